What follows belongs to an exercise in optimizing a design on an open flow for small area and few clock cycles per item; a production flow would make more cautious choices. RTL that was checked went through simulation tests only; none was proved equivalent to the original. The runs stand in the order in which they began. Some may have run side by side, so a run need not build on the results above it, and the first need not be the original design. The series may have gaps, and a smaller design here may also do less where the tests do not look. For runs 2 to 8, 10 and 21 to 23, only the layout was checked, not whether the RTL still works. No activity file was given, so power comes from the tool's default toggle rates.

$ cat flow/config.mk
export PLATFORM = sky130hd
export DESIGN_NAME = ref_seq_reader
export DESIGN_NICKNAME = ref_seq_reader
export VERILOG_FILES = /design/flow/design.v
export SDC_FILE = /design/flow/constraint.sdc
export NUM_CORES = 4
export LEC_CHECK = 0
export CAP_MARGIN = 20
export CORE_MARGIN = 2
export CORE_UTILIZATION = 45
export PLACE_DENSITY = 0.6
export SLEW_MARGIN = 20
$ cat flow/constraint.sdc
create_clock -name core_clock -period 5.0 [get_ports {clk}]
set_input_delay 1.0000 -clock core_clock [delete_from_list [all_inputs] [get_ports {clk}]]
set_output_delay 1.0000 -clock core_clock [all_outputs]
set_load 0.01 [all_outputs]
$ cat flow/design.v
package ref_seq_reader_pkg;
  localparam int ADDR_W = 25;
  localparam int LEN_W  = 25;
  typedef enum logic [1:0] {
    ST_IDLE = 2'd0,
    ST_REQ  = 2'd1,
    ST_WAIT = 2'd2
  } state_t;
  function automatic int cnt_w(input int n);
    if (n > 1) cnt_w = $clog2(n);
    else cnt_w = 1;
  endfunction
endpackage
module ref_block_fifo #(
  parameter int WIDTH = 256,
  parameter int DEPTH = 8
) (
  input  logic                   clk,
  input  logic                   rst,
  input  logic                   wr_en,
  input  logic [WIDTH-1:0]       wr_data,
  input  logic                   rd_en,
  output logic [WIDTH-1:0]       rd_data,
  output logic                   empty,
  output logic [$clog2(DEPTH):0] count
);
  localparam int AW = $clog2(DEPTH);
  localparam int CW = AW + 1;
  logic [WIDTH-1:0] mem [DEPTH];
  logic [AW-1:0]    wr_ptr;
  logic [AW-1:0]    rd_ptr;
  logic             do_wr;
  logic             do_rd;
  always_comb begin
    do_rd = rd_en & (count != '0);
    do_wr = wr_en & ((count != CW'(DEPTH)) | do_rd);
  end
  always_ff @(posedge clk) begin
    if (do_wr) mem[wr_ptr] <= wr_data;
  end
  always_ff @(posedge clk) begin
    if (rst) begin
      wr_ptr <= '0;
      rd_ptr <= '0;
      count  <= '0;
    end else begin
      if (do_wr) wr_ptr <= wr_ptr + AW'(1);
      if (do_rd) rd_ptr <= rd_ptr + AW'(1);
      count <= count + CW'(do_wr) - CW'(do_rd);
    end
  end
  assign rd_data = mem[rd_ptr];
  assign empty   = (count == '0);
endmodule
module ref_seq_reader #(
  parameter int REF_LENGTH = 128,
  parameter int DRAM_WIDTH = 128,
  parameter int FIFO_DEPTH = 8
) (
  input  logic                  clk,
  input  logic                  rst,
  input  logic [ref_seq_reader_pkg::ADDR_W-1:0] ref_addr_in,
  input  logic [ref_seq_reader_pkg::LEN_W-1:0] ref_length_in,
  input  logic                  ref_info_valid_in,
  output logic [2*REF_LENGTH-1:0] ref_seq_block_out,
  output logic                  ref_seq_block_valid_out,
  input  logic                  ref_seq_block_rdy_in,
  output logic [ref_seq_reader_pkg::ADDR_W-1:0] dram_rd_addr_out,
  output logic                  dram_rd_req_out,
  input  logic                  dram_rd_ack_in,
  input  logic [DRAM_WIDTH-1:0] dram_rd_data_in,
  input  logic                  dram_rd_data_valid_in,
  output logic                  busy_out,
  output logic                  job_overflow_out
);
  localparam int BLOCK_W = 2 * REF_LENGTH;
  localparam int BEATS   = BLOCK_W / DRAM_WIDTH;
  localparam int CW      = ref_seq_reader_pkg::LEN_W + $clog2(BEATS);
  localparam int SW      = ref_seq_reader_pkg::cnt_w(BEATS);
  localparam int RW      = $clog2(FIFO_DEPTH) + 1;
  ref_seq_reader_pkg::state_t             state;
  logic [ref_seq_reader_pkg::ADDR_W-1:0]  job_addr;
  logic [CW-1:0]      job_total;
  logic [CW-1:0]      req_idx;
  logic [CW-1:0]      rcv_idx;
  logic [SW-1:0]      req_sub;
  logic [SW-1:0]      asm_cnt;
  logic [RW-1:0]      reserved;
  logic               pend_valid;
  logic [ref_seq_reader_pkg::ADDR_W-1:0]  pend_addr;
  logic [ref_seq_reader_pkg::LEN_W-1:0]   pend_len;
  logic               overflow;
  logic               rd_req;
  logic [ref_seq_reader_pkg::ADDR_W-1:0]  rd_addr;
  logic [BLOCK_W-1:0] asm_data;
  logic               ack, beat0_ack, rcv, push, pop, desc_ok, last_ack, last_rcv;
  logic               fifo_empty;
  logic [RW-1:0]      fifo_count;
  logic [RW-1:0]      reserved_nxt;
  logic [CW-1:0]      req_idx_nxt;
  logic [CW-1:0]      rcv_idx_nxt;
  logic [SW-1:0]      req_sub_nxt;
  logic [ref_seq_reader_pkg::ADDR_W-1:0]  ld_addr;
  logic [ref_seq_reader_pkg::LEN_W-1:0]   ld_len;
  logic [BLOCK_W-1:0] asm_block;
  logic [BLOCK_W-1:0] fifo_data;
  always_comb begin
    ack          = rd_req & dram_rd_ack_in;
    beat0_ack    = ack & (req_sub == '0);
    rcv          = dram_rd_data_valid_in & (state != ref_seq_reader_pkg::ST_IDLE);
    push         = rcv & (asm_cnt == SW'(BEATS - 1));
    pop          = ~fifo_empty & ref_seq_block_rdy_in;
    desc_ok      = ref_info_valid_in & (ref_length_in != '0);
    req_idx_nxt  = req_idx + CW'(ack);
    rcv_idx_nxt  = rcv_idx + CW'(rcv);
    req_sub_nxt  = req_sub;
    if (ack) req_sub_nxt = (req_sub == SW'(BEATS - 1)) ? '0 : req_sub + SW'(1);
    reserved_nxt = reserved + RW'(beat0_ack) - RW'(pop);
    last_ack     = ack & (req_idx_nxt == job_total);
    last_rcv     = rcv & (rcv_idx_nxt == job_total);
    ld_addr      = pend_valid ? pend_addr : ref_addr_in;
    ld_len       = pend_valid ? pend_len : ref_length_in;
    asm_block    = BLOCK_W'({dram_rd_data_in, asm_data} >> DRAM_WIDTH);
  end
  always_ff @(posedge clk) begin
    if (rst) begin
      state      <= ref_seq_reader_pkg::ST_IDLE;
      job_addr   <= '0;
      job_total  <= '0;
      req_idx    <= '0;
      rcv_idx    <= '0;
      req_sub    <= '0;
      asm_cnt    <= '0;
      reserved   <= '0;
      pend_valid <= 1'b0;
      pend_addr  <= '0;
      pend_len   <= '0;
      overflow   <= 1'b0;
      rd_req     <= 1'b0;
      rd_addr    <= '0;
      asm_data   <= '0;
    end else begin
      req_idx  <= req_idx_nxt;
      rcv_idx  <= rcv_idx_nxt;
      req_sub  <= req_sub_nxt;
      reserved <= reserved_nxt;
      if (rcv) begin
        asm_data <= asm_block;
        asm_cnt  <= (asm_cnt == SW'(BEATS - 1)) ? '0 : asm_cnt + SW'(1);
      end
      case (state)
        ref_seq_reader_pkg::ST_IDLE: begin
          if (pend_valid || desc_ok) begin
            state     <= ref_seq_reader_pkg::ST_REQ;
            job_addr  <= ld_addr;
            job_total <= CW'(ld_len) * CW'(BEATS);
            req_idx   <= '0;
            rcv_idx   <= '0;
            req_sub   <= '0;
            rd_req    <= (reserved_nxt < RW'(FIFO_DEPTH));
            rd_addr   <= ld_addr;
            pend_valid <= pend_valid & desc_ok;
            if (pend_valid && desc_ok) begin
              pend_addr <= ref_addr_in;
              pend_len  <= ref_length_in;
            end
          end
        end
        default: begin
          if (desc_ok) begin
            if (pend_valid) begin
              overflow <= 1'b1;
            end else begin
              pend_valid <= 1'b1;
              pend_addr  <= ref_addr_in;
              pend_len   <= ref_length_in;
            end
          end
          if (state == ref_seq_reader_pkg::ST_REQ) begin
            if (last_ack) begin
              rd_req <= 1'b0;
              state  <= last_rcv ? ref_seq_reader_pkg::ST_IDLE : ref_seq_reader_pkg::ST_WAIT;
            end else begin
              rd_req  <= (req_sub_nxt != '0) | (reserved_nxt < RW'(FIFO_DEPTH));
              rd_addr <= job_addr + ref_seq_reader_pkg::ADDR_W'(req_idx_nxt);
            end
          end else if (last_rcv) begin
            state <= ref_seq_reader_pkg::ST_IDLE;
          end
        end
      endcase
    end
  end
  ref_block_fifo #(
    .WIDTH (BLOCK_W),
    .DEPTH (FIFO_DEPTH)
  ) u_fifo (
    .clk     (clk),
    .rst     (rst),
    .wr_en   (push),
    .wr_data (asm_block),
    .rd_en   (pop),
    .rd_data (fifo_data),
    .empty   (fifo_empty),
    .count   (fifo_count)
  );
  assign ref_seq_block_valid_out = ~fifo_empty;
  assign ref_seq_block_out       = fifo_empty ? '0 : fifo_data;
  assign dram_rd_req_out         = rd_req;
  assign dram_rd_addr_out        = rd_addr;
  assign busy_out                = (state != ref_seq_reader_pkg::ST_IDLE) | pend_valid | (fifo_count != '0);
  assign job_overflow_out        = overflow;
endmodule
$ cat flow/run.sh
#!/bin/bash
# synth_recipe.tcl (not shown) runs the flow's synth.tcl, then flattens the netlist and writes it again
# the make line also repeats each setting of config.mk as NAME=value (left out here)
make -C /OpenROAD-flow-scripts/flow DESIGN_CONFIG=/design/flow/config.mk WORK_HOME=/design/flow/orfs CLKGATE_MAP_FILE= SYNTH_SCRIPT=/design/flow/synth_recipe.tcl finish
==> results.txt, run 1 <==
run status=no timing/DRC/antenna violations; DRC violation count after routing=0; area used by multi-input combinational logic=0.0237 sq mm; area of the mapped netlist=slightly above 0.09 sq mm; Net Switching=between 10000 and 15000 uW; final setup vio count=0; share of total power in sequential cells=0.418; slew at the pin with the worst max-slew slack=around 0.85 ns; global router's overall resource usage=0.213; clock power share=0.343; number of synthesis warnings=2; Seq. cell area=0.0681 sq mm; area share of fa/ha/maj cells after synthesis=0.00630; final core utilization=0.539; cell type of the slowest stage on the worst timing path=sky130_fd_sc_hd__dfxtp_4; mux share of post-synthesis cell area=0.158; IO Pins=469; first-pass GRT wire length=333000 um; H-tree depth=4; compound-gate portion of the synthesized area=0.0290; Power Total=52800 uW; commonest cells after routing, fill and taps aside=sky130_fd_sc_hd__edfxtp_1 (2048), sky130_fd_sc_hd__mux4_2 (512), sky130_fd_sc_hd__clkdlybuf4s50_1 (467); worst-case headroom to the max-slew limit=0.430; startpoint-to-endpoint class of the critical path=reg -> out; Worst Clk Skew=~0.056 ns; number of sinks on the clock net=approximately 2.4k; Antenna Nets Post-Route=0; startpoint types=register; Post-synth EDFFs=2048; Hold Vio Cnt, Final=0; initial standard-cell utilization of the core=0.453; Crit path largest cell delay=0.83 ns; xor/xnor cell area share of the yosys netlist=0.0101; power density of the placed cells=478 mW/mm^2; Hold/Removal Path Class=reg -> reg; Worst Path Arrival=3.69 ns; Post-Synthesis Net Count=around 5.4k; TritonCTS clock tree=built; Chip Height=458 um; highest attainable clock frequency=0.213 GHz; antenna violations before repair=14; number of global-route vias before repair=just over 50k; Final Net Count=~6k; dominant combinational cell family by area after synthesis=multiplexers; CTS root buffer=sky130_fd_sc_hd__clkbuf_16; Total Neg Setup Slack=0 ns; register bit total from synthesis=2377; internal power consumption=about 39000 uW; Max Cap Viol=0; total number of vias=roughly 50k; post-placement setup slack=-0.105 ns; worst IR drop on VDD=390 uV; number of unique standard cell types used by synthesis=84; first-pass iteration count of the detailed router=5; global route total overflow=0; vias per inst=5.62; Area Overhead vs Synth=19.0%; min Tclk post-route=4.69 ns; row count=166; sum of routed wire length over all layers=roughly 220000 um; commonest non-fill, non-tap cell in the layout=sky130_fd_sc_hd__edfxtp_1; clock buffer count from CTS=237; proportion of layout cells with a drive suffix above 1=0.190; post-synthesis instance total=5196; Avg Cell Area, Syn=17.9 sq um; drt wl/cell=25.8 um; number of filler instances in the final layout=16.2k; post-synthesis async set-or-reset flop share=0; unrepaired setup endpoints after global routing=false; Slew Limit Fails=0; ys flop type=sky130_fd_sc_hd__edfxtp_1; First DRT Iteration DRCs=about 4.1k; hpwl dp=between 100000 and 150000 um; clock latency (worst-skew pair)=0.88 ns; maximum net fanout on the critical path=40; Final WS setup=0.306 ns; crit end category=primary output; full die area=0.210 sq mm; clock transition at the register clock pins on the worst setup and hold paths after CTS=0.06 ns; Core Region=0.205 sq mm; routability-driven placement congestion ratio=0.862; simple-gate share of the synthesized area=0.0501; switching share of power=0.269; Die Wd=approximately 460 um; endpoint required time on the critical path=approximately 4.0 ns; static leakage=0.0353 uW; buffer levels on the longest clock path=3; combinational share of power=0.239; post-synthesis sequential area ratio=0.733; IO buf count=468; fraction of the cycle the final worst path needs=0.939; Cell Chain, Critical Path=buf_4 > mux4_2 > mux2i_1 > nor2_1 > clkdlybuf4s50_1; pin count of the biggest net entering global routing=105
==> area by class of cell <==
type | count | area share
multi-input cells | 2475 | 0.214
inverters | 43 | 0.00150
well taps | 2688 | 0.0304
clock inverters | 119 | 0.0129
repair buffers | 690 | 0.0652
diodes | 6 | 0.000136
clock buffers | 334 | 0.0600
flip-flops and latches | 2377 | 0.616
==> logic make-up (layout without fill, tap and decap cells) <==
group | Yosys count | after routing
compound gates | 430 | 430
xor+xnor | 106 | 106
fa+ha+maj | 45 | 45
buf+inv | 344 | 1186
flops | 2377 | 2377
mux | 824 | 824
other cells | 0 | 6
simple gates | 1070 | 1070
==> power by group through the flow <==
stage | Sequential, uW | Combinational, uW | Clock (uW)
3_3_place_gp | 22500 | 12900 | 0
2_1_floorplan | 22300 | 7140 | 0
6_report | 22100 | 12600 | 18100
4_1_cts | 22100 | 12900 | 18500
5_1_grt | 22100 | 13500 | 19300
3_5_place_dp | 22500 | 12900 | 0
==> per-stage QoR <==
step                instance area [sq um]  hold slack [ns]  instances
global route                       111000            0.471       8729
floorplan                           93100            0.436       5196
detailed placement                 102000            0.446       8272
global placement                   102000            0.441       8272
finish                             111000            0.452       8732
CTS                                111000            0.454       8725
==> critical path: cells and delay by family (launching register included) <==
kind	cells	cell delay (ns)
buffers and inverters	2	1.31
flip-flops	1	0.83
multiplexers	2	0.41
AND/OR/NAND/NOR	1	0.23
==> cells in the mapped netlist, types with 8 or more instances <==
| master | number | area, sq um |
|---|---|---|
| sky130_fd_sc_hd__a211oi_1 | 73 | 548 |
| sky130_fd_sc_hd__a21o_1 | 13 | 97.6 |
| sky130_fd_sc_hd__a21oi_1 | 215 | 1080 |
| sky130_fd_sc_hd__a21oi_2 | 9 | 78.8 |
| sky130_fd_sc_hd__and2_1 | 23 | 144 |
| sky130_fd_sc_hd__and3_1 | 22 | 138 |
| sky130_fd_sc_hd__and4_1 | 11 | 96.3 |
| sky130_fd_sc_hd__buf_1 | 93 | 349 |
| sky130_fd_sc_hd__clkbuf_1 | 193 | 724 |
| sky130_fd_sc_hd__dfxtp_1 | 329 | 6590 |
| sky130_fd_sc_hd__edfxtp_1 | 2048 | 61500 |
| sky130_fd_sc_hd__ha_1 | 42 | 526 |
| sky130_fd_sc_hd__inv_1 | 41 | 154 |
| sky130_fd_sc_hd__mux2i_1 | 312 | 3120 |
| sky130_fd_sc_hd__mux4_2 | 512 | 11500 |
| sky130_fd_sc_hd__nand2_1 | 406 | 1520 |
| sky130_fd_sc_hd__nand2b_1 | 15 | 93.8 |
| sky130_fd_sc_hd__nand3_1 | 37 | 185 |
| sky130_fd_sc_hd__nand4_1 | 20 | 125 |
| sky130_fd_sc_hd__nor2_1 | 425 | 1600 |
| sky130_fd_sc_hd__nor2b_1 | 8 | 50.1 |
| sky130_fd_sc_hd__nor3_1 | 36 | 180 |
| sky130_fd_sc_hd__nor4_1 | 20 | 125 |
| sky130_fd_sc_hd__o2111ai_1 | 10 | 87.6 |
| sky130_fd_sc_hd__o21a_1 | 10 | 75.1 |
| sky130_fd_sc_hd__o21ai_0 | 26 | 130 |
| sky130_fd_sc_hd__xnor2_1 | 51 | 447 |
| sky130_fd_sc_hd__xor2_1 | 54 | 473 |
==> path summary, 6_finish.rpt <==
check	from	end	slack, ns	cells past startpoint
min reg2reg	pend_len[15]$_SDFFE_PP0P_	pend_len[15]$_SDFFE_PP0P_	0.45	2
max	register	ref_seq_block_out[126]	0.31	5
max reg2reg	rd_req$_SDFFE_PP0P_	rd_addr[23]$_SDFFE_PP0P_	0.94	15
min	pend_len[15]$_SDFFE_PP0P_	pend_len[15]$_SDFFE_PP0P_	0.45	2
==> sequential cells by signal, summed over array words and instances, names as in the netlist, named ones only <==
name	cells
pend_addr	25
job_addr	25
job_total	25
rcv_idx	26
rd_addr	25
rd_req	1
req_sub	1
asm_cnt	1
req_idx	26
reserved	4
u_fifo.rd_ptr	3
asm_data	128
u_fifo.wr_ptr	3
pend_valid	1
u_fifo.count	4
u_fifo.mem	2048
state	2
overflow	1
pend_len	25
==> timing repair <==
item,CTS,global route
hold endpoints to repair,0,0
setup buffers,0,1
hold buffers,0,0
setup endpoints to repair,0,1
resized for setup,0,0
==> routing by layer <==
metal / routed length (um) / track usage / vias up
met4: 5850 / 0.0658 / 12
met1: 97900 / 0.293 / 25806
met5: 77 / 0 / -
met2: 110000 / 0.348 / 1231
li1: - / - / 21747
met3: 11200 / 0.0351 / 293
Testbench counts, summed over its fixed seeds: cycles 23,343, blocks 5,250.
==> inputs of run 2 (changes only) <==
==> flow/design.v (replaced) <==
package ref_seq_reader_pkg;
  localparam int ADDR_W = 25;
  localparam int LEN_W  = 25;
endpackage
module ref_seq_reader #(
  parameter int REF_LENGTH = 128,
  parameter int DRAM_WIDTH = 128,
  parameter int NB         = 2,    
  parameter int ASM        = 0,    
  parameter int BYP_D      = 1,    
  parameter int BYP_P      = 1     
) (
  input  logic                  clk,
  input  logic                  rst,
  input  logic [ref_seq_reader_pkg::ADDR_W-1:0] ref_addr_in,
  input  logic [ref_seq_reader_pkg::LEN_W-1:0] ref_length_in,
  input  logic                  ref_info_valid_in,
  output logic [2*REF_LENGTH-1:0] ref_seq_block_out,
  output logic                  ref_seq_block_valid_out,
  input  logic                  ref_seq_block_rdy_in,
  output logic [ref_seq_reader_pkg::ADDR_W-1:0] dram_rd_addr_out,
  output logic                  dram_rd_req_out,
  input  logic                  dram_rd_ack_in,
  input  logic [DRAM_WIDTH-1:0] dram_rd_data_in,
  input  logic                  dram_rd_data_valid_in,
  output logic                  busy_out,
  output logic                  job_overflow_out
);
  localparam int AW = ref_seq_reader_pkg::ADDR_W;
  localparam int LW = ref_seq_reader_pkg::LEN_W;
  localparam int DW = DRAM_WIDTH;
  localparam int PW = (NB > 1) ? $clog2(NB) : 1;
  localparam int RW = $clog2(NB + 1);
  logic          cur_valid;
  logic [AW-1:0] rd_addr;
  logic [LW:0]   rem;           
  logic          pend_valid;
  logic [AW-1:0] pend_addr;
  logic [LW-1:0] pend_len;
  logic          overflow;
  logic [RW-1:0] res;           
  logic [DW-1:0] mem_lo [NB];
  logic [DW-1:0] mem_hi [NB];
  logic [DW-1:0] asm_lo;
  logic [NB-1:0] full;
  logic [PW-1:0] wp, rp;
  logic          wh;
  logic desc_ok, credit, req, ack, last, take, pop, push, byp, valid;
  logic [PW-1:0] wp_inc, rp_inc;
  always_comb begin
    desc_ok = ref_info_valid_in & (ref_length_in != '0);
    byp     = (BYP_D != 0) & ~full[rp] & dram_rd_data_valid_in & wh;
    valid   = full[rp] | byp;
    pop     = valid & ref_seq_block_rdy_in;
    push    = dram_rd_data_valid_in & wh;
    credit  = (res != RW'(NB)) | ((BYP_P != 0) & pop);
    if (ASM != 0) req = cur_valid & (~rem[0] | credit);
    else          req = cur_valid & (rem[0] | credit);
    ack     = req & dram_rd_ack_in;
    last    = ack & (rem == (LW+1)'(1));
    take    = (ASM != 0) ? (ack & rem[0]) : (ack & ~rem[0]);
    wp_inc  = (NB > 1 && wp == PW'(NB - 1)) ? '0 : wp + PW'(1);
    rp_inc  = (NB > 1 && rp == PW'(NB - 1)) ? '0 : rp + PW'(1);
    if (NB == 1) begin wp_inc = '0; rp_inc = '0; end
  end
  always_ff @(posedge clk) begin
    if (rst) begin
      cur_valid  <= 1'b0;
      pend_valid <= 1'b0;
      overflow   <= 1'b0;
      res        <= '0;
      full       <= '0;
      wp         <= '0;
      rp         <= '0;
      wh         <= 1'b0;
    end else begin
      res <= res + RW'(take) - RW'(pop);
      if (ack) begin
        rd_addr <= rd_addr + AW'(1);
        rem     <= rem - (LW+1)'(1);
      end
      if (~cur_valid | last) begin
        if (pend_valid) begin
          cur_valid  <= 1'b1;
          rd_addr    <= pend_addr;
          rem        <= {pend_len, 1'b0};
          pend_valid <= 1'b0;
          if (desc_ok) overflow <= 1'b1;
        end else begin
          cur_valid <= desc_ok;
          if (desc_ok) begin
            rd_addr <= ref_addr_in;
            rem     <= {ref_length_in, 1'b0};
          end
        end
      end else if (desc_ok) begin
        if (pend_valid) overflow <= 1'b1;
        else begin
          pend_valid <= 1'b1;
          pend_addr  <= ref_addr_in;
          pend_len   <= ref_length_in;
        end
      end
      if (dram_rd_data_valid_in) wh <= ~wh;
      if (push) wp <= wp_inc;
      if (pop) rp <= rp_inc;
      for (int i = 0; i < NB; i++) begin
        if (push && wp == PW'(i)) full[i] <= 1'b1;
        if (pop && rp == PW'(i)) full[i] <= 1'b0;
      end
    end
  end
  always_ff @(posedge clk) begin
    if (dram_rd_data_valid_in) begin
      if (!wh) begin
        if (ASM != 0) asm_lo <= dram_rd_data_in;
        else mem_lo[wp] <= dram_rd_data_in;
      end else begin
        mem_hi[wp] <= dram_rd_data_in;
        if (ASM != 0) mem_lo[wp] <= asm_lo;
      end
    end
  end
  always_comb begin
    if (full[rp]) ref_seq_block_out = {mem_hi[rp], mem_lo[rp]};
    else if (ASM != 0) ref_seq_block_out = {dram_rd_data_in, asm_lo};
    else ref_seq_block_out = {dram_rd_data_in, mem_lo[rp]};
  end
  assign ref_seq_block_valid_out = valid;
  assign dram_rd_req_out         = req;
  assign dram_rd_addr_out        = rd_addr;
  assign busy_out                = cur_valid | pend_valid | (res != '0);
  assign job_overflow_out        = overflow;
endmodule
==> run 2 against run 1 <==
Final cell count down 67%; critical endpoint is now ref_seq_block_out[146]; synthesized cell count shrank 70%; clock skew is 0.038 ns lower; highest routed layer unchanged; combinational power is 86% lower; critical path type unchanged.
==> results.txt, run 2 <==
run status=no timing/DRC/antenna violations; Worst Path Arrival=between 3 and 4 ns; clock latency (worst-skew pair)=0.58 ns; vias per inst=around 5.3; min Tclk post-route=roughly 4.3 ns; DRC violation count after routing=0; global route total overflow=0; Core Region=0.0553 sq mm; IO buf count=468; H-tree depth=3; worst setup path startpoint=rp$_SDFFE_PP0P_; startpoint types=register; Post-Synthesis Net Count=1743; Die Wd=around 240 um; placed insts=2713; clock transition at the register clock pins on the worst setup and hold paths after CTS=0.06 ns; CTS root buffer=sky130_fd_sc_hd__clkbuf_16; Final Net Count=2227; pin count of the biggest net entering global routing=between 80 and 90; global router's overall resource usage=0.216; proportion of layout cells with a drive suffix above 1=0.141; Worst Setup EP=ref_seq_block_out[146]; first-pass iteration count of the detailed router=5; First DRT Iteration DRCs=967; power density of the placed cells=approximately 390 mW/mm^2; number of filler instances in the final layout=4282; Synth area leader=sky130_fd_sc_hd__edfxtp_1; total number of vias=15.1k; Slew Limit Fails=0; non-filler cells, final=2839; postcts setup bufs=0; TritonCTS clock tree=built; Avg Cell Area, Syn=16.3 sq um; biggest area contributors in the synthesized netlist=sky130_fd_sc_hd__edfxtp_1 (73%), sky130_fd_sc_hd__mux2_2 (5.8%), sky130_fd_sc_hd__mux2i_1 (5.2%); routability-driven placement congestion ratio=0.791; sum of routed wire length over all layers=63900 um; final setup vio count=0; worst-case headroom to the max-slew limit=0.364; cell area after placement=0.0309 sq mm; maximum net fanout on the critical path=around 70; antenna violations before repair=8; cell with the most instances after synthesis=sky130_fd_sc_hd__edfxtp_1; number of global-route vias before repair=15.0k; setup slack on the worst flop-to-flop path=1.46 ns; number of unique standard cell types used by synthesis=44; Hold Vio Cnt, Final=0; buffer levels on the longest clock path=3; unrepaired setup endpoints after global routing=false; commonest non-fill, non-tap cell in the layout=sky130_fd_sc_hd__edfxtp_1; number of synthesis warnings=1; FF-to-FF path depth=12; Antenna Nets Post-Route=0; post-synthesis sequential area ratio=0.737; highest attainable clock frequency=0.235 GHz; full die area=0.0580 sq mm; IO Pins=469; Post-synth EDFFs=613; clock buffer count from CTS=68; register bit total from synthesis=624; Worst Clk Skew=0.0185 ns; Final Cell Area=0.0331 sq mm; post-synthesis instance total=between 1.5k and 2k; registers with the most flip-flops=mem_hi (256), mem_lo (256), rem (26); leading post-synthesis cells by instance count=sky130_fd_sc_hd__edfxtp_1 (613), sky130_fd_sc_hd__nand2_1 (141), sky130_fd_sc_hd__mux2i_1 (130); hpwl dp=roughly 43000 um; Area Overhead vs Synth=31.0%; row count=86; Power Total=12800 uW; total of hold buffers inserted after clock tree synthesis=0; slew at the pin with the worst max-slew slack=0.953 ns; Total Neg Setup Slack=0 ns; fraction of the cycle the final worst path needs=0.851; Chip Height=241 um; initial standard-cell utilization of the core=0.457; area of the mapped netlist=0.0253 sq mm; crit end category=primary output; static leakage=0.0109 uW; Max Cap Viol=0; fraction of post-synthesis cell area in the top cell type by area=0.729; CTS resizes=0; ys flop type=sky130_fd_sc_hd__edfxtp_1; first-pass GRT wire length=between 90000 and 100000 um; drt wl/cell=22.5 um; post-synthesis async set-or-reset flop share=0; critical register-to-register path startpoint=rp$_SDFFE_PP0P_; worst IR drop on VDD=about 240 uV; number of sinks on the clock net=~620; FF-to-FF End=res[1]$_SDFF_PP0_; endpoint required time on the critical path=4.00 ns; Hold/Removal Path Class=reg -> reg; startpoint-to-endpoint class of the critical path=reg -> out; commonest cells after routing, fill and taps aside=sky130_fd_sc_hd__edfxtp_1 (613), sky130_fd_sc_hd__clkdlybuf4s50_1 (468), sky130_fd_sc_hd__nand2_1 (141)
## run 2: worst min path at each step
stage | cells past startpoint | start | to | slack, ns
after detailed placement | 2 | overflow$_SDFFE_PP0P_ | overflow$_SDFFE_PP0P_ | 0.46
after global routing | 2 | overflow$_SDFFE_PP0P_ | overflow$_SDFFE_PP0P_ | 0.52
after global placement | 2 | overflow$_SDFFE_PP0P_ | overflow$_SDFFE_PP0P_ | 0.46
after CTS | 2 | overflow$_SDFFE_PP0P_ | overflow$_SDFFE_PP0P_ | 0.48
after floorplan | 2 | full[0]$_SDFFE_PP0P_ | full[0]$_SDFFE_PP0P_ | 0.47
final | 2 | overflow$_SDFFE_PP0P_ | overflow$_SDFFE_PP0P_ | 0.47
## run 2: area by class of cell
type                    instances  area [sq um]  share of cell area
diodes                          4          10.0            0.000302
clock buffers                  91          1870              0.0566
clock inverters                31           290             0.00877
inverters                       8          30.0            0.000907
multi-input cells             828          6220               0.188
flip-flops and latches        624         18600               0.563
well taps                     748           936              0.0283
repair buffers                505          5100               0.154
## run 2: where the power goes
part / switching, uW / internal [uW]
Sequential: 115 / 6030
Clock: 1950 / 2930
Combinational: 874 / 881
Total: 2940 / 9850
## run 2: logic make-up (layout without fill, tap and decap cells)
logic type	Yosys count	in the layout	synth area share
buffers and inverters	99	635	0.0180
AO/OA/AOI/OAI	237	237	0.0610
other	0	4	0
AND/OR/NAND/NOR	271	271	0.0522
multiplexers	259	259	0.109
XOR/XNOR	53	53	0.0184
adder cells (fa/ha/maj)	8	8	0.00396
flip-flops	624	624	0.737
## run 2: critical path, stage by stage, from the launching register on
cell,delay [ns]
sky130_fd_sc_hd__dfxtp_1,0.46
sky130_fd_sc_hd__mux2i_4,0.68
sky130_fd_sc_hd__buf_12,0.38
sky130_fd_sc_hd__buf_4,0.37
sky130_fd_sc_hd__nand2_1,0.08
sky130_fd_sc_hd__o21ai_0,0.07
sky130_fd_sc_hd__clkdlybuf4s50_1,0.60
## run 2: through the flow
| stage | utilization | setup WS (ns) | hold slack, ns |
|---|---|---|---|
| final | 0.598 | 0.743 | 0.474 |
| after global routing | 0.598 | 0.484 | 0.516 |
| after CTS | 0.598 | 0.670 | 0.480 |
| after detailed placement | 0.559 | 1.04 | 0.465 |
| after global placement | 0.559 | 1.05 | 0.456 |
| after floorplan | - | 0.0966 | 0.467 |
## run 2: layer usage
metal,up-vias,GRT usage,share of wire
li1,7029,-,-
met4,10,0.0711,0.024
met2,455,0.348,0.48
met1,7485,0.283,0.42
met5,-,0,0.0011
met3,80,0.0623,0.078
==> inputs of run 3 (changes only) <==
--- a/flow/design.v
+++ b/flow/design.v
@@ -5,7 +5,7 @@
 module ref_seq_reader #(
   parameter int REF_LENGTH = 128,
   parameter int DRAM_WIDTH = 128,
-  parameter int NB         = 2,    
+  parameter int NB         = 4,    
   parameter int ASM        = 0,    
   parameter int BYP_D      = 1,    
   parameter int BYP_P      = 1     
@@ -80,22 +80,17 @@
         rem     <= rem - (LW+1)'(1);
       end
       if (~cur_valid | last) begin
+        cur_valid <= pend_valid;
         if (pend_valid) begin
-          cur_valid  <= 1'b1;
-          rd_addr    <= pend_addr;
-          rem        <= {pend_len, 1'b0};
-          pend_valid <= 1'b0;
-          if (desc_ok) overflow <= 1'b1;
+          rd_addr <= pend_addr;
+          rem     <= {pend_len, 1'b0};
+        end
+      end
+      if (~cur_valid | last) pend_valid <= 1'b0;
+      if (desc_ok) begin
+        if (pend_valid & cur_valid) begin
+          overflow <= 1'b1;
         end else begin
-          cur_valid <= desc_ok;
-          if (desc_ok) begin
-            rd_addr <= ref_addr_in;
-            rem     <= {ref_length_in, 1'b0};
-          end
-        end
-      end else if (desc_ok) begin
-        if (pend_valid) overflow <= 1'b1;
-        else begin
           pend_valid <= 1'b1;
           pend_addr  <= ref_addr_in;
           pend_len   <= ref_length_in;
==> run 3 against run 2 <==
Clock skew grew 0.020 ns; hold slack is essentially flat; area after synthesis grew 76%; clock power grew 71%; non-clock buffer count grew 31; wire length grew 59%; sequential cell count grew 518.
==> results.txt, run 3 <==
Most common cell on crit path=sky130_fd_sc_hd__mux2_2; row count=approximately 120; Worst Path Arrival=3.31 ns; H-tree depth=3; share of total power in sequential cells=0.506; Synth area leader=sky130_fd_sc_hd__edfxtp_1; commonest cells after routing, fill and taps aside=sky130_fd_sc_hd__edfxtp_1 (1125), sky130_fd_sc_hd__clkdlybuf4s50_1 (468), sky130_fd_sc_hd__mux4_2 (256); Crit path largest cell delay=0.57 ns; number of global-route vias before repair=23.0k; Antenna Nets Post-Route=0; Worst Hold Depth=1; highest attainable clock frequency=~0.23 GHz; dominant combinational cell family by area after synthesis=multiplexers; Max Cap Viol=0; final hold slack=0.473 ns; commonest non-fill, non-tap cell in the layout=sky130_fd_sc_hd__edfxtp_1; proportion of layout cells with a drive suffix above 1=0.266; drt wl/cell=26.2 um; worst-case headroom to the max-slew limit=0.347; register bit total from synthesis=1142; fraction of the cycle the final worst path needs=0.862; fraction of post-synthesis cell area in the top cell type by area=0.762; number of sinks on the clock net=1142; hold path start=overflow$_SDFFE_PP0P_; worst IR drop on VDD=282 uV; setup slack on the worst flop-to-flop path=1.62 ns; IO Pins=approximately 470; clock latency (worst-skew pair)=around 0.70 ns; area used by multi-input combinational logic=around 0.0098 sq mm; xor/xnor cell area share of the yosys netlist=0.00849; First DRT Iteration DRCs=1855; Worst Clk Skew=0.0385 ns; clock buffer count from CTS=114; critical register-to-register path startpoint=rp[1]$_SDFFE_PP0P_; post-synthesis sequential area ratio=0.770; pin count of the biggest net entering global routing=61; registers with the most flip-flops=mem_hi (512), mem_lo (512), rem (26); Hold/Removal Path Class=reg -> reg; post-synthesis async set-or-reset flop share=0; Hold Vio Cnt, Final=0; Chip Height=about 320 um; internal power consumption=16800 uW; antenna violations before repair=6; number of unique standard cell types used by synthesis=59; Area Overhead vs Synth=23.8%; global router's overall resource usage=0.201; full die area=0.101 sq mm; Core Region=0.0980 sq mm; global route total overflow=0; vias per inst=about 5.6; post-synthesis instance total=roughly 1.9k; leading post-synthesis cells by instance count=sky130_fd_sc_hd__edfxtp_1 (1125), sky130_fd_sc_hd__mux4_2 (256), sky130_fd_sc_hd__mux2_2 (131); biggest area contributors in the synthesized netlist=sky130_fd_sc_hd__edfxtp_1 (76%), sky130_fd_sc_hd__mux4_2 (13%), sky130_fd_sc_hd__mux2_2 (3.3%); Power Total=around 22000 uW; initial standard-cell utilization of the core=0.452; crit end category=primary output; simple-gate share of the synthesized area=0.0139; area share of fa/ha/maj cells after synthesis=0.00440; DRC violation count after routing=0; TritonCTS clock tree=built; CP bufs+invs=2; Post-Synthesis Net Count=2129; logic depth of the worst setup path including buffers=5; number of synthesis warnings=1; slew at the pin with the worst max-slew slack=between 0.9 and 1 ns; worst setup path startpoint=rp[1]$_SDFFE_PP0P_; Seq. cell area=approximately 0.034 sq mm; routability-driven placement congestion ratio=~0.8; mux share of post-synthesis cell area=0.178; Die Wd=318 um; cell type of the slowest stage on the worst timing path=sky130_fd_sc_hd__mux2_8; kind of cell adding the most delay to the critical path=multiplexers; hpwl dp=approximately 63000 um; endpoint required time on the critical path=4.00 ns; FF-to-FF path depth=7; CTS root buffer=sky130_fd_sc_hd__clkbuf_16; postcts setup bufs=0; total number of vias=21.7k; static leakage=0.0173 uW; Total Neg Setup Slack=0 ns; clock power share=0.385; compound-gate portion of the synthesized area=0.0146; IO buf count=468; number of filler instances in the final layout=7236; placed insts=3661; min Tclk post-route=4.31 ns; run status=no timing/DRC/antenna violations; CTS resizes=0; first-pass iteration count of the detailed router=5; first-pass GRT wire length=~150000 um; total of hold buffers inserted after clock tree synthesis=0; FF-to-FF End=rd_addr[7]$_DFFE_PN_; unrepaired setup endpoints after global routing=false; ys flop type=sky130_fd_sc_hd__edfxtp_1; final setup vio count=0; non-filler cells, final=3874; clock transition at the register clock pins on the worst setup and hold paths after CTS=0.06 ns; Net Switching=4810 uW; sum of routed wire length over all layers=102000 um; Worst Hold Endpoint=overflow$_SDFFE_PP0P_; Avg Cell Area, Syn=roughly 23 sq um; Final Net Count=2689; power density of the placed cells=between 300 and 400 mW/mm^2; Post-synth EDFFs=1125; buffer levels on the longest clock path=3; startpoint types=register; switching share of power=0.222; Cell Chain, Critical Path=mux2_2 > mux2_8 > buf_12 > mux2_2 > clkdlybuf4s50_1; cell with the most instances after synthesis=sky130_fd_sc_hd__edfxtp_1; area of the mapped netlist=about 0.044 sq mm; maximum net fanout on the critical path=60; startpoint-to-endpoint class of the critical path=reg -> out; combinational share of power=0.109; Slew Limit Fails=0
==> run 3: cell count changes in the layout (fill, tap and decap cells not counted), sizes merged, moves of 50 or more <==
cell	delta
nand2	-124
mux4	+256
o22ai	-50
mux2i	-128
clkbuf	+50
edfxtp	+512
o21ai	-121
==> run 3: metal layers <==
layer  vias to the layer above  global-route usage  part of all wire
li1                       9328                   -                 -
met1                     11406               0.269              0.41
met2                       746               0.331              0.49
met3                       168              0.0402             0.063
met4                         6              0.0725             0.030
met5                         -                   0           0.00038
==> run 3: kinds of logic after synthesis <==
group | count (synthesis)
XOR/XNOR | 43
adder cells (fa/ha/maj) | 15
AND/OR/NAND/NOR | 102
multiplexers | 432
AO/OA/AOI/OAI | 87
flip-flops | 1142
buffers and inverters | 109
==> run 3: worst max path at each step <==
stage / to / slack, ns
floorplan: mem_lo[0][0]$_DFFE_PP_ / 0.18
global placement: rem[1]$_DFFE_PN_ / 0.80
detailed placement: rd_addr[9]$_DFFE_PN_ / 0.68
CTS: ref_seq_block_out[206] / 0.58
global route: ref_seq_block_out[251] / 0.49
finish: ref_seq_block_out[246] / 0.69
==> run 3: power by group through the flow <==
stage | Sequential (uW) | Combinational, uW | Clock, uW
3_5_place_dp | 11200 | 2400 | 0
2_1_floorplan | 11100 | 1180 | 0
5_1_grt | 11000 | 2510 | 8910
4_1_cts | 11000 | 2410 | 8540
3_3_place_gp | 11100 | 2380 | 0
6_report | 11000 | 2360 | 8330
==> run 3: cell type report <==
| class | count | area share |
|---|---|---|
| flip-flops and latches | 1142 | 0.622 |
| multi-input cells | 679 | 0.178 |
| repair buffers | 536 | 0.103 |
| clock buffers | 141 | 0.0544 |
| well taps | 1287 | 0.0293 |
| clock inverters | 70 | 0.0123 |
| inverters | 17 | 0.00116 |
| diodes | 2 | 0.0000912 |
==> run 3: stage by stage <==
stage,utilization,setup slack [ns],cell area [sq um]
2_1_floorplan,-,0.179,44300
3_3_place_gp,0.523,0.800,51200
3_5_place_dp,0.523,0.676,51200
4_1_cts,0.560,0.582,54900
5_1_grt,0.560,0.489,54900
6_report,0.560,0.688,54900
==> inputs of run 4 (changes only) <==
--- a/flow/design.v
+++ b/flow/design.v
@@ -5,7 +5,7 @@
 module ref_seq_reader #(
   parameter int REF_LENGTH = 128,
   parameter int DRAM_WIDTH = 128,
-  parameter int NB         = 4,    
+  parameter int NB         = 3,    
   parameter int ASM        = 0,    
   parameter int BYP_D      = 1,    
   parameter int BYP_P      = 1     
==> run 4 against run 3 <==
Largest cell class unchanged; total power fell by 22%; critical endpoint is now ref_seq_block_out[236]; wire length fell by 17%; synthesized cell count is 23% higher; register-to-register slack improved by 0.33 ns; still clean; sequential share of layout area fell by 2.9 points; global-route usage up 0.45 points; setup slack better by 0.14 ns; clock power fell by 19%.
==> results.txt, run 4 <==
Die Wd=284 um; Area Overhead vs Synth=25.9%; fraction of post-synthesis cell area in the top cell type by area=0.738; global router's overall resource usage=0.206; register bit total from synthesis=~900; Seq. cell area=0.0264 sq mm; Final WS setup=0.823 ns; Antenna Nets Post-Route=0; power density of the placed cells=379 mW/mm^2; post-synthesis sequential area ratio=0.746; Final Net Count=3033; static leakage=0.0145 uW; number of unique standard cell types used by synthesis=59; number of sinks on the clock net=884; final hold slack=0.482 ns; Slew Limit Fails=0; row count=102; Worst Clk Skew=between 0.015 and 0.02 ns; post-placement setup slack=1.11 ns; area share of fa/ha/maj cells after synthesis=0.00212; cell with the most instances after synthesis=sky130_fd_sc_hd__edfxtp_1; proportion of layout cells with a drive suffix above 1=0.0837; maximum net fanout on the critical path=29; unrepaired setup endpoints after global routing=false; Max Cap Viol=0; Synth area leader=sky130_fd_sc_hd__edfxtp_1; total of hold buffers inserted after clock tree synthesis=0; slew at the pin with the worst max-slew slack=~0.99 ns; final core utilization=0.574; crit end category=primary output; min Tclk post-route=4.18 ns; area used by multi-input combinational logic=0.00843 sq mm; postcts setup bufs=0; sum of routed wire length over all layers=between 80000 and 90000 um; clock latency (worst-skew pair)=0.64 ns; mux share of post-synthesis cell area=0.0870; CTS root buffer=sky130_fd_sc_hd__clkbuf_16; compound-gate portion of the synthesized area=0.0738; simple-gate share of the synthesized area=0.0623; IO Pins=469; H-tree depth=3; IO buf count=468; Post-Synthesis Net Count=2564; first-pass GRT wire length=127000 um; CTS resizes=0; startpoint types=register; number of filler instances in the final layout=just over 6k; dominant combinational cell family by area after synthesis=multiplexers; Post-synth EDFFs=between 800 and 900; first-pass iteration count of the detailed router=5; number of global-route vias before repair=20.8k; highest attainable clock frequency=approximately 0.24 GHz; TritonCTS clock tree=built; Hold Vio Cnt, Final=0; hpwl dp=about 53000 um; leading post-synthesis cells by instance count=sky130_fd_sc_hd__edfxtp_1 (869), sky130_fd_sc_hd__nand2_1 (278), sky130_fd_sc_hd__o21ai_0 (260); pin count of the biggest net entering global routing=135; post-synthesis async set-or-reset flop share=0; clock transition at the register clock pins on the worst setup and hold paths after CTS=0.06 ns; total number of vias=20.8k; ys flop type=sky130_fd_sc_hd__edfxtp_1; DRC violation count after routing=0; full die area=a little over 0.08 sq mm; run status=no timing/DRC/antenna violations; Chip Height=284 um; clock buffer count from CTS=90; fraction of the cycle the final worst path needs=0.835; worst IR drop on VDD=261 uV; First DRT Iteration DRCs=approximately 1.5k; area of the mapped netlist=0.0354 sq mm; initial standard-cell utilization of the core=0.456; commonest non-fill, non-tap cell in the layout=sky130_fd_sc_hd__edfxtp_1; registers with the most flip-flops=mem_hi (384), mem_lo (384), rem (26); drt wl/cell=21.4 um; xor/xnor cell area share of the yosys netlist=0.0106; number of synthesis warnings=1; worst-case headroom to the max-slew limit=0.337; global route total overflow=0; biggest area contributors in the synthesized netlist=sky130_fd_sc_hd__edfxtp_1 (74%), sky130_fd_sc_hd__mux2i_1 (7.3%), sky130_fd_sc_hd__o21ai_0 (3.7%); buffer levels on the longest clock path=3; endpoint required time on the critical path=about 4.0 ns; startpoint-to-endpoint class of the critical path=reg -> out; commonest cells after routing, fill and taps aside=sky130_fd_sc_hd__edfxtp_1 (869), sky130_fd_sc_hd__clkdlybuf4s50_1 (468), sky130_fd_sc_hd__nand2_1 (278); routability-driven placement congestion ratio=0.837; vias per inst=5.25; Hold/Removal Path Class=reg -> reg; Avg Cell Area, Syn=14.9 sq um; Core Region=0.0776 sq mm; post-synthesis instance total=2374; Worst Path Arrival=roughly 3.2 ns; antenna violations before repair=7; final setup vio count=0
[run 4: cell type report]
cell class,instances,share of cell area
Tap cell,1040,0.0292
Multi-Input combinational cell,1334,0.189
Clock buffer,110,0.0544
Timing Repair Buffer,513,0.120
Antenna cell,2,0.000112
Sequential cell,884,0.593
Inverter,20,0.00174
Clock inverter,53,0.0128
[run 4: worst paths after layout]
| kind | startpoint | endpoint | slack [ns] | depth (start not counted) |
|---|---|---|---|---|
| worst max-delay path | register | ref_seq_block_out[236] | 0.82 | 7 |
| worst max register to register | rem[0]$_DFFE_PN_ | rem[14]$_DFFE_PN_ | 1.95 | 7 |
| worst min-delay path | overflow$_SDFFE_PP0P_ | overflow$_SDFFE_PP0P_ | 0.48 | 1 |
| worst min register to register | overflow$_SDFFE_PP0P_ | overflow$_SDFFE_PP0P_ | 0.48 | 1 |
[run 4: kinds of logic (layout without fill, tap and decap cells)]
kind of cell / after synthesis / in the layout
AO/OA/AOI/OAI: 468 / 468
XOR/XNOR: 43 / 43
adder cells (fa/ha/maj): 6 / 6
buffers and inverters: 156 / 696
flip-flops: 884 / 884
multiplexers: 302 / 302
other: 0 / 2
AND/OR/NAND/NOR: 515 / 515
[run 4: routing by layer]
metal | global-route usage | vias up | wire (um) | share of wire
met1 | 0.267 | 10157 | 35900 | 0.42
met4 | 0.0605 | 10 | 1910 | 0.023
met2 | 0.348 | 550 | 41800 | 0.49
li1 | - | 9922 | - | -
met3 | 0.0451 | 121 | 4980 | 0.059
met5 | 0 | - | 63 | 0.00074
[run 4: report_power, final]
part	internal, uW	switching, uW
Combinational	759	834
Sequential	8390	109
Clock	4010	2760
Total	13200	3700
[run 4: worst max-delay path, stage by stage (launching register included)]
cell and delay [ns]:
sky130_fd_sc_hd__dfxtp_4 0.76, sky130_fd_sc_hd__buf_12 0.30, sky130_fd_sc_hd__buf_12 0.25, sky130_fd_sc_hd__mux2i_1 0.10, sky130_fd_sc_hd__nor2_1 0.09, sky130_fd_sc_hd__a21oi_1 0.04
sky130_fd_sc_hd__o21ai_0 0.35, sky130_fd_sc_hd__clkdlybuf4s50_1 0.62
[run 4: through the flow]
stage	power [uW]	area (sq um)	std cells	setup TNS [ns]
3_3_place_gp	10200	41500	3791	0
6_report	16900	44500	3956	0
2_1_floorplan	9320	35400	2374	-427.05
4_1_cts	17000	44500	3954	0
3_5_place_dp	10300	41500	3791	0
5_1_grt	17500	44500	3956	0
==> inputs of run 5 (changes only) <==
--- a/flow/design.v
+++ b/flow/design.v
@@ -5,7 +5,7 @@
 module ref_seq_reader #(
   parameter int REF_LENGTH = 128,
   parameter int DRAM_WIDTH = 128,
-  parameter int NB         = 3,    
+  parameter int NB         = 4,    
   parameter int ASM        = 0,    
   parameter int BYP_D      = 1,    
   parameter int BYP_P      = 1     
--- a/flow/config.mk
+++ b/flow/config.mk
@@ -5,8 +5,11 @@
 export SDC_FILE = /design/flow/constraint.sdc
 export NUM_CORES = 4
 export LEC_CHECK = 0
+export ABC_AREA = 1
 export CAP_MARGIN = 20
 export CORE_MARGIN = 2
 export CORE_UTILIZATION = 45
+export CTS_BUF_LIST = sky130_fd_sc_hd__clkbuf_8
+export CTS_CLUSTER_SIZE = 40
 export PLACE_DENSITY = 0.6
 export SLEW_MARGIN = 20
==> run 5 against run 4 <==
Total power is 28% higher; clock skew is 0.013 ns higher; maximum frequency decreased by 13%; synthesized cell count grew 55%; combinational power grew 110%; global-route usage increased by 2.3 points; clock power is 5.5% higher; clock-buffer cell count is 76 higher; final cell count up 44%.
==> results.txt, run 5 <==
run status=no timing/DRC/antenna violations; First DRT Iteration DRCs=~2.5k; Post-synth EDFFs=1125; final setup vio count=0; H-tree depth=4; number of unique standard cell types used by synthesis=37; Worst Path Arrival=3.78 ns; area share of fa/ha/maj cells after synthesis=0.00427; Avg Cell Area, Syn=12.4 sq um; clock buffer count from CTS=approximately 180; Area Overhead vs Synth=21.1%; registers with the most flip-flops=mem_hi (512), mem_lo (512), rem (26); area of the mapped netlist=0.0457 sq mm; IO Pins=between 400 and 500; Chip Height=323 um; fraction of the cycle the final worst path needs=0.956; Antenna Nets Post-Route=0; proportion of layout cells with a drive suffix above 1=0.0711; Cell Chain, Critical Path=buf_12 > nor2_1 > nor2_1 > o21ai_0 > a31oi_1 > clkdlybuf4s50_1; startpoint-to-endpoint class of the critical path=reg -> out; Hold Vio Cnt, Final=0; endpoint required time on the critical path=4.00 ns; min Tclk post-route=4.78 ns; compound-gate portion of the synthesized area=0.0961; static leakage=0.0190 uW; initial standard-cell utilization of the core=0.455; highest attainable clock frequency=approximately 0.21 GHz; number of synthesis warnings=1; drt wl/cell=21.3 um; unrepaired setup endpoints after global routing=false; CTS root buffer=sky130_fd_sc_hd__clkbuf_8; kind of cell adding the most delay to the critical path=buffers and inverters; number of global-route vias before repair=28.9k; Synth area leader=sky130_fd_sc_hd__edfxtp_1; routability-driven placement congestion ratio=0.830; antenna violations before repair=17; Slew Limit Fails=0; global router's overall resource usage=0.229; total of hold buffers inserted after clock tree synthesis=0; worst IR drop on VDD=242 uV; CP bufs+invs=2; Power Total=21500 uW; post-synthesis async set-or-reset flop share=0; non-filler cells, final=roughly 5.7k; Max Cap Viol=0; Final Net Count=between 4k and 5k; cell type of the slowest stage on the worst timing path=sky130_fd_sc_hd__dfxtp_4; first-pass iteration count of the detailed router=5; power density of the placed cells=389 mW/mm^2; commonest non-fill, non-tap cell in the layout=sky130_fd_sc_hd__edfxtp_1; number of sinks on the clock net=approximately 1.1k; vias per inst=between 5 and 6; total number of vias=30.4k; crit end category=primary output; commonest cells after routing, fill and taps aside=sky130_fd_sc_hd__edfxtp_1 (1125), sky130_fd_sc_hd__nor2_1 (971), sky130_fd_sc_hd__o21ai_0 (530); Crit path largest cell delay=a little under 0.9 ns; dominant combinational cell family by area after synthesis=simple AND/OR/NAND/NOR gates; full die area=about 0.10 sq mm; post-placement setup slack=1.00 ns; fraction of post-synthesis cell area in the top cell type by area=0.739; buffer levels on the longest clock path=3; ys flop type=sky130_fd_sc_hd__edfxtp_1; IO buf count=468; Worst Clk Skew=0.0322 ns; Hold/Removal Path Class=reg -> reg; biggest area contributors in the synthesized netlist=sky130_fd_sc_hd__edfxtp_1 (74%), sky130_fd_sc_hd__nor2_1 (8.0%), sky130_fd_sc_hd__o21ai_0 (5.8%); simple-gate share of the synthesized area=0.121; clock latency (worst-skew pair)=0.87 ns; global route total overflow=0; clock transition at the register clock pins on the worst setup and hold paths after CTS=about 0.060 ns; Final WS setup=0.218 ns; leading post-synthesis cells by instance count=sky130_fd_sc_hd__edfxtp_1 (1125), sky130_fd_sc_hd__nor2_1 (980), sky130_fd_sc_hd__o21ai_0 (530); Die Wd=between 300 and 400 um; DRC violation count after routing=0; cell with the most instances after synthesis=sky130_fd_sc_hd__edfxtp_1; Total Neg Setup Slack=0 ns; postcts setup bufs=0; sum of routed wire length over all layers=between 100000 and 150000 um; Core Region=between 0.1 and 0.15 sq mm; Post-Synthesis Net Count=3876; Most common cell on crit path=sky130_fd_sc_hd__nor2_1; slew at the pin with the worst max-slew slack=around 1.1 ns; xor/xnor cell area share of the yosys netlist=0.00537; maximum net fanout on the critical path=158; register bit total from synthesis=1142; worst-case headroom to the max-slew limit=0.276; row count=116; pin count of the biggest net entering global routing=159; first-pass GRT wire length=between 150000 and 200000 um; post-synthesis sequential area ratio=0.747; startpoint types=register; post-synthesis instance total=3677; placed insts=5349; TritonCTS clock tree=built; mux share of post-synthesis cell area=0; hpwl dp=68000 um
## run 5: final timing paths
path / start / end / slack (ns) / cells past startpoint
worst max-delay path: register / ref_seq_block_out[249] / 0.22 / 6
worst min-delay path: overflow$_SDFFE_PP0P_ / overflow$_SDFFE_PP0P_ / 0.46 / 2
worst max register to register: rp[0]$_SDFFE_PP0P_ / res[2]$_SDFF_PP0_ / 2.17 / 19
worst min register to register: overflow$_SDFFE_PP0P_ / overflow$_SDFFE_PP0P_ / 0.46 / 2
## run 5: power breakdown
group / internal (uW) / switching [uW] / leakage (uW)
Combinational: 1370 / 2020 / 0.00670
Clock: 3510 / 3630 / 0.00191
Sequential: 10800 / 143 / 0.0104
## run 5: what timing repair did
item / 4_1_cts / 5_1_grt
endpoints found under the setup margin: 0 / 1
endpoints found under the hold margin: 0 / 0
gates resized for setup: 0 / 1
## run 5: kinds of logic (layout without fill, tap and decap cells)
family | after synthesis | count (layout)
compound gates | 807 | 807
xor+xnor | 28 | 28
fa+ha+maj | 15 | 15
buf+inv | 288 | 929
flops | 1142 | 1142
other cells | 0 | 14
simple gates | 1397 | 1397
## run 5: layer usage
layer | wire length, um | up-vias | global-route usage
li1 | - | 14299 | -
met1 | 52200 | 14930 | 0.308
met2 | 57400 | 942 | 0.364
met3 | 7880 | 220 | 0.0537
met4 | 3420 | 14 | 0.0847
met5 | 91 | - | 0
## run 5: layout make-up
cell class                      count  area (sq um)
Fill cell                        8468         45100
Sequential cell                  1142         34100
Multi-Input combinational cell   2247         10400
Timing Repair Buffer              540          5600
Clock buffer                      186          2560
Tap cell                         1357          1700
Clock inverter                    140           646
Inverter                           63           259
Antenna cell                       14          35.0
## run 5: tightest hold or removal path: stages (launching register included)
cell and delay (ns):
sky130_fd_sc_hd__dfxtp_1 0.31, sky130_fd_sc_hd__nand2_1 0.06, sky130_fd_sc_hd__nand2_1 0.04
## run 5: stage by stage
stage | instance area [sq um] | util | hold WS (ns)
finish | 55300 | 0.551 | 0.460
global route | 55300 | 0.551 | 0.479
floorplan | 45700 | - | 0.465
global placement | 52100 | 0.519 | 0.444
CTS | 55300 | 0.551 | 0.460
detailed placement | 52100 | 0.519 | 0.450
==> inputs of run 6 (changes only) <==
==> flow/config.mk (replaced) <==
export PLATFORM = sky130hd
export DESIGN_NAME = ref_seq_reader
export DESIGN_NICKNAME = ref_seq_reader
export VERILOG_FILES = /design/flow/design.v
export SDC_FILE = /design/flow/constraint.sdc
export NUM_CORES = 4
export LEC_CHECK = 0
export CAP_MARGIN = 20
export CORE_MARGIN = 2
export CORE_UTILIZATION = 45
export CTS_BUF_LIST = sky130_fd_sc_hd__clkbuf_4
export PLACE_DENSITY = 0.6
export SLEW_MARGIN = 20
==> run 6 against run 5 <==
Non-clock buffer count fell by 4; wire length fell by 14%; clock power rose by 7.3%; core utilization rose by 0.87 points; sequential cell count did not move; register-to-register slack got worse by 0.55 ns; clock-buffer cell count rose by 251; sequential power barely moved; largest cell class unchanged.
==> results.txt, run 6 <==
min Tclk post-route=about 4.7 ns; Final Cell Area=approximately 0.055 sq mm; Antenna Nets Post-Route=0; commonest non-fill, non-tap cell in the layout=sky130_fd_sc_hd__edfxtp_1; clock latency (worst-skew pair)=1.12 ns; sum of routed wire length over all layers=between 100000 and 150000 um; IO buf count=between 400 and 500; dominant combinational cell family by area after synthesis=multiplexers; buffer levels on the longest clock path=4; initial standard-cell utilization of the core=0.452; CTS resizes=0; Area Overhead vs Synth=23.7%; global route total overflow=0; Power Total=21000 uW; clock transition at the register clock pins on the worst setup and hold paths after CTS=0.06 ns; cell type of the slowest stage on the worst timing path=sky130_fd_sc_hd__mux2_8; mux share of post-synthesis cell area=0.178; compound-gate portion of the synthesized area=0.0146; Core Region=0.0980 sq mm; antenna violations before repair=7; highest attainable clock frequency=0.211 GHz; number of unique standard cell types used by synthesis=59; Post-Synthesis Net Count=2129; full die area=slightly above 0.1 sq mm; Post-synth EDFFs=1125; CP bufs+invs=2; commonest cells after routing, fill and taps aside=sky130_fd_sc_hd__edfxtp_1 (1125), sky130_fd_sc_hd__clkdlybuf4s50_1 (468), sky130_fd_sc_hd__clkbuf_4 (437); worst-case headroom to the max-slew limit=0.355; Hold/Removal Path Class=in -> reg; power density of the placed cells=about 380 mW/mm^2; number of sinks on the clock net=roughly 1.1k; Hold Vio Cnt, Final=0; Avg Cell Area, Syn=around 23 sq um; unrepaired setup endpoints after global routing=false; leading post-synthesis cells by instance count=sky130_fd_sc_hd__edfxtp_1 (1125), sky130_fd_sc_hd__mux4_2 (256), sky130_fd_sc_hd__mux2_2 (131); post-synthesis async set-or-reset flop share=0; CTS root buffer=sky130_fd_sc_hd__clkbuf_4; First DRT Iteration DRCs=1585; postcts setup bufs=0; post-synthesis sequential area ratio=0.770; slew at the pin with the worst max-slew slack=0.968 ns; TritonCTS clock tree=built; drt wl/cell=24.8 um; Worst Clk Skew=0.0917 ns; H-tree depth=5; Total Neg Setup Slack=0 ns; pin count of the biggest net entering global routing=61; Most common cell on crit path=sky130_fd_sc_hd__mux2_2; simple-gate share of the synthesized area=0.0139; endpoint required time on the critical path=4.00 ns; first-pass GRT wire length=~150000 um; ys flop type=sky130_fd_sc_hd__edfxtp_1; global router's overall resource usage=0.206; final core utilization=0.560; Chip Height=roughly 320 um; Crit path largest cell delay=0.57 ns; Slew Limit Fails=0; proportion of layout cells with a drive suffix above 1=0.339; startpoint types=register; maximum net fanout on the critical path=60; biggest area contributors in the synthesized netlist=sky130_fd_sc_hd__edfxtp_1 (76%), sky130_fd_sc_hd__mux4_2 (13%), sky130_fd_sc_hd__mux2_2 (3.3%); Die Wd=318 um; final setup vio count=0; area share of fa/ha/maj cells after synthesis=0.00440; number of synthesis warnings=1; registers with the most flip-flops=mem_hi (512), mem_lo (512), rem (26); Max Cap Viol=0; setup slack on the worst flop-to-flop path=between 1.5 and 2 ns; IO Pins=around 470; register bit total from synthesis=1142; static leakage=approximately 0.018 uW; clock buffer count from CTS=313; Final WS setup=about 0.27 ns; vias per inst=around 5.5; hpwl dp=approximately 63000 um; crit end category=primary output; post-synthesis instance total=approximately 1.9k; DRC violation count after routing=0; Final Net Count=2888; cell with the most instances after synthesis=sky130_fd_sc_hd__edfxtp_1; row count=between 100 and 150; Synth area leader=sky130_fd_sc_hd__edfxtp_1; fraction of post-synthesis cell area in the top cell type by area=0.762; total number of vias=~23k; worst IR drop on VDD=between 150 and 200 uV; startpoint-to-endpoint class of the critical path=reg -> out; xor/xnor cell area share of the yosys netlist=0.00849; cell area after placement=0.0512 sq mm; fraction of the cycle the final worst path needs=0.946; number of filler instances in the final layout=7416; run status=no timing/DRC/antenna violations; number of global-route vias before repair=24.8k; kind of cell adding the most delay to the critical path=multiplexers; area of the mapped netlist=0.0443 sq mm; Cell Chain, Critical Path=mux2_2 > mux2_8 > buf_12 > mux2_2 > clkdlybuf4s50_1; Worst Path Arrival=3.73 ns; total of hold buffers inserted after clock tree synthesis=0; first-pass iteration count of the detailed router=5; routability-driven placement congestion ratio=0.804; post-placement setup slack=between 0.6 and 0.7 ns
==> run 6: cell count changes after synthesis, sizes merged, moves of 47 or more <==
cell,change
mux2,+174
clkbuf,-91
nor2,-971
a31oi,-120
o22ai,-128
nand3,-71
inv,-47
o21ai,-525
nand2,-276
mux4,+256
==> run 6: cell families (layout without fill, tap and decap cells) <==
kind of cell    count (synthesis)  in the layout
flops                        1142           1142
mux                           432            432
buf+inv                       109           1058
simple gates                  102            102
compound gates                 87             87
xor+xnor                       43             43
fa+ha+maj                      15             15
other cells                     0              4
==> run 6: final cells by class <==
class	count	area, sq um	share of cell area
sequential	1142	34100	0.622
multi-input combinational	679	9800	0.179
timing repair buffer	536	5630	0.103
clock buffer	437	3280	0.0598
tap	1287	1610	0.0294
clock inverter	68	324	0.00591
inverter	17	63.8	0.00116
antenna	4	10.0	0.000182
==> run 6: final timing paths <==
path | endpoint | startpoint | cells after the start
hold / removal | pend_addr[23]$_DFFE_PP_ | ref_addr_in[23] | 1
hold reg to reg | overflow$_SDFFE_PP0P_ | overflow$_SDFFE_PP0P_ | 1
setup reg to reg | rd_addr[9]$_DFFE_PN_ | rp[1]$_SDFFE_PP0P_ | 7
setup / recovery | ref_seq_block_out[251] | rp[1]$_SDFFE_PP0P_ | 5
==> run 6: stage by stage <==
stage / hold WS, ns / instances
floorplan: 0.482 / 1930
global placement: 0.452 / 3661
detailed placement: 0.459 / 3661
CTS: 0.251 / 4166
global route: 0.298 / 4170
finish: 0.437 / 4170
==> run 6: where the power goes <==
part	switching, uW	internal, uW
Combinational	1100	1260
Clock	3570	4090
Sequential	144	10800
Total	4820	16200
==> run 6: worst register-to-register path, cell delays in order, from the launching register on <==
cell and delay, ns:
sky130_fd_sc_hd__dfxtp_1 0.46, sky130_fd_sc_hd__mux2_2 0.43, sky130_fd_sc_hd__o221ai_2 0.52, sky130_fd_sc_hd__buf_4 0.37, sky130_fd_sc_hd__a2111o_1 0.40, sky130_fd_sc_hd__a21o_2 0.20
sky130_fd_sc_hd__buf_4 0.40, sky130_fd_sc_hd__mux2_4 0.37
==> run 6: metal layers <==
metal	track usage	vias up	share of wire
li1	-	9913	-
met1	0.262	11916	0.41
met2	0.333	830	0.50
met3	0.0626	148	0.072
met4	0.0832	6	0.026
met5	0	-	0.00038
==> inputs of run 7 (changes only) <==
--- a/flow/design.v
+++ b/flow/design.v
@@ -5,7 +5,7 @@
 module ref_seq_reader #(
   parameter int REF_LENGTH = 128,
   parameter int DRAM_WIDTH = 128,
-  parameter int NB         = 4,    
+  parameter int NB         = 3,    
   parameter int ASM        = 0,    
   parameter int BYP_D      = 1,    
   parameter int BYP_P      = 1     
==> flow/flow/run.sh (new file) <==
#!/bin/bash
# Standard ORFS layout with smaller port buffers and a leaner clock tree (no dummy loads,
# set sink clusters). All make output goes to layout.log in the work folder.
set -euo pipefail
bash standard.sh \
  "BUFFER_PORTS_ARGS=-buffer_cell sky130_fd_sc_hd__buf_1" \
  "CTS_ARGS=-sink_clustering_enable -repair_clock_nets -dont_use_dummy_load -buf_list sky130_fd_sc_hd__clkbuf_8 -sink_clustering_size 15 -sink_clustering_max_diameter 50" \
  finish > layout.log 2>&1
==> flow/standard.sh (new file) <==
#!/bin/bash
# synth_recipe.tcl (not shown) runs the flow's synth.tcl, then flattens the netlist and writes it again
# the make line also repeats each setting of config.mk as NAME=value (left out here)
make -C /OpenROAD-flow-scripts/flow DESIGN_CONFIG=/design/flow/config.mk WORK_HOME=/design/flow/orfs CLKGATE_MAP_FILE= SYNTH_SCRIPT=/design/flow/synth_recipe.tcl "${@:-finish}"
--- a/flow/config.mk
+++ b/flow/config.mk
@@ -8,6 +8,5 @@
 export CAP_MARGIN = 20
 export CORE_MARGIN = 2
 export CORE_UTILIZATION = 45
-export CTS_BUF_LIST = sky130_fd_sc_hd__clkbuf_4
 export PLACE_DENSITY = 0.6
 export SLEW_MARGIN = 20
removed: flow/run.sh
==> run 7 against run 6 <==
Global-route usage decreased by 0.75 points; sequential share of layout area increased by 4.1 points; first-iteration DRC count decreased by 9.3%; critical path type unchanged; critical endpoint is now ref_seq_block_out[146].
==> results.txt, run 7 <==
Core Region=0.0776 sq mm; CTS resizes=0; register bit total from synthesis=a little under 900; FF-to-FF path depth=6; H-tree depth=3; worst IR drop on VDD=213 uV; Hold Vio Cnt, Final=0; global router's overall resource usage=0.199; hold path start=overflow$_SDFFE_PP0P_; Die Wd=284 um; first-pass GRT wire length=124000 um; hpwl dp=roughly 51000 um; number of global-route vias before repair=21.0k; Synth area leader=sky130_fd_sc_hd__edfxtp_1; Worst Hold Depth=1; startpoint types=register; leading post-synthesis cells by instance count=sky130_fd_sc_hd__edfxtp_1 (869), sky130_fd_sc_hd__nand2_1 (278), sky130_fd_sc_hd__o21ai_0 (260); IO buf count=468; min Tclk post-route=3.99 ns; fraction of post-synthesis cell area in the top cell type by area=0.738; Worst Hold Endpoint=overflow$_SDFFE_PP0P_; post-synthesis sequential area ratio=0.746; Hold/Removal Path Class=reg -> reg; Final Net Count=between 3k and 4k; total of hold buffers inserted after clock tree synthesis=0; IO Pins=469; Post-Synthesis Net Count=around 2.6k; Seq. cell area=0.0264 sq mm; number of filler instances in the final layout=6673; postcts setup bufs=0; fraction of the cycle the final worst path needs=0.798; clock latency (worst-skew pair)=0.70 ns; Slew Limit Fails=0; endpoint required time on the critical path=about 4.0 ns; drt wl/cell=21.1 um; CTS root buffer=sky130_fd_sc_hd__clkbuf_8; antenna violations before repair=5; number of unique standard cell types used by synthesis=59; Post-synth EDFFs=869; cell with the most instances after synthesis=sky130_fd_sc_hd__edfxtp_1; slew at the pin with the worst max-slew slack=1.05 ns; total number of vias=20.8k; clock buffer count from CTS=92; Final Cell Area=between 0.03 and 0.04 sq mm; routability-driven placement congestion ratio=0.831; power density of the placed cells=340 mW/mm^2; Worst Path Arrival=between 2 and 3 ns; Antenna Nets Post-Route=0; area used by multi-input combinational logic=between 0.008 and 0.009 sq mm; Worst Clk Skew=0.0771 ns; pin count of the biggest net entering global routing=98; startpoint-to-endpoint class of the critical path=reg -> out; commonest cells after routing, fill and taps aside=sky130_fd_sc_hd__edfxtp_1 (869), sky130_fd_sc_hd__buf_1 (468), sky130_fd_sc_hd__nand2_1 (278); commonest non-fill, non-tap cell in the layout=sky130_fd_sc_hd__edfxtp_1; biggest area contributors in the synthesized netlist=sky130_fd_sc_hd__edfxtp_1 (74%), sky130_fd_sc_hd__mux2i_1 (7.3%), sky130_fd_sc_hd__o21ai_0 (3.7%); worst-case headroom to the max-slew limit=0.297; Total Neg Setup Slack=0 ns; proportion of layout cells with a drive suffix above 1=0.0724; Avg Cell Area, Syn=14.9 sq um; number of synthesis warnings=1; initial standard-cell utilization of the core=0.456; placed insts=about 3.8k; first-pass iteration count of the detailed router=7; buffer levels on the longest clock path=3; registers with the most flip-flops=mem_hi (384), mem_lo (384), rem (26); Area Overhead vs Synth=12.5%; area of the mapped netlist=0.0354 sq mm; non-filler cells, final=3887; critical register-to-register path startpoint=rp[1]$_SDFFE_PP0P_; global route total overflow=0; vias per inst=5.36; unrepaired setup endpoints after global routing=false; row count=102; run status=no timing/DRC/antenna violations; final setup vio count=0; ys flop type=sky130_fd_sc_hd__edfxtp_1; setup slack on the worst flop-to-flop path=1.84 ns; FF-to-FF End=rd_addr[3]$_DFFE_PN_; clock transition at the register clock pins on the worst setup and hold paths after CTS=0.08 ns; number of sinks on the clock net=884; Power Total=13500 uW; final core utilization=0.513; full die area=0.0809 sq mm; maximum net fanout on the critical path=40; post-synthesis async set-or-reset flop share=0; crit end category=primary output; static leakage=~0.012 uW; DRC violation count after routing=0; TritonCTS clock tree=built; Max Cap Viol=0; Chip Height=284 um; post-synthesis instance total=2374; cell area after placement=0.0385 sq mm; First DRT Iteration DRCs=around 1.4k; sum of routed wire length over all layers=82000 um; highest attainable clock frequency=0.251 GHz
-- run 7: changes by cell type after synthesis, moves of 41 or more --
cell | previous run | this run
sky130_fd_sc_hd__mux2_2 | 131 | 43
sky130_fd_sc_hd__mux4_2 | 256 | 0
sky130_fd_sc_hd__mux2i_1 | 2 | 258
sky130_fd_sc_hd__nand2_1 | 16 | 278
sky130_fd_sc_hd__edfxtp_1 | 1125 | 869
sky130_fd_sc_hd__nor2_1 | 10 | 149
sky130_fd_sc_hd__clkbuf_1 | 47 | 103
sky130_fd_sc_hd__a21oi_1 | 14 | 136
sky130_fd_sc_hd__o21ai_0 | 7 | 260
sky130_fd_sc_hd__mux2_4 | 41 | 0
-- run 7: kinds of logic (layout without fill, tap and decap cells) --
| logic type | after synthesis | in the layout | synth area share |
|---|---|---|---|
| adder cells (fa/ha/maj) | 6 | 6 | 0.00212 |
| AND/OR/NAND/NOR | 515 | 515 | 0.0623 |
| flip-flops | 884 | 884 | 0.746 |
| other | 0 | 3 | 0 |
| XOR/XNOR | 43 | 43 | 0.0106 |
| multiplexers | 302 | 302 | 0.0870 |
| AO/OA/AOI/OAI | 468 | 468 | 0.0738 |
| buffers and inverters | 156 | 626 | 0.0180 |
-- run 7: cell type report --
class,count,share of cell area
well taps,1040,0.0327
multi-input cells,1334,0.212
clock buffers,92,0.0318
repair buffers,514,0.0579
inverters,20,0.00195
flip-flops and latches,884,0.664
diodes,3,0.000189
-- run 7: power breakdown --
group	total [uW]	leakage [uW]	internal, uW	switching, uW
combinational	1210	0.00362	395	817
sequential	8490	0.00809	8380	110
clock	3850	0.000661	1630	2210
-- run 7: how the worst max path moves through the flow --
stage / slack (ns) / from / endpoint / cells after the start
2_1_floorplan: -1.69 / dram_rd_data_valid_in / mem_hi[0][0]$_DFFE_PP_ / 2
3_3_place_gp: 1.32 / dram_rd_data_valid_in / rd_addr[19]$_DFFE_PN_ / 7
3_5_place_dp: 1.25 / dram_rd_data_valid_in / rd_addr[15]$_DFFE_PN_ / 7
4_1_cts: 0.90 / register / ref_seq_block_out[146] / 6
5_1_grt: 0.81 / rp[1]$_SDFFE_PP0P_ / ref_seq_block_out[214] / 7
6_report: 1.01 / register / ref_seq_block_out[146] / 6
-- run 7: per-stage QoR --
step	setup WS (ns)	hold slack, ns
floorplan	-1.69	0.464
global placement	1.32	0.463
detailed placement	1.25	0.462
CTS	0.902	0.440
global route	0.815	0.451
finish	1.01	0.480
-- run 7: worst max-delay path: stages, from the launching register on --
cell and delay, ns:
sky130_fd_sc_hd__dfxtp_4 0.89, sky130_fd_sc_hd__buf_4 0.54, sky130_fd_sc_hd__mux2i_1 0.16, sky130_fd_sc_hd__nor2_1 0.12
sky130_fd_sc_hd__a21oi_1 0.05, sky130_fd_sc_hd__o21ai_0 0.33, sky130_fd_sc_hd__buf_1 0.21
-- run 7: per-layer routing --
metal | routed length (um) | share of wire | global-route usage | vias to the layer above
li1 | - | - | - | 9830
met1 | 34500 | 0.42 | 0.257 | 10348
met2 | 40900 | 0.50 | 0.343 | 555
met3 | 5180 | 0.063 | 0.0449 | 100
met4 | 1360 | 0.017 | 0.0449 | 8
met5 | 54 | 0.00066 | 0 | -
==> inputs of run 8 (changes only) <==
==> flow/flow/run.sh (replaced) <==
#!/bin/bash
# Standard ORFS layout with smaller port buffers and a leaner clock tree (no dummy loads,
# set sink clusters). All make output goes to layout.log in the work folder.
set -euo pipefail
bash standard.sh \
  "BUFFER_PORTS_ARGS=-buffer_cell sky130_fd_sc_hd__buf_1" \
  "CTS_ARGS=-sink_clustering_enable -repair_clock_nets -dont_use_dummy_load -buf_list sky130_fd_sc_hd__clkbuf_4 -sink_clustering_size 10 -sink_clustering_max_diameter 40" \
  finish > layout.log 2>&1
==> run 8 against run 7 <==
First-iteration DRC count grew 0.97%; clock skew rose by 0.061 ns; hold slack got worse by 0.25 ns; combinational power about the same; critical endpoint unchanged; largest cell class unchanged; highest routed layer unchanged.
==> results.txt, run 8 <==
Power Total=13100 uW; TritonCTS clock tree=built; sum of routed wire length over all layers=between 80000 and 90000 um; total of hold buffers inserted after clock tree synthesis=0; clock power share=0.260; hpwl dp=50600 um; Avg Cell Area, Syn=14.9 sq um; Max Cap Viol=0; global route total overflow=0; registers with the most flip-flops=mem_hi (384), mem_lo (384), rem (26); number of synthesis warnings=1; fraction of the cycle the final worst path needs=0.858; drt wl/cell=21.0 um; area used by multi-input combinational logic=0.00843 sq mm; Area Overhead vs Synth=11.7%; fraction of post-synthesis cell area in the top cell type by area=0.738; CTS root buffer=sky130_fd_sc_hd__clkbuf_4; row count=102; post-synthesis async set-or-reset flop share=0; switching share of power=0.240; first-pass GRT wire length=125000 um; static leakage=0.0123 uW; run status=no timing/DRC/antenna violations; Final Cell Area=between 0.03 and 0.04 sq mm; leading post-synthesis cells by instance count=sky130_fd_sc_hd__edfxtp_1 (869), sky130_fd_sc_hd__nand2_1 (278), sky130_fd_sc_hd__o21ai_0 (260); postcts setup bufs=0; cell with the most instances after synthesis=sky130_fd_sc_hd__edfxtp_1; global router's overall resource usage=0.201; first-pass iteration count of the detailed router=5; number of filler instances in the final layout=between 6k and 7k; Antenna Nets Post-Route=0; worst-case headroom to the max-slew limit=0.299; biggest area contributors in the synthesized netlist=sky130_fd_sc_hd__edfxtp_1 (74%), sky130_fd_sc_hd__mux2i_1 (7.3%), sky130_fd_sc_hd__o21ai_0 (3.7%); initial standard-cell utilization of the core=0.456; DRC violation count after routing=0; Seq. cell area=0.0264 sq mm; combinational share of power=0.092; Hold/Removal Path Class=in -> reg; number of unique standard cell types used by synthesis=59; full die area=0.0809 sq mm; routability-driven placement congestion ratio=0.831; endpoint required time on the critical path=around 4 ns; Chip Height=284 um; worst IR drop on VDD=189 uV; number of global-route vias before repair=21.3k; Final Net Count=3074; H-tree depth=4; maximum net fanout on the critical path=40; IO Pins=469; Synth area leader=sky130_fd_sc_hd__edfxtp_1; proportion of layout cells with a drive suffix above 1=0.0847; min Tclk post-route=4.29 ns; startpoint-to-endpoint class of the critical path=reg -> out; pin count of the biggest net entering global routing=98; startpoint types=register; post-placement setup slack=1.25 ns; total number of vias=between 20k and 25k; internal power consumption=roughly 10000 uW; buffer levels on the longest clock path=3; number of sinks on the clock net=884; slew at the pin with the worst max-slew slack=1.05 ns; clock latency (worst-skew pair)=0.94 ns; share of total power in sequential cells=0.647; post-synthesis sequential area ratio=0.746; vias per inst=about 5.4; antenna violations before repair=7; Hold Vio Cnt, Final=0; Die Wd=284 um; clock transition at the register clock pins on the worst setup and hold paths after CTS=0.11 ns; power density of the placed cells=332 mW/mm^2; clock buffer count from CTS=130; ys flop type=sky130_fd_sc_hd__edfxtp_1; final setup vio count=0; commonest cells after routing, fill and taps aside=sky130_fd_sc_hd__edfxtp_1 (869), sky130_fd_sc_hd__buf_1 (468), sky130_fd_sc_hd__nand2_1 (278); Post-Synthesis Net Count=2564; highest attainable clock frequency=0.233 GHz; Worst Path Arrival=around 3.3 ns; Post-synth EDFFs=869; First DRT Iteration DRCs=1452; crit end category=primary output; area of the mapped netlist=0.0354 sq mm; post-synthesis instance total=2374; IO buf count=468; Net Switching=around 3100 uW; Worst Clk Skew=0.138 ns; commonest non-fill, non-tap cell in the layout=sky130_fd_sc_hd__edfxtp_1; CTS resizes=0; cell area after placement=just under 0.04 sq mm; Final WS setup=0.710 ns; Slew Limit Fails=0; unrepaired setup endpoints after global routing=false; register bit total from synthesis=around 900; Core Region=slightly below 0.08 sq mm
run 8: through the flow:
stage               hold WS (ns)   util  instances  setup TNS (ns)
floorplan                  0.464      -       2374         -427.05
global placement           0.463  0.496       3792               0
detailed placement         0.462  0.496       3792               0
CTS                       0.0773  0.509       3922               0
global route               0.104  0.509       3926               0
finish                     0.229  0.509       3926               0
run 8: worst max-delay path, stage by stage, from the launching register on:
cell and delay (ns):
sky130_fd_sc_hd__dfxtp_4 0.89, sky130_fd_sc_hd__buf_4 0.54, sky130_fd_sc_hd__mux2i_1 0.16, sky130_fd_sc_hd__nor2_1 0.12, sky130_fd_sc_hd__a21oi_1 0.05, sky130_fd_sc_hd__o21ai_0 0.33
sky130_fd_sc_hd__buf_1 0.21
run 8: power by group through the flow:
stage	Sequential, uW	Combinational, uW	Clock (uW)
2_1_floorplan	8640	681	0
3_3_place_gp	8650	1200	0
3_5_place_dp	8650	1230	0
4_1_cts	8490	1230	3560
5_1_grt	8510	1330	3850
6_report	8480	1210	3410
run 8: final cells by class:
type,count,share of cell area
multi-input combinational,1334,0.213
sequential,884,0.668
clock buffer,130,0.0247
antenna,4,0.000253
tap,1040,0.0329
inverter,20,0.00196
timing repair buffer,514,0.0583
run 8: logic make-up (layout without fill, tap and decap cells):
group | after synthesis | after routing | share of synthesized area
flip-flops | 884 | 884 | 0.746
other | 0 | 4 | 0
buffers and inverters | 156 | 664 | 0.0180
AND/OR/NAND/NOR | 515 | 515 | 0.0623
multiplexers | 302 | 302 | 0.0870
AO/OA/AOI/OAI | 468 | 468 | 0.0738
adder cells (fa/ha/maj) | 6 | 6 | 0.00212
XOR/XNOR | 43 | 43 | 0.0106
run 8: path summary, 6_finish.rpt:
| kind | from | to | slack, ns | cells after the start |
|---|---|---|---|---|
| worst max-delay path | register | ref_seq_block_out[146] | 0.71 | 6 |
| worst min-delay path | ref_addr_in[0] | pend_addr[0]$_DFFE_PP_ | 0.23 | 1 |
| worst max register to register | rp[1]$_SDFFE_PP0P_ | rem[23]$_DFFE_PN_ | 1.74 | 6 |
| worst min register to register | overflow$_SDFFE_PP0P_ | overflow$_SDFFE_PP0P_ | 0.49 | 1 |
run 8: per-layer routing:
| layer | track usage | share of wire | vias up |
|---|---|---|---|
| met2 | 0.341 | 0.50 | 627 |
| met1 | 0.255 | 0.41 | 10444 |
| li1 | - | - | 9952 |
| met5 | 0 | 0.00067 | - |
| met3 | 0.0538 | 0.067 | 128 |
| met4 | 0.0579 | 0.021 | 8 |
==> inputs of run 9 (changes only) <==
==> flow/design.v (replaced) <==
package ref_seq_reader_pkg;
  localparam int ADDR_W = 25;
  localparam int LEN_W  = 25;
endpackage
module ref_seq_reader #(
  parameter int REF_LENGTH = 128,
  parameter int DRAM_WIDTH = 128,
  parameter int NB         = 3     
) (
  input  logic                  clk,
  input  logic                  rst,
  input  logic [ref_seq_reader_pkg::ADDR_W-1:0] ref_addr_in,
  input  logic [ref_seq_reader_pkg::LEN_W-1:0] ref_length_in,
  input  logic                  ref_info_valid_in,
  output logic [2*REF_LENGTH-1:0] ref_seq_block_out,
  output logic                  ref_seq_block_valid_out,
  input  logic                  ref_seq_block_rdy_in,
  output logic [ref_seq_reader_pkg::ADDR_W-1:0] dram_rd_addr_out,
  output logic                  dram_rd_req_out,
  input  logic                  dram_rd_ack_in,
  input  logic [DRAM_WIDTH-1:0] dram_rd_data_in,
  input  logic                  dram_rd_data_valid_in,
  output logic                  busy_out,
  output logic                  job_overflow_out
);
  localparam int AW = ref_seq_reader_pkg::ADDR_W;
  localparam int LW = ref_seq_reader_pkg::LEN_W;
  localparam int DW = DRAM_WIDTH;
  localparam int RW = $clog2(NB + 1);
  logic          cur_valid;
  logic [AW-1:0] rd_addr;
  logic [LW:0]   rem;           
  logic          pend_valid;
  logic [AW-1:0] pend_addr;
  logic [LW-1:0] pend_len;
  logic          overflow;
  logic [RW-1:0] res;           
  logic [DW-1:0] mem_lo [NB];
  logic [DW-1:0] mem_hi [NB];
  logic [NB-1:0] full;
  logic [NB-1:0] wp, rp;
  logic          wh;            
  logic          desc_ok, credit, req, ack, last, take, pop, push, head_full, byp, valid;
  logic [NB-1:0] sel;
  logic [DW-1:0] out_lo, out_hi;
  always_comb begin
    desc_ok   = ref_info_valid_in & (ref_length_in != '0);
    head_full = |(full & rp);
    byp       = ~head_full & dram_rd_data_valid_in & wh;
    valid     = head_full | byp;
    pop       = valid & ref_seq_block_rdy_in;
    push      = dram_rd_data_valid_in & wh;
    credit    = (res != RW'(NB)) | pop;
    req       = cur_valid & (rem[0] | credit);
    ack       = req & dram_rd_ack_in;
    last      = ack & (rem == (LW+1)'(1));
    take      = ack & ~rem[0];
  end
  always_ff @(posedge clk) begin
    if (rst) begin
      cur_valid  <= 1'b0;
      pend_valid <= 1'b0;
      overflow   <= 1'b0;
      res        <= '0;
      full       <= '0;
      wp         <= NB'(1);
      rp         <= NB'(1);
      wh         <= 1'b0;
    end else begin
      res <= res + RW'(take) - RW'(pop);
      if (ack) begin
        rd_addr <= rd_addr + AW'(1);
        rem     <= rem - (LW+1)'(1);
      end
      if (~cur_valid | last) begin
        cur_valid <= pend_valid;
        if (pend_valid) begin
          rd_addr <= pend_addr;
          rem     <= {pend_len, 1'b0};
        end
        pend_valid <= 1'b0;
      end
      if (desc_ok) begin
        if (pend_valid & cur_valid) begin
          overflow <= 1'b1;
        end else begin
          pend_valid <= 1'b1;
          pend_addr  <= ref_addr_in;
          pend_len   <= ref_length_in;
        end
      end
      if (dram_rd_data_valid_in) wh <= ~wh;
      if (push) wp <= {wp[NB-2:0], wp[NB-1]};
      if (pop) rp <= {rp[NB-2:0], rp[NB-1]};
      full <= (full | (push ? wp : '0)) & ~(pop ? rp : '0);
    end
  end
  always_ff @(posedge clk) begin
    for (int i = 0; i < NB; i++) begin
      if (dram_rd_data_valid_in && !wh && wp[i]) mem_lo[i] <= dram_rd_data_in;
      if (dram_rd_data_valid_in && wh && wp[i]) mem_hi[i] <= dram_rd_data_in;
    end
  end
  always_comb begin
    sel    = rp & full;
    out_lo = '0;
    out_hi = '0;
    for (int i = 0; i < NB; i++) begin
      out_lo = out_lo | ({DW{rp[i]}} & mem_lo[i]);
      out_hi = out_hi | ({DW{sel[i]}} & mem_hi[i]);
    end
    out_hi = out_hi | ({DW{~head_full}} & dram_rd_data_in);
  end
  assign ref_seq_block_out       = {out_hi, out_lo};
  assign ref_seq_block_valid_out = valid;
  assign dram_rd_req_out         = req;
  assign dram_rd_addr_out        = rd_addr;
  assign busy_out                = cur_valid | pend_valid | (res != '0);
  assign job_overflow_out        = overflow;
endmodule
==> flow/flow/run.sh (replaced) <==
#!/bin/bash
# The standard ORFS layout (standard.sh), with two changes to how it is built: the port
# buffers use the smallest buffer cell, and the clock tree is built from clkbuf_8 cells in
# sink clusters of up to 15 flip-flops within 50 um, without dummy loads.
# All of make's output goes to layout.log in the work folder; ORFS's own per-step logs stay
# under orfs/logs.
set -euo pipefail
bash standard.sh \
  "BUFFER_PORTS_ARGS=-buffer_cell sky130_fd_sc_hd__buf_1" \
  "CTS_ARGS=-sink_clustering_enable -repair_clock_nets -dont_use_dummy_load -buf_list sky130_fd_sc_hd__clkbuf_8 -sink_clustering_size 15 -sink_clustering_max_diameter 50" \
  finish > layout.log 2>&1
==> run 9 against run 8 <==
Still clean; non-clock buffer count shrank 3; critical path depth is 1 lower; hold slack improved by 0.25 ns; clock-buffer cell count is 34 lower; via count shrank 6.7%; wire length is 5.5% higher; register-to-register slack worse by 0.91 ns; first-iteration DRC count grew 53%; sequential cell count is the same; area after synthesis fell by 5.2%; clock skew decreased by 0.029 ns; sequential power up 0.7%; largest cell class unchanged.
==> results.txt, run 9 <==
run status=no timing/DRC/antenna violations; post-synthesis sequential area ratio=0.787; Chip Height=around 280 um; initial standard-cell utilization of the core=0.453; cell with the most instances after synthesis=sky130_fd_sc_hd__edfxtp_1; startpoint types=register; placed insts=~3.2k; Max Cap Viol=0; Cell Chain, Critical Path=a222oi_1 > buf_4 > buf_4 > a221o_1 > buf_1; DRC violation count after routing=0; Hold Vio Cnt, Final=0; endpoint required time on the critical path=about 4.0 ns; number of synthesis warnings=3; sum of routed wire length over all layers=87100 um; CTS root buffer=sky130_fd_sc_hd__clkbuf_8; ys flop type=sky130_fd_sc_hd__edfxtp_1; dominant combinational cell family by area after synthesis=compound AO/OA/AOI/OAI gates; final hold slack=0.476 ns; number of unique standard cell types used by synthesis=45; crit end category=primary output; Area Overhead vs Synth=12.8%; Most common cell on crit path=sky130_fd_sc_hd__buf_4; clock power share=0.287; fraction of post-synthesis cell area in the top cell type by area=0.778; number of sinks on the clock net=between 800 and 900; IO buf count=468; CTS resizes=0; biggest area contributors in the synthesized netlist=sky130_fd_sc_hd__edfxtp_1 (78%), sky130_fd_sc_hd__a222oi_1 (3.9%), sky130_fd_sc_hd__a221o_1 (3.8%); commonest cells after routing, fill and taps aside=sky130_fd_sc_hd__edfxtp_1 (869), sky130_fd_sc_hd__buf_1 (468), sky130_fd_sc_hd__inv_1 (144); proportion of layout cells with a drive suffix above 1=0.0895; Antenna Nets Post-Route=0; H-tree depth=3; Synth area leader=sky130_fd_sc_hd__edfxtp_1; register bit total from synthesis=884; final setup vio count=0; Post-Synthesis Net Count=around 2.0k; worst IR drop on VDD=255 uV; highest attainable clock frequency=0.218 GHz; row count=100; area share of fa/ha/maj cells after synthesis=0.00224; Slew Limit Fails=0; power density of the placed cells=~370 mW/mm^2; startpoint-to-endpoint class of the critical path=reg -> out; combinational share of power=0.096; switching share of power=0.237; Core Region=0.0741 sq mm; area of the mapped netlist=between 0.03 and 0.04 sq mm; clock buffer count from CTS=96; registers with the most flip-flops=mem_hi (384), mem_lo (384), rem (26); maximum net fanout on the critical path=58; Total Neg Setup Slack=0 ns; Final Net Count=~2.5k; simple-gate share of the synthesized area=0.0165; Post-synth EDFFs=869; buffer levels on the longest clock path=3; area used by multi-input combinational logic=0.00609 sq mm; first-pass GRT wire length=~130000 um; drt wl/cell=26.6 um; global router's overall resource usage=0.223; commonest non-fill, non-tap cell in the layout=sky130_fd_sc_hd__edfxtp_1; Die Wd=approximately 280 um; vias per inst=6.02; clock transition at the register clock pins on the worst setup and hold paths after CTS=roughly 0.08 ns; Net Switching=3270 uW; TritonCTS clock tree=built; slew at the pin with the worst max-slew slack=1.10 ns; global route total overflow=0; fraction of the cycle the final worst path needs=0.919; pin count of the biggest net entering global routing=78; First DRT Iteration DRCs=2215; total of hold buffers inserted after clock tree synthesis=0; hpwl dp=around 52000 um; post-synthesis async set-or-reset flop share=0; Worst Clk Skew=0.109 ns; Crit path largest cell delay=0.89 ns; unrepaired setup endpoints after global routing=false; static leakage=approximately 0.013 uW; IO Pins=469; worst-case headroom to the max-slew limit=0.269; number of filler instances in the final layout=6141; xor/xnor cell area share of the yosys netlist=0.0123; Seq. cell area=between 0.02 and 0.03 sq mm; Avg Cell Area, Syn=around 18 sq um; min Tclk post-route=4.59 ns; Worst Path Arrival=3.59 ns; first-pass iteration count of the detailed router=9; Hold/Removal Path Class=in -> reg; full die area=roughly 0.077 sq mm; non-filler cells, final=3278; leading post-synthesis cells by instance count=sky130_fd_sc_hd__edfxtp_1 (869), sky130_fd_sc_hd__inv_1 (145), sky130_fd_sc_hd__a222oi_1 (129); share of total power in sequential cells=0.617; post-synthesis instance total=1818; routability-driven placement congestion ratio=0.827; number of global-route vias before repair=~20k; total number of vias=around 20k; compound-gate portion of the synthesized area=0.128; internal power consumption=10600 uW; mux share of post-synthesis cell area=0.0214; antenna violations before repair=6; postcts setup bufs=0; clock latency (worst-skew pair)=0.76 ns; cell type of the slowest stage on the worst timing path=sky130_fd_sc_hd__a222oi_1
## run 9: changes by cell type in the layout (fill, tap and decap cells not counted), moves of 120 or more
cell,previous run,this run
sky130_fd_sc_hd__a21oi_1,136,7
sky130_fd_sc_hd__mux2i_1,258,2
sky130_fd_sc_hd__a221o_1,0,128
sky130_fd_sc_hd__clkbuf_4,130,0
sky130_fd_sc_hd__inv_1,19,144
sky130_fd_sc_hd__a222oi_1,0,129
sky130_fd_sc_hd__a22o_1,0,128
sky130_fd_sc_hd__o21ai_0,260,11
sky130_fd_sc_hd__nor2_1,144,24
sky130_fd_sc_hd__nand2_1,278,11
## run 9: cell families (layout without fill, tap and decap cells)
group | after synthesis | after routing
flip-flops | 884 | 884
multiplexers | 49 | 49
adder cells (fa/ha/maj) | 6 | 6
other | 0 | 7
AND/OR/NAND/NOR | 101 | 101
AO/OA/AOI/OAI | 463 | 463
buffers and inverters | 268 | 752
XOR/XNOR | 47 | 47
## run 9: final timing paths
path                              start                     end  cells past startpoint  slack (ns)
setup / recovery     rp[1]$_SDFFE_PP0N_  ref_seq_block_out[226]                      5        0.41
hold / removal           ref_addr_in[8]  pend_addr[8]$_DFFE_PP_                      1        0.48
setup reg to reg     rp[1]$_SDFFE_PP0N_       rem[25]$_DFFE_PN_                      6        0.83
hold reg to reg   overflow$_SDFFE_PP0P_   overflow$_SDFFE_PP0P_                      1        0.48
## run 9: power by group through the flow
stage | combinational, uW | clock [uW] | sequential [uW]
floorplan | 736 | 0 | 8680
global placement | 1320 | 0 | 8700
detailed placement | 1330 | 0 | 8700
CTS | 1340 | 4080 | 8540
global route | 1430 | 4350 | 8560
finish | 1320 | 3970 | 8540
## run 9: layer usage
metal | vias to the layer above | wire (um) | track usage | share of wire
li1 | 8513 | - | - | -
met1 | 10199 | 36000 | 0.304 | 0.41
met2 | 892 | 41800 | 0.359 | 0.48
met3 | 131 | 6950 | 0.0466 | 0.080
met4 | 0 | 2260 | 0.0719 | 0.026
met5 | - | 0 | 0 | 0
## run 9: cell type report
cell class,instances,area share
tap,969,0.0321
inverter,145,0.0144
clock buffer,96,0.0349
sequential,884,0.698
antenna,7,0.000463
timing repair buffer,511,0.0586
multi-input combinational,666,0.161
## run 9: worst max-delay path: cells and delay by family (launching register included)
family | cells | cell delay (ns)
buffers and inverters | 3 | 1.16
AOI/OAI and AO/OA | 2 | 1.13
DFF | 1 | 0.59
## run 9: through the flow
step / power [uW] / setup WS [ns] / utilization / area [sq um]
2_1_floorplan: 9410 / 0.372 / - / 33500
3_3_place_gp: 10000 / 0.937 / 0.492 / 36500
3_5_place_dp: 10000 / 0.851 / 0.492 / 36500
4_1_cts: 14000 / 0.377 / 0.510 / 37800
5_1_grt: 14300 / 0.277 / 0.510 / 37800
6_report: 13800 / 0.407 / 0.510 / 37800
Testbench counts for the RTL of run 9, summed over its fixed seeds: cycles 22,109, blocks 5,250.
==> inputs of run 10 (changes only) <==
==> flow/design.v (replaced) <==
package ref_seq_reader_pkg;
  localparam int ADDR_W = 25;
  localparam int LEN_W  = 25;
endpackage
module ref_seq_reader #(
  parameter int REF_LENGTH = 128,
  parameter int DRAM_WIDTH = 128,
  parameter int NL         = 4,    
  parameter int NH         = 3     
) (
  input  logic                  clk,
  input  logic                  rst,
  input  logic [ref_seq_reader_pkg::ADDR_W-1:0] ref_addr_in,
  input  logic [ref_seq_reader_pkg::LEN_W-1:0] ref_length_in,
  input  logic                  ref_info_valid_in,
  output logic [2*REF_LENGTH-1:0] ref_seq_block_out,
  output logic                  ref_seq_block_valid_out,
  input  logic                  ref_seq_block_rdy_in,
  output logic [ref_seq_reader_pkg::ADDR_W-1:0] dram_rd_addr_out,
  output logic                  dram_rd_req_out,
  input  logic                  dram_rd_ack_in,
  input  logic [DRAM_WIDTH-1:0] dram_rd_data_in,
  input  logic                  dram_rd_data_valid_in,
  output logic                  busy_out,
  output logic                  job_overflow_out
);
  localparam int AW  = ref_seq_reader_pkg::ADDR_W;
  localparam int LW  = ref_seq_reader_pkg::LEN_W;
  localparam int DW  = DRAM_WIDTH;
  localparam int LRW = $clog2(NL + 1);
  localparam int HRW = $clog2(NH + 1);
  logic           cur_valid;
  logic [AW-1:0]  rd_addr;
  logic [LW:0]    rem;          
  logic           pend_valid;
  logic [AW-1:0]  pend_addr;
  logic [LW-1:0]  pend_len;
  logic           overflow;
  logic [LRW-1:0] lres;         
  logic [HRW-1:0] hres;         
  logic [DW-1:0]  mem_lo [NL];
  logic [DW-1:0]  mem_hi [NH];
  logic [NH-1:0]  hfull;        
  logic [NL-1:0]  lwp, lrp;
  logic [NH-1:0]  hwp, hrp;
  logic           wh;           
  logic           desc_ok, lcredit, hcredit, req, ack, last, pop, head_full, valid;
  logic [NH-1:0]  sel;
  logic [DW-1:0]  out_lo, out_hi;
  always_comb begin
    desc_ok   = ref_info_valid_in & (ref_length_in != '0);
    head_full = |(hfull & hrp);
    valid     = head_full | (dram_rd_data_valid_in & wh);
    pop       = valid & ref_seq_block_rdy_in;
    lcredit   = (lres != LRW'(NL)) | pop;
    hcredit   = (hres != HRW'(NH)) | pop;
    req       = cur_valid & (rem[0] ? hcredit : lcredit);
    ack       = req & dram_rd_ack_in;
    last      = ack & (rem == (LW+1)'(1));
  end
  always_ff @(posedge clk) begin
    if (rst) begin
      cur_valid  <= 1'b0;
      pend_valid <= 1'b0;
      overflow   <= 1'b0;
      lres       <= '0;
      hres       <= '0;
      hfull      <= '0;
      lwp        <= NL'(1);
      lrp        <= NL'(1);
      hwp        <= NH'(1);
      hrp        <= NH'(1);
      wh         <= 1'b0;
    end else begin
      lres <= lres + LRW'(ack & ~rem[0]) - LRW'(pop);
      hres <= hres + HRW'(ack & rem[0]) - HRW'(pop);
      if (ack) begin
        rd_addr <= rd_addr + AW'(1);
        rem     <= rem - (LW+1)'(1);
      end
      if (~cur_valid | last) begin
        cur_valid <= pend_valid;
        if (pend_valid) begin
          rd_addr <= pend_addr;
          rem     <= {pend_len, 1'b0};
        end
        pend_valid <= 1'b0;
      end
      if (desc_ok) begin
        if (pend_valid & cur_valid) begin
          overflow <= 1'b1;
        end else begin
          pend_valid <= 1'b1;
          pend_addr  <= ref_addr_in;
          pend_len   <= ref_length_in;
        end
      end
      if (dram_rd_data_valid_in) begin
        wh <= ~wh;
        if (wh) hwp <= {hwp[NH-2:0], hwp[NH-1]};
        else    lwp <= {lwp[NL-2:0], lwp[NL-1]};
      end
      if (pop) begin
        lrp <= {lrp[NL-2:0], lrp[NL-1]};
        hrp <= {hrp[NH-2:0], hrp[NH-1]};
      end
      hfull <= (hfull | ((dram_rd_data_valid_in & wh) ? hwp : '0)) & ~(pop ? hrp : '0);
    end
  end
  always_ff @(posedge clk) begin
    for (int i = 0; i < NL; i++)
      if (dram_rd_data_valid_in && !wh && lwp[i]) mem_lo[i] <= dram_rd_data_in;
    for (int i = 0; i < NH; i++)
      if (dram_rd_data_valid_in && wh && hwp[i]) mem_hi[i] <= dram_rd_data_in;
  end
  always_comb begin
    sel    = hrp & hfull;
    out_lo = '0;
    out_hi = '0;
    for (int i = 0; i < NL; i++) out_lo = out_lo | ({DW{lrp[i]}} & mem_lo[i]);
    for (int i = 0; i < NH; i++) out_hi = out_hi | ({DW{sel[i]}} & mem_hi[i]);
    out_hi = out_hi | ({DW{~head_full}} & dram_rd_data_in);
  end
  assign ref_seq_block_out       = {out_hi, out_lo};
  assign ref_seq_block_valid_out = valid;
  assign dram_rd_req_out         = req;
  assign dram_rd_addr_out        = rd_addr;
  assign busy_out                = cur_valid | pend_valid | (lres != '0);
  assign job_overflow_out        = overflow;
endmodule
==> run 10 against run 9 <==
Critical path type unchanged; total power increased by 13%; largest power group unchanged; still clean; first-iteration DRC count decreased by 26%; synthesized cell count increased by 18%.
==> results.txt, run 10 <==
leading post-synthesis cells by instance count=sky130_fd_sc_hd__edfxtp_1 (997), sky130_fd_sc_hd__a22oi_1 (256), sky130_fd_sc_hd__nand2_1 (161); proportion of layout cells with a drive suffix above 1=0.0866; Max Cap Viol=0; First DRT Iteration DRCs=1636; power density of the placed cells=363 mW/mm^2; Antenna Nets Post-Route=0; highest attainable clock frequency=0.251 GHz; hold path start=ref_length_in[4]; number of sinks on the clock net=1023; startpoint-to-endpoint class of the critical path=reg -> out; crit end category=primary output; area of the mapped netlist=between 0.03 and 0.04 sq mm; row count=107; startpoint types=register; hpwl dp=55900 um; global route total overflow=0; sum of routed wire length over all layers=97600 um; Hold Vio Cnt, Final=0; full die area=0.0878 sq mm; Chip Height=between 200 and 300 um; register with the highest flop count=mem_lo; maximum net fanout on the critical path=70; Synth area leader=sky130_fd_sc_hd__edfxtp_1; first-pass iteration count of the detailed router=5; worst-case headroom to the max-slew limit=0.283; Hold/Removal Path Class=in -> reg; Worst Hold Depth=1; clock latency (worst-skew pair)=0.75 ns; post-synthesis sequential area ratio=0.793; IO buf count=468; post-synthesis async set-or-reset flop share=0; FF-to-FF path depth=7; first-pass GRT wire length=142000 um; fraction of the cycle the final worst path needs=0.797; IO Pins=469; Area Overhead vs Synth=12.4%; register bit total from synthesis=1023; biggest area contributors in the synthesized netlist=sky130_fd_sc_hd__edfxtp_1 (78%), sky130_fd_sc_hd__a22oi_1 (5.0%), sky130_fd_sc_hd__a221o_1 (3.3%); Avg Cell Area, Syn=about 18 sq um; vias per inst=a little under 6; routability-driven placement congestion ratio=0.809; run status=no timing/DRC/antenna violations; FF-to-FF End=rd_addr[0]$_DFFE_PN_; min Tclk post-route=about 4 ns; H-tree depth=3; Post-Synthesis Net Count=2334; non-filler cells, final=3771; critical register-to-register path startpoint=hrp[1]$_SDFFE_PP0N_; Worst Hold Endpoint=pend_len[4]$_DFFE_PP_; DRC violation count after routing=0; Crit path largest cell delay=0.94 ns; initial standard-cell utilization of the core=0.453; Slew Limit Fails=0; Core Region=0.0849 sq mm; CTS root buffer=sky130_fd_sc_hd__clkbuf_8; ys flop type=sky130_fd_sc_hd__edfxtp_1; final core utilization=0.509; clock buffer count from CTS=106; postcts setup bufs=0; layer carrying the most global-route usage=met2; static leakage=between 0.01 and 0.015 uW; post-synthesis instance total=roughly 2.1k; cell with the most instances after synthesis=sky130_fd_sc_hd__edfxtp_1; Total Neg Setup Slack=0 ns; CTS resizes=0; Cell Chain, Critical Path=a222oi_1 > buf_12 > a221o_1 > buf_1; number of global-route vias before repair=22.3k; Post-synth EDFFs=997; Worst Clk Skew=between 0.1 and 0.15 ns; setup slack on the worst flop-to-flop path=1.56 ns; global-route track usage on met3=0.0492; registers with the most flip-flops=mem_lo (512), mem_hi (384), rem (26); Die Wd=296 um; met2 capacity usage during global routing=0.353; cell type of the slowest stage on the worst timing path=sky130_fd_sc_hd__a222oi_1; worst IR drop on VDD=230 uV; unrepaired setup endpoints after global routing=false; max FFs per register=512; total of hold buffers inserted after clock tree synthesis=0; buffer levels on the longest clock path=3; Worst Path Arrival=~3 ns; met1 layer usage reported by global route=0.288; endpoint required time on the critical path=4.00 ns; number of synthesis warnings=3; slew at the pin with the worst max-slew slack=1.08 ns; Final Net Count=2817; TritonCTS clock tree=built; global router's overall resource usage=0.216; final setup vio count=0; placed insts=3659; drt wl/cell=25.9 um; total number of vias=22.0k; antenna violations before repair=11; number of unique standard cell types used by synthesis=between 50 and 60; commonest non-fill, non-tap cell in the layout=sky130_fd_sc_hd__edfxtp_1; commonest cells after routing, fill and taps aside=sky130_fd_sc_hd__edfxtp_1 (997), sky130_fd_sc_hd__buf_1 (468), sky130_fd_sc_hd__a22oi_1 (256); fraction of post-synthesis cell area in the top cell type by area=0.779; clock transition at the register clock pins on the worst setup and hold paths after CTS=around 0.090 ns; pin count of the biggest net entering global routing=71
-- run 10: changes by cell type after synthesis, sizes merged, moves of 31 or more --
cell	change
a22oi	+256
nand2	+151
inv	-129
a222oi	-128
edfxtp	+128
xor2	+36
xnor2	-31
-- run 10: routing by layer --
metal,share of wire,up-vias
met4,0.029,12
met1,0.41,11372
met3,0.070,163
met2,0.49,780
li1,-,9715
met5,0.00078,-
-- run 10: kinds of logic after synthesis --
kind of cell | after synthesis | share of synthesized area
xor+xnor | 52 | 0.0119
flops | 1023 | 0.793
buf+inv | 154 | 0.0159
mux | 55 | 0.0179
fa+ha+maj | 10 | 0.00345
compound gates | 587 | 0.127
simple gates | 259 | 0.0312
-- run 10: where the power goes --
group          leakage [uW]  total, uW  switching [uW]  internal (uW)
Clock              0.000762       4450            2570           1870
Combinational       0.00361       1400             945            455
Sequential          0.00933       9840             123           9710
Total                0.0137      15700            3640          12000
-- run 10: cell type report --
| type | count | area, sq um |
|---|---|---|
| Fill cell | 7080 | 41700 |
| Sequential cell | 1023 | 30500 |
| Multi-Input combinational cell | 963 | 7420 |
| Antenna cell | 6 | 15.0 |
| Clock buffer | 106 | 1460 |
| Inverter | 17 | 63.8 |
| Timing Repair Buffer | 512 | 2320 |
| Tap cell | 1144 | 1430 |
-- run 10: critical path, delay by kind of cell (launching register included) --
family          cells  cell delay, ns
compound gates      2            1.18
flops               1            0.35
buf+inv             2            0.71
-- run 10: worst max-delay path by stage --
| stage | cells after the start | start | slack (ns) | end |
|---|---|---|---|---|
| after floorplan | 3 | dram_rd_data_valid_in | 0.12 | mem_lo[3][0]$_DFFE_PP_ |
| after global placement | 12 | dram_rd_data_valid_in | 1.39 | lres[2]$_SDFF_PP0_ |
| after detailed placement | 12 | dram_rd_data_valid_in | 1.37 | lres[2]$_SDFF_PP0_ |
| after CTS | 4 | hrp[1]$_SDFFE_PP0N_ | 0.92 | ref_seq_block_out[186] |
| after global routing | 4 | hrp[1]$_SDFFE_PP0N_ | 0.83 | ref_seq_block_out[186] |
| final | 4 | hrp[1]$_SDFFE_PP0N_ | 1.01 | ref_seq_block_out[186] |
-- run 10: metrics by stage --
stage	power (uW)	setup WS [ns]	area [sq um]	hold slack [ns]
finish	15700	1.01	43200	0.470
global route	16300	0.829	43200	0.416
CTS	15900	0.916	43200	0.388
detailed placement	11400	1.37	41700	0.464
global placement	11400	1.39	41700	0.462
floorplan	10800	0.119	38400	0.430
==> inputs of run 11 (changes only) <==
==> flow/design.v: back to that of run 9 <==
--- a/flow/config.mk
+++ b/flow/config.mk
@@ -7,6 +7,6 @@
 export LEC_CHECK = 0
 export CAP_MARGIN = 20
 export CORE_MARGIN = 2
-export CORE_UTILIZATION = 45
-export PLACE_DENSITY = 0.6
+export CORE_UTILIZATION = 65
+export PLACE_DENSITY = 0.75
 export SLEW_MARGIN = 20
==> run 11 against run 10 <==
Critical path depth unchanged; sequential cell count fell by 139; core utilization up 22 points; largest cell class unchanged; maximum frequency decreased by 11%; sequential power down 13%; clock power down about 20%; still clean on timing, DRC and antenna; clock skew shrank 0.052 ns; total power fell by 15%; global-route usage increased by 7.8 points.
==> results.txt, run 11 <==
slew at the pin with the worst max-slew slack=1.16 ns; routability-driven placement congestion ratio=0.865; clock power share=0.265; share of total power in sequential cells=0.638; global-route track usage on met3=0.0757; fraction of post-synthesis cell area in the top cell type by area=0.778; clock latency (worst-skew pair)=about 0.7 ns; Core Region=0.0512 sq mm; met2 capacity usage during global routing=0.452; Final Net Count=2465; Worst Path Arrival=3.46 ns; post-synthesis sequential area ratio=0.787; FF-to-FF path depth=7; postcts setup bufs=0; first-pass iteration count of the detailed router=8; first-pass GRT wire length=around 120000 um; ys flop type=sky130_fd_sc_hd__edfxtp_1; IO buf count=roughly 470; First DRT Iteration DRCs=2495; cell with the most instances after synthesis=sky130_fd_sc_hd__edfxtp_1; TritonCTS clock tree=built; Post-synth EDFFs=869; number of sinks on the clock net=roughly 880; Hold Vio Cnt, Final=0; drt wl/cell=27.0 um; initial standard-cell utilization of the core=0.655; post-synthesis instance total=1818; Net Switching=3140 uW; CTS root buffer=sky130_fd_sc_hd__clkbuf_8; Synth area leader=sky130_fd_sc_hd__edfxtp_1; pin count of the biggest net entering global routing=85; IO Pins=469; proportion of layout cells with a drive suffix above 1=0.0779; leading post-synthesis cells by instance count=sky130_fd_sc_hd__edfxtp_1 (869), sky130_fd_sc_hd__inv_1 (145), sky130_fd_sc_hd__a222oi_1 (129); register bit total from synthesis=884; total number of vias=around 20k; Worst Hold Depth=1; commonest non-fill, non-tap cell in the layout=sky130_fd_sc_hd__edfxtp_1; run status=no timing/DRC/antenna violations; min Tclk post-route=4.46 ns; startpoint-to-endpoint class of the critical path=reg -> out; power density of the placed cells=360 mW/mm^2; Area Overhead vs Synth=10.8%; maximum net fanout on the critical path=67; vias per inst=around 6.6; worst IR drop on VDD=284 uV; Worst Clk Skew=between 0.06 and 0.07 ns; total of hold buffers inserted after clock tree synthesis=0; area used by multi-input combinational logic=0.00609 sq mm; Avg Cell Area, Syn=18.4 sq um; registers with the most flip-flops=mem_hi (384), mem_lo (384), rem (26); buffer levels on the longest clock path=3; layer carrying the most global-route usage=met2; Post-Synthesis Net Count=2008; full die area=0.0534 sq mm; clock transition at the register clock pins on the worst setup and hold paths after CTS=0.09 ns; final hold slack=0.490 ns; Seq. cell area=0.0264 sq mm; row count=83; final setup vio count=0; H-tree depth=3; crit end category=primary output; number of global-route vias before repair=18.9k; global router's overall resource usage=0.295; number of synthesis warnings=3; highest attainable clock frequency=0.224 GHz; worst-case headroom to the max-slew limit=0.225; number of unique standard cell types used by synthesis=45; biggest area contributors in the synthesized netlist=sky130_fd_sc_hd__edfxtp_1 (78%), sky130_fd_sc_hd__a222oi_1 (3.9%), sky130_fd_sc_hd__a221o_1 (3.8%); static leakage=0.0125 uW; combinational share of power=0.098; Slew Limit Fails=0; endpoint required time on the critical path=4.00 ns; sum of routed wire length over all layers=80000 um; startpoint types=register; number of filler instances in the final layout=3205; Total Neg Setup Slack=0 ns; hpwl dp=between 40000 and 50000 um; global route total overflow=0; switching share of power=0.235; Hold/Removal Path Class=reg -> reg; Antenna Nets Post-Route=0; post-synthesis async set-or-reset flop share=0; antenna violations before repair=12; area of the mapped netlist=roughly 0.034 sq mm; internal power consumption=10200 uW; commonest cells after routing, fill and taps aside=sky130_fd_sc_hd__edfxtp_1 (869), sky130_fd_sc_hd__buf_1 (468), sky130_fd_sc_hd__inv_1 (144); clock buffer count from CTS=77; fraction of the cycle the final worst path needs=0.892; DRC violation count after routing=0; unrepaired setup endpoints after global routing=false; Max Cap Viol=0; Die Wd=~230 um; Chip Height=231 um; CTS resizes=0; met1 layer usage reported by global route=0.410
run 11: cell count changes in the layout (fill, tap and decap cells not counted), sizes merged, moves of 11 or more:
cell | previous run | this run
a21oi | 21 | 8
buf | 512 | 501
o2111ai | 5 | 25
a2111oi | 17 | 0
o211ai | 3 | 16
a222oi | 1 | 129
xnor2 | 15 | 46
xor2 | 37 | 1
dfxtp | 26 | 15
inv | 16 | 145
clkbuf | 106 | 77
a22oi | 256 | 0
edfxtp | 997 | 869
nand2 | 162 | 11
run 11: power by group through the flow:
| stage | sequential [uW] | clock [uW] | combinational [uW] |
|---|---|---|---|
| after global placement | 8680 | 0 | 1270 |
| after global routing | 8550 | 3820 | 1400 |
| final | 8530 | 3540 | 1310 |
| after CTS | 8530 | 3580 | 1310 |
| after detailed placement | 8690 | 0 | 1300 |
| after floorplan | 8680 | 0 | 736 |
run 11: path summary, 6_finish.rpt:
kind | startpoint | endpoint | slack (ns)
max | rp[2]$_SDFFE_PP0N_ | ref_seq_block_out[136] | 0.54
min | overflow$_SDFFE_PP0P_ | overflow$_SDFFE_PP0P_ | 0.49
max reg2reg | rp[2]$_SDFFE_PP0N_ | rem[16]$_DFFE_PN_ | 0.79
min reg2reg | overflow$_SDFFE_PP0P_ | overflow$_SDFFE_PP0P_ | 0.49
run 11: critical path, stage by stage, from the launching register on:
cell and delay [ns]:
sky130_fd_sc_hd__dfxtp_4 0.63, sky130_fd_sc_hd__a222oi_1 0.96, sky130_fd_sc_hd__buf_4 0.64, sky130_fd_sc_hd__a221o_1 0.26
sky130_fd_sc_hd__buf_1 0.28
run 11: logic make-up after synthesis:
kind of cell,synth area share
mux,0.0214
compound gates,0.128
fa+ha+maj,0.00224
flops,0.787
buf+inv,0.0324
xor+xnor,0.0123
simple gates,0.0165
run 11: area by class of cell:
type,instances,area share
flip-flops and latches,884,0.711
multi-input cells,666,0.164
repair buffers,501,0.0580
clock buffers,77,0.0285
well taps,680,0.0229
inverters,145,0.0147
diodes,12,0.000809
run 11: routing by layer:
metal,vias to the layer above,share of wire
met5,-,0.00095
met4,12,0.039
met3,176,0.11
met2,1150,0.48
met1,9907,0.38
li1,8454,-
run 11: per-stage QoR:
| stage | total power (uW) | cell area, sq um | setup WS, ns | std cells | utilization |
|---|---|---|---|---|---|
| after floorplan | 9410 | 33500 | 0.372 | 1818 | - |
| after global placement | 9950 | 36000 | 0.943 | 2876 | 0.704 |
| after detailed placement | 9990 | 36000 | 0.851 | 2876 | 0.704 |
| after CTS | 13400 | 37100 | 0.509 | 2953 | 0.725 |
| after global routing | 13800 | 37100 | 0.378 | 2958 | 0.725 |
| final | 13400 | 37100 | 0.540 | 2965 | 0.725 |
Testbench counts for the RTL of run 11, summed over its fixed seeds: cycles 22,109, blocks 5,250.
==> inputs of run 12 (changes only) <==
==> flow/flow/run.sh (replaced) <==
#!/bin/bash
# The standard ORFS layout (standard.sh), with two changes to how it is built: the port
# buffers use the smallest buffer cell, and the clock tree is built from clkbuf_4 cells in
# sink clusters of up to 10 flip-flops within 40 um, without dummy loads.
# All of make's output goes to layout.log in the work folder; ORFS's own per-step logs stay
# under orfs/logs.
set -euo pipefail
bash standard.sh \
  "BUFFER_PORTS_ARGS=-buffer_cell sky130_fd_sc_hd__buf_1" \
  "CTS_ARGS=-sink_clustering_enable -repair_clock_nets -dont_use_dummy_load -buf_list sky130_fd_sc_hd__clkbuf_4 -sink_clustering_size 10 -sink_clustering_max_diameter 40" \
  finish > layout.log 2>&1
--- a/flow/config.mk
+++ b/flow/config.mk
@@ -7,6 +7,6 @@
 export LEC_CHECK = 0
 export CAP_MARGIN = 20
 export CORE_MARGIN = 2
-export CORE_UTILIZATION = 65
-export PLACE_DENSITY = 0.75
+export CORE_UTILIZATION = 45
+export PLACE_DENSITY = 0.6
 export SLEW_MARGIN = 20
==> run 12 against run 11 <==
Non-clock buffer count up 10; sequential power hardly changed; first-iteration DRC count decreased by 4.2%; maximum frequency shrank 5.4%; combinational power about the same; sequential share of layout area is 0.48 points lower; global-route usage shrank 7.2 points; critical path type unchanged; largest power group unchanged.
==> results.txt, run 12 <==
run status=no timing/DRC/antenna violations; buffer levels on the longest clock path=3; clock transition at the register clock pins on the worst setup and hold paths after CTS=0.08 ns; Area Overhead vs Synth=11.5%; number of unique standard cell types used by synthesis=between 40 and 50; number of synthesis warnings=3; ys flop type=sky130_fd_sc_hd__edfxtp_1; worst-case headroom to the max-slew limit=0.250; clock buffer count from CTS=120; number of sinks on the clock net=884; startpoint-to-endpoint class of the critical path=reg -> out; Antenna Nets Post-Route=0; Final Net Count=2518; slew at the pin with the worst max-slew slack=1.12 ns; unrepaired setup endpoints after global routing=false; proportion of layout cells with a drive suffix above 1=0.0989; Worst Clk Skew=0.146 ns; first-pass iteration count of the detailed router=9; maximum net fanout on the critical path=58; CTS resizes=0; startpoint types=register; full die area=0.0767 sq mm; row count=100; commonest cells after routing, fill and taps aside=sky130_fd_sc_hd__edfxtp_1 (869), sky130_fd_sc_hd__buf_1 (468), sky130_fd_sc_hd__inv_1 (144); commonest non-fill, non-tap cell in the layout=sky130_fd_sc_hd__edfxtp_1; leading post-synthesis cells by instance count=sky130_fd_sc_hd__edfxtp_1 (869), sky130_fd_sc_hd__inv_1 (145), sky130_fd_sc_hd__a222oi_1 (129); pin count of the biggest net entering global routing=78; CP bufs+invs=3; register bit total from synthesis=~900; fraction of the cycle the final worst path needs=0.943; Synth area leader=sky130_fd_sc_hd__edfxtp_1; total number of vias=between 15k and 20k; antenna violations before repair=5; Avg Cell Area, Syn=18.4 sq um; total of hold buffers inserted after clock tree synthesis=0; area of the mapped netlist=0.0335 sq mm; registers with the most flip-flops=mem_hi (384), mem_lo (384), rem (26); routability-driven placement congestion ratio=slightly above 0.8; global route total overflow=0; crit end category=primary output; post-synthesis instance total=1818; sum of routed wire length over all layers=roughly 87000 um; postcts setup bufs=0; First DRT Iteration DRCs=between 2k and 2.5k; Hold Vio Cnt, Final=0; post-synthesis async set-or-reset flop share=0; Post-synth EDFFs=869; setup slack on the worst flop-to-flop path=0.86 ns; hpwl dp=about 52000 um; IO buf count=468; Core Region=0.0741 sq mm; worst IR drop on VDD=approximately 230 uV; drt wl/cell=approximately 26 um; Most common cell on crit path=sky130_fd_sc_hd__buf_4; H-tree depth=3; power density of the placed cells=352 mW/mm^2; Cell Chain, Critical Path=a222oi_1 > buf_4 > buf_4 > a221o_1 > buf_1; cell with the most instances after synthesis=sky130_fd_sc_hd__edfxtp_1; fraction of post-synthesis cell area in the top cell type by area=0.778; static leakage=between 0.01 and 0.015 uW; Crit path largest cell delay=0.87 ns; Worst Path Arrival=3.72 ns; endpoint required time on the critical path=4.00 ns; final hold slack=0.287 ns; CTS root buffer=sky130_fd_sc_hd__clkbuf_4; biggest area contributors in the synthesized netlist=sky130_fd_sc_hd__edfxtp_1 (78%), sky130_fd_sc_hd__a222oi_1 (3.9%), sky130_fd_sc_hd__a221o_1 (3.8%); clock latency (worst-skew pair)=0.94 ns; global router's overall resource usage=0.223; min Tclk post-route=4.72 ns; vias per inst=5.99; Final WS setup=0.283 ns; final setup vio count=0; Max Cap Viol=0; Total Neg Setup Slack=0 ns; cell type of the slowest stage on the worst timing path=sky130_fd_sc_hd__a222oi_1; Hold/Removal Path Class=in -> reg; number of global-route vias before repair=20.3k; Chip Height=~280 um; TritonCTS clock tree=built; IO Pins=about 470; Slew Limit Fails=0; post-placement setup slack=0.851 ns; initial standard-cell utilization of the core=0.453; Post-Synthesis Net Count=about 2k; first-pass GRT wire length=roughly 130000 um; highest attainable clock frequency=around 0.21 GHz; post-synthesis sequential area ratio=0.787; Die Wd=277 um; DRC violation count after routing=0; kind of cell adding the most delay to the critical path=buffers and inverters
-- run 12: cell counts after synthesis --
No cell type changed its count.
-- run 12: layout make-up --
| class | count | area [sq um] |
|---|---|---|
| fill | 6219 | 36700 |
| sequential | 884 | 26400 |
| multi-input combinational | 666 | 6090 |
| timing repair buffer | 511 | 2220 |
| tap | 969 | 1210 |
| clock buffer | 120 | 901 |
| inverter | 145 | 544 |
| antenna | 6 | 15.0 |
-- run 12: kinds of logic after synthesis --
| family | share of synthesized area |
|---|---|
| multiplexers | 0.0214 |
| adder cells (fa/ha/maj) | 0.00224 |
| AO/OA/AOI/OAI | 0.128 |
| AND/OR/NAND/NOR | 0.0165 |
| XOR/XNOR | 0.0123 |
| buffers and inverters | 0.0324 |
| flip-flops | 0.787 |
-- run 12: routing by layer --
layer	wire, um	share of wire	GRT usage
met1	36100	0.42	0.302
met2	41600	0.48	0.358
met3	7040	0.081	0.0494
met4	2180	0.025	0.0758
met5	0	0	0
-- run 12: report_power, final --
group	internal (uW)	switching, uW
combinational	450	873
clock	1090	2200
sequential	8410	128
-- run 12: path summary, 6_finish.rpt --
check,endpoint,depth (start not counted),startpoint
worst max-delay path,ref_seq_block_out[224],5,rp[1]$_SDFFE_PP0N_
worst min-delay path,pend_addr[24]$_DFFE_PP_,1,ref_addr_in[24]
worst max register to register,rem[5]$_DFFE_PN_,6,rp[1]$_SDFFE_PP0N_
worst min register to register,overflow$_SDFFE_PP0P_,1,overflow$_SDFFE_PP0P_
-- run 12: metrics by stage --
stage          cell area (sq um)   util  instances  total power (uW)
5_1_grt                    37400  0.505       3299             13700
2_1_floorplan              33500      -       1818              9410
3_3_place_gp               36500  0.492       3175             10000
3_5_place_dp               36500  0.492       3175             10000
4_1_cts                    37400  0.505       3295             13300
6_report                   37400  0.505       3301             13100
==> inputs of run 13 (changes only) <==
==> flow/flow/run.sh (replaced) <==
#!/bin/bash
# The standard ORFS layout (standard.sh), with two changes to how it is built: the port
# buffers use the smallest buffer cell, and the clock tree is built from clkbuf_4 cells in
# sink clusters of up to 8 flip-flops within 30 um, without dummy loads.
# All of make's output goes to layout.log in the work folder; ORFS's own per-step logs stay
# under orfs/logs.
set -euo pipefail
bash standard.sh \
  "BUFFER_PORTS_ARGS=-buffer_cell sky130_fd_sc_hd__buf_1" \
  "CTS_ARGS=-sink_clustering_enable -repair_clock_nets -dont_use_dummy_load -buf_list sky130_fd_sc_hd__clkbuf_4 -sink_clustering_size 8 -sink_clustering_max_diameter 30" \
  finish > layout.log 2>&1
--- a/flow/config.mk
+++ b/flow/config.mk
@@ -7,6 +7,6 @@
 export LEC_CHECK = 0
 export CAP_MARGIN = 20
 export CORE_MARGIN = 2
-export CORE_UTILIZATION = 45
-export PLACE_DENSITY = 0.6
+export CORE_UTILIZATION = 65
+export PLACE_DENSITY = 0.75
 export SLEW_MARGIN = 20
==> run 13 against run 12 <==
Non-clock buffer count decreased by 10; clock skew decreased by 0.065 ns; total power increased by 2.6%; first-iteration DRC count increased by 1.3%; die area decreased by 30%; setup slack improved by 0.058 ns; global-route usage increased by 7.7 points; maximum frequency increased by 1.2%; area after synthesis unchanged; clock power increased by 11%; combinational power about the same.
==> results.txt, run 13 <==
run status=no timing/DRC/antenna violations; internal power consumption=approximately 10000 uW; Avg Cell Area, Syn=18.4 sq um; Post-synth EDFFs=869; Crit path largest cell delay=between 0.9 and 1 ns; IO buf count=468; IO Pins=469; registers with the most flip-flops=mem_hi (384), mem_lo (384), rem (26); Synth area leader=sky130_fd_sc_hd__edfxtp_1; area of the mapped netlist=roughly 0.034 sq mm; fraction of post-synthesis cell area in the top cell type by area=0.778; power density of the placed cells=362 mW/mm^2; CTS resizes=0; cell area after placement=0.0360 sq mm; number of unique standard cell types used by synthesis=45; number of synthesis warnings=3; clock buffer count from CTS=155; full die area=0.0534 sq mm; highest attainable clock frequency=0.215 GHz; Final Cell Area=0.0373 sq mm; First DRT Iteration DRCs=2419; Seq. cell area=roughly 0.026 sq mm; post-synthesis sequential area ratio=0.787; crit end category=primary output; sum of routed wire length over all layers=80300 um; Worst Path Arrival=3.66 ns; static leakage=0.0126 uW; clock transition at the register clock pins on the worst setup and hold paths after CTS=~0.090 ns; Core Region=0.0512 sq mm; cell type of the slowest stage on the worst timing path=sky130_fd_sc_hd__a222oi_1; combinational share of power=0.097; Final Net Count=between 2k and 3k; Max Cap Viol=0; startpoint types=register; Worst Clk Skew=0.0804 ns; final setup vio count=0; drt wl/cell=26.3 um; cell with the most instances after synthesis=sky130_fd_sc_hd__edfxtp_1; worst IR drop on VDD=about 260 uV; postcts setup bufs=0; hpwl dp=48000 um; first-pass iteration count of the detailed router=9; endpoint required time on the critical path=4.00 ns; Die Wd=~230 um; global router's overall resource usage=0.299; Hold/Removal Path Class=in -> reg; switching share of power=0.238; CTS root buffer=sky130_fd_sc_hd__clkbuf_4; antenna violations before repair=13; proportion of layout cells with a drive suffix above 1=0.108; Slew Limit Fails=0; unrepaired setup endpoints after global routing=false; ys flop type=sky130_fd_sc_hd__edfxtp_1; final hold slack=0.198 ns; leading post-synthesis cells by instance count=sky130_fd_sc_hd__edfxtp_1 (869), sky130_fd_sc_hd__inv_1 (145), sky130_fd_sc_hd__a222oi_1 (129); startpoint-to-endpoint class of the critical path=reg -> out; biggest area contributors in the synthesized netlist=sky130_fd_sc_hd__edfxtp_1 (78%), sky130_fd_sc_hd__a222oi_1 (3.9%), sky130_fd_sc_hd__a221o_1 (3.8%); TritonCTS clock tree=built; Hold Vio Cnt, Final=0; commonest cells after routing, fill and taps aside=sky130_fd_sc_hd__edfxtp_1 (869), sky130_fd_sc_hd__buf_1 (468), sky130_fd_sc_hd__clkbuf_4 (155); register bit total from synthesis=884; commonest non-fill, non-tap cell in the layout=sky130_fd_sc_hd__edfxtp_1; post-synthesis async set-or-reset flop share=0; worst-case headroom to the max-slew limit=0.220; area used by multi-input combinational logic=0.00609 sq mm; vias per inst=6.58; post-synthesis instance total=1818; initial standard-cell utilization of the core=0.655; routability-driven placement congestion ratio=0.865; Post-Synthesis Net Count=around 2k; first-pass GRT wire length=118000 um; total of hold buffers inserted after clock tree synthesis=0; clock latency (worst-skew pair)=0.96 ns; Area Overhead vs Synth=11.1%; row count=83; Total Neg Setup Slack=0 ns; global route total overflow=0; Cell Chain, Critical Path=a222oi_1 > buf_4 > a221o_1 > buf_1; min Tclk post-route=4.66 ns; slew at the pin with the worst max-slew slack=1.17 ns; Chip Height=231 um; H-tree depth=4; share of total power in sequential cells=0.632; buffer levels on the longest clock path=3; maximum net fanout on the critical path=between 60 and 70; pin count of the biggest net entering global routing=85; fraction of the cycle the final worst path needs=0.932; number of filler instances in the final layout=approximately 3.2k; Antenna Nets Post-Route=0; clock power share=0.271; DRC violation count after routing=0; number of global-route vias before repair=19.5k; total number of vias=20.1k; number of sinks on the clock net=884; Net Switching=between 3000 and 4000 uW
run 13: worst max-delay path, delay by kind of cell, from the launching register on:
kind	cells	cell delay (ns)
flip-flops	1	0.60
AO/OA/AOI/OAI	2	1.21
buffers and inverters	2	0.88
run 13: final timing paths:
kind              slack (ns)  cells past startpoint                   from                      to
setup / recovery        0.34                      4     rp[2]$_SDFFE_PP0N_  ref_seq_block_out[136]
hold / removal          0.20                      1         ref_addr_in[8]  pend_addr[8]$_DFFE_PP_
setup reg to reg        0.83                      7     rp[2]$_SDFFE_PP0N_       rem[25]$_DFFE_PN_
hold reg to reg         0.49                      1  overflow$_SDFFE_PP0P_   overflow$_SDFFE_PP0P_
run 13: routing by layer:
metal | vias to the layer above | GRT usage | part of all wire
met3 | 179 | 0.0971 | 0.11
li1 | 8684 | - | -
met5 | - | 0 | 0.00071
met1 | 10030 | 0.407 | 0.37
met2 | 1154 | 0.453 | 0.48
met4 | 10 | 0.126 | 0.035
run 13: power groups by stage:
stage	logic (uW)	registers [uW]	clock network [uW]
final	1310	8530	3650
after global routing	1400	8550	4030
after CTS	1310	8530	3740
after detailed placement	1300	8690	0
after global placement	1270	8680	0
after floorplan	736	8680	0
run 13: area by class of cell:
type                       instances  share of cell area
antenna                           16             0.00107
clock buffer                     155              0.0312
inverter                         145              0.0146
multi-input combinational        666               0.164
sequential                       884               0.709
tap                              680              0.0228
timing repair buffer             501              0.0578
run 13: cell families (layout without fill, tap and decap cells):
group,after synthesis,after routing,synth area share
flip-flops,884,884,0.787
AO/OA/AOI/OAI,463,463,0.128
buffers and inverters,268,801,0.0324
AND/OR/NAND/NOR,101,101,0.0165
multiplexers,49,49,0.0214
XOR/XNOR,47,47,0.0123
adder cells (fa/ha/maj),6,6,0.00224
other,0,16,0
run 13: through the flow:
step / worst slack, ns / util / instances / power [uW]
2_1_floorplan: 0.372 / - / 1818 / 9410
3_3_place_gp: 0.943 / 0.704 / 2876 / 9950
3_5_place_dp: 0.851 / 0.704 / 2876 / 9990
4_1_cts: 0.229 / 0.727 / 3031 / 13600
5_1_grt: 0.0945 / 0.727 / 3042 / 14000
6_report: 0.341 / 0.728 / 3047 / 13500
==> inputs of run 14 (changes only) <==
==> flow/flow/run.sh (replaced) <==
#!/bin/bash
# The standard ORFS layout (standard.sh), with two changes to how it is built: the port
# buffers use the smallest buffer cell, and the clock tree is built from clkbuf_8 cells in
# sink clusters of up to 20 flip-flops within 40 um, without dummy loads.
# All of make's output goes to layout.log in the work folder; ORFS's own per-step logs stay
# under orfs/logs.
set -euo pipefail
bash standard.sh \
  "BUFFER_PORTS_ARGS=-buffer_cell sky130_fd_sc_hd__buf_1" \
  "CTS_ARGS=-sink_clustering_enable -repair_clock_nets -dont_use_dummy_load -buf_list sky130_fd_sc_hd__clkbuf_8 -sink_clustering_size 20 -sink_clustering_max_diameter 40" \
  finish > layout.log 2>&1
--- a/flow/config.mk
+++ b/flow/config.mk
@@ -7,6 +7,6 @@
 export LEC_CHECK = 0
 export CAP_MARGIN = 20
 export CORE_MARGIN = 2
-export CORE_UTILIZATION = 65
-export PLACE_DENSITY = 0.75
+export CORE_UTILIZATION = 75
+export PLACE_DENSITY = 0.85
 export SLEW_MARGIN = 20
==> run 14 against run 13 <==
Maximum frequency is 6.0% higher; critical path depth stayed put; clock-buffer cell count is 68 lower; sequential share of layout area is 0.20 points higher; sequential cell count stayed put; sequential power hardly changed; still clean; register-to-register slack better by 0.19 ns; clock skew is 0.031 ns lower; largest power group unchanged.
==> results.txt, run 14 <==
run status=no timing/DRC/antenna violations; Worst Hold Endpoint=pend_addr[5]$_DFFE_PP_; Post-synth EDFFs=a little under 900; routability-driven placement congestion ratio=roughly 0.9; critical register-to-register path startpoint=rp[2]$_SDFFE_PP0N_; vias per inst=7.08; Area Overhead vs Synth=10.8%; clock transition at the register clock pins on the worst setup and hold paths after CTS=0.09 ns; hpwl dp=just under 50000 um; First DRT Iteration DRCs=3085; total number of vias=20.5k; H-tree depth=3; final setup vio count=0; Post-Synthesis Net Count=2008; post-placement setup slack=~1.1 ns; Core Region=0.0441 sq mm; non-filler cells, final=2889; CTS resizes=0; worst IR drop on VDD=429 uV; leading post-synthesis cells by instance count=sky130_fd_sc_hd__edfxtp_1 (869), sky130_fd_sc_hd__inv_1 (145), sky130_fd_sc_hd__a222oi_1 (129); CTS root buffer=sky130_fd_sc_hd__clkbuf_8; post-synthesis async set-or-reset flop share=0; biggest area contributors in the synthesized netlist=sky130_fd_sc_hd__edfxtp_1 (78%), sky130_fd_sc_hd__a222oi_1 (3.9%), sky130_fd_sc_hd__a221o_1 (3.8%); maximum net fanout on the critical path=55; FF-to-FF End=rd_addr[12]$_DFFE_PN_; endpoint required time on the critical path=4.00 ns; Chip Height=215 um; buffer levels on the longest clock path=3; IO buf count=468; setup slack on the worst flop-to-flop path=1.02 ns; commonest non-fill, non-tap cell in the layout=sky130_fd_sc_hd__edfxtp_1; combinational share of power=0.097; highest attainable clock frequency=0.227 GHz; slew at the pin with the worst max-slew slack=1.10 ns; register bit total from synthesis=~880; cell with the most instances after synthesis=sky130_fd_sc_hd__edfxtp_1; placed insts=2788; final core utilization=0.842; FF-to-FF path depth=6; fraction of post-synthesis cell area in the top cell type by area=0.778; Antenna Nets Post-Route=0; global router's overall resource usage=0.351; post-synthesis instance total=1818; Final Net Count=between 2k and 2.5k; sum of routed wire length over all layers=82000 um; switching share of power=0.233; registers with the most flip-flops=mem_hi (384), mem_lo (384), rem (26); Net Switching=3170 uW; Max Cap Viol=0; crit end category=primary output; Slew Limit Fails=0; Hold/Removal Path Class=in -> reg; full die area=roughly 0.046 sq mm; number of synthesis warnings=3; startpoint types=register; global route total overflow=0; Synth area leader=sky130_fd_sc_hd__edfxtp_1; hold path start=ref_addr_in[5]; Worst Hold Depth=1; worst-case headroom to the max-slew limit=0.261; Avg Cell Area, Syn=18.4 sq um; postcts setup bufs=0; antenna violations before repair=13; first-pass iteration count of the detailed router=10; post-synthesis sequential area ratio=0.787; Die Wd=215 um; initial standard-cell utilization of the core=0.760; pin count of the biggest net entering global routing=82; row count=77; total of hold buffers inserted after clock tree synthesis=0; drt wl/cell=between 20 and 30 um; power density of the placed cells=365 mW/mm^2; static leakage=0.0125 uW; Worst Clk Skew=roughly 0.049 ns; DRC violation count after routing=0; internal power consumption=~10000 uW; Final WS setup=approximately 0.6 ns; Total Neg Setup Slack=0 ns; IO Pins=469; Worst Path Arrival=3.40 ns; fraction of the cycle the final worst path needs=0.880; min Tclk post-route=4.40 ns; first-pass GRT wire length=121000 um; number of global-route vias before repair=19.9k; share of total power in sequential cells=0.630; clock power share=0.273; Hold Vio Cnt, Final=0; cell area after placement=about 0.036 sq mm; TritonCTS clock tree=built; unrepaired setup endpoints after global routing=false; area of the mapped netlist=0.0335 sq mm; number of unique standard cell types used by synthesis=45; ys flop type=sky130_fd_sc_hd__edfxtp_1; number of sinks on the clock net=884; startpoint-to-endpoint class of the critical path=reg -> out; Final Cell Area=around 0.037 sq mm; clock latency (worst-skew pair)=0.72 ns; commonest cells after routing, fill and taps aside=sky130_fd_sc_hd__edfxtp_1 (869), sky130_fd_sc_hd__buf_1 (468), sky130_fd_sc_hd__inv_1 (144); proportion of layout cells with a drive suffix above 1=0.0823; clock buffer count from CTS=87
run 14: cell types whose count changed in the layout (fill, tap and decap cells not counted), sizes merged:
cell    delta
diode      -3
buf        +1
clkbuf    -68
run 14: power groups by stage:
stage | Clock, uW | Sequential, uW | Combinational, uW
floorplan | 0 | 8680 | 736
global placement | 0 | 8690 | 1250
detailed placement | 0 | 8710 | 1290
CTS | 3720 | 8550 | 1300
global route | 3950 | 8570 | 1400
finish | 3700 | 8550 | 1320
run 14: kinds of logic (layout without fill, tap and decap cells):
family                   Yosys count  after routing  synth area share
AO/OA/AOI/OAI                    463            463             0.128
XOR/XNOR                          47             47            0.0123
adder cells (fa/ha/maj)            6              6           0.00224
buffers and inverters            268            734            0.0324
flip-flops                       884            884             0.787
multiplexers                      49             49            0.0214
other                              0             13                 0
AND/OR/NAND/NOR                  101            101            0.0165
run 14: worst max-delay path by stage:
stage	to	from	cells past startpoint
5_1_grt	ref_seq_block_out[146]	rp[1]$_SDFFE_PP0N_	4
4_1_cts	ref_seq_block_out[135]	rp[2]$_SDFFE_PP0N_	4
3_3_place_gp	rd_addr[9]$_DFFE_PN_	rp[1]$_SDFFE_PP0N_	6
2_1_floorplan	mem_lo[0][0]$_DFFE_PP_	dram_rd_data_valid_in	2
6_report	ref_seq_block_out[146]	rp[2]$_SDFFE_PP0N_	4
3_5_place_dp	rd_addr[11]$_DFFE_PN_	rp[1]$_SDFFE_PP0N_	6
run 14: through the flow:
step,hold slack (ns),total power [uW]
2_1_floorplan,0.445,9410
3_3_place_gp,0.459,9940
3_5_place_dp,0.450,10000
4_1_cts,0.422,13600
5_1_grt,0.427,13900
6_report,0.476,13600
run 14: area by class of cell:
type                       instances  area (sq um)
inverter                         145           544
sequential                       884         26400
multi-input combinational        666          6090
clock buffer                      87          1200
antenna                           13          32.5
tap                              592           741
timing repair buffer             502          2130
fill                            2041          6980
run 14: metal layers:
layer,vias to the layer above,wire [um],track usage
li1,8488,-,-
met1,10209,28400,0.469
met2,1534,40300,0.559
met3,224,9530,0.0875
met4,6,3710,0.160
met5,-,37,0
run 14: worst max-delay path, stage by stage, from the launching register on:
cell	delay [ns]
sky130_fd_sc_hd__dfxtp_4	0.53
sky130_fd_sc_hd__a222oi_1	1.01
sky130_fd_sc_hd__buf_4	0.68
sky130_fd_sc_hd__a221o_1	0.29
sky130_fd_sc_hd__buf_1	0.16
==> inputs of run 15 (changes only) <==
==> flow/flow/run.sh (replaced) <==
#!/bin/bash
# The standard ORFS layout (standard.sh), with two changes to how it is built: the port
# buffers use the smallest buffer cell, and the clock tree is built from clkbuf_4 cells in
# sink clusters of up to 10 flip-flops within 30 um, without dummy loads.
# All of make's output goes to layout.log in the work folder; ORFS's own per-step logs stay
# under orfs/logs.
set -euo pipefail
bash standard.sh \
  "BUFFER_PORTS_ARGS=-buffer_cell sky130_fd_sc_hd__buf_1" \
  "CTS_ARGS=-sink_clustering_enable -repair_clock_nets -dont_use_dummy_load -buf_list sky130_fd_sc_hd__clkbuf_4 -sink_clustering_size 10 -sink_clustering_max_diameter 30" \
  finish > layout.log 2>&1
==> run 15 against run 14 <==
Non-clock buffer count unchanged; synthesized cell count stayed put; wire length fell by 0.13%; sequential share of layout area is 0.23 points higher; die area did not move; still clean; setup slack got worse by 0.28 ns.
==> results.txt, run 15 <==
Net Switching=3200 uW; IO buf count=between 400 and 500; post-synthesis instance total=1818; final hold slack=0.186 ns; Core Region=0.0441 sq mm; fraction of post-synthesis cell area in the top cell type by area=0.778; commonest cells after routing, fill and taps aside=sky130_fd_sc_hd__edfxtp_1 (869), sky130_fd_sc_hd__buf_1 (468), sky130_fd_sc_hd__inv_1 (144); maximum net fanout on the critical path=53; worst setup path startpoint=rp[1]$_SDFFE_PP0N_; min Tclk post-route=4.68 ns; highest attainable clock frequency=0.214 GHz; slew at the pin with the worst max-slew slack=1.10 ns; Area Overhead vs Synth=10.5%; biggest area contributors in the synthesized netlist=sky130_fd_sc_hd__edfxtp_1 (78%), sky130_fd_sc_hd__a222oi_1 (3.9%), sky130_fd_sc_hd__a221o_1 (3.8%); number of global-route vias before repair=20.4k; number of synthesis warnings=3; worst-case headroom to the max-slew limit=0.260; Avg Cell Area, Syn=18.4 sq um; TritonCTS clock tree=built; hold path start=ref_addr_in[19]; clock transition at the register clock pins on the worst setup and hold paths after CTS=around 0.070 ns; pin count of the biggest net entering global routing=82; FF-to-FF End=rd_addr[14]$_DFFE_PN_; cell with the most instances after synthesis=sky130_fd_sc_hd__edfxtp_1; Hold/Removal Path Class=in -> reg; buffer levels on the longest clock path=3; total of hold buffers inserted after clock tree synthesis=0; first-pass iteration count of the detailed router=10; combinational share of power=0.099; post-synthesis sequential area ratio=0.787; Hold Vio Cnt, Final=0; ys flop type=sky130_fd_sc_hd__edfxtp_1; total number of vias=about 21k; share of total power in sequential cells=0.640; internal power consumption=10200 uW; register bit total from synthesis=884; cell area after placement=0.0359 sq mm; crit end category=primary output; run status=no timing/DRC/antenna violations; leading post-synthesis cells by instance count=sky130_fd_sc_hd__edfxtp_1 (869), sky130_fd_sc_hd__inv_1 (145), sky130_fd_sc_hd__a222oi_1 (129); setup slack on the worst flop-to-flop path=1.09 ns; global router's overall resource usage=0.354; Total Neg Setup Slack=0 ns; Antenna Nets Post-Route=0; switching share of power=0.239; Cell Chain, Critical Path=a222oi_1 > buf_4 > a221o_1 > buf_1; clock buffer count from CTS=142; startpoint-to-endpoint class of the critical path=reg -> out; clock power share=0.262; number of filler instances in the final layout=2123; Die Wd=215 um; power density of the placed cells=361 mW/mm^2; critical register-to-register path startpoint=rp[1]$_SDFFE_PP0N_; Chip Height=215 um; FF-to-FF path depth=6; area of the mapped netlist=about 0.034 sq mm; CTS resizes=0; antenna violations before repair=14; endpoint required time on the critical path=about 4 ns; proportion of layout cells with a drive suffix above 1=0.104; H-tree depth=4; global route total overflow=0; number of unique standard cell types used by synthesis=between 40 and 50; unrepaired setup endpoints after global routing=false; Final Net Count=2531; static leakage=~0.013 uW; drt wl/cell=roughly 28 um; number of sinks on the clock net=~880; Final Cell Area=0.0370 sq mm; routability-driven placement congestion ratio=0.904; Post-Synthesis Net Count=2008; Worst Path Arrival=3.68 ns; Post-synth EDFFs=just under 900; full die area=0.0464 sq mm; post-synthesis async set-or-reset flop share=0; initial standard-cell utilization of the core=0.760; Slew Limit Fails=0; row count=77; first-pass GRT wire length=122000 um; worst IR drop on VDD=345 uV; Worst Setup EP=ref_seq_block_out[146]; registers with the most flip-flops=mem_hi (384), mem_lo (384), rem (26); final setup vio count=0; vias per inst=around 7; hpwl dp=49300 um; cell type of the slowest stage on the worst timing path=sky130_fd_sc_hd__a222oi_1; CTS root buffer=sky130_fd_sc_hd__clkbuf_4; First DRT Iteration DRCs=3110; postcts setup bufs=0; Max Cap Viol=0; Crit path largest cell delay=1.01 ns; Worst Clk Skew=0.108 ns; DRC violation count after routing=0; startpoint types=register; commonest non-fill, non-tap cell in the layout=sky130_fd_sc_hd__edfxtp_1; sum of routed wire length over all layers=81900 um; IO Pins=roughly 470; fraction of the cycle the final worst path needs=0.935; Worst Hold Depth=1; clock latency (worst-skew pair)=about 1.0 ns; Synth area leader=sky130_fd_sc_hd__edfxtp_1
run 15: cell counts after synthesis:
No cell type changed its count.
run 15: stage by stage:
| stage | setup WS, ns | std cells | power, uW | utilization |
|---|---|---|---|---|
| 4_1_cts | 0.283 | 2930 | 13400 | 0.838 |
| 5_1_grt | 0.178 | 2941 | 13800 | 0.839 |
| 2_1_floorplan | 0.372 | 1818 | 9410 | - |
| 3_5_place_dp | 1.11 | 2788 | 10000 | 0.814 |
| 6_report | 0.324 | 2948 | 13400 | 0.839 |
| 3_3_place_gp | 1.24 | 2788 | 9940 | 0.814 |
run 15: critical path: cells and delay by family (launching register included):
| family | cells | cell delay, ns |
|---|---|---|
| compound gates | 2 | 1.31 |
| buf+inv | 2 | 0.85 |
| flops | 1 | 0.54 |
run 15: power by group through the flow:
stage | clock network, uW | logic [uW] | registers, uW
floorplan | 0 | 736 | 8680
CTS | 3540 | 1300 | 8540
finish | 3490 | 1320 | 8550
detailed placement | 0 | 1290 | 8710
global placement | 0 | 1250 | 8690
global route | 3810 | 1400 | 8560
run 15: layout make-up:
class | count | area (sq um) | area share
repair buffers | 502 | 2130 | 0.0577
clock buffers | 142 | 1070 | 0.0288
multi-input cells | 666 | 6090 | 0.165
diodes | 17 | 42.5 | 0.00115
well taps | 592 | 741 | 0.0200
inverters | 145 | 544 | 0.0147
flip-flops and latches | 884 | 26400 | 0.713
run 15: per-layer routing:
metal,up-vias,GRT usage,routed length [um]
li1,8652,-,-
met1,10211,0.460,28500
met2,1563,0.555,40100
met3,230,0.107,9610
met4,4,0.172,3680
met5,-,0,23
run 15: cells by family (layout without fill, tap and decap cells):
family | Yosys count | in the layout | share of synthesized area
buffers and inverters | 268 | 789 | 0.0324
XOR/XNOR | 47 | 47 | 0.0123
AO/OA/AOI/OAI | 463 | 463 | 0.128
other | 0 | 17 | 0
multiplexers | 49 | 49 | 0.0214
flip-flops | 884 | 884 | 0.787
AND/OR/NAND/NOR | 101 | 101 | 0.0165
adder cells (fa/ha/maj) | 6 | 6 | 0.00224
run 15: worst min-delay path by stage:
stage                                          to
after floorplan                wp[0]$_SDFFE_PP1P_
after global placement      overflow$_SDFFE_PP0P_
after detailed placement    overflow$_SDFFE_PP0P_
after CTS                 pend_addr[19]$_DFFE_PP_
after global routing      pend_addr[22]$_DFFE_PP_
final                     pend_addr[19]$_DFFE_PP_
==> inputs of run 16 (changes only) <==
==> flow/flow/run.sh (replaced) <==
#!/bin/bash
# The standard ORFS layout (standard.sh), with two changes to how it is built: the port
# buffers use the smallest buffer cell, and the clock tree is built from clkbuf_8 cells in
# sink clusters of up to 15 flip-flops within 50 um, without dummy loads.
# All of make's output goes to layout.log in the work folder; ORFS's own per-step logs stay
# under orfs/logs.
set -euo pipefail
bash standard.sh \
  "BUFFER_PORTS_ARGS=-buffer_cell sky130_fd_sc_hd__buf_1" \
  "CTS_ARGS=-sink_clustering_enable -repair_clock_nets -dont_use_dummy_load -buf_list sky130_fd_sc_hd__clkbuf_8 -sink_clustering_size 15 -sink_clustering_max_diameter 50" \
  finish > layout.log 2>&1
==> run 16 against run 15 <==
Final cell count decreased by 2.5%; total power decreased by 1.0%; synthesized cell count unchanged; combinational power about the same; area after synthesis unchanged; critical path type unchanged; critical endpoint unchanged; largest power group unchanged; highest routed layer unchanged.
==> results.txt, run 16 <==
run status=no timing/DRC/antenna violations; fraction of post-synthesis cell area in the top cell type by area=0.778; worst IR drop on VDD=315 uV; Max Cap Viol=0; clock transition at the register clock pins on the worst setup and hold paths after CTS=0.09 ns; startpoint types=register; number of global-route vias before repair=19.8k; Hold/Removal Path Class=reg -> reg; global route total overflow=0; IO Pins=469; first-pass iteration count of the detailed router=10; final core utilization=0.837; cell with the most instances after synthesis=sky130_fd_sc_hd__edfxtp_1; Chip Height=approximately 220 um; total of hold buffers inserted after clock tree synthesis=0; sum of routed wire length over all layers=approximately 81000 um; CTS root buffer=sky130_fd_sc_hd__clkbuf_8; full die area=between 0.04 and 0.05 sq mm; global router's overall resource usage=0.345; slew at the pin with the worst max-slew slack=roughly 1.1 ns; maximum net fanout on the critical path=53; vias per inst=roughly 7.0; Core Region=between 0.04 and 0.05 sq mm; commonest non-fill, non-tap cell in the layout=sky130_fd_sc_hd__edfxtp_1; Antenna Nets Post-Route=0; highest attainable clock frequency=0.227 GHz; commonest cells after routing, fill and taps aside=sky130_fd_sc_hd__edfxtp_1 (869), sky130_fd_sc_hd__buf_1 (468), sky130_fd_sc_hd__inv_1 (144); unrepaired setup endpoints after global routing=false; post-synthesis instance total=1818; H-tree depth=3; buffer levels on the longest clock path=3; endpoint required time on the critical path=approximately 4.0 ns; initial standard-cell utilization of the core=0.760; routability-driven placement congestion ratio=0.904; min Tclk post-route=4.40 ns; drt wl/cell=~28 um; Hold Vio Cnt, Final=0; DRC violation count after routing=0; Cell Chain, Critical Path=a222oi_1 > buf_4 > a221o_1 > buf_1; Final Net Count=2460; First DRT Iteration DRCs=approximately 3.2k; final setup vio count=0; pin count of the biggest net entering global routing=82; Post-synth EDFFs=869; TritonCTS clock tree=built; Die Wd=about 220 um; CP bufs+invs=2; number of unique standard cell types used by synthesis=45; post-placement setup slack=1.11 ns; ys flop type=sky130_fd_sc_hd__edfxtp_1; post-synthesis async set-or-reset flop share=0; proportion of layout cells with a drive suffix above 1=0.0758; antenna violations before repair=14; hpwl dp=between 40000 and 50000 um; Slew Limit Fails=0; fraction of the cycle the final worst path needs=0.881; clock latency (worst-skew pair)=roughly 0.7 ns; biggest area contributors in the synthesized netlist=sky130_fd_sc_hd__edfxtp_1 (78%), sky130_fd_sc_hd__a222oi_1 (3.9%), sky130_fd_sc_hd__a221o_1 (3.8%); first-pass GRT wire length=119000 um; startpoint-to-endpoint class of the critical path=reg -> out; Worst Path Arrival=3.40 ns; Worst Clk Skew=0.0387 ns; Area Overhead vs Synth=10.2%; crit end category=primary output; Crit path largest cell delay=approximately 1.0 ns; Post-Synthesis Net Count=2008; leading post-synthesis cells by instance count=sky130_fd_sc_hd__edfxtp_1 (869), sky130_fd_sc_hd__inv_1 (145), sky130_fd_sc_hd__a222oi_1 (129); registers with the most flip-flops=mem_hi (384), mem_lo (384), rem (26); row count=77; post-synthesis sequential area ratio=0.787; number of synthesis warnings=3; postcts setup bufs=0; area of the mapped netlist=about 0.034 sq mm; Total Neg Setup Slack=0 ns; IO buf count=around 470; static leakage=0.0124 uW; Synth area leader=sky130_fd_sc_hd__edfxtp_1; kind of cell adding the most delay to the critical path=compound AO/OA/AOI/OAI gates; cell type of the slowest stage on the worst timing path=sky130_fd_sc_hd__a222oi_1; Final WS setup=0.596 ns; Avg Cell Area, Syn=approximately 18 sq um; total number of vias=slightly above 20k; power density of the placed cells=358 mW/mm^2; clock buffer count from CTS=71; Power Total=between 10000 and 15000 uW; worst-case headroom to the max-slew limit=0.235; number of sinks on the clock net=884; CTS resizes=0; register bit total from synthesis=884
[run 16: changes by cell type in the layout (fill, tap and decap cells not counted)]
cell | previous run | this run
sky130_fd_sc_hd__diode_2 | 17 | 13
sky130_fd_sc_hd__clkbuf_8 | 0 | 71
sky130_fd_sc_hd__buf_2 | 0 | 1
sky130_fd_sc_hd__clkbuf_4 | 142 | 0
sky130_fd_sc_hd__clkbuf_2 | 1 | 0
[run 16: cell type report]
type | instances | area, sq um
tap | 592 | 741
fill | 2113 | 7200
timing repair buffer | 502 | 2130
antenna | 13 | 32.5
sequential | 884 | 26400
multi-input combinational | 666 | 6090
inverter | 145 | 544
clock buffer | 71 | 977
[run 16: kinds of logic after synthesis]
kind of cell               after synthesis  share of synthesized area
AOI/OAI and AO/OA                      463                      0.128
and+or+nand+nor                        101                     0.0165
buffers and inverters                  268                     0.0324
adders and majority gates                6                    0.00224
muxes                                   49                     0.0214
xor gates and xnor gates                47                     0.0123
DFF                                    884                      0.787
[run 16: final timing paths]
check | start | end | slack (ns) | cells after the start
worst min-delay path | overflow$_SDFFE_PP0P_ | overflow$_SDFFE_PP0P_ | 0.49 | 1
worst max-delay path | rp[1]$_SDFFE_PP0N_ | ref_seq_block_out[146] | 0.60 | 4
worst min register to register | overflow$_SDFFE_PP0P_ | overflow$_SDFFE_PP0P_ | 0.49 | 1
worst max register to register | rp[1]$_SDFFE_PP0N_ | rd_addr[18]$_DFFE_PN_ | 1.03 | 6
[run 16: through the flow]
stage	hold slack, ns	instances	area (sq um)
after detailed placement	0.450	2788	35900
final	0.487	2873	36900
after CTS	0.460	2859	36900
after global placement	0.459	2788	35900
after global routing	0.481	2868	36900
after floorplan	0.445	1818	33500
[run 16: per-layer routing]
metal / part of all wire / wire length, um / vias up / track usage
li1: - / - / 8447 / -
met2: 0.49 / 39800 / 1435 / 0.550
met1: 0.35 / 28200 / 10055 / 0.458
met4: 0.044 / 3540 / 8 / 0.157
met5: 0.00051 / 41 / - / 0
met3: 0.12 / 9370 / 211 / 0.0877
[run 16: report_power, final]
| group | internal (uW) | total [uW] | switching (uW) |
|---|---|---|---|
| clock | 1280 | 3360 | 2090 |
| combinational | 447 | 1310 | 867 |
| sequential | 8410 | 8540 | 135 |
==> inputs of run 17 (changes only) <==
==> flow/run.sh (new file) <==
#!/bin/bash
# synth_recipe.tcl (not shown) runs the flow's synth.tcl, then flattens the netlist and writes it again
# the make line also repeats each setting of config.mk as NAME=value (left out here)
make -C /OpenROAD-flow-scripts/flow DESIGN_CONFIG=/design/flow/config.mk WORK_HOME=/design/flow/orfs CLKGATE_MAP_FILE= SYNTH_SCRIPT=/design/flow/synth_recipe.tcl finish
--- a/flow/config.mk
+++ b/flow/config.mk
@@ -7,6 +7,6 @@
 export LEC_CHECK = 0
 export CAP_MARGIN = 20
 export CORE_MARGIN = 2
-export CORE_UTILIZATION = 75
-export PLACE_DENSITY = 0.85
+export CORE_UTILIZATION = 45
+export PLACE_DENSITY = 0.6
 export SLEW_MARGIN = 20
removed: flow/flow/run.sh
removed: flow/standard.sh
==> run 17 against run 16 <==
Still clean on timing, DRC and antenna; critical path depth increased by 1; hold slack worse by 0.029 ns; register-to-register slack improved by 0.52 ns; sequential power about the same; maximum frequency rose by 4.0%; setup slack gained 0.17 ns; die area is 65% higher; final area grew 15%; global-route usage down 11 points; final cell count rose by 16%; combinational power rose by 36%; highest routed layer unchanged.
==> results.txt, run 17 <==
vias per inst=around 5.9; Chip Height=277 um; kind of cell adding the most delay to the critical path=buffers and inverters; number of sinks on the clock net=884; Worst Path Arrival=3.24 ns; Worst Clk Skew=0.0306 ns; cell type of the slowest stage on the worst timing path=sky130_fd_sc_hd__a222oi_1; Total Neg Setup Slack=0 ns; clock latency (worst-skew pair)=roughly 0.66 ns; unrepaired setup endpoints after global routing=false; Core Region=0.0741 sq mm; number of global-route vias before repair=19.9k; CP bufs+invs=3; worst IR drop on VDD=approximately 310 uV; commonest cells after routing, fill and taps aside=sky130_fd_sc_hd__edfxtp_1 (869), sky130_fd_sc_hd__clkdlybuf4s50_1 (468), sky130_fd_sc_hd__inv_1 (144); antenna violations before repair=8; global route total overflow=0; DRC violation count after routing=0; Cell Chain, Critical Path=a222oi_1 > buf_4 > buf_12 > a221o_1 > clkdlybuf4s50_1; postcts setup bufs=0; Synth area leader=sky130_fd_sc_hd__edfxtp_1; IO Pins=469; drt wl/cell=27.0 um; crit end category=primary output; Seq. cell area=0.0264 sq mm; Hold Vio Cnt, Final=0; clock transition at the register clock pins on the worst setup and hold paths after CTS=~0.060 ns; pin count of the biggest net entering global routing=approximately 130; worst-case headroom to the max-slew limit=0.313; total of hold buffers inserted after clock tree synthesis=0; TritonCTS clock tree=built; Antenna Nets Post-Route=0; final setup vio count=0; post-synthesis sequential area ratio=0.787; Max Cap Viol=0; min Tclk post-route=4.24 ns; row count=100; startpoint-to-endpoint class of the critical path=reg -> out; Slew Limit Fails=0; fraction of the cycle the final worst path needs=0.847; fraction of post-synthesis cell area in the top cell type by area=0.778; cell with the most instances after synthesis=sky130_fd_sc_hd__edfxtp_1; run status=no timing/DRC/antenna violations; total number of vias=19.7k; endpoint required time on the critical path=4.00 ns; CTS root buffer=sky130_fd_sc_hd__clkbuf_16; slew at the pin with the worst max-slew slack=1.03 ns; Area Overhead vs Synth=26.5%; Crit path largest cell delay=0.61 ns; maximum net fanout on the critical path=39; startpoint types=register; post-synthesis instance total=1818; Post-Synthesis Net Count=roughly 2.0k; buffer levels on the longest clock path=3; proportion of layout cells with a drive suffix above 1=0.0970; Final Net Count=~2.5k; IO buf count=468; commonest non-fill, non-tap cell in the layout=sky130_fd_sc_hd__edfxtp_1; area of the mapped netlist=0.0335 sq mm; area used by multi-input combinational logic=roughly 0.0061 sq mm; highest attainable clock frequency=0.236 GHz; routability-driven placement congestion ratio=about 0.80; register bit total from synthesis=approximately 880; number of synthesis warnings=3; Avg Cell Area, Syn=about 18 sq um; ys flop type=sky130_fd_sc_hd__edfxtp_1; number of unique standard cell types used by synthesis=45; number of filler instances in the final layout=5674; First DRT Iteration DRCs=~1.8k; H-tree depth=3; first-pass iteration count of the detailed router=6; biggest area contributors in the synthesized netlist=sky130_fd_sc_hd__edfxtp_1 (78%), sky130_fd_sc_hd__a222oi_1 (3.9%), sky130_fd_sc_hd__a221o_1 (3.8%); global router's overall resource usage=0.231; registers with the most flip-flops=mem_hi (384), mem_lo (384), rem (26); full die area=0.0767 sq mm; first-pass GRT wire length=133000 um; clock buffer count from CTS=91; static leakage=0.0147 uW; initial standard-cell utilization of the core=0.453; Post-synth EDFFs=~870; Hold/Removal Path Class=reg -> reg; leading post-synthesis cells by instance count=sky130_fd_sc_hd__edfxtp_1 (869), sky130_fd_sc_hd__inv_1 (145), sky130_fd_sc_hd__a222oi_1 (129); Die Wd=277 um; sum of routed wire length over all layers=90100 um; CTS resizes=0; hpwl dp=52300 um; Power Total=16900 uW; post-synthesis async set-or-reset flop share=0; power density of the placed cells=397 mW/mm^2
[run 17: power breakdown]
part	switching, uW	internal [uW]	leakage, uW
logic	914	868	0.00518
clock network	2850	3690	0.00138
registers	108	8420	0.00809
[run 17: layout make-up]
class | instances | share of cell area
sequential | 884 | 0.623
multi-input combinational | 666 | 0.144
timing repair buffer | 511 | 0.124
clock buffer | 114 | 0.0557
tap | 969 | 0.0286
inverter | 145 | 0.0128
clock inverter | 50 | 0.0119
antenna | 3 | 0.000177
[run 17: metrics by stage]
| stage | setup slack (ns) | area [sq um] | utilization | hold slack, ns | std cells |
|---|---|---|---|---|---|
| final | 0.765 | 42400 | 0.572 | 0.458 | 3342 |
| after global routing | 0.581 | 42400 | 0.572 | 0.469 | 3341 |
| after CTS | 0.698 | 42400 | 0.572 | 0.462 | 3339 |
| after detailed placement | 0.996 | 39500 | 0.534 | 0.449 | 3175 |
| after global placement | 1.03 | 39500 | 0.534 | 0.451 | 3175 |
| after floorplan | 0.372 | 33500 | - | 0.445 | 1818 |
[run 17: cell families (layout without fill, tap and decap cells)]
| family | after synthesis | count (layout) | share of synthesized area |
|---|---|---|---|
| DFF | 884 | 884 | 0.787 |
| AOI/OAI and AO/OA | 463 | 463 | 0.128 |
| buffers and inverters | 268 | 820 | 0.0324 |
| and+or+nand+nor | 101 | 101 | 0.0165 |
| muxes | 49 | 49 | 0.0214 |
| xor gates and xnor gates | 47 | 47 | 0.0123 |
| adders and majority gates | 6 | 6 | 0.00224 |
| other | 0 | 3 | 0 |
[run 17: final timing paths]
check	from	to	slack, ns	depth (start not counted)
setup reg to reg	rp[2]$_SDFFE_PP0N_	rem[5]$_DFFE_PN_	1.55	8
hold / removal	overflow$_SDFFE_PP0P_	overflow$_SDFFE_PP0P_	0.46	1
setup / recovery	rp[2]$_SDFFE_PP0N_	ref_seq_block_out[210]	0.76	5
hold reg to reg	overflow$_SDFFE_PP0P_	overflow$_SDFFE_PP0P_	0.46	1
[run 17: per-layer routing]
| layer | vias up | wire length, um | global-route usage |
|---|---|---|---|
| met1 | 10254 | 37000 | 0.309 |
| met5 | - | 80 | 0 |
| li1 | 8589 | - | - |
| met2 | 732 | 43800 | 0.376 |
| met4 | 12 | 1740 | 0.0538 |
| met3 | 127 | 7460 | 0.0656 |
==> inputs of run 18 (changes only) <==
==> flow/flow/run.sh (new file) <==
#!/bin/bash
# The standard ORFS layout (standard.sh), with two changes to how it is built: the port
# buffers use the smallest buffer cell, and the clock tree is built from clkbuf_16 cells in
# sink clusters of up to 30 flip-flops within 40 um, without dummy loads.
# All of make's output goes to layout.log in the work folder; ORFS's own per-step logs stay
# under orfs/logs.
set -euo pipefail
bash standard.sh \
  "BUFFER_PORTS_ARGS=-buffer_cell sky130_fd_sc_hd__buf_1" \
  "CTS_ARGS=-sink_clustering_enable -repair_clock_nets -dont_use_dummy_load -buf_list sky130_fd_sc_hd__clkbuf_16 -sink_clustering_size 30 -sink_clustering_max_diameter 40" \
  finish > layout.log 2>&1
==> flow/standard.sh (new file) <==
#!/bin/bash
# synth_recipe.tcl (not shown) runs the flow's synth.tcl, then flattens the netlist and writes it again
# the make line also repeats each setting of config.mk as NAME=value (left out here)
make -C /OpenROAD-flow-scripts/flow DESIGN_CONFIG=/design/flow/config.mk WORK_HOME=/design/flow/orfs CLKGATE_MAP_FILE= SYNTH_SCRIPT=/design/flow/synth_recipe.tcl "${@:-finish}"
--- a/flow/config.mk
+++ b/flow/config.mk
@@ -7,6 +7,6 @@
 export LEC_CHECK = 0
 export CAP_MARGIN = 20
 export CORE_MARGIN = 2
-export CORE_UTILIZATION = 45
-export PLACE_DENSITY = 0.6
+export CORE_UTILIZATION = 75
+export PLACE_DENSITY = 0.85
 export SLEW_MARGIN = 20
removed: flow/run.sh
==> run 18 against run 17 <==
Total power decreased by 8.7%; die area decreased by 39%; wire length decreased by 2.9%; core utilization increased by 29 points; clock skew increased by 0.0034 ns; first-iteration DRC count increased by 88%; combinational power decreased by 24%; hold slack improved by 0.019 ns; final area decreased by 10%; critical path depth decreased by 1; setup slack got worse by 0.15 ns; via count increased by 6.2%.
==> results.txt, run 18 <==
run status=no timing/DRC/antenna violations; routability-driven placement congestion ratio=0.904; number of global-route vias before repair=a little over 20k; Net Switching=3470 uW; Power Total=15400 uW; first-pass iteration count of the detailed router=8; CTS root buffer=sky130_fd_sc_hd__clkbuf_16; Max Cap Viol=0; vias per inst=roughly 7.2; Core Region=0.0441 sq mm; endpoint required time on the critical path=4.00 ns; Post-Synthesis Net Count=2008; Worst Path Arrival=3.39 ns; initial standard-cell utilization of the core=0.760; clock buffer count from CTS=87; share of total power in sequential cells=0.557; Hold/Removal Path Class=reg -> reg; internal power consumption=11900 uW; Avg Cell Area, Syn=18.4 sq um; crit end category=primary output; hpwl dp=49300 um; Synth area leader=sky130_fd_sc_hd__edfxtp_1; highest attainable clock frequency=~0.23 GHz; row count=slightly below 80; post-synthesis async set-or-reset flop share=0; number of sinks on the clock net=884; post-synthesis sequential area ratio=0.787; maximum net fanout on the critical path=55; static leakage=~0.013 uW; startpoint-to-endpoint class of the critical path=reg -> out; commonest non-fill, non-tap cell in the layout=sky130_fd_sc_hd__edfxtp_1; slew at the pin with the worst max-slew slack=1.08 ns; Post-synth EDFFs=869; global router's overall resource usage=0.373; setup slack on the worst flop-to-flop path=about 1.0 ns; Chip Height=215 um; number of synthesis warnings=3; DRC violation count after routing=0; sum of routed wire length over all layers=87500 um; registers with the most flip-flops=mem_hi (384), mem_lo (384), rem (26); Die Wd=215 um; power density of the placed cells=just over 400 mW/mm^2; Hold Vio Cnt, Final=0; register bit total from synthesis=884; Area Overhead vs Synth=13.8%; biggest area contributors in the synthesized netlist=sky130_fd_sc_hd__edfxtp_1 (78%), sky130_fd_sc_hd__a222oi_1 (3.9%), sky130_fd_sc_hd__a221o_1 (3.8%); Antenna Nets Post-Route=0; IO buf count=approximately 470; drt wl/cell=30.3 um; total number of vias=about 21k; number of unique standard cell types used by synthesis=between 40 and 50; startpoint types=register; TritonCTS clock tree=built; combinational share of power=0.088; antenna violations before repair=14; First DRT Iteration DRCs=3421; global route total overflow=0; full die area=0.0464 sq mm; cell with the most instances after synthesis=sky130_fd_sc_hd__edfxtp_1; proportion of layout cells with a drive suffix above 1=0.0823; worst-case headroom to the max-slew limit=0.276; Worst Clk Skew=0.0340 ns; switching share of power=0.226; commonest cells after routing, fill and taps aside=sky130_fd_sc_hd__edfxtp_1 (869), sky130_fd_sc_hd__buf_1 (468), sky130_fd_sc_hd__inv_1 (144); pin count of the biggest net entering global routing=82; Total Neg Setup Slack=0 ns; worst IR drop on VDD=358 uV; min Tclk post-route=around 4.4 ns; clock power share=0.355; leading post-synthesis cells by instance count=sky130_fd_sc_hd__edfxtp_1 (869), sky130_fd_sc_hd__inv_1 (145), sky130_fd_sc_hd__a222oi_1 (129); H-tree depth=3; clock transition at the register clock pins on the worst setup and hold paths after CTS=0.06 ns; ys flop type=sky130_fd_sc_hd__edfxtp_1; unrepaired setup endpoints after global routing=false; CTS resizes=0; Final Net Count=2475; fraction of the cycle the final worst path needs=0.878; post-synthesis instance total=1818; clock latency (worst-skew pair)=~0.63 ns; Slew Limit Fails=0; IO Pins=approximately 470; area of the mapped netlist=0.0335 sq mm; total of hold buffers inserted after clock tree synthesis=0; buffer levels on the longest clock path=3; fraction of post-synthesis cell area in the top cell type by area=0.778; postcts setup bufs=0; first-pass GRT wire length=roughly 130000 um; final setup vio count=0
[run 18: cell count changes in the layout (fill, tap and decap cells not counted), moves of 4 or more]
cell,delta
sky130_fd_sc_hd__clkbuf_1,-23
sky130_fd_sc_hd__clkdlybuf4s50_1,-468
sky130_fd_sc_hd__bufinv_16,-6
sky130_fd_sc_hd__clkinvlp_4,-4
sky130_fd_sc_hd__buf_1,+468
sky130_fd_sc_hd__clkbuf_16,-4
sky130_fd_sc_hd__diode_2,+11
sky130_fd_sc_hd__buf_12,-11
sky130_fd_sc_hd__clkinv_2,-12
sky130_fd_sc_hd__clkinv_1,-21
[run 18: critical path, cell delays in order (launching register included)]
cell                       delay, ns
sky130_fd_sc_hd__dfxtp_4        0.55
sky130_fd_sc_hd__a222oi_1       1.00
sky130_fd_sc_hd__buf_4          0.70
sky130_fd_sc_hd__a221o_1        0.28
sky130_fd_sc_hd__buf_1          0.22
[run 18: power groups by stage]
stage          Clock [uW]  Combinational (uW)  Sequential [uW]
2_1_floorplan           0                 736             8680
3_5_place_dp            0                1290             8710
5_1_grt              5710                1420             8580
6_report             5460                1350             8570
3_3_place_gp            0                1250             8690
4_1_cts              5460                1320             8570
[run 18: metrics by stage]
| step | cells | utilization | worst slack, ns | instance area, sq um | hold slack (ns) |
|---|---|---|---|---|---|
| final | 2889 | 0.864 | 0.612 | 38100 | 0.477 |
| after global routing | 2884 | 0.864 | 0.496 | 38100 | 0.485 |
| after CTS | 2875 | 0.863 | 0.641 | 38100 | 0.474 |
| after detailed placement | 2788 | 0.814 | 1.11 | 35900 | 0.450 |
| after global placement | 2788 | 0.814 | 1.24 | 35900 | 0.459 |
| after floorplan | 1818 | - | 0.372 | 33500 | 0.445 |
[run 18: area by class of cell]
class	instances	area [sq um]
flip-flops and latches	884	26400
multi-input cells	666	6100
fillers	1861	6000
clock buffers	87	2180
repair buffers	501	2130
well taps	592	741
inverters	145	544
diodes	14	35.0
[run 18: per-layer routing]
layer	part of all wire	GRT usage	vias up
li1	-	-	8502
met1	0.33	0.488	10270
met2	0.49	0.605	1878
met3	0.13	0.0944	276
met4	0.049	0.165	6
met5	0.00039	0	-
[run 18: final timing paths]
kind / from / end / cells past startpoint
max: rp[2]$_SDFFE_PP0N_ / ref_seq_block_out[135] / 4
min: overflow$_SDFFE_PP0P_ / overflow$_SDFFE_PP0P_ / 1
max reg2reg: rp[2]$_SDFFE_PP0N_ / rd_addr[21]$_DFFE_PN_ / 6
min reg2reg: overflow$_SDFFE_PP0P_ / overflow$_SDFFE_PP0P_ / 1
[run 18: logic make-up (layout without fill, tap and decap cells)]
group,count (synthesis),in the layout,share of synthesized area
AO/OA/AOI/OAI,463,463,0.128
XOR/XNOR,47,47,0.0123
adder cells (fa/ha/maj),6,6,0.00224
buffers and inverters,268,733,0.0324
flip-flops,884,884,0.787
multiplexers,49,49,0.0214
other,0,14,0
AND/OR/NAND/NOR,101,101,0.0165
==> inputs of run 19 (changes only) <==
==> flow/flow/run.sh (replaced) <==
#!/bin/bash
# The standard ORFS layout (standard.sh), with two changes to how it is built: the port
# buffers use the smallest buffer cell, and the clock tree is built from clkbuf_8 cells in
# sink clusters of up to 20 flip-flops within 30 um, without dummy loads.
# All of make's output goes to layout.log in the work folder; ORFS's own per-step logs stay
# under orfs/logs.
set -euo pipefail
bash standard.sh \
  "BUFFER_PORTS_ARGS=-buffer_cell sky130_fd_sc_hd__buf_1" \
  "CTS_ARGS=-sink_clustering_enable -repair_clock_nets -dont_use_dummy_load -buf_list sky130_fd_sc_hd__clkbuf_8 -sink_clustering_size 20 -sink_clustering_max_diameter 30" \
  finish > layout.log 2>&1
==> run 19 against run 18 <==
Hold slack got worse by 0.065 ns; area after synthesis unchanged; critical path depth unchanged; still clean; core utilization decreased by 0.55 points; critical path type unchanged; total power decreased by 3.9%; via count decreased by 0.71%; die area unchanged; sequential cell count unchanged; global-route usage decreased by 0.84 points; sequential power about the same; first-iteration DRC count decreased by 3.5%; final area decreased by 0.64%.
==> results.txt, run 19 <==
worst setup path startpoint=rp[1]$_SDFFE_PP0N_; register bit total from synthesis=884; postcts setup bufs=0; number of sinks on the clock net=884; CTS resizes=0; first-pass GRT wire length=125000 um; DRC violation count after routing=0; sum of routed wire length over all layers=85000 um; Post-Synthesis Net Count=~2k; Worst Clk Skew=0.0901 ns; post-synthesis sequential area ratio=0.787; antenna violations before repair=8; biggest area contributors in the synthesized netlist=sky130_fd_sc_hd__edfxtp_1 (78%), sky130_fd_sc_hd__a222oi_1 (3.9%), sky130_fd_sc_hd__a221o_1 (3.8%); clock buffer count from CTS=~140; Antenna Nets Post-Route=0; clock latency (worst-skew pair)=0.79 ns; number of global-route vias before repair=20.7k; first-pass iteration count of the detailed router=7; static leakage=0.0129 uW; leading post-synthesis cells by instance count=sky130_fd_sc_hd__edfxtp_1 (869), sky130_fd_sc_hd__inv_1 (145), sky130_fd_sc_hd__a222oi_1 (129); Die Wd=215 um; post-synthesis instance total=1818; Chip Height=between 200 and 250 um; final core utilization=0.859; slew at the pin with the worst max-slew slack=1.10 ns; registers with the most flip-flops=mem_hi (384), mem_lo (384), rem (26); Worst Path Arrival=3.50 ns; Core Region=0.0441 sq mm; met2 capacity usage during global routing=0.578; full die area=roughly 0.046 sq mm; maximum net fanout on the critical path=53; dominant combinational cell family by area after synthesis=compound AO/OA/AOI/OAI gates; total number of vias=20.8k; total of hold buffers inserted after clock tree synthesis=0; layer carrying the most global-route usage=met2; cell with the most instances after synthesis=sky130_fd_sc_hd__edfxtp_1; routability-driven placement congestion ratio=0.904; area of the mapped netlist=roughly 0.034 sq mm; endpoint required time on the critical path=around 4 ns; vias per inst=7.07; compound-gate portion of the synthesized area=0.128; simple-gate share of the synthesized area=0.0165; worst IR drop on VDD=293 uV; Post-synth EDFFs=869; global router's overall resource usage=0.365; Area Overhead vs Synth=13.0%; number of unique standard cell types used by synthesis=45; fraction of the cycle the final worst path needs=0.901; hold path start=ref_addr_in[19]; Final WS setup=0.497 ns; row count=77; startpoint types=register; IO buf count=468; power density of the placed cells=390 mW/mm^2; post-synthesis async set-or-reset flop share=0; buffer levels on the longest clock path=3; ys flop type=sky130_fd_sc_hd__edfxtp_1; initial standard-cell utilization of the core=0.760; run status=no timing/DRC/antenna violations; CTS root buffer=sky130_fd_sc_hd__clkbuf_8; final hold slack=0.413 ns; number of synthesis warnings=3; highest attainable clock frequency=0.222 GHz; crit end category=primary output; startpoint-to-endpoint class of the critical path=reg -> out; worst-case headroom to the max-slew limit=0.268; global-route track usage on met3=0.0954; placed insts=2788; fraction of post-synthesis cell area in the top cell type by area=0.778; area share of fa/ha/maj cells after synthesis=0.00224; clock transition at the register clock pins on the worst setup and hold paths after CTS=0.05 ns; met1 layer usage reported by global route=0.476; number of filler instances in the final layout=~1.9k; proportion of layout cells with a drive suffix above 1=0.104; commonest non-fill, non-tap cell in the layout=sky130_fd_sc_hd__edfxtp_1; global route total overflow=0; Slew Limit Fails=0; First DRT Iteration DRCs=~3.3k; Total Neg Setup Slack=0 ns; critical register-to-register path startpoint=rp[1]$_SDFFE_PP0N_; TritonCTS clock tree=built; unrepaired setup endpoints after global routing=false; Synth area leader=sky130_fd_sc_hd__edfxtp_1; min Tclk post-route=~4.5 ns; Hold Vio Cnt, Final=0; IO Pins=between 400 and 500; Hold/Removal Path Class=in -> reg; hpwl dp=49300 um; non-filler cells, final=2940; xor/xnor cell area share of the yosys netlist=0.0123; Avg Cell Area, Syn=18.4 sq um; Max Cap Viol=0; Seq. cell area=0.0264 sq mm; mux share of post-synthesis cell area=0.0214; H-tree depth=4; drt wl/cell=28.9 um; final setup vio count=0; Final Net Count=2531; area used by multi-input combinational logic=0.00609 sq mm; post-placement setup slack=~1.1 ns; pin count of the biggest net entering global routing=82; commonest cells after routing, fill and taps aside=sky130_fd_sc_hd__edfxtp_1 (869), sky130_fd_sc_hd__buf_1 (468), sky130_fd_sc_hd__inv_1 (144)
[run 19: cell counts after synthesis]
No cell type changed its count.
[run 19: final cells by class]
type / instances / area share
Antenna cell: 9 / 0.000594
Clock buffer: 141 / 0.0512
Inverter: 145 / 0.0144
Multi-Input combinational cell: 666 / 0.161
Sequential cell: 884 / 0.697
Tap cell: 592 / 0.0196
Timing Repair Buffer: 503 / 0.0565
[run 19: stage by stage]
stage	instance area, sq um	total power [uW]
2_1_floorplan	33500	9410
3_3_place_gp	35900	9940
3_5_place_dp	35900	10000
4_1_cts	37900	14800
5_1_grt	37900	15200
6_report	37900	14800
[run 19: report_power, final]
group	internal [uW]	total [uW]	switching (uW)
Combinational	447	1330	884
Sequential	8430	8570	140
Clock	2470	4880	2410
Total	11400	14800	3430
[run 19: path summary, 6_finish.rpt]
check / depth (start not counted) / slack, ns / to
min reg2reg: 1 / 0.48 / overflow$_SDFFE_PP0P_
max reg2reg: 6 / 1.07 / rd_addr[14]$_DFFE_PN_
max: 4 / 0.50 / ref_seq_block_out[165]
min: 1 / 0.41 / pend_addr[19]$_DFFE_PP_
[run 19: worst max-delay path, cell delays in order (launching register included)]
cell and delay (ns):
sky130_fd_sc_hd__dfxtp_4 0.54, sky130_fd_sc_hd__a222oi_1 1.01, sky130_fd_sc_hd__buf_4 0.70, sky130_fd_sc_hd__a221o_1 0.28
sky130_fd_sc_hd__buf_1 0.19
[run 19: cells by family (layout without fill, tap and decap cells)]
group           after synthesis  count (layout)
xor+xnor                     47              47
simple gates                101             101
fa+ha+maj                     6               6
flops                       884             884
other cells                   0               9
compound gates              463             463
mux                          49              49
buf+inv                     268             789
[run 19: routing by layer]
| layer | vias to the layer above | share of wire |
|---|---|---|
| li1 | 8591 | - |
| met1 | 10256 | 0.34 |
| met2 | 1664 | 0.49 |
| met3 | 269 | 0.12 |
| met4 | 4 | 0.049 |
| met5 | - | 0.00031 |
==> inputs of run 20 (changes only) <==
--- a/flow/design.v
+++ b/flow/design.v
@@ -95,10 +95,16 @@
       full <= (full | (push ? wp : '0)) & ~(pop ? rp : '0);
     end
   end
+  logic [NB-1:0] clr, set_lo, set_hi;
+  always_comb begin
+    clr    = (pop ? rp : '0) | {NB{rst}};
+    set_lo = (dram_rd_data_valid_in & ~wh & ~rst) ? wp : '0;
+    set_hi = (dram_rd_data_valid_in &  wh & ~rst) ? (wp & ~clr) : '0;
+  end
   always_ff @(posedge clk) begin
     for (int i = 0; i < NB; i++) begin
-      if (dram_rd_data_valid_in && !wh && wp[i]) mem_lo[i] <= dram_rd_data_in;
-      if (dram_rd_data_valid_in && wh && wp[i]) mem_hi[i] <= dram_rd_data_in;
+      mem_lo[i] <= (mem_lo[i] & {DW{~clr[i]}}) | (dram_rd_data_in & {DW{set_lo[i]}});
+      mem_hi[i] <= (mem_hi[i] & {DW{~clr[i]}}) | (dram_rd_data_in & {DW{set_hi[i]}});
     end
   end
   always_comb begin
==> flow/flow/run.sh (replaced) <==
#!/bin/bash
# The standard ORFS layout (standard.sh), with two changes to how it is built: the port
# buffers use the smallest buffer cell, and the clock tree is built from clkbuf_8 cells in
# sink clusters of up to 15 flip-flops within 50 um, without dummy loads.
# All of make's output goes to layout.log in the work folder; ORFS's own per-step logs stay
# under orfs/logs.
set -euo pipefail
bash standard.sh \
  "BUFFER_PORTS_ARGS=-buffer_cell sky130_fd_sc_hd__buf_1" \
  "CTS_ARGS=-sink_clustering_enable -repair_clock_nets -dont_use_dummy_load -buf_list sky130_fd_sc_hd__clkbuf_8 -sink_clustering_size 15 -sink_clustering_max_diameter 50" \
  finish > layout.log 2>&1
==> run 20 against run 19 <==
Critical path depth up 3; via count up 38%; area after synthesis down 1.6%; maximum frequency down 2.8%; total power down 15%; final area down 5.3%; synthesized cell count up 73%; setup slack worse by 0.13 ns; sequential share of layout area down 18 points; combinational power up 11%; die area down 1.6%; core utilization down 2.9 points; largest cell class unchanged; largest power group unchanged; highest routed layer unchanged.
==> results.txt, run 20 <==
proportion of layout cells with a drive suffix above 1=0.0399; buffer levels on the longest clock path=3; Hold Vio Cnt, Final=0; worst IR drop on VDD=308 uV; sum of routed wire length over all layers=98900 um; FF-to-FF End=rd_addr[15]$_DFFE_PN_; Worst Path Arrival=3.63 ns; first-pass iteration count of the detailed router=9; run status=no timing/DRC/antenna violations; mux share of post-synthesis cell area=0.0143; Die Wd=214 um; Final Net Count=3622; critical register-to-register path startpoint=rp[0]$_SDFFE_PP1N_; IO buf count=468; FF-to-FF path depth=6; post-synthesis async set-or-reset flop share=0; global route total overflow=0; commonest cells after routing, fill and taps aside=sky130_fd_sc_hd__dfxtp_1 (780), sky130_fd_sc_hd__a22o_1 (512), sky130_fd_sc_hd__buf_1 (468); hold path start=overflow$_SDFFE_PP0P_; cell with the most instances after synthesis=sky130_fd_sc_hd__dfxtp_1; static leakage=0.0138 uW; slew at the pin with the worst max-slew slack=1.09 ns; register bit total from synthesis=884; full die area=approximately 0.046 sq mm; compound-gate portion of the synthesized area=0.291; clock transition at the register clock pins on the worst setup and hold paths after CTS=0.09 ns; clock buffer count from CTS=71; number of filler instances in the final layout=2639; maximum net fanout on the critical path=about 130; post-synthesis instance total=3146; routability-driven placement congestion ratio=0.906; final setup vio count=0; initial standard-cell utilization of the core=0.762; commonest non-fill, non-tap cell in the layout=sky130_fd_sc_hd__dfxtp_1; Worst Hold Depth=1; min Tclk post-route=4.63 ns; Worst Clk Skew=0.0431 ns; dominant combinational cell family by area after synthesis=compound AO/OA/AOI/OAI gates; row count=between 70 and 80; Cell Chain, Critical Path=a222oi_1 > buf_12 > nand2_1 > nand2_1 > inv_2 > o21a_1 > buf_1; Power Total=~13000 uW; crit end category=primary output; vias per inst=7.15; Post-synth EDFFs=slightly above 100; endpoint required time on the critical path=4.00 ns; post-synthesis sequential area ratio=0.567; biggest area contributors in the synthesized netlist=sky130_fd_sc_hd__dfxtp_1 (48%), sky130_fd_sc_hd__a22o_1 (14%), sky130_fd_sc_hd__edfxtp_1 (9.2%); kind of cell adding the most delay to the critical path=compound AO/OA/AOI/OAI gates; H-tree depth=3; Area Overhead vs Synth=8.78%; area share of fa/ha/maj cells after synthesis=0.00228; pin count of the biggest net entering global routing=approximately 130; Chip Height=214 um; postcts setup bufs=0; worst-case headroom to the max-slew limit=0.274; total of hold buffers inserted after clock tree synthesis=0; TritonCTS clock tree=built; Max Cap Viol=0; number of synthesis warnings=3; First DRT Iteration DRCs=4461; area used by multi-input combinational logic=0.0127 sq mm; Post-Synthesis Net Count=roughly 3.3k; cell type of the slowest stage on the worst timing path=sky130_fd_sc_hd__a222oi_1; number of unique standard cell types used by synthesis=52; final hold slack=0.472 ns; number of sinks on the clock net=884; startpoint-to-endpoint class of the critical path=reg -> out; Final WS setup=0.365 ns; registers with the most flip-flops=mem_hi (384), mem_lo (384), rem (26); CTS resizes=0; simple-gate share of the synthesized area=0.0634; ys flop type=sky130_fd_sc_hd__dfxtp_1; Most common cell on crit path=sky130_fd_sc_hd__nand2_1; DRC violation count after routing=0; IO Pins=around 470; post-placement setup slack=0.705 ns; CP bufs+invs=3; Seq. cell area=around 0.019 sq mm; Slew Limit Fails=0; Synth area leader=sky130_fd_sc_hd__dfxtp_1; Avg Cell Area, Syn=~10 sq um; Crit path largest cell delay=0.81 ns; fraction of the cycle the final worst path needs=0.927; unrepaired setup endpoints after global routing=false; fraction of post-synthesis cell area in the top cell type by area=0.475; final core utilization=0.829; Core Region=around 0.043 sq mm; setup slack on the worst flop-to-flop path=just over 0.8 ns; first-pass GRT wire length=150000 um; startpoint types=register; drt wl/cell=24.6 um; area of the mapped netlist=0.0330 sq mm; Worst Hold Endpoint=overflow$_SDFFE_PP0P_; antenna violations before repair=10; Antenna Nets Post-Route=0; CTS root buffer=sky130_fd_sc_hd__clkbuf_8; power density of the placed cells=approximately 350 mW/mm^2; highest attainable clock frequency=0.216 GHz; number of global-route vias before repair=27.3k; clock latency (worst-skew pair)=0.69 ns; Total Neg Setup Slack=0 ns; Hold/Removal Path Class=reg -> reg; total number of vias=28.8k; leading post-synthesis cells by instance count=sky130_fd_sc_hd__dfxtp_1 (783), sky130_fd_sc_hd__a22o_1 (512), sky130_fd_sc_hd__nor2_1 (405); hpwl dp=58900 um; global router's overall resource usage=0.415; xor/xnor cell area share of the yosys netlist=0.0117
## run 20: changes by cell type after synthesis, moves of 22 or more
| cell | previous run | this run |
|---|---|---|
| sky130_fd_sc_hd__clkbuf_1 | 112 | 239 |
| sky130_fd_sc_hd__dfxtp_1 | 15 | 783 |
| sky130_fd_sc_hd__a22o_1 | 128 | 512 |
| sky130_fd_sc_hd__xnor2_1 | 46 | 22 |
| sky130_fd_sc_hd__buf_2 | 1 | 42 |
| sky130_fd_sc_hd__mux2_1 | 0 | 35 |
| sky130_fd_sc_hd__a21oi_1 | 8 | 397 |
| sky130_fd_sc_hd__edfxtp_1 | 869 | 101 |
| sky130_fd_sc_hd__nor2_1 | 24 | 405 |
| sky130_fd_sc_hd__mux2_4 | 45 | 0 |
| sky130_fd_sc_hd__o2111ai_1 | 24 | 2 |
## run 20: cells by family (layout without fill, tap and decap cells)
group / after synthesis / in the layout
AND/OR/NAND/NOR: 505 / 505
XOR/XNOR: 44 / 44
buffers and inverters: 427 / 711
AO/OA/AOI/OAI: 1238 / 1238
flip-flops: 884 / 884
multiplexers: 42 / 42
other: 0 / 9
adder cells (fa/ha/maj): 6 / 6
## run 20: metrics by stage
stage | std cells | instance area, sq um
2_1_floorplan | 3146 | 33000
3_3_place_gp | 3943 | 34900
3_5_place_dp | 3944 | 34900
4_1_cts | 4015 | 35900
6_report | 4024 | 35900
5_1_grt | 4021 | 35900
## run 20: worst max path at each step
stage / start / endpoint / slack [ns] / depth (start not counted)
6_report: rp[0]$_SDFFE_PP1N_ / dram_rd_req_out / 0.37 / 7
5_1_grt: rp[0]$_SDFFE_PP1N_ / dram_rd_req_out / 0.24 / 7
4_1_cts: rp[0]$_SDFFE_PP1N_ / dram_rd_req_out / 0.38 / 7
3_5_place_dp: rp[0]$_SDFFE_PP1N_ / rd_addr[14]$_DFFE_PN_ / 0.70 / 5
3_3_place_gp: rp[0]$_SDFFE_PP1N_ / rd_addr[14]$_DFFE_PN_ / 0.87 / 5
2_1_floorplan: rst / pend_addr[0]$_DFFE_PP_ / 0.009 / 3
## run 20: area by class of cell
cell class,instances,area share
Antenna cell,9,0.000628
Clock buffer,71,0.0272
Inverter,139,0.0145
Multi-Input combinational cell,1835,0.354
Sequential cell,884,0.522
Tap cell,585,0.0204
Timing Repair Buffer,501,0.0612
## run 20: routing by layer
layer  global-route usage  vias up  part of all wire
li1                     -    12391                 -
met1                0.547    14001              0.37
met2                0.638     2066              0.45
met3                0.102      313              0.12
met4                0.216       10             0.050
met5                    0        -           0.00065
## run 20: where the power goes
group	switching [uW]	total, uW	internal, uW
combinational	977	1480	507
clock	2170	3450	1280
sequential	194	7620	7420
## run 20: worst register-to-register path, delay by kind of cell (launching register included)
family / cells / cell delay (ns)
xor+xnor: 1 / 0.24
flops: 1 / 0.61
mux: 1 / 0.33
compound gates: 3 / 2.14
buf+inv: 1 / 0.63
Testbench counts for the RTL of run 20, summed over its fixed seeds: cycles 22,109, blocks 5,250.
==> inputs of run 21 (changes only) <==
--- a/flow/design.v
+++ b/flow/design.v
@@ -5,7 +5,7 @@
 module ref_seq_reader #(
   parameter int REF_LENGTH = 128,
   parameter int DRAM_WIDTH = 128,
-  parameter int NB         = 3     
+  parameter int NB         = 4     
 ) (
   input  logic                  clk,
   input  logic                  rst,
==> run 21 against run 20 <==
Wire length rose by 30%; area after synthesis up 29%; largest cell class unchanged; highest routed layer unchanged; critical path depth shrank 2; still clean on timing, DRC and antenna; setup slack improved by 0.15 ns.
==> results.txt, run 21 <==
Post-synth EDFFs=101; Die Wd=243 um; registers with the most flip-flops=mem_hi (512), mem_lo (512), rem (26); unrepaired setup endpoints after global routing=false; run status=no timing/DRC/antenna violations; worst IR drop on VDD=262 uV; hpwl dp=73100 um; Hold/Removal Path Class=in -> reg; DRC violation count after routing=0; slew at the pin with the worst max-slew slack=1.13 ns; Max Cap Viol=0; startpoint-to-endpoint class of the critical path=reg -> out; Total Neg Setup Slack=0 ns; Cell Chain, Critical Path=buf_4 > buf_4 > a22oi_1 > nand2_1 > buf_1; post-synthesis instance total=4420; post-synthesis async set-or-reset flop share=0; CTS resizes=0; biggest area contributors in the synthesized netlist=sky130_fd_sc_hd__dfxtp_1 (49%), sky130_fd_sc_hd__a22o_1 (11%), sky130_fd_sc_hd__a22oi_1 (9.0%); Final Net Count=4725; first-pass iteration count of the detailed router=8; commonest cells after routing, fill and taps aside=sky130_fd_sc_hd__dfxtp_1 (1039), sky130_fd_sc_hd__nor2_1 (536), sky130_fd_sc_hd__a21oi_1 (524); initial standard-cell utilization of the core=0.758; First DRT Iteration DRCs=4336; routability-driven placement congestion ratio=about 0.85; global route total overflow=0; antenna violations before repair=22; fraction of post-synthesis cell area in the top cell type by area=0.489; min Tclk post-route=4.48 ns; cell with the most instances after synthesis=sky130_fd_sc_hd__dfxtp_1; number of filler instances in the final layout=about 3.8k; worst-case headroom to the max-slew limit=0.246; Chip Height=243 um; TritonCTS clock tree=built; row count=87; IO buf count=468; cell type of the slowest stage on the worst timing path=sky130_fd_sc_hd__buf_4; IO Pins=469; number of global-route vias before repair=roughly 35k; Core Region=0.0564 sq mm; crit end category=primary output; postcts setup bufs=0; Slew Limit Fails=0; Hold Vio Cnt, Final=0; static leakage=0.0170 uW; final setup vio count=0; H-tree depth=3; proportion of layout cells with a drive suffix above 1=0.0505; Worst Clk Skew=0.0640 ns; first-pass GRT wire length=198000 um; Antenna Nets Post-Route=0; total of hold buffers inserted after clock tree synthesis=0; drt wl/cell=24.3 um; Crit path largest cell delay=0.78 ns; startpoint types=register; clock latency (worst-skew pair)=roughly 0.74 ns; Post-Synthesis Net Count=4611; maximum net fanout on the critical path=58; Worst Path Arrival=3.48 ns; power density of the placed cells=~350 mW/mm^2; number of unique standard cell types used by synthesis=50; number of synthesis warnings=3; global router's overall resource usage=0.421; Most common cell on crit path=sky130_fd_sc_hd__buf_4; Avg Cell Area, Syn=between 9 and 10 sq um; pin count of the biggest net entering global routing=a little under 80; total number of vias=36.7k; ys flop type=sky130_fd_sc_hd__dfxtp_1; buffer levels on the longest clock path=3; Power Total=approximately 16000 uW; sum of routed wire length over all layers=~130000 um; highest attainable clock frequency=0.223 GHz; number of sinks on the clock net=1144; post-synthesis sequential area ratio=0.560; Area Overhead vs Synth=6.65%; clock transition at the register clock pins on the worst setup and hold paths after CTS=roughly 0.09 ns; fraction of the cycle the final worst path needs=0.896; area of the mapped netlist=0.0427 sq mm; Synth area leader=sky130_fd_sc_hd__dfxtp_1; clock buffer count from CTS=92; endpoint required time on the critical path=about 4 ns; leading post-synthesis cells by instance count=sky130_fd_sc_hd__dfxtp_1 (1043), sky130_fd_sc_hd__nor2_1 (537), sky130_fd_sc_hd__a21oi_1 (528); CTS root buffer=sky130_fd_sc_hd__clkbuf_8; full die area=between 0.05 and 0.06 sq mm; register bit total from synthesis=1144; vias per inst=6.92; commonest non-fill, non-tap cell in the layout=sky130_fd_sc_hd__dfxtp_1
-- run 21: cell types whose count changed in the layout (fill, tap and decap cells not counted), moves of 126 or more --
cell / before / now
sky130_fd_sc_hd__dfxtp_1: 780 / 1039
sky130_fd_sc_hd__inv_1: 136 / 10
sky130_fd_sc_hd__nand2_1: 22 / 283
sky130_fd_sc_hd__a221o_1: 128 / 0
sky130_fd_sc_hd__a222oi_1: 129 / 0
sky130_fd_sc_hd__a21oi_1: 393 / 524
sky130_fd_sc_hd__a22oi_1: 0 / 512
sky130_fd_sc_hd__nor2_1: 405 / 536
-- run 21: kinds of logic (layout without fill, tap and decap cells) --
kind of cell	Yosys count	count (layout)	synth area share
buf+inv	521	633	0.0478
compound gates	1583	1583	0.263
fa+ha+maj	7	7	0.00223
other cells	0	17	0
flops	1144	1144	0.560
xor+xnor	50	50	0.0103
simple gates	1067	1067	0.105
mux	48	48	0.0126
-- run 21: final timing paths --
check                  startpoint                       to  slack (ns)  depth (start not counted)
min               ref_addr_in[16]  pend_addr[16]$_DFFE_PP_        0.45                          1
max            rp[3]$_SDFFE_PP0N_    ref_seq_block_out[90]        0.52                          5
min reg2reg  mem_hi[3][8]$_DFF_P_     mem_hi[3][8]$_DFF_P_        0.47                          2
max reg2reg      rem[0]$_DFFE_PN_        res[1]$_SDFF_PP0_        1.28                         11
-- run 21: power breakdown --
| group | switching [uW] | internal, uW | leakage [uW] |
|---|---|---|---|
| Combinational | 1170 | 495 | 0.00692 |
| Clock | 2820 | 1650 | 0.000662 |
| Sequential | 170 | 9490 | 0.00940 |
-- run 21: metal layers --
metal	vias up	track usage	share of wire
li1	16196	-	-
met1	17718	0.547	0.38
met2	2348	0.662	0.45
met3	417	0.104	0.12
met4	12	0.207	0.046
met5	-	0	0.00066
-- run 21: critical path, delay by kind of cell (launching register included) --
| kind | cells | cell delay [ns] |
|---|---|---|
| AO/OA/AOI/OAI | 1 | 0.17 |
| buffers and inverters | 3 | 1.81 |
| flip-flops | 1 | 0.65 |
| AND/OR/NAND/NOR | 1 | 0.13 |
-- run 21: through the flow --
| step | instances | util | setup slack [ns] | area (sq um) | hold slack (ns) |
|---|---|---|---|---|---|
| after floorplan | 4420 | - | 1.23 | 42700 | 0.437 |
| after global placement | 5196 | 0.785 | 1.29 | 44200 | 0.444 |
| after detailed placement | 5196 | 0.785 | 1.16 | 44200 | 0.454 |
| after CTS | 5288 | 0.807 | 0.644 | 45500 | 0.417 |
| after global routing | 5299 | 0.808 | 0.447 | 45500 | 0.431 |
| final | 5305 | 0.808 | 0.519 | 45600 | 0.449 |
-- run 21: layout make-up --
class / count / area, sq um / share of cell area
Clock buffer: 92 / 1270 / 0.0278
Inverter: 11 / 41.3 / 0.000906
Sequential cell: 1144 / 23900 / 0.525
Antenna cell: 17 / 42.5 / 0.000934
Multi-Input combinational cell: 2755 / 16900 / 0.371
Tap cell: 756 / 946 / 0.0208
Timing Repair Buffer: 530 / 2430 / 0.0534
==> inputs of run 22 (changes only) <==
--- a/flow/design.v
+++ b/flow/design.v
@@ -5,7 +5,7 @@
 module ref_seq_reader #(
   parameter int REF_LENGTH = 128,
   parameter int DRAM_WIDTH = 128,
-  parameter int NB         = 4     
+  parameter int NB         = 2     
 ) (
   input  logic                  clk,
   input  logic                  rst,
==> run 22 against run 21 <==
Register-to-register slack better by 0.11 ns; highest routed layer unchanged; clock power down 45%; total power down 41%; critical path depth grew 1; final area fell by 41%; global-route usage fell by 1.0 points; non-clock buffer count decreased by 22; still clean; clock skew is 0.022 ns lower; sequential share of layout area is 1.8 points lower; critical path type unchanged; core utilization up 3.8 points; area after synthesis is 44% lower.
==> results.txt, run 22 <==
run status=no timing/DRC/antenna violations; min Tclk post-route=4.47 ns; number of global-route vias before repair=20.3k; Post-synth EDFFs=101; highest attainable clock frequency=0.224 GHz; maximum net fanout on the critical path=70; hpwl dp=45600 um; First DRT Iteration DRCs=2364; Hold/Removal Path Class=reg -> reg; drt wl/cell=22.3 um; number of synthesis warnings=3; clock transition at the register clock pins on the worst setup and hold paths after CTS=0.10 ns; Worst Clk Skew=0.0420 ns; register bit total from synthesis=625; Final Net Count=2972; post-synthesis sequential area ratio=0.563; pin count of the biggest net entering global routing=approximately 130; H-tree depth=2; proportion of layout cells with a drive suffix above 1=0.0486; antenna violations before repair=11; row count=65; Antenna Nets Post-Route=0; global router's overall resource usage=0.411; postcts setup bufs=0; Synth area leader=sky130_fd_sc_hd__dfxtp_1; Die Wd=183 um; routability-driven placement congestion ratio=0.901; number of filler instances in the final layout=1862; total number of vias=21.4k; fraction of the cycle the final worst path needs=0.894; Cell Chain, Critical Path=a22oi_2 > buf_4 > buf_4 > nand2_1 > nand2_1 > buf_1; CTS resizes=0; registers with the most flip-flops=mem_hi (256), mem_lo (256), rem (26); total of hold buffers inserted after clock tree synthesis=0; ys flop type=sky130_fd_sc_hd__dfxtp_1; Post-Synthesis Net Count=2618; endpoint required time on the critical path=roughly 4.0 ns; final setup vio count=0; Area Overhead vs Synth=11.1%; buffer levels on the longest clock path=3; power density of the placed cells=349 mW/mm^2; full die area=0.0335 sq mm; Crit path largest cell delay=0.68 ns; clock buffer count from CTS=51; Core Region=0.0316 sq mm; TritonCTS clock tree=built; slew at the pin with the worst max-slew slack=1.07 ns; cell with the most instances after synthesis=sky130_fd_sc_hd__dfxtp_1; initial standard-cell utilization of the core=0.762; fraction of post-synthesis cell area in the top cell type by area=0.436; static leakage=0.0102 uW; commonest cells after routing, fill and taps aside=sky130_fd_sc_hd__dfxtp_1 (522), sky130_fd_sc_hd__buf_1 (468), sky130_fd_sc_hd__a22o_1 (384); clock latency (worst-skew pair)=0.63 ns; first-pass GRT wire length=110000 um; worst-case headroom to the max-slew limit=0.289; startpoint-to-endpoint class of the critical path=reg -> out; post-synthesis instance total=2428; Slew Limit Fails=0; DRC violation count after routing=0; area of the mapped netlist=0.0240 sq mm; unrepaired setup endpoints after global routing=false; Avg Cell Area, Syn=9.90 sq um; post-synthesis async set-or-reset flop share=0; Chip Height=183 um; leading post-synthesis cells by instance count=sky130_fd_sc_hd__dfxtp_1 (524), sky130_fd_sc_hd__a22o_1 (384), sky130_fd_sc_hd__a21oi_1 (316); number of sinks on the clock net=roughly 630; Hold Vio Cnt, Final=0; IO buf count=468; Max Cap Viol=0; cell area after placement=0.0259 sq mm; crit end category=primary output; commonest non-fill, non-tap cell in the layout=sky130_fd_sc_hd__dfxtp_1; cell type of the slowest stage on the worst timing path=sky130_fd_sc_hd__buf_4; global route total overflow=0; number of unique standard cell types used by synthesis=44; Final Cell Area=0.0267 sq mm; worst IR drop on VDD=approximately 270 uV; Worst Path Arrival=between 3 and 4 ns; vias per inst=around 6.7; Total Neg Setup Slack=0 ns; sum of routed wire length over all layers=roughly 70000 um; IO Pins=approximately 470; CTS root buffer=sky130_fd_sc_hd__clkbuf_8; startpoint types=register; biggest area contributors in the synthesized netlist=sky130_fd_sc_hd__dfxtp_1 (44%), sky130_fd_sc_hd__a22o_1 (14%), sky130_fd_sc_hd__edfxtp_1 (13%); first-pass iteration count of the detailed router=6
## run 22: changes by cell type in the layout (fill, tap and decap cells not counted), sizes merged, moves of 41 or more
cell    change
a21oi     -212
a22o      -130
a22oi     -383
clkbuf     -41
dfxtp     -519
nand3     -131
nor2      -264
## run 22: worst paths after layout
check                                      startpoint                      to  slack [ns]  depth (start not counted)
worst max-delay path               rp[0]$_SDFFE_PP1N_  ref_seq_block_out[136]        0.53                          6
worst min-delay path            mem_hi[0][13]$_DFF_P_   mem_hi[0][13]$_DFF_P_        0.47                          2
worst max register to register     rp[0]$_SDFFE_PP1N_    rd_addr[7]$_DFFE_PN_        1.39                          7
worst min register to register  mem_hi[0][13]$_DFF_P_   mem_hi[0][13]$_DFF_P_        0.47                          2
## run 22: cell families after synthesis
kind of cell             Yosys count  share of synthesized area
flip-flops                       625                      0.563
AND/OR/NAND/NOR                  662                      0.116
adder cells (fa/ha/maj)            6                    0.00312
AO/OA/AOI/OAI                    841                      0.250
XOR/XNOR                          50                     0.0182
buffers and inverters            221                     0.0365
multiplexers                      23                     0.0137
## run 22: cell type report
| cell class | count | area, sq um | share of cell area |
|---|---|---|---|
| clock buffer | 51 | 702 | 0.0263 |
| antenna | 8 | 20.0 | 0.000750 |
| timing repair buffer | 508 | 2150 | 0.0806 |
| multi-input combinational | 1582 | 9740 | 0.365 |
| inverter | 14 | 52.6 | 0.00197 |
| sequential | 625 | 13500 | 0.507 |
| tap | 402 | 503 | 0.0188 |
## run 22: report_power, final
| part | internal (uW) | total (uW) | switching [uW] |
|---|---|---|---|
| Combinational | 469 | 1310 | 838 |
| Clock | 911 | 2460 | 1550 |
| Sequential | 5360 | 5540 | 183 |
## run 22: through the flow
step,hold WS (ns),total power (uW),util,instances,worst slack (ns)
finish,0.474,9310,0.846,3190,0.531
global route,0.491,9590,0.846,3188,0.397
CTS,0.475,9260,0.845,3180,0.585
detailed placement,0.454,6920,0.822,3129,1.28
global placement,0.447,6860,0.822,3129,1.37
floorplan,0.437,6390,-,2428,1.29
## run 22: critical path, delay by kind of cell (launching register included)
kind / cells / cell delay, ns
and+or+nand+nor: 2 / 0.21
buffers and inverters: 3 / 1.48
DFF: 1 / 0.57
AOI/OAI and AO/OA: 1 / 0.43
## run 22: layer usage
layer | up-vias | GRT usage | part of all wire | wire length [um]
met5 | - | 0 | 0.00058 | 41
met4 | 6 | 0.242 | 0.062 | 4400
li1 | 9483 | - | - | -
met2 | 1450 | 0.638 | 0.46 | 32400
met3 | 266 | 0.107 | 0.11 | 8090
met1 | 10208 | 0.522 | 0.37 | 26100
==> inputs of run 23 (changes only) <==
--- a/flow/design.v
+++ b/flow/design.v
@@ -5,7 +5,7 @@
 module ref_seq_reader #(
   parameter int REF_LENGTH = 128,
   parameter int DRAM_WIDTH = 128,
-  parameter int NB         = 2     
+  parameter int NB         = 3     
 ) (
   input  logic                  clk,
   input  logic                  rst,
@@ -41,7 +41,6 @@
   logic [NB-1:0] wp, rp;
   logic          wh;            
   logic          desc_ok, credit, req, ack, last, take, pop, push, head_full, byp, valid;
-  logic [NB-1:0] sel;
   logic [DW-1:0] out_lo, out_hi;
   always_comb begin
     desc_ok   = ref_info_valid_in & (ref_length_in != '0);
@@ -108,12 +107,11 @@
     end
   end
   always_comb begin
-    sel    = rp & full;
     out_lo = '0;
     out_hi = '0;
     for (int i = 0; i < NB; i++) begin
       out_lo = out_lo | ({DW{rp[i]}} & mem_lo[i]);
-      out_hi = out_hi | ({DW{sel[i]}} & mem_hi[i]);
+      out_hi = out_hi | ({DW{rp[i]}} & mem_hi[i]);
     end
     out_hi = out_hi | ({DW{~head_full}} & dram_rd_data_in);
   end
==> run 23 against run 22 <==
Still clean; first-iteration DRC count increased by 100%; clock power increased by about 40%; core utilization decreased by 2.7 points; die area increased by 37%; wire length increased by 41%; sequential share of layout area increased by 1.4 points; non-clock buffer count decreased by 4; register-to-register slack got worse by 0.58 ns; sequential cell count increased by 259; synthesized cell count increased by 35%; largest power group unchanged.
==> results.txt, run 23 <==
slew at the pin with the worst max-slew slack=1.21 ns; number of filler instances in the final layout=2744; Hold Vio Cnt, Final=0; Die Wd=214 um; full die area=0.0459 sq mm; clock buffer count from CTS=70; leading post-synthesis cells by instance count=sky130_fd_sc_hd__dfxtp_1 (783), sky130_fd_sc_hd__nor2_1 (403), sky130_fd_sc_hd__a21oi_1 (398); post-synthesis async set-or-reset flop share=0; ys flop type=sky130_fd_sc_hd__dfxtp_1; Avg Cell Area, Syn=10.1 sq um; Synth area leader=sky130_fd_sc_hd__dfxtp_1; non-filler cells, final=4152; initial standard-cell utilization of the core=0.755; number of unique standard cell types used by synthesis=61; commonest non-fill, non-tap cell in the layout=sky130_fd_sc_hd__dfxtp_1; hpwl dp=59400 um; cell type of the slowest stage on the worst timing path=sky130_fd_sc_hd__buf_12; Post-Synthesis Net Count=~3.5k; total number of vias=29.2k; Max Cap Viol=0; startpoint-to-endpoint class of the critical path=reg -> out; clock transition at the register clock pins on the worst setup and hold paths after CTS=0.10 ns; Worst Path Arrival=3.44 ns; post-synthesis instance total=~3.3k; CTS root buffer=sky130_fd_sc_hd__clkbuf_8; layer carrying the most global-route usage=met2; worst-case headroom to the max-slew limit=0.192; vias per inst=7.03; antenna violations before repair=13; first-pass GRT wire length=155000 um; fraction of post-synthesis cell area in the top cell type by area=0.472; H-tree depth=3; Antenna Nets Post-Route=0; cell with the most instances after synthesis=sky130_fd_sc_hd__dfxtp_1; Slew Limit Fails=0; fraction of the cycle the final worst path needs=0.889; commonest cells after routing, fill and taps aside=sky130_fd_sc_hd__dfxtp_1 (780), sky130_fd_sc_hd__buf_1 (468), sky130_fd_sc_hd__nor2_1 (403); static leakage=approximately 0.014 uW; area used by multi-input combinational logic=0.0127 sq mm; Hold/Removal Path Class=reg -> reg; number of sinks on the clock net=a little under 900; kind of cell adding the most delay to the critical path=buffers and inverters; routability-driven placement congestion ratio=0.889; Seq. cell area=0.0187 sq mm; endpoint required time on the critical path=4.00 ns; Core Region=0.0439 sq mm; final setup vio count=0; global router's overall resource usage=0.419; pin count of the biggest net entering global routing=about 220; register bit total from synthesis=884; sum of routed wire length over all layers=~100000 um; global route total overflow=0; min Tclk post-route=4.44 ns; unrepaired setup endpoints after global routing=false; Total Neg Setup Slack=0 ns; Area Overhead vs Synth=8.41%; row count=77; area of the mapped netlist=0.0332 sq mm; Final Net Count=3745; First DRT Iteration DRCs=between 4k and 5k; DRC violation count after routing=0; number of global-route vias before repair=28.4k; registers with the most flip-flops=mem_hi (384), mem_lo (384), rem (26); Cell Chain, Critical Path=buf_4 > buf_12 > a222oi_1 > nand2_1 > buf_1; met2 capacity usage during global routing=0.650; final core utilization=0.819; buffer levels on the longest clock path=3; power density of the placed cells=353 mW/mm^2; highest attainable clock frequency=between 0.2 and 0.25 GHz; met1 layer usage reported by global route=0.540; first-pass iteration count of the detailed router=11; crit end category=primary output; Worst Clk Skew=0.0391 ns; post-synthesis sequential area ratio=0.564; IO Pins=469; clock latency (worst-skew pair)=between 0.6 and 0.7 ns; proportion of layout cells with a drive suffix above 1=0.0509; total of hold buffers inserted after clock tree synthesis=0; postcts setup bufs=0; drt wl/cell=24.2 um; maximum net fanout on the critical path=just over 200; startpoint types=register; global-route track usage on met3=0.104; final hold slack=0.472 ns; run status=no timing/DRC/antenna violations; number of synthesis warnings=3; Chip Height=214 um; worst IR drop on VDD=about 290 uV; placed insts=4075; TritonCTS clock tree=built; IO buf count=468; Crit path largest cell delay=0.79 ns; CTS resizes=0; Post-synth EDFFs=101; biggest area contributors in the synthesized netlist=sky130_fd_sc_hd__dfxtp_1 (47%), sky130_fd_sc_hd__a22o_1 (10%), sky130_fd_sc_hd__edfxtp_1 (9.1%); CP bufs+invs=3
## run 23: cell count changes after synthesis, sizes merged, moves of 13 or more
cell,before,now
dfxtp,524,783
a222oi,0,257
inv,14,144
nor2,273,403
a22oi,129,0
a21oi,316,399
buf,17,97
mux2,22,49
nor4,25,7
xnor2,45,28
xor2,5,21
a2111oi,0,15
nor3,19,6
## run 23: metal layers
| layer | vias to the layer above | wire [um] |
|---|---|---|
| li1 | 12584 | - |
| met1 | 14007 | 36700 |
| met2 | 2219 | 45400 |
| met3 | 379 | 12700 |
| met4 | 12 | 5600 |
| met5 | - | 72 |
## run 23: cell type report
| type | instances | share of cell area |
|---|---|---|
| Timing Repair Buffer | 504 | 0.0623 |
| Clock buffer | 70 | 0.0268 |
| Antenna cell | 7 | 0.000487 |
| Sequential cell | 884 | 0.520 |
| Multi-Input combinational cell | 1950 | 0.354 |
| Inverter | 145 | 0.0151 |
| Tap cell | 592 | 0.0206 |
## run 23: final timing paths
kind / startpoint / to / slack [ns] / depth (start not counted)
max: rp[1]$_SDFFE_PP0N_ / ref_seq_block_out[230] / 0.56 / 5
min: mem_hi[1][65]$_DFF_P_ / mem_hi[1][65]$_DFF_P_ / 0.47 / 2
max reg2reg: rp[0]$_SDFFE_PP1N_ / rd_addr[12]$_DFFE_PN_ / 0.81 / 8
min reg2reg: mem_hi[1][65]$_DFF_P_ / mem_hi[1][65]$_DFF_P_ / 0.47 / 2
## run 23: cells by family (layout without fill, tap and decap cells)
logic type	after synthesis	in the layout	synth area share
muxes	50	50	0.0222
buffers and inverters	437	719	0.0546
other	0	7	0
xor gates and xnor gates	49	49	0.0129
AOI/OAI and AO/OA	1097	1097	0.254
and+or+nand+nor	748	748	0.0902
DFF	884	884	0.564
adders and majority gates	6	6	0.00226
## run 23: worst register-to-register path, cell delays in order (launching register included)
cell and delay [ns]:
sky130_fd_sc_hd__dfxtp_4 0.54, sky130_fd_sc_hd__a222oi_1 0.52, sky130_fd_sc_hd__buf_4 0.53, sky130_fd_sc_hd__a211oi_4 0.13
sky130_fd_sc_hd__buf_4 0.22, sky130_fd_sc_hd__o2111ai_2 0.28, sky130_fd_sc_hd__a21o_2 0.87, sky130_fd_sc_hd__buf_4 0.49
sky130_fd_sc_hd__mux2_4 0.34
## run 23: where the power goes
part           switching (uW)  leakage (uW)  internal (uW)
Clock                    2190      0.000503           1260
Sequential                174       0.00731           7420
Combinational            1080       0.00658            559
Total                    3450        0.0144           9240
## run 23: metrics by stage
| stage | instance area [sq um] | setup slack [ns] | total power [uW] |
|---|---|---|---|
| after floorplan | 33200 | 0.00862 | 8680 |
| after global placement | 35000 | 1.03 | 9280 |
| after detailed placement | 35000 | 0.920 | 9340 |
| after CTS | 36000 | 0.629 | 12600 |
| after global routing | 36000 | 0.408 | 13000 |
| final | 36000 | 0.557 | 12700 |

port drivers added, routing unchanged:
The results above use ideal ports. As a check the final layouts listed here were re-extracted and re-timed, cells and wires unchanged. Step 1: set_driving_cell puts a clkbuf_16 on clk and a buf_2 on each other input, an assumption about the parent block. Step 2 adds t to the input delays and takes it off the output delays; t is the mean of the earliest and latest rising clock arrival at the registers after step 1. Input paths then give back, and output paths get back, about the clock's delay inside the block. Slacks: ideal / step 1 / step 2; pairs: ideal / step 1.
run | t (ns) | slack for setup (ns) | worst setup path at the end
run 1 | 0.942 | 0.306 / 0.223 / -0.160 | input to register
run 2 | 0.638 | 0.743 / 0.681 / 1.005 | input to register
run 3 | 0.751 | 0.688 / 0.617 / 0.632 | input to register
run 4 | 0.697 | 0.823 / 0.756 / 1.001 | input to output
run 5 | 0.911 | 0.218 / 0.150 / 0.952 | input to output
run 6 | 1.154 | 0.270 / 0.201 / 0.629 | input to register
run 7 | 0.706 | 1.008 / 0.947 / 1.208 | input to register
run 8 | 0.943 | 0.710 / 0.645 / 1.178 | input to register
run 9 | 0.752 | 0.407 / 0.341 / 0.831 | register to register
run 10 | 0.750 | 1.013 / 0.949 / 1.320 | input to register
run 11 | 0.710 | 0.540 / 0.483 / 0.788 | register to register
run 12 | 0.922 | 0.283 / 0.217 / 0.863 | register to register
run 13 | 1.007 | 0.341 / 0.283 / 0.835 | register to register
run 14 | 0.733 | 0.602 / 0.547 / 1.017 | register to register
run 15 | 1.022 | 0.324 / 0.267 / 1.082 | input to register
run 16 | 0.710 | 0.596 / 0.541 / 1.028 | register to register
run 17 | 0.713 | 0.765 / 0.693 / 0.888 | input to register
run 18 | 0.666 | 0.612 / 0.553 / 1.008 | register to register
run 19 | 0.800 | 0.497 / 0.441 / 1.049 | input to register
run 20 | 0.726 | 0.365 / 0.305 / 0.819 | register to register
run 21 | 0.770 | 0.519 / 0.460 / 1.077 | input to register
run 22 | 0.665 | 0.531 / 0.476 / 1.140 | register to output
run 23 | 0.722 | 0.557 / 0.499 / 0.813 | register to register
Met with ideal ports but missed after step 2: setup timing in run 1. For run 1, which loses most, drivers alone change the setup slack by -0.083 ns; drivers and shift together by -0.466 ns.
